Background: an optimization exercise with open tools, aiming at small area. Do not read the settings as production practice. In this exercise RTL edits were held to simulation tests only and were not proved equivalent to the original. Runs are listed by start time; runs that overlapped did not see each other's results, and the first one shown may already differ from the original design. Not every run is shown, and edits may drop behaviour that the tests do not exercise. Power is estimated from default activity; no workload was simulated. The flow treats the clock pin as an ideal source, which a real chip does not have.

===== config.mk =====
export PLATFORM = sky130hd
export DESIGN_NAME = binary_erode3x3
export DESIGN_NICKNAME = binary_erode3x3
export VERILOG_FILES = /design/flow/design.v
export SDC_FILE = /design/flow/constraint.sdc
export NUM_CORES = 4
export LEC_CHECK = 0
export CAP_MARGIN = 20
export CORE_MARGIN = 2
export CORE_UTILIZATION = 40
export SLEW_MARGIN = 20

===== constraint.sdc =====
create_clock -name core_clock -period 10.0 [get_ports {clk_i}]
set_input_delay 2.0000 -clock core_clock [delete_from_list [all_inputs] [get_ports {clk_i}]]
set_output_delay 2.0000 -clock core_clock [all_outputs]
set_load 0.01 [all_outputs]

===== design.v =====
package morph_pkg;
  typedef enum logic [1:0] {
    IDLE  = 2'd0,
    RUN   = 2'd1,
    FLUSH = 2'd2
  } state_e;
  localparam int WIN = 3;
  function automatic integer cnt_width(input integer w, input integer h);
    cnt_width = $clog2(w * h + w + 2);
  endfunction
endpackage
module bin_line_buffer #(
  parameter int DEPTH = 640
) (
  input  logic clk_i,
  input  logic rst_i,
  input  logic shift_en_i,
  input  logic bit_i,
  output logic bit_o
);
  localparam int AW = (DEPTH > 1) ? $clog2(DEPTH) : 1;
  logic          mem [DEPTH];
  logic [AW-1:0] wr_ptr_reg;
  logic [AW-1:0] rd_ptr;
  logic          bit_reg;
  always_comb begin
    rd_ptr = wr_ptr_reg + 1'b1;
    if (wr_ptr_reg == AW'(DEPTH - 1)) begin
      rd_ptr = '0;
    end
  end
  always_ff @(posedge clk_i) begin
    if (rst_i) begin
      wr_ptr_reg <= '0;
      bit_reg    <= 1'b0;
    end else if (shift_en_i) begin
      wr_ptr_reg <= rd_ptr;
      bit_reg    <= mem[rd_ptr];
    end
  end
  always_ff @(posedge clk_i) begin
    if (shift_en_i) begin
      mem[wr_ptr_reg] <= bit_i;
    end
  end
  assign bit_o = bit_reg;
endmodule
module binary_erode3x3 #(
  parameter int DATA_WIDTH = 8,
  parameter int IMG_WIDTH  = 640,
  parameter int IMG_HEIGHT = 480
) (
  input  logic                  clk_i,
  input  logic                  rst_i,
  input  logic                  pixel_datav_i,
  input  logic                  pixel_sof_i,
  input  logic [DATA_WIDTH-1:0] pixel_data_i,
  output logic                  erode_datav_o,
  output logic                  erode_sof_o,
  output logic [DATA_WIDTH-1:0] erode_data_o,
  output logic                  overrun_o
);
  localparam int CW = morph_pkg::cnt_width(IMG_WIDTH, IMG_HEIGHT);
  localparam logic [CW-1:0] LAST_PIX  = CW'(IMG_WIDTH * IMG_HEIGHT - 1);
  localparam logic [CW-1:0] LAST_BEAT = CW'(IMG_WIDTH * IMG_HEIGHT + IMG_WIDTH);
  localparam logic [CW-1:0] FIRST_OUT = CW'(IMG_WIDTH + 1);
  localparam logic [CW-1:0] LAST_COL  = CW'(IMG_WIDTH - 1);
  localparam logic [CW-1:0] LAST_ROW  = CW'(IMG_HEIGHT - 1);
  morph_pkg::state_e                  state_reg;
  logic [CW-1:0]           beat_cnt_reg;
  logic [CW-1:0]           out_col_reg;
  logic [CW-1:0]           out_row_reg;
  logic                    datav_reg;
  logic                    sof_reg;
  logic [DATA_WIDTH-1:0]   data_reg;
  logic                    overrun_reg;
  logic                    beat;
  logic                    restart;
  logic                    px_in;
  logic [CW-1:0]           beat_idx;
  logic                    emit;
  logic                    interior;
  logic                    fg_all;
  logic                    hit;
  logic                    lb0_bit;
  logic                    lb1_bit;
  logic [morph_pkg::WIN-1:0]          new_col;
  logic [morph_pkg::WIN-1:0]          win_col_reg [morph_pkg::WIN-1];
  logic [morph_pkg::WIN*morph_pkg::WIN-1:0]      window;
  always_comb begin
    beat    = 1'b0;
    restart = 1'b0;
    px_in   = 1'b0;
    case (state_reg)
      morph_pkg::IDLE: begin
        if (pixel_datav_i && pixel_sof_i) begin
          beat    = 1'b1;
          restart = 1'b1;
          px_in   = |pixel_data_i;
        end
      end
      morph_pkg::RUN: begin
        if (pixel_datav_i) begin
          beat    = 1'b1;
          restart = pixel_sof_i;
          px_in   = |pixel_data_i;
        end
      end
      morph_pkg::FLUSH: begin
        beat = 1'b1;
      end
      default: begin
        beat = 1'b0;
      end
    endcase
    beat_idx = restart ? '0 : beat_cnt_reg;
    emit     = beat && (beat_idx >= FIRST_OUT);
  end
  bin_line_buffer #(
    .DEPTH(IMG_WIDTH)
  ) u_lb0 (
    .clk_i     (clk_i),
    .rst_i     (rst_i),
    .shift_en_i(beat),
    .bit_i     (px_in),
    .bit_o     (lb0_bit)
  );
  bin_line_buffer #(
    .DEPTH(IMG_WIDTH)
  ) u_lb1 (
    .clk_i     (clk_i),
    .rst_i     (rst_i),
    .shift_en_i(beat),
    .bit_i     (lb0_bit),
    .bit_o     (lb1_bit)
  );
  assign new_col = {lb1_bit, lb0_bit, px_in};
  genvar gi;
  generate
    for (gi = 0; gi < morph_pkg::WIN - 1; gi++) begin : g_win
      if (gi == 0) begin : g_head
        always_ff @(posedge clk_i) begin
          if (beat) begin
            win_col_reg[gi] <= new_col;
          end
        end
      end else begin : g_tail
        always_ff @(posedge clk_i) begin
          if (beat) begin
            win_col_reg[gi] <= win_col_reg[gi-1];
          end
        end
      end
    end
  endgenerate
  assign window   = {new_col, win_col_reg[0], win_col_reg[1]};
  assign fg_all   = &window;
  assign interior = (out_row_reg != '0) && (out_row_reg != LAST_ROW) &&
                    (out_col_reg != '0) && (out_col_reg != LAST_COL);
  assign hit    = fg_all;
  always_ff @(posedge clk_i) begin
    if (rst_i) begin
      state_reg    <= morph_pkg::IDLE;
      beat_cnt_reg <= '0;
      out_col_reg  <= '0;
      out_row_reg  <= '0;
      datav_reg    <= 1'b0;
      sof_reg      <= 1'b0;
      data_reg     <= '0;
      overrun_reg  <= 1'b0;
    end else begin
      datav_reg <= emit;
      sof_reg   <= emit && (out_col_reg == '0) && (out_row_reg == '0);
      data_reg  <= (emit && interior && hit) ? '1 : '0;
      if (state_reg == morph_pkg::FLUSH && pixel_datav_i) begin
        overrun_reg <= 1'b1;
      end
      if (beat) begin
        beat_cnt_reg <= beat_idx + 1'b1;
      end
      if (restart) begin
        out_col_reg <= '0;
        out_row_reg <= '0;
      end else if (emit) begin
        if (out_col_reg == LAST_COL) begin
          out_col_reg <= '0;
          out_row_reg <= out_row_reg + 1'b1;
        end else begin
          out_col_reg <= out_col_reg + 1'b1;
        end
      end
      case (state_reg)
        morph_pkg::IDLE: begin
          if (restart) begin
            state_reg <= morph_pkg::RUN;
          end
        end
        morph_pkg::RUN: begin
          if (beat && beat_idx == LAST_PIX) begin
            state_reg <= morph_pkg::FLUSH;
          end
        end
        morph_pkg::FLUSH: begin
          if (beat_idx == LAST_BEAT) begin
            state_reg    <= morph_pkg::IDLE;
            beat_cnt_reg <= '0;
            out_col_reg  <= '0;
            out_row_reg  <= '0;
          end
        end
        default: begin
          state_reg <= morph_pkg::IDLE;
        end
      endcase
    end
  end
  assign erode_datav_o = datav_reg;
  assign erode_sof_o   = sof_reg;
  assign erode_data_o  = data_reg;
  assign overrun_o     = overrun_reg;
endmodule

===== run.sh =====
#!/bin/bash
# synth_recipe.tcl (not shown) runs the flow's synth.tcl, then flattens the netlist and writes it again
# the make line also repeats each setting of config.mk as NAME=value (left out here)
make -C /OpenROAD-flow-scripts/flow DESIGN_CONFIG=/design/flow/config.mk WORK_HOME=/design/flow/orfs CLKGATE_MAP_FILE= SYNTH_SCRIPT=/design/flow/synth_recipe.tcl finish

==> impl_results.md, run 1 <==
- Status: timing/DRC/antenna clean
- First-pass GRT wire length: 258 mm
- Most common cell in the netlist: nor2_1
- Starting density of the core: 0.404
- TritonRoute pass-1 iters: 6
- Chip height: 396 µm
- Syn Nets: 5182
- Post-synthesis cell count: 5155
- Slew @ Worst Pin: 1.23 ns
- Cts repair resizes: 0
- Final TNS setup: 0 ns
- Nets: 5008
- Ys async rst share: 0
- Logic pwr share: 0.056
- TritonCTS Buffers: 139
- Syn-to-layout area delta: 10.6%
- Setup violations, final: 0
- Fill cells: 14000
- # DRC: 0
- Synthesized area per cell: 11.9 µm²
- NetSw: 2.70 mW
- Post-CTS Setup Bufs: 0
- Boundary Pins: 23
- Post-synth top cells: nor2_1, edfxtp_1, nand2_1
- Cell Area, Synth: 61500 µm²
- Part of the cycle the worst path needs: 0.538
- DRT Wirelength: 173 mm
- Final hold viol count: 0
- Row count: 143
- Yosys top cell area share: 0.628
- Final core area utilization: 0.446
- Switching Share: 0.223
- Cell taking the most area after synthesis: edfxtp_1
- CTS tree: done
- Required @ worst endpoint: 10.62 ns
- Power Total: 12.1 mW
- Startpoint types: flop
- CP Class: flop to flop
- Hold Buf Count CTS: 0
- Die area: 157000 µm²
- VDD IR max: 0.124 mV
- Initial antenna violation count: 1
- Fin crit period: 5.38 ns
- Post-synth cell types: 92
- Pwr dens: 178 nW/µm²
- Clk sinks: 1371
- Setup crit end kind: flop
- DR iter-0 viols: 4722
- Total grt overflow: 0
- Syn. warnings: 3
- WL/cell: 24.3 µm
- Pleak: 20.0 nW
- Largest net degree at the start of global routing: 273
- Seq/Total Area, Yosys: 0.656
- Clk pin slew, worst setup/hold paths: 0.07 ns
- Ys flop type: edfxtp_1
- GPL Wtd Cong: 0.885
- Non-filler instance count after layout: 7117
- RSZ-0062 raised after global routing: no
- Vias: 41400
- Worst-skew pair later-pin latency: 0.79 ns
- Relative slew slack: 0.178
- Clock group share of total power: 0.421
- Achievable Freq: 0.186 GHz
- Post-placement cell count: 6870
- EDFF count, synth: 1286
- CP Max Fanout: 77
- Crit path DAT: 6.00 ns
- Clk root buf: clkbuf_16
- Hold Crit Class: flop to flop
- Layout cell share with drive strength beyond 1: 0.104
- Die W: 396 µm
- Gr usage total: 0.218
- Seq pwr share: 0.523
- Dpl hpwl: 98.9 mm
- Final max-slew violation count: 0
- Vias in the first global route: 39900
- H-tree depth: 4
- Yosys reg bits: 1371
- Vias per cell: 5.82
- DRT antenna net count: 0
- # Max-Cap Violations: 0
- CORE AREA: 152000 µm²
- Port Buf Inserts: 22
- Top area cells in the synthesized netlist: edfxtp_1, nor2_1, mux4_2
- CTS Buffer Depth: 3
- Pint: 9.43 mW
- Clk_skew: 0.0268 ns
[stage by stage]
stage               area (µm²)  setup WS, ns  hold WS, ns
floorplan                61500        0.0583        0.426
global placement         63500          3.74        0.432
detailed placement       63600          4.11        0.437
CTS                      68000          4.69        0.450
global route             68000          4.46        0.467
finish                   68000          4.62        0.448
[metal layers]
layer	track usage	vias to the layer above	routed length (µm)
met3	0.0296	359	13000
met4	0.0917	0	6690
met2	0.359	1810	83500
met1	0.289	21000	69600
met5	0	-	0
li1	-	18300	-
[placed cells by master, fill, tap and decap left out, types with 46 or more instances in the layout]
| master | instances |
|---|---|
| a21oi_1 | 136 |
| dfxtp_1 | 82 |
| o211ai_1 | 51 |
| buf_4 | 137 |
| nor3_1 | 46 |
| nor2_1 | 1447 |
| nand3_1 | 137 |
| mux2i_1 | 160 |
| clkbuf_16 | 144 |
| mux4_2 | 119 |
| o21ai_0 | 54 |
| o221ai_1 | 74 |
| nand2_1 | 442 |
| edfxtp_1 | 1286 |
| a31oi_1 | 51 |
| nand4_1 | 51 |
[cell families after synthesis]
group / after synthesis / share of synthesized area
compound gates: 597 / 0.0685
xor+xnor: 68 / 0.00981
fa+ha+maj: 15 / 0.00305
buf+inv: 505 / 0.0353
flops: 1371 / 0.656
mux: 299 / 0.0733
simple gates: 2300 / 0.154
[critical path, stage by stage, from the launching register on]
cell and delay [ns]:
dfxtp_4 0.53, buf_12 0.46, ha_1 0.66, xor2_4 0.68
buf_12 0.49, nand2_1 0.31, o21ai_0 0.23, a21oi_1 0.12
a32oi_1 0.40, o21ai_0 0.28, a2111oi_0 0.86, a2111oi_2 0.11
[path summary, 6_finish.rpt]
| check | from | to | slack, ns | cells past startpoint |
|---|---|---|---|---|
| max | u_lb0.wr_ptr_reg[0] | u_lb0.bit_reg | 4.62 | 11 |
| min | win_col_reg[0][2] | win_col_reg[1][2] | 0.45 | 0 |
| max reg2reg | u_lb0.wr_ptr_reg[0] | u_lb0.bit_reg | 4.62 | 11 |
| min reg2reg | win_col_reg[0][2] | win_col_reg[1][2] | 0.45 | 0 |
[power by group through the flow]
| stage | Clock (mW) | Sequential, mW | Combinational, mW |
|---|---|---|---|
| after floorplan | 0 | 6.54 | 0.409 |
| after global placement | 0 | 6.46 | 0.661 |
| after detailed placement | 0 | 6.47 | 0.668 |
| after CTS | 5.19 | 6.34 | 0.670 |
| after global routing | 5.41 | 6.34 | 0.714 |
| final | 5.11 | 6.34 | 0.674 |
[cell type report]
type / instances / area (µm²) / share of cell area
flip-flops and latches: 1371 / 40300 / 0.593
multi-input cells: 3279 / 19200 / 0.283
clock buffers: 175 / 3720 / 0.0547
well taps: 2030 / 2540 / 0.0374
repair buffers: 171 / 1470 / 0.0216
clock inverters: 71 / 638 / 0.00939
inverters: 19 / 71.3 / 0.00105
diodes: 1 / 2.50 / 0.0000368
==> run 2, diff against run 1 <==
==> design.v (replaced) <==
package morph_pkg;
  localparam int WIN = 3;
  localparam int GRP  = 4;
  localparam int GBIT = 5;
endpackage
module bin_line_buffer #(
  parameter int DEPTH = 159,
  parameter int WIDTH = 5
) (
  input  logic             clk_i,
  input  logic             shift_en_i,
  input  logic [WIDTH-1:0] word_i,
  output logic [WIDTH-1:0] word_o
);
  logic [DEPTH*WIDTH-1:0] sr_reg;
  always_ff @(posedge clk_i) begin
    if (shift_en_i) begin
      sr_reg <= {sr_reg[(DEPTH-1)*WIDTH-1:0], word_i};
    end
  end
  assign word_o = sr_reg[DEPTH*WIDTH-1 -: WIDTH];
endmodule
module binary_erode3x3 #(
  parameter int DATA_WIDTH = 8,
  parameter int IMG_WIDTH  = 640,
  parameter int IMG_HEIGHT = 480
) (
  input  logic                  clk_i,
  input  logic                  rst_i,
  input  logic                  pixel_datav_i,
  input  logic                  pixel_sof_i,
  input  logic [DATA_WIDTH-1:0] pixel_data_i,
  output logic                  erode_datav_o,
  output logic                  erode_sof_o,
  output logic [DATA_WIDTH-1:0] erode_data_o,
  output logic                  overrun_o
);
  localparam int GRP    = morph_pkg::GRP;
  localparam int GBIT   = morph_pkg::GBIT;
  localparam int CW     = $clog2(IMG_WIDTH);
  localparam int RW     = $clog2(IMG_HEIGHT + 2);
  localparam int NGRP   = IMG_WIDTH / GRP - 1;
  localparam logic [CW-1:0] LAST_COL = CW'(IMG_WIDTH - 1);
  localparam logic [RW-1:0] LAST_ROW = RW'(IMG_HEIGHT - 1);
  localparam logic [RW-1:0] FLUSH_ROW = RW'(IMG_HEIGHT);
  logic            active_reg;
  logic [CW-1:0]   col_reg;
  logic [RW-1:0]   row_reg;
  logic            datav_reg;
  logic            sof_reg;
  logic            data_reg;
  logic            overrun_reg;
  logic            flush;
  logic            beat;
  logic            restart;
  logic [CW-1:0]   col_b;
  logic [RW-1:0]   row_b;
  logic            p_in;
  logic            p1_reg, p2_reg;
  logic            h_cur;
  logic [5:1]      hs_reg;
  logic [4:1]      ws_reg;
  logic [4:1]      rb_reg;
  logic [3:1]      rw_reg;
  logic            e_old;
  logic            w_new;
  logic [GRP-1:0]  enc_b, enc_w;
  logic [GBIT-1:0] enc_c;
  logic [GBIT-1:0] dec_c;
  logic [GRP-1:0]  dec_b, dec_w;
  logic [1:0]      rd_sel;
  logic            grp_shift;
  assign flush   = active_reg && (row_reg >= FLUSH_ROW);
  assign restart = pixel_datav_i && pixel_sof_i && !flush;
  assign beat    = flush || (pixel_datav_i && (pixel_sof_i || active_reg));
  assign col_b   = restart ? '0 : col_reg;
  assign row_b   = restart ? '0 : row_reg;
  assign p_in  = |pixel_data_i;
  assign h_cur = p2_reg && p1_reg && p_in && (col_b >= CW'(2));
  assign e_old = rb_reg[4] && rb_reg[3] && rb_reg[2];
  assign w_new = e_old && h_cur && (row_b != '0);
  assign enc_b[0] = hs_reg[5] | hs_reg[4] | hs_reg[3];
  assign enc_b[1] = hs_reg[4] | hs_reg[3] | hs_reg[2];
  assign enc_b[2] = hs_reg[3] | hs_reg[2] | hs_reg[1];
  assign enc_b[3] = hs_reg[2] | hs_reg[1] | h_cur;
  assign enc_w    = {ws_reg[1], ws_reg[2], ws_reg[3], ws_reg[4]};
  assign grp_shift = beat && (col_b[1:0] == 2'd1);
  always_comb begin
    if (&enc_b) begin
      enc_c = {1'b1, enc_w[3], enc_w[2], enc_w[1], enc_w[0]};
    end else if (!enc_b[1] && !enc_b[2]) begin
      enc_c = {1'b1, enc_b[0] | enc_b[3], !enc_b[0], enc_b[0], !enc_b[0] | enc_b[3]};
    end else if (enc_b[0] && enc_b[1]) begin
      enc_c = {2'b00, enc_b[2], enc_w[1] | enc_b[3], enc_w[0]};
    end else begin
      enc_c = {2'b01, enc_b[1], enc_w[2] | enc_b[0], enc_w[3]};
    end
  end
  bin_line_buffer #(
    .DEPTH(NGRP),
    .WIDTH(GBIT)
  ) u_store (
    .clk_i     (clk_i),
    .shift_en_i(grp_shift),
    .word_i    (enc_c),
    .word_o    (dec_c)
  );
  always_comb begin
    dec_b = '0;
    dec_w = '0;
    if (dec_c[4]) begin
      if ((dec_c[0] && !dec_c[1] && dec_c[2]) || (dec_c[1] && !dec_c[2] && dec_c[3])) begin
        dec_b = {dec_c[3] & dec_c[0], 2'b00, dec_c[1]};
      end else begin
        dec_b = 4'b1111;
        dec_w = dec_c[3:0];
      end
    end else if (!dec_c[3]) begin
      dec_b = {dec_c[1] & !dec_c[2], dec_c[2], 2'b11};
      dec_w = {2'b00, dec_c[2] & dec_c[1], dec_c[0]};
    end else begin
      dec_b = {2'b11, dec_c[2], dec_c[1] & !dec_c[2]};
      dec_w = {dec_c[0], dec_c[2] & dec_c[1], 2'b00};
    end
  end
  assign rd_sel = col_b[1:0] + 2'd2;
  always_ff @(posedge clk_i) begin
    if (beat) begin
      p1_reg <= p_in;
      p2_reg <= p1_reg;
      hs_reg <= {hs_reg[4:1], h_cur};
      ws_reg <= {ws_reg[3:1], w_new};
      rb_reg <= {rb_reg[3:1], dec_b[rd_sel]};
      rw_reg <= {rw_reg[2:1], dec_w[rd_sel]};
    end
  end
  always_ff @(posedge clk_i) begin
    if (rst_i) begin
      active_reg  <= 1'b0;
      datav_reg   <= 1'b0;
      sof_reg     <= 1'b0;
      data_reg    <= 1'b0;
      overrun_reg <= 1'b0;
    end else begin
      datav_reg <= beat && ((row_b >= RW'(2)) || (row_b == RW'(1) && col_b != '0));
      sof_reg   <= beat && (row_b == RW'(1)) && (col_b == CW'(1));
      data_reg  <= beat && (row_b >= RW'(2)) && (row_b <= LAST_ROW) && h_cur && rw_reg[3];
      if (flush && pixel_datav_i) begin
        overrun_reg <= 1'b1;
      end
      if (restart) begin
        active_reg <= 1'b1;
      end else if (flush && row_reg[0]) begin
        active_reg <= 1'b0;
      end
    end
  end
  always_ff @(posedge clk_i) begin
    if (beat) begin
      if (col_b == LAST_COL) begin
        col_reg <= '0;
        row_reg <= row_b + 1'b1;
      end else begin
        col_reg <= col_b + 1'b1;
        row_reg <= row_b;
      end
    end
  end
  assign erode_datav_o = datav_reg;
  assign erode_sof_o   = sof_reg;
  assign erode_data_o  = {DATA_WIDTH{data_reg}};
  assign overrun_o     = overrun_reg;
endmodule
==> impl_results.md, run 2 <==
- Achievable Freq: 0.184 GHz (-1.1%)
- Cell Area, Synth: 26400 µm² (-57%)
- Clk sinks: 837 (-39%)
- Yosys reg bits: 837 (-39%)
- Setup violations, final: 0 (unchanged)
- CP Class: input pin to flop
- Nets: 1159 (-77%)
- Cell family with most CP delay: buffers and inverters
- Worst Setup EP: u_store.sr_reg[129]
- Fin crit period: 5.44 ns (+0.0613 ns)
- Clk_skew: 0.0186 ns (-0.00813 ns)
- Required @ worst endpoint: 10.24 ns (-0.38 ns)
- Total grt overflow: 0 (unchanged)
- Reg2Reg Launch Point: row_reg[8]
- Seq pwr share: 0.549 (+0.026)
- DRT Wirelength: 32.4 mm (-81%)
- Gr usage total: 0.0944 (-0.123)
- Hold Crit Class: flop to flop
- Buf/Inv on CP: 3 (+1)
- Final max-slew violation count: 0 (unchanged)
- Row count: 94 (-34%)
- Ys flop type: edfxtp_1
- WL/cell: 15.6 µm (-36%)
- Vias in the first global route: 9060 (-77%)
- Cts repair resizes: 0 (unchanged)
- TritonCTS Buffers: 83 (-40%)
- TritonRoute pass-1 iters: 6 (unchanged)
- Crit path DAT: 5.68 ns (-0.32 ns)
- Post-synth cell types: 59 (-36%)
- Pint: 5.76 mW (-39%)
- FF-to-FF End: u_store.sr_reg[129]
- Final hold viol count: 0 (unchanged)
- NetSw: 1.37 mW (-49%)
- CP cell instances: clkdlybuf4s50_1 > nand2_1 > o21bai_1 > nand2_1 > ha_1 > and2_4 > buf_4 > buf_4
- Post-CTS Setup Bufs: 0 (unchanged)
- Crit path launch: pixel_datav_i
- Power Total: 7.12 mW (-41%)
- Seq/Total Area, Yosys: 0.950 (+0.294)
- Die W: 261 µm (-34%)
- GPL Wtd Cong: 0.723 (-18%)
- CP max stage delay: 0.72 ns (-0.14 ns)
- Hold Buf Count CTS: 0 (unchanged)
- Cell taking the most area after synthesis: edfxtp_1
- Switching Share: 0.192 (-0.0311)
- Logic pwr share: 0.014 (-0.042)
- Startpoint types: input pin
- Path depth of the worst reg2reg path: 6 (-5)
- Syn. warnings: 2 (-1)
- Pwr dens: 234 nW/µm² (+31%)
- EDFF count, synth: 832 (-35%)
- Yosys top cell area share: 0.946 (+0.317)
- Status: timing/DRC/antenna clean
- Vias per cell: 4.60 (-21%)
- CTS Buffer Depth: 3 (unchanged)
- Clock group share of total power: 0.437 (+0.016)
- Fill cells: 5164 (-63%)
- RSZ-0062 raised after global routing: no
- CP Max Fanout: 66 (-14%)
- Diode count: 0 (-1)
- Ys async rst share: 0 (unchanged)
- # DRC: 0 (unchanged)
- Largest register FFs: 795
- Dpl hpwl: 14.1 mm (-86%)
- Crit-path slowest cell: and2_4
- Initial antenna violation count: 0 (-1)
- Pleak: 7.82 nW (-61%)
- VDD IR max: 0.129 mV (+3.7%)
- Most common cell in the netlist: edfxtp_1
- Setup crit end kind: flop
- Relative slew slack: 0.310 (+0.132)
- Post-synthesis cell count: 1043 (-80%)
- Slew @ Worst Pin: 1.04 ns (-0.193 ns)
- Levels on crit path: 8 (-3)
- Starting density of the core: 0.403 (about the same)
- Final TNS setup: 0 ns (unchanged)
- Layout cell share with drive strength beyond 1: 0.123 (+0.0198)
- Commonest cells after routing, fill and taps aside: edfxtp_1, clkbuf_16, nor2_1
- Worst-skew pair later-pin latency: 0.62 ns (-0.17 ns)
- Syn-to-layout area delta: 15.5%
- Boundary Pins: 23 (unchanged)
- Die area: 68100 µm² (-57%)
- First-pass GRT wire length: 50.6 mm (-80%)
- CTS tree: done
- Part of the cycle the worst path needs: 0.544 (+0.00613)
- Syn Nets: 1063 (-79%)
- Synthesized area per cell: 25.3 µm² (+110%)
- Chip height: 261 µm (-34%)
- DR iter-0 viols: 1013 (-79%)
- Post-synth top cells: edfxtp_1, nor2_1, nand2_1
- Reg-to-reg slack, setup: 5.99 ns (+1.37 ns)
- Vias: 9528 (-77%)
- Clk root buf: clkbuf_16
- Commonest non-fill, non-tap cell in the layout: edfxtp_1
- CORE AREA: 65500 µm² (-57%)
- Clk pin slew, worst setup/hold paths: 0.06 ns (about the same)
- H-tree depth: 3 (-1)
- DRT antenna net count: 0 (unchanged)
- Port Buf Inserts: 22 (unchanged)
- # Max-Cap Violations: 0 (unchanged)
- Top area cells in the synthesized netlist: edfxtp_1, dfxtp_1, ha_1
- Largest net degree at the start of global routing: 212 (-22%)
-- run 2: final cells by class --
class	instances	area [µm²]	share of cell area
multi-input combinational	179	1200	0.0395
inverter	9	33.8	0.00111
clock inverter	55	632	0.0207
clock buffer	98	2150	0.0706
tap	864	1080	0.0354
timing repair buffer	29	310	0.0102
sequential	837	25100	0.822
-- run 2: per-layer routing --
layer | up-vias | global-route usage | routed length (µm)
met5 | - | 0 | 0
met4 | 0 | 0.0414 | 922
met3 | 82 | 0.0285 | 1360
met2 | 161 | 0.115 | 12600
met1 | 4897 | 0.153 | 17500
li1 | 4388 | - | -
-- run 2: power groups by stage --
stage	logic (mW)	clock network (mW)	registers, mW
finish	0.101	3.11	3.91
global route	0.113	3.37	3.91
CTS	0.103	3.22	3.91
detailed placement	0.104	0	3.98
global placement	0.0991	0	3.98
floorplan	0.0727	0	4.00
-- run 2: how the worst min path moves through the flow --
stage	slack, ns	depth (start not counted)	startpoint	endpoint
floorplan	0.40	0	rb_reg[1]	rb_reg[2]
global placement	0.40	0	u_store.sr_reg[540]	u_store.sr_reg[545]
detailed placement	0.40	0	u_store.sr_reg[126]	u_store.sr_reg[131]
CTS	0.40	0	u_store.sr_reg[543]	u_store.sr_reg[548]
global route	0.41	0	u_store.sr_reg[543]	u_store.sr_reg[548]
finish	0.40	0	u_store.sr_reg[543]	u_store.sr_reg[548]
-- run 2: worst reg2reg max path: stages (launching register included) --
cell,delay [ns]
edfxtp_1,0.51
nand4_2,0.21
o21ai_4,0.16
buf_4,0.46
and2_4,0.86
buf_4,0.71
buf_4,0.69
-- run 2: kinds of logic (layout without fill, tap and decap cells) --
group | count (synthesis) | count (layout) | share of synthesized area
and+or+nand+nor | 107 | 107 | 0.0226
muxes | 5 | 5 | 0.00194
xor gates and xnor gates | 14 | 14 | 0.00464
AOI/OAI and AO/OA | 45 | 45 | 0.0121
buffers and inverters | 27 | 191 | 0.00521
DFF | 837 | 837 | 0.950
adders and majority gates | 8 | 8 | 0.00379
-- run 2: through the flow --
step / setup WS, ns / cell area, µm² / hold WS [ns] / utilization / cells
after floorplan: 0.986 / 26400 / 0.400 / - / 1043
after global placement: 4.03 / 27700 / 0.402 / 0.423 / 1918
after detailed placement: 3.89 / 27700 / 0.405 / 0.423 / 1918
after CTS: 4.55 / 30500 / 0.402 / 0.466 / 2071
after global routing: 4.21 / 30500 / 0.406 / 0.466 / 2071
final: 4.56 / 30500 / 0.400 / 0.466 / 2071
==> run 3, diff against run 2 <==
--- a/config.mk
+++ b/config.mk
@@ -9,3 +9,6 @@
 export CORE_MARGIN = 2
-export CORE_UTILIZATION = 40
+export CORE_UTILIZATION = 75
+export CTS_BUF_LIST = sky130_fd_sc_hd__clkbuf_4 sky130_fd_sc_hd__clkbuf_8
+export CTS_CLUSTER_DIAMETER = 35
+export CTS_CLUSTER_SIZE = 15
 export SLEW_MARGIN = 20
==> impl_results.md, run 3 <==
- Status: timing/DRC/antenna clean
- Final WS setup: 4.70 ns (+0.141 ns)
- Syn-to-layout area delta: 10.8%
- Clk pin slew, worst setup/hold paths: 0.08 ns (+0.02 ns)
- Vias per cell: 5.87 (+28%)
- Commonest cells after routing, fill and taps aside: edfxtp_1, clkbuf_8, nor2_1
- Yosys top cell area share: 0.946 (unchanged)
- Port Buf Inserts: 22 (unchanged)
- Vias in the first global route: 9674 (+6.8%)
- First-pass GRT wire length: 56.4 mm (+11%)
- Relative slew slack: 0.307 (-0.00279)
- DR iter-0 viols: 1199 (+18%)
- Fill cells: 1267 (-75%)
- Die area: 36700 µm² (-46%)
- Seq/Total Area, Yosys: 0.950 (unchanged)
- Pint: 5.07 mW (-12%)
- DRT antenna net count: 0 (unchanged)
- Chip height: 192 µm (-27%)
- H-tree depth: 3 (unchanged)
- Logic pwr share: 0.016 (+0.002)
- Vias: 9849 (+3.4%)
- # DRC: 0 (unchanged)
- CORE AREA: 34600 µm² (-47%)
- EDFF count, synth: 832 (unchanged)
- Final core area utilization: 0.845 (+0.380)
- Gr usage total: 0.215 (+0.120)
- GPL Wtd Cong: 0.785 (+8.5%)
- Die W: 192 µm (-27%)
- Top area cells in the synthesized netlist: edfxtp_1, dfxtp_1, ha_1
- Achievable Freq: 0.189 GHz (+2.7%)
- Final max-slew violation count: 0 (unchanged)
- Path depth of the worst reg2reg path: 10 (+4)
- Seq pwr share: 0.605 (+0.056)
- Non-filler instance count after layout: 1678 (-19%)
- Commonest non-fill, non-tap cell in the layout: edfxtp_1
- Crit path DAT: 5.58 ns (-0.10 ns)
- Fin crit period: 5.30 ns (-0.141 ns)
- Clk_skew: 0.0283 ns (+0.00966 ns)
- Nets: 1169 (+0.86%)
- Cts repair resizes: 0 (unchanged)
- Row count: 68 (-28%)
- Ys async rst share: 0 (unchanged)
- # Max-Cap Violations: 0 (unchanged)
- Setup crit end kind: flop
- Yosys reg bits: 837 (unchanged)
- CP Class: input pin to flop
- Boundary Pins: 23 (unchanged)
- CTS tree: done
- Layout cell share with drive strength beyond 1: 0.152 (+0.0288)
- TritonRoute pass-1 iters: 5 (-1)
- Total grt overflow: 0 (unchanged)
- Synthesized area per cell: 25.3 µm² (unchanged)
- CP Max Fanout: 190 (+190%)
- WL/cell: 22.6 µm (+44%)
- Clock group share of total power: 0.379 (-0.058)
- Required @ worst endpoint: 10.28 ns (+0.04 ns)
- Pleak: 7.44 nW (-4.8%)
- CTS Buffer Depth: 3 (unchanged)
- Cell taking the most area after synthesis: edfxtp_1
- Largest net degree at the start of global routing: 193 (-9.0%)
- Hold Crit Class: flop to flop
- Final hold viol count: 0 (unchanged)
- Worst hold slack: 0.405 ns (+0.00500 ns)
- Post-synthesis cell count: 1043 (unchanged)
- VDD IR max: 0.187 mV (+45%)
- Hold Buf Count CTS: 0 (unchanged)
- Initial antenna violation count: 2 (+2)
- RSZ-0062 raised after global routing: no
- Hold Path Origin: u_store.sr_reg[430]
- Pwr dens: 221 nW/µm² (-5.5%)
- Sequential cell area: 25100 µm² (unchanged)
- Area of the multi-input gates: 1200 µm² (unchanged)
- Post-synth top cells: edfxtp_1, nor2_1, nand2_1
- Switching Share: 0.215 (+0.0234)
- Ys flop type: edfxtp_1
- Dpl hpwl: 17.1 mm (+21%)
- Reg2Reg Launch Point: row_reg[6]
- Most common cell in the netlist: edfxtp_1
- Clk root buf: clkbuf_8
- Cell Area, Synth: 26400 µm² (unchanged)
- Crit path launch: pixel_datav_i
- Syn Nets: 1063 (unchanged)
- NetSw: 1.39 mW (+1.8%)
- Slew @ Worst Pin: 1.04 ns (+0.00419 ns)
- Post-synth cell types: 59 (unchanged)
- Clk sinks: 837 (unchanged)
- Largest register FFs: 795 (unchanged)
- Syn. warnings: 2 (unchanged)
- Post-CTS Setup Bufs: 0 (unchanged)
- Starting density of the core: 0.763 (+0.360)
- Final TNS setup: 0 ns (unchanged)
- Setup violations, final: 0 (unchanged)
- Part of the cycle the worst path needs: 0.530 (-0.0141)
- Place WS: 4.07 ns (+0.178 ns)
- Min-Delay Path Depth: 0 (unchanged)
- DRT Wirelength: 37.9 mm (+17%)
- Post-placement cell count: 1508 (-21%)
- Startpoint types: input pin
- TritonCTS Buffers: 94 (+13%)
- Worst-skew pair later-pin latency: 0.67 ns (+0.05 ns)
==> run 3: path summary, 6_finish.rpt <==
kind,endpoint,slack [ns]
max,u_store.sr_reg[264],4.70
min,u_store.sr_reg[435],0.40
max reg2reg,row_reg[8],6.04
min reg2reg,u_store.sr_reg[435],0.40
==> run 3: critical path: stages <==
cell             delay [ns]
clkdlybuf4s50_1        0.53
nand2_1                0.13
o21bai_1               0.39
nand2_1                0.28
ha_1                   0.21
and2_4                 0.49
buf_12                 0.59
buf_12                 0.73
==> run 3: cell families after synthesis <==
family,synth area share
flops,0.950
simple gates,0.0226
compound gates,0.0121
buf+inv,0.00521
xor+xnor,0.00464
fa+ha+maj,0.00379
mux,0.00194
==> run 3: cell type report <==
cell class / count / area share
multi-input combinational: 179 / 0.0412
clock inverter: 73 / 0.0255
clock buffer: 96 / 0.0449
tap: 455 / 0.0194
inverter: 9 / 0.00115
sequential: 837 / 0.857
timing repair buffer: 28 / 0.0108
antenna: 1 / 0.0000855
==> run 3: power groups by stage <==
stage | registers (mW) | logic, mW | clock network (mW)
after floorplan | 4.00 | 0.0727 | 0
after global placement | 3.98 | 0.0988 | 0
after detailed placement | 3.98 | 0.104 | 0
after CTS | 3.91 | 0.104 | 2.53
after global routing | 3.91 | 0.116 | 2.65
final | 3.91 | 0.104 | 2.45
==> run 3: metal layers <==
layer  track usage  up-vias  share of wire
met5             0        -              0
met2         0.317      366           0.47
met1         0.324     5005           0.44
met3        0.0537       75          0.060
met4        0.0793        0          0.025
li1              -     4403              -
==> run 3: stage by stage <==
stage	power, mW	cell area [µm²]
after floorplan	4.07	26400
after global placement	4.08	27200
after detailed placement	4.09	27200
after CTS	6.54	29300
after global routing	6.68	29300
final	6.46	29300
==> run 4, diff against run 3 <==
--- a/config.mk
+++ b/config.mk
@@ -9,6 +9,6 @@
 export CORE_MARGIN = 2
-export CORE_UTILIZATION = 75
-export CTS_BUF_LIST = sky130_fd_sc_hd__clkbuf_4 sky130_fd_sc_hd__clkbuf_8
-export CTS_CLUSTER_DIAMETER = 35
-export CTS_CLUSTER_SIZE = 15
+export CORE_UTILIZATION = 70
+export CTS_BUF_LIST = sky130_fd_sc_hd__clkbuf_8
+export CTS_CLUSTER_DIAMETER = 40
+export CTS_CLUSTER_SIZE = 20
 export SLEW_MARGIN = 20
==> impl_results.md, run 4 <==
- Gr usage total: 0.159 (-0.0563)
- DRT Wirelength: 30.3 mm (-20%)
- Syn. warnings: 2 (unchanged)
- Syn-to-layout area delta: 10.1%
- Dpl hpwl: 14.0 mm (-18%)
- Pleak: 7.35 nW (-1.2%)
- Reg-to-reg slack, setup: 6.31 ns (+0.27 ns)
- Post-synth top cells: edfxtp_1, nor2_1, nand2_1
- Ys async rst share: 0 (unchanged)
- Power Total: 6.20 mW (-4.0%)
- CORE AREA: 37400 µm² (+8.0%)
- Largest net degree at the start of global routing: 213 (+10%)
- Nets: 1155 (-1.2%)
- Crit path DAT: 5.30 ns (-0.28 ns)
- GPL Wtd Cong: 0.755 (-3.8%)
- Top area cells in the synthesized netlist: edfxtp_1, dfxtp_1, ha_1
- Clk root buf: clkbuf_8
- Final hold viol count: 0 (unchanged)
- Path depth of the worst reg2reg path: 10 (unchanged)
- Worst Setup EP: u_store.sr_reg[187]
- Clk_skew: 0.0356 ns (+0.00735 ns)
- VDD IR max: 0.205 mV (+9.9%)
- EDFF count, synth: 832 (unchanged)
- Initial antenna violation count: 0 (-2)
- Clk pin slew, worst setup/hold paths: 0.09 ns (about the same)
- Cell area after layout: 29100 µm² (-0.67%)
- Cell Area, Synth: 26400 µm² (unchanged)
- Fill cells: 1884 (+49%)
- Cts repair resizes: 0 (unchanged)
- Syn Nets: 1063 (unchanged)
- Final WS setup: 4.95 ns (+0.249 ns)
- Non-filler instance count after layout: 1706 (+1.7%)
- Post-CTS Setup Bufs: 0 (unchanged)
- Hold Buf Count CTS: 0 (unchanged)
- Commonest cells after routing, fill and taps aside: edfxtp_1, clkbuf_8, nor2_1
- DP Area: 27300 µm² (+0.25%)
- Status: timing/DRC/antenna clean
- First-pass GRT wire length: 46.7 mm (-17%)
- Vias: 9274 (-5.8%)
- Post-synthesis cell count: 1043 (unchanged)
- Vias in the first global route: 8616 (-11%)
- Post-synth cell types: 59 (unchanged)
- Part of the cycle the worst path needs: 0.505 (-0.0249)
- Relative slew slack: 0.316 (+0.00853)
- TritonRoute pass-1 iters: 5 (unchanged)
- Cell taking the most area after synthesis: edfxtp_1
- Final max-slew violation count: 0 (unchanged)
- Total grt overflow: 0 (unchanged)
- Startpoint types: input pin
- Boundary Pins: 23 (unchanged)
- Row count: 71 (+4.4%)
- CP Class: input pin to flop
- Commonest non-fill, non-tap cell in the layout: edfxtp_1
- Required @ worst endpoint: 10.25 ns (-0.03 ns)
- Yosys reg bits: 837 (unchanged)
- Post-placement cell count: 1567 (+3.9%)
- Diode count: 0 (-1)
- RSZ-0062 raised after global routing: no
- TritonCTS Buffers: 77 (-18%)
- Setup violations, final: 0 (unchanged)
- CTS Buffer Depth: 3 (unchanged)
- Worst-skew pair later-pin latency: 0.65 ns (-0.02 ns)
- Chip height: 198 µm (+3.4%)
- WL/cell: 17.7 µm (-22%)
- CTS tree: done
- DR iter-0 viols: 900 (-25%)
- Hold Crit Class: flop to flop
- Vias per cell: 5.44 (-7.4%)
- # Max-Cap Violations: 0 (unchanged)
- Reg2Reg Launch Point: row_reg[8]
- Synthesized area per cell: 25.3 µm² (unchanged)
- Ys flop type: edfxtp_1
- H-tree depth: 3 (unchanged)
- Die area: 39300 µm² (+7.0%)
- Place WS: 4.12 ns (+0.0496 ns)
- Starting density of the core: 0.706 (-0.0565)
- Largest register FFs: 795 (unchanged)
- Most common cell in the netlist: edfxtp_1
- Fin crit period: 5.05 ns (-0.249 ns)
- Pwr dens: 213 nW/µm² (-3.4%)
- Die W: 198 µm (+3.4%)
- Slew @ Worst Pin: 1.03 ns (-0.0128 ns)
- CP Max Fanout: 186 (-2.1%)
- Clk sinks: 837 (unchanged)
- Seq/Total Area, Yosys: 0.950 (unchanged)
- Yosys top cell area share: 0.946 (unchanged)
- DRT antenna net count: 0 (unchanged)
- Crit path launch: pixel_datav_i
- FF-to-FF End: row_reg[8]
- Final TNS setup: 0 ns (unchanged)
- Achievable Freq: 0.198 GHz (+4.9%)
- Setup crit end kind: flop
- Layout cell share with drive strength beyond 1: 0.131 (-0.0208)
- Port Buf Inserts: 22 (unchanged)
- # DRC: 0 (unchanged)
## run 4: logic make-up after synthesis
kind of cell / synth area share
AOI/OAI and AO/OA: 0.0121
xor gates and xnor gates: 0.00464
adders and majority gates: 0.00379
buffers and inverters: 0.00521
DFF: 0.950
muxes: 0.00194
and+or+nand+nor: 0.0226
## run 4: worst min path at each step
stage                        startpoint  slack (ns)  depth (start not counted)                   to
global placement    u_store.sr_reg[402]        0.40                          0  u_store.sr_reg[407]
CTS                 u_store.sr_reg[469]        0.40                          0  u_store.sr_reg[474]
floorplan                     rb_reg[1]        0.40                          0            rb_reg[2]
global route        u_store.sr_reg[469]        0.41                          0  u_store.sr_reg[474]
detailed placement  u_store.sr_reg[111]        0.40                          0  u_store.sr_reg[116]
finish              u_store.sr_reg[718]        0.41                          0  u_store.sr_reg[723]
## run 4: layout make-up
cell class                 count  area (µm²)  share of cell area
multi-input combinational    179        1200              0.0414
timing repair buffer          31         317              0.0109
inverter                       9        33.8             0.00116
clock inverter                60         709              0.0244
tap                          511         639              0.0220
clock buffer                  79        1090              0.0374
sequential                   837       25100               0.863
## run 4: per-layer routing
| metal | vias to the layer above | global-route usage | part of all wire |
|---|---|---|---|
| li1 | 4352 | - | - |
| met2 | 161 | 0.196 | 0.40 |
| met5 | - | 0 | 0 |
| met4 | 0 | 0.0596 | 0.022 |
| met3 | 55 | 0.0414 | 0.040 |
| met1 | 4706 | 0.274 | 0.54 |
## run 4: critical path, stage by stage
cell and delay, ns:
clkdlybuf4s50_1 0.52, nand2_1 0.13, o21bai_1 0.39, nand2_1 0.25, ha_1 0.17, and2_4 0.40, buf_4 0.59, buf_12 0.70
## run 4: through the flow
step	hold slack (ns)	utilization
2_1_floorplan	0.400	-
3_3_place_gp	0.401	0.729
3_5_place_dp	0.405	0.729
4_1_cts	0.399	0.777
5_1_grt	0.407	0.777
6_report	0.408	0.777
## run 4: power by group
| group | switching (mW) | total, mW | internal [mW] |
|---|---|---|---|
| clock | 1.18 | 2.20 | 1.02 |
| sequential | 0.0204 | 3.90 | 3.88 |
| combinational | 0.0748 | 0.0987 | 0.0239 |
| total | 1.28 | 6.20 | 4.93 |
==> run 5, diff against run 4 <==
--- a/config.mk
+++ b/config.mk
@@ -10,5 +10,5 @@
 export CORE_UTILIZATION = 70
-export CTS_BUF_LIST = sky130_fd_sc_hd__clkbuf_8
-export CTS_CLUSTER_DIAMETER = 40
-export CTS_CLUSTER_SIZE = 20
+export CTS_BUF_LIST = sky130_fd_sc_hd__clkbuf_16
+export CTS_CLUSTER_DIAMETER = 60
+export CTS_CLUSTER_SIZE = 40
 export SLEW_MARGIN = 20
==> impl_results.md, run 5 <==
- Total grt overflow: 0 (unchanged)
- Vias per cell: 5.51 (+1.4%)
- Seq/Total Area, Yosys: 0.950 (unchanged)
- Yosys reg bits: 837 (unchanged)
- CTS Buffer Depth: 3 (unchanged)
- First-pass GRT wire length: 44.7 mm (-4.3%)
- Cell Area, Synth: 26400 µm² (unchanged)
- Die W: 198 µm (unchanged)
- Syn-to-layout area delta: 8.42%
- Chip height: 198 µm (unchanged)
- Status: timing/DRC/antenna clean
- Top area cells in the synthesized netlist: edfxtp_1, dfxtp_1, ha_1
- Clk sinks: 837 (unchanged)
- Setup violations, final: 0 (unchanged)
- Hold Buf Count CTS: 0 (unchanged)
- Relative slew slack: 0.295 (-0.0205)
- CORE AREA: 37400 µm² (unchanged)
- CP Max Fanout: 186 (unchanged)
- DR iter-0 viols: 795 (-12%)
- # Max-Cap Violations: 0 (unchanged)
- Ys flop type: edfxtp_1
- Synthesized area per cell: 25.3 µm² (unchanged)
- Initial antenna violation count: 1 (+1)
- Post-CTS Setup Bufs: 0 (unchanged)
- GPL Wtd Cong: 0.755 (unchanged)
- Area of the multi-input gates: 1200 µm² (unchanged)
- Required @ worst endpoint: 10.22 ns (-0.03 ns)
- VDD IR max: 0.203 mV (-1.2%)
- Row count: 71 (unchanged)
- Pwr dens: 205 nW/µm² (-3.7%)
- Die area: 39300 µm² (unchanged)
- Commonest non-fill, non-tap cell in the layout: edfxtp_1
- Ys async rst share: 0 (unchanged)
- Fin crit period: 5.08 ns (+0.0232 ns)
- Starting density of the core: 0.706 (unchanged)
- Crit path DAT: 5.30 ns (about the same)
- Cts repair resizes: 0 (unchanged)
- H-tree depth: 2 (-1)
- Post-synthesis cell count: 1043 (unchanged)
- Clk root buf: clkbuf_16
- Startpoint types: input pin
- Min-Delay Path Depth: 0 (unchanged)
- Vias in the first global route: 8067 (-6.4%)
- Slew @ Worst Pin: 1.06 ns (+0.0307 ns)
- Logic pwr share: 0.017 (about the same)
- DRT antenna net count: 0 (unchanged)
- Largest net degree at the start of global routing: 213 (unchanged)
- Worst-skew pair later-pin latency: 0.60 ns (-0.05 ns)
- Switching Share: 0.203 (-0.00307)
- CP Class: input pin to flop
- Gr usage total: 0.151 (-0.00737)
- # DRC: 0 (unchanged)
- TritonCTS Buffers: 38 (-51%)
- Pint: 4.69 mW (-4.8%)
- Dpl hpwl: 14.0 mm (unchanged)
- Sequential cell area: 25100 µm² (unchanged)
- Post-synth top cells: edfxtp_1, nor2_1, nand2_1
- Nets: 1116 (-3.4%)
- Syn. warnings: 2 (unchanged)
- Power Total: 5.88 mW (-5.1%)
- Setup crit end kind: flop
- Diode count: 0 (unchanged)
- DRT Wirelength: 29.2 mm (-3.4%)
- RSZ-0062 raised after global routing: no
- Cell taking the most area after synthesis: edfxtp_1
- NetSw: 1.19 mW (-6.5%)
- Post-placement cell count: 1567 (unchanged)
- Layout cell share with drive strength beyond 1: 0.0835 (-0.0479)
- Final hold viol count: 0 (unchanged)
- Syn Nets: 1063 (unchanged)
- Hold Crit Class: flop to flop
- Clk_skew: 0.0306 ns (-0.00504 ns)
- Vias: 9026 (-2.7%)
- Non-filler instance count after layout: 1637 (-4.0%)
- TritonRoute pass-1 iters: 5 (unchanged)
- Achievable Freq: 0.197 GHz (-0.46%)
- Commonest cells after routing, fill and taps aside: edfxtp_1, clkbuf_16, nor2_1
- EDFF count, synth: 832 (unchanged)
- Yosys top cell area share: 0.946 (unchanged)
- Pleak: 7.12 nW (-3.2%)
- Post-synth cell types: 59 (unchanged)
- Most common cell in the netlist: edfxtp_1
- Boundary Pins: 23 (unchanged)
- Path depth of the worst reg2reg path: 10 (unchanged)
- Port Buf Inserts: 22 (unchanged)
- Part of the cycle the worst path needs: 0.508 (+0.00232)
- Clock group share of total power: 0.320 (-0.035)
- Largest register FFs: 795 (unchanged)
- Seq pwr share: 0.663 (+0.034)
- CTS tree: done
- Final TNS setup: 0 ns (unchanged)
- Clk pin slew, worst setup/hold paths: 0.11 ns (+0.02 ns)
- Final max-slew violation count: 0 (unchanged)
- Fill cells: 1948 (+3.4%)
- WL/cell: 17.9 µm (+0.71%)
run 5: final timing paths:
check / start / to / slack, ns
setup / recovery: pixel_datav_i / u_store.sr_reg[366] / 4.92
hold / removal: u_store.sr_reg[753] / u_store.sr_reg[758] / 0.41
setup reg to reg: row_reg[8] / row_reg[8] / 6.31
hold reg to reg: u_store.sr_reg[753] / u_store.sr_reg[758] / 0.41
run 5: logic make-up (layout without fill, tap and decap cells):
logic type	count (synthesis)	in the layout	share of synthesized area
simple gates	107	107	0.0226
mux	5	5	0.00194
flops	837	837	0.950
xor+xnor	14	14	0.00464
compound gates	45	45	0.0121
buf+inv	27	110	0.00521
fa+ha+maj	8	8	0.00379
run 5: cell type report:
class                   instances  share of cell area
clock inverters                32              0.0142
repair buffers                 31              0.0111
multi-input cells             179              0.0421
well taps                     511              0.0223
flip-flops and latches        837               0.876
inverters                       9             0.00118
clock buffers                  38              0.0332
run 5: routing by layer:
metal,track usage,up-vias,part of all wire
met2,0.190,104,0.40
met1,0.268,4619,0.55
met3,0.0281,39,0.033
met5,0,-,0
met4,0.0546,0,0.022
li1,-,4264,-
run 5: power by group through the flow:
stage / clock network (mW) / logic, mW / registers, mW
after floorplan: 0 / 0.0727 / 4.00
after global placement: 0 / 0.0987 / 3.98
after CTS: 1.95 / 0.100 / 3.90
after detailed placement: 0 / 0.101 / 3.98
after global routing: 2.06 / 0.112 / 3.91
final: 1.88 / 0.0991 / 3.90
run 5: metrics by stage:
step                hold slack (ns)  setup WS, ns  instance area [µm²]  utilization
floorplan                     0.400         0.986                26400            -
CTS                           0.411          4.80                28600        0.766
global placement              0.401          4.23                27300        0.729
global route                  0.414          4.66                28600        0.766
detailed placement            0.405          4.12                27300        0.729
finish                        0.411          4.92                28600        0.766
run 5: critical path, stage by stage:
cell and delay (ns):
clkdlybuf4s50_1 0.52, nand2_1 0.13, o21bai_1 0.39, nand2_1 0.25
ha_1 0.17, and2_4 0.40, buf_4 0.59, buf_12 0.71
==> run 6, diff against run 5 <==
--- a/config.mk
+++ b/config.mk
@@ -7,2 +7,3 @@
 export LEC_CHECK = 0
+export ABC_AREA = 1
 export CAP_MARGIN = 20
==> impl_results.md, run 6 <==
- Cell Area, Synth: 26500 µm² (+0.36%)
- Clock group share of total power: 0.317 (-0.003)
- CTS Buffer Depth: 3 (unchanged)
- Final WS setup: 4.55 ns (-0.373 ns)
- Worst-skew pair later-pin latency: 0.58 ns (-0.02 ns)
- NetSw: 1.17 mW (-2.0%)
- DP Area: 27400 µm² (+0.53%)
- Chip height: 199 µm (+0.18%)
- Post-CTS Setup Bufs: 0 (unchanged)
- Starting density of the core: 0.707 (+0.000896)
- RSZ-0062 raised after global routing: no
- Top area cells in the synthesized netlist: edfxtp_1, nand2_1, inv_1
- Status: timing/DRC/antenna clean
- Reg2Reg Launch Point: row_reg[7]
- Pwr dens: 204 nW/µm² (-0.92%)
- Required @ worst endpoint: 10.20 ns (-0.02 ns)
- CORE AREA: 37500 µm² (+0.24%)
- Gr usage total: 0.155 (+0.00349)
- Clk root buf: clkbuf_16
- WL/cell: 17.8 µm (-0.39%)
- CP Max Fanout: 180 (-3.2%)
- Largest register FFs: 795 (unchanged)
- Setup violations, final: 0 (unchanged)
- Relative slew slack: 0.273 (-0.0220)
- Clk_skew: 0.0260 ns (-0.00461 ns)
- First-pass GRT wire length: 45.8 mm (+2.6%)
- Ys flop type: edfxtp_1
- Cell taking the most area after synthesis: edfxtp_1
- Slew @ Worst Pin: 1.09 ns (+0.0330 ns)
- Startpoint types: input pin
- Initial antenna violation count: 0 (-1)
- Fin crit period: 5.45 ns (+0.373 ns)
- Dpl hpwl: 14.2 mm (+1.3%)
- Die area: 39400 µm² (+0.35%)
- Power Total: 5.85 mW (-0.57%)
- Clk pin slew, worst setup/hold paths: 0.12 ns (about the same)
- Most common cell in the netlist: edfxtp_1
- Crit path launch: pixel_datav_i
- DRT Wirelength: 30.2 mm (+3.4%)
- Setup crit end kind: flop
- VDD IR max: 0.176 mV (-14%)
- Die W: 199 µm (+0.18%)
- Crit-path slowest cell: buf_12
- Pint: 4.68 mW (-0.20%)
- H-tree depth: 2 (unchanged)
- CP max stage delay: 0.59 ns (-0.12 ns)
- Yosys reg bits: 837 (unchanged)
- Part of the cycle the worst path needs: 0.545 (+0.0373)
- Hold Crit Class: flop to flop
- Logic pwr share: 0.018 (about the same)
- Post-synth top cells: edfxtp_1, nand2_1, inv_1
- Vias in the first global route: 8327 (+3.2%)
- Final core area utilization: 0.767 (+0.000922)
- Synthesized area per cell: 23.9 µm² (-5.4%)
- CP Class: input pin to flop
- Syn-to-layout area delta: 8.41% (about the same)
- Switching Share: 0.200 (-0.00293)
- # Max-Cap Violations: 0 (unchanged)
- Vias: 9264 (+2.6%)
- # DRC: 0 (unchanged)
- Boundary Pins: 23 (unchanged)
- Hold Buf Count CTS: 0 (unchanged)
- Post-synth cell types: 35 (-41%)
- Worst hold slack: 0.416 ns (+0.00439 ns)
- Diode count: 0 (unchanged)
- Total grt overflow: 0 (unchanged)
- Row count: 71 (unchanged)
- TritonCTS Buffers: 37 (-2.6%)
- Seq/Total Area, Yosys: 0.946 (-0.00345)
- Buf/Inv on CP: 4 (+1)
- Crit-path most repeated cell: buf_12
- CTS tree: done
- Commonest cells after routing, fill and taps aside: edfxtp_1, nand2_1, clkbuf_16
- Final max-slew violation count: 0 (unchanged)
- Seq pwr share: 0.665 (+0.002)
- Cell family with most CP delay: buffers and inverters
- Pleak: 7.27 nW (+2.2%)
- Syn Nets: 1127 (+6.0%)
- Final hold viol count: 0 (unchanged)
- Nets: 1182 (+5.9%)
- Cell area after layout: 28700 µm² (+0.36%)
- GPL Wtd Cong: 0.829 (+9.8%)
- Achievable Freq: 0.184 GHz (-6.8%)
- Post-synthesis cell count: 1107 (+6.1%)
- DR iter-0 viols: 885 (+11%)
- Cts repair resizes: 0 (unchanged)
- DRT antenna net count: 0 (unchanged)
- Fill cells: 2013 (+3.3%)
- CP cell instances: clkdlybuf4s50_1 > nand2_4 > o21bai_4 > nand2_1 > ha_4 > inv_2 > nor2_4 > buf_12 > buf_12
- Port Buf Inserts: 22 (unchanged)
- Ys async rst share: 0 (unchanged)
- Syn. warnings: 2 (unchanged)
- TritonRoute pass-1 iters: 5 (unchanged)
- Largest net degree at the start of global routing: 209 (-1.9%)
- Hold Path Origin: u_store.sr_reg[224]
- Vias per cell: 5.45 (-1.1%)
- Layout cell share with drive strength beyond 1: 0.0850 (+0.00154)
- Crit path DAT: 5.65 ns (+0.35 ns)
- Place WS: 4.06 ns (-0.0564 ns)
- Clk sinks: 837 (unchanged)
- Yosys top cell area share: 0.942 (-0.00344)
- EDFF count, synth: 832 (unchanged)
- Commonest non-fill, non-tap cell in the layout: edfxtp_1
run 6: changes by cell type after synthesis, moves of 6 or more:
cell / before / now
nand2_1: 18 / 69
nand4_1: 10 / 4
nand2_2: 0 / 8
nor2_1: 26 / 35
o21ai_0: 7 / 21
nand3_1: 12 / 25
inv_1: 8 / 37
run 6: kinds of logic (layout without fill, tap and decap cells):
family          count (synthesis)  after routing  share of synthesized area
flops                         837            837                      0.946
simple gates                  159            159                     0.0278
buf+inv                        52            133                    0.00963
compound gates                 42             42                    0.00958
xor+xnor                        9              9                    0.00297
fa+ha+maj                       8              8                    0.00378
run 6: routing by layer:
metal	part of all wire	track usage
met1	0.53	0.265
met2	0.41	0.203
met3	0.042	0.0358
met4	0.019	0.0448
met5	0	0
run 6: metrics by stage:
step                      TNS [ns]  instances
final                            0       1699
after global routing             0       1699
after CTS                        0       1699
after detailed placement         0       1634
after global placement           0       1634
after floorplan           -3875.59       1107
run 6: final cells by class:
| cell class | instances | area (µm²) | share of cell area |
|---|---|---|---|
| Tap cell | 511 | 639 | 0.0222 |
| Clock inverter | 28 | 390 | 0.0136 |
| Inverter | 40 | 158 | 0.00549 |
| Clock buffer | 37 | 926 | 0.0322 |
| Multi-Input combinational cell | 218 | 1220 | 0.0425 |
| Timing Repair Buffer | 28 | 319 | 0.0111 |
| Sequential cell | 837 | 25100 | 0.873 |
run 6: final timing paths:
| path | to | slack, ns | depth (start not counted) |
|---|---|---|---|
| max | u_store.sr_reg[34] | 4.55 | 9 |
| min | u_store.sr_reg[229] | 0.42 | 0 |
| max reg2reg | u_store.sr_reg[34] | 5.81 | 9 |
| min reg2reg | u_store.sr_reg[229] | 0.42 | 0 |
run 6: power groups by stage:
stage,Clock [mW],Sequential [mW],Combinational [mW]
detailed placement,0,3.97,0.110
finish,1.85,3.89,0.107
CTS,1.92,3.89,0.109
floorplan,0,4.01,0.0793
global placement,0,3.97,0.106
global route,2.03,3.90,0.122
==> run 7, diff against run 6 <==
--- a/design.v
+++ b/design.v
@@ -39,11 +39,11 @@
   localparam int GBIT   = morph_pkg::GBIT;
-  localparam int CW     = $clog2(IMG_WIDTH);
-  localparam int RW     = $clog2(IMG_HEIGHT + 2);
   localparam int NGRP   = IMG_WIDTH / GRP - 1;
-  localparam logic [CW-1:0] LAST_COL = CW'(IMG_WIDTH - 1);
-  localparam logic [RW-1:0] LAST_ROW = RW'(IMG_HEIGHT - 1);
-  localparam logic [RW-1:0] FLUSH_ROW = RW'(IMG_HEIGHT);
+  localparam logic [7:0] GRP_LAST  = 8'd45;    
+  localparam logic [8:0] ROW_ONE   = 9'd1;     
+  localparam logic [8:0] ROW_FLUSH = 9'd36;    
+  localparam logic [8:0] ROW_END   = 9'd73;    
   logic            active_reg;
-  logic [CW-1:0]   col_reg;
-  logic [RW-1:0]   row_reg;
+  logic [1:0]      ph_reg;
+  logic [7:0]      grp_reg;
+  logic [8:0]      row_reg;
   logic            datav_reg;
@@ -55,4 +55,10 @@
   logic            restart;
-  logic [CW-1:0]   col_b;
-  logic [RW-1:0]   row_b;
+  logic [1:0]      ph_b;
+  logic [7:0]      grp_b;
+  logic [8:0]      row_b;
+  logic            grp0;
+  logic            col_last;
+  logic            row0;
+  logic            row1;
+  logic            row_end;
   logic            p_in;
@@ -72,11 +78,17 @@
   logic            grp_shift;
-  assign flush   = active_reg && (row_reg >= FLUSH_ROW);
+  assign row_end = (row_reg == ROW_END);
+  assign flush   = active_reg && (row_end || row_reg == ROW_FLUSH);
   assign restart = pixel_datav_i && pixel_sof_i && !flush;
   assign beat    = flush || (pixel_datav_i && (pixel_sof_i || active_reg));
-  assign col_b   = restart ? '0 : col_reg;
+  assign ph_b    = restart ? '0 : ph_reg;
+  assign grp_b   = restart ? '0 : grp_reg;
   assign row_b   = restart ? '0 : row_reg;
+  assign grp0     = (grp_b == '0);
+  assign col_last = (ph_b == 2'd3) && (grp_b == GRP_LAST);
+  assign row0     = (row_b == '0);
+  assign row1     = (row_b == ROW_ONE);
   assign p_in  = |pixel_data_i;
-  assign h_cur = p2_reg && p1_reg && p_in && (col_b >= CW'(2));
+  assign h_cur = p2_reg && p1_reg && p_in && !(grp0 && !ph_b[1]);
   assign e_old = rb_reg[4] && rb_reg[3] && rb_reg[2];
-  assign w_new = e_old && h_cur && (row_b != '0);
+  assign w_new = e_old && h_cur && !row0;
   assign enc_b[0] = hs_reg[5] | hs_reg[4] | hs_reg[3];
@@ -86,3 +98,3 @@
   assign enc_w    = {ws_reg[1], ws_reg[2], ws_reg[3], ws_reg[4]};
-  assign grp_shift = beat && (col_b[1:0] == 2'd1);
+  assign grp_shift = beat && (ph_b == 2'd1);
   always_comb begin
@@ -125,3 +137,3 @@
   end
-  assign rd_sel = col_b[1:0] + 2'd2;
+  assign rd_sel = ph_b + 2'd2;
   always_ff @(posedge clk_i) begin
@@ -144,5 +156,5 @@
     end else begin
-      datav_reg <= beat && ((row_b >= RW'(2)) || (row_b == RW'(1) && col_b != '0));
-      sof_reg   <= beat && (row_b == RW'(1)) && (col_b == CW'(1));
-      data_reg  <= beat && (row_b >= RW'(2)) && (row_b <= LAST_ROW) && h_cur && rw_reg[3];
+      datav_reg <= beat && !row0 && !(row1 && grp0 && ph_b == 2'd0);
+      sof_reg   <= beat && row1 && grp0 && (ph_b == 2'd1);
+      data_reg  <= beat && !row0 && !row1 && !flush && h_cur && rw_reg[3];
       if (flush && pixel_datav_i) begin
@@ -152,3 +164,3 @@
         active_reg <= 1'b1;
-      end else if (flush && row_reg[0]) begin
+      end else if (flush && row_end) begin
         active_reg <= 1'b0;
@@ -159,7 +171,12 @@
     if (beat) begin
-      if (col_b == LAST_COL) begin
-        col_reg <= '0;
-        row_reg <= row_b + 1'b1;
+      ph_reg <= ph_b + 1'b1;
+      if (col_last) begin
+        grp_reg <= '0;
+        row_reg <= {row_b[7:0], !(row_b[8] ^ row_b[4])};
       end else begin
-        col_reg <= col_b + 1'b1;
+        if (ph_b == 2'd3) begin
+          grp_reg <= {grp_b[6:0], !(grp_b[7] ^ grp_b[5] ^ grp_b[4] ^ grp_b[3])};
+        end else begin
+          grp_reg <= grp_b;
+        end
         row_reg <= row_b;
--- a/config.mk
+++ b/config.mk
@@ -7,3 +7,2 @@
 export LEC_CHECK = 0
-export ABC_AREA = 1
 export CAP_MARGIN = 20
==> impl_results.md, run 7 <==
- CORE AREA: 36700 µm² (-2.1%)
- Startpoint types: input pin
- RSZ-0062 raised after global routing: no
- NetSw: 1.17 mW (+0.46%)
- Final core area utilization: 0.776 (+0.00895)
- Diode count: 0 (unchanged)
- # Max-Cap Violations: 0 (unchanged)
- Final TNS setup: 0 ns (unchanged)
- Hold Buf Count CTS: 0 (unchanged)
- Fill cells: 1805 (-10%)
- VDD IR max: 0.182 mV (+3.9%)
- FF-to-FF End: u_store.sr_reg[692]
- Fin crit period: 4.81 ns (-0.634 ns)
- Power Total: 5.92 mW (+1.2%)
- CTS tree: done
- DR iter-0 viols: 870 (-1.7%)
- Syn-to-layout area delta: 8.69%
- Setup violations, final: 0 (unchanged)
- Achievable Freq: 0.208 GHz (+13%)
- CP Class: input pin to flop
- Layout cell share with drive strength beyond 1: 0.0764 (-0.00865)
- Starting density of the core: 0.714 (+0.00644)
- Port Buf Inserts: 22 (unchanged)
- Syn. warnings: 2 (unchanged)
- Die W: 197 µm (-0.60%)
- Top area cells in the synthesized netlist: edfxtp_1, nand2_1, dfxtp_1
- TritonCTS Buffers: 38 (+2.7%)
- Post-synth top cells: edfxtp_1, nand2_1, a21oi_1
- Min-Delay Path Depth: 0 (unchanged)
- Worst-skew pair later-pin latency: 0.59 ns (about the same)
- Worst Hold Path EP: u_store.sr_reg[98]
- Reg-to-reg slack, setup: 5.50 ns (-0.31 ns)
- Setup crit end kind: flop
- Vias: 8948 (-3.4%)
- Relative slew slack: 0.317 (+0.0438)
- Largest net degree at the start of global routing: 226 (+8.1%)
- Switching Share: 0.198 (-0.00141)
- Nets: 1086 (-8.1%)
- Most common cell in the netlist: edfxtp_1
- CP Max Fanout: 87 (-52%)
- Post-synthesis simple-gate area fraction: 0.0173 (-0.0105)
- EDFF count, synth: 832 (unchanged)
- Post-synthesis cell count: 1019 (-7.9%)
- Final max-slew violation count: 0 (unchanged)
- Dpl hpwl: 12.9 mm (-9.2%)
- Post-synthesis mux area share: 0.00268 (+0.00268)
- Row count: 70 (-1.4%)
- Clk root buf: clkbuf_16
- Chip height: 197 µm (-0.60%)
- TritonRoute pass-1 iters: 4 (-1)
- Seq pwr share: 0.657 (-0.008)
- Reg2Reg Launch Point: row_reg[7]
- Clock group share of total power: 0.329 (+0.012)
- GPL Wtd Cong: 0.769 (-7.2%)
- Pint: 4.74 mW (+1.3%)
- Initial antenna violation count: 0 (unchanged)
- Hold Crit Class: flop to flop
- Pleak: 7.03 nW (-3.3%)
- DRT Wirelength: 28.7 mm (-5.0%)
- Path depth of the worst reg2reg path: 8 (-1)
- Hold Path Origin: u_store.sr_reg[93]
- Die area: 39000 µm² (-1.2%)
- H-tree depth: 2 (unchanged)
- Syn Nets: 1034 (-8.3%)
- Synthesized area per cell: 25.7 µm² (+7.3%)
- Cts repair resizes: 0 (unchanged)
- Slew @ Worst Pin: 1.02 ns (-0.0694 ns)
- Gr usage total: 0.148 (-0.00684)
- Total grt overflow: 0 (unchanged)
- Cell Area, Synth: 26200 µm² (-1.2%)
- Cell taking the most area after synthesis: edfxtp_1
- Crit path DAT: 5.01 ns (-0.64 ns)
- Part of the cycle the worst path needs: 0.481 (-0.0634)
- Xor and xnor area share after synthesis: 0.00134 (-0.00164)
- Status: timing/DRC/antenna clean
- Vias in the first global route: 7910 (-5.0%)
- Commonest non-fill, non-tap cell in the layout: edfxtp_1
- DRT antenna net count: 0 (unchanged)
- Clk_skew: 0.0311 ns (+0.00507 ns)
- Compound-Gate Fraction of Synth Area: 0.0142 (+0.00466)
- Final hold viol count: 0 (unchanged)
- Pwr dens: 208 nW/µm² (+2.2%)
- Seq/Total Area, Yosys: 0.958 (+0.0117)
- Clk pin slew, worst setup/hold paths: 0.12 ns (about the same)
- # DRC: 0 (unchanged)
- Clk sinks: 837 (unchanged)
- Required @ worst endpoint: 10.20 ns (about the same)
- CTS Buffer Depth: 3 (unchanged)
- Commonest cells after routing, fill and taps aside: edfxtp_1, clkbuf_16, nand2_1
- Largest register FFs: 795 (unchanged)
- Ys async rst share: 0 (unchanged)
- Yosys reg bits: 837 (unchanged)
- Logic pwr share: 0.014 (-0.004)
- Post-CTS Setup Bufs: 0 (unchanged)
- Yosys top cell area share: 0.954 (+0.0116)
- First-pass GRT wire length: 43.3 mm (-5.4%)
- Main combinational cell family by area after synthesis: simple AND/OR/NAND/NOR gates
- Post-synth cell types: 50 (+43%)
- WL/cell: 18.3 µm (+3.0%)
- Vias per cell: 5.71 (+4.7%)
- Boundary Pins: 23 (unchanged)
- Ys flop type: edfxtp_1
- Post-synthesis adder-cell area fraction: 0.00143 (-0.00234)
run 7: changes by cell type after synthesis, moves of 7 or more:
| cell | previous run | this run |
|---|---|---|
| nand2_1 | 69 | 33 |
| nor4_1 | 0 | 7 |
| o21ai_0 | 21 | 12 |
| nand2_2 | 8 | 0 |
| nand3_1 | 25 | 4 |
| inv_1 | 37 | 7 |
| mux2i_1 | 0 | 7 |
| nor2_1 | 35 | 12 |
run 7: how the worst max path moves through the flow:
stage                              from                  end  slack [ns]  cells past startpoint
after floorplan           pixel_datav_i    u_store.sr_reg[0]        0.91                      3
after global placement    pixel_datav_i   u_store.sr_reg[29]        4.45                      7
after detailed placement  pixel_datav_i  u_store.sr_reg[255]        4.33                      7
after CTS                 pixel_datav_i  u_store.sr_reg[692]        4.99                      7
after global routing      pixel_datav_i  u_store.sr_reg[692]        4.95                      8
final                     pixel_datav_i  u_store.sr_reg[692]        5.19                      8
run 7: power by group through the flow:
stage | clock, mW | combinational (mW) | sequential (mW)
floorplan | 0 | 0.0592 | 3.98
global placement | 0 | 0.0815 | 3.97
detailed placement | 0 | 0.0840 | 3.97
CTS | 2.03 | 0.0831 | 3.89
global route | 2.13 | 0.0944 | 3.89
finish | 1.95 | 0.0836 | 3.89
run 7: kinds of logic (layout without fill, tap and decap cells):
logic type | count (synthesis) | in the layout
DFF | 837 | 837
buffers and inverters | 25 | 106
muxes | 7 | 7
adders and majority gates | 3 | 3
xor gates and xnor gates | 4 | 4
AOI/OAI and AO/OA | 55 | 55
and+or+nand+nor | 88 | 88
run 7: per-stage QoR:
step	instance area, µm²	hold slack (ns)	instances	setup slack [ns]
after floorplan	26200	0.400	1019	0.910
after global placement	27000	0.401	1497	4.45
after detailed placement	27000	0.405	1497	4.33
after CTS	28400	0.412	1566	4.99
after global routing	28500	0.417	1568	4.95
final	28500	0.405	1568	5.19
run 7: cell type report:
| cell class | count | area (µm²) | area share |
|---|---|---|---|
| repair buffers | 30 | 358 | 0.0126 |
| multi-input cells | 157 | 971 | 0.0341 |
| well taps | 468 | 586 | 0.0206 |
| flip-flops and latches | 837 | 25100 | 0.881 |
| inverters | 7 | 26.3 | 0.000923 |
| clock inverters | 28 | 410 | 0.0144 |
| clock buffers | 41 | 1030 | 0.0360 |
run 7: routing by layer:
| metal | vias up | share of wire | GRT usage |
|---|---|---|---|
| met5 | - | 0 | 0 |
| met4 | 0 | 0.026 | 0.0568 |
| met3 | 46 | 0.030 | 0.0266 |
| met2 | 109 | 0.40 | 0.181 |
| met1 | 4625 | 0.55 | 0.267 |
| li1 | 4168 | - | - |
run 7: worst max-delay path, stage by stage:
cell	delay (ns)
clkdlybuf4s50_1	0.48
nand2_1	0.31
or2_2	0.22
and2_1	0.17
ha_1	0.18
and2_4	0.42
buf_16	0.31
buf_4	0.81
==> run 8, diff against run 7 <==
==> flow/run.sh (new file) <==
#!/bin/bash
# Standard ORFS layout, with the port buffers made from the smallest buffer cell.
set -euo pipefail
export BUFFER_PORTS_ARGS="-buffer_cell sky130_fd_sc_hd__buf_1"
bash standard.sh > standard.log 2>&1
==> standard.sh (new file) <==
#!/bin/bash
# synth_recipe.tcl (not shown) runs the flow's synth.tcl, then flattens the netlist and writes it again
# the make line also repeats each setting of config.mk as NAME=value (left out here)
make -C /OpenROAD-flow-scripts/flow DESIGN_CONFIG=/design/flow/config.mk WORK_HOME=/design/flow/orfs CLKGATE_MAP_FILE= SYNTH_SCRIPT=/design/flow/synth_recipe.tcl "${@:-finish}"
removed: run.sh
==> impl_results.md, run 8 <==
- Post-synthesis cell count: 1019 (unchanged)
- Reg-to-reg slack, setup: 5.23 ns (-0.27 ns)
- CORE AREA: 36700 µm² (unchanged)
- Starting density of the core: 0.714 (unchanged)
- Crit path DAT: 5.06 ns (+0.05 ns)
- Boundary Pins: 23 (unchanged)
- Vias: 8935 (-0.15%)
- Top area cells in the synthesized netlist: edfxtp_1, nand2_1, dfxtp_1
- TritonCTS Buffers: 38 (unchanged)
- H-tree depth: 2 (unchanged)
- # Max-Cap Violations: 0 (unchanged)
- WL/cell: 18.3 µm (-0.22%)
- Seq/Total Area, Yosys: 0.958 (unchanged)
- Ys async rst share: 0 (unchanged)
- Pleak: 6.96 nW (-1.0%)
- Syn Nets: 1034 (unchanged)
- Relative slew slack: 0.305 (-0.0115)
- Cell area after layout: 28300 µm² (-0.59%)
- Gr usage total: 0.149 (+0.000976)
- VDD IR max: 0.175 mV (-4.1%)
- CP Max Fanout: 176 (+100%)
- Layout cell share with drive strength beyond 1: 0.0773 (+0.000979)
- Achievable Freq: 0.206 GHz (-0.70%)
- Clk root buf: clkbuf_16
- Status: timing/DRC/antenna clean
- CTS Buffer Depth: 3 (unchanged)
- CP max stage delay: 0.70 ns (-0.11 ns)
- Syn-to-layout area delta: 8.04%
- Final hold viol count: 0 (unchanged)
- First-pass GRT wire length: 43.7 mm (+0.80%)
- Die area: 39000 µm² (unchanged)
- Clk sinks: 837 (unchanged)
- Vias per cell: 5.70 (about the same)
- Yosys reg bits: 837 (unchanged)
- Setup violations, final: 0 (unchanged)
- Die W: 197 µm (unchanged)
- DP Area: 26800 µm² (-0.48%)
- Worst-skew pair later-pin latency: 0.60 ns (about the same)
- Clk pin slew, worst setup/hold paths: 0.12 ns (about the same)
- EDFF count, synth: 832 (unchanged)
- Post-synth top cells: edfxtp_1, nand2_1, a21oi_1
- Chip height: 197 µm (unchanged)
- Synthesized area per cell: 25.7 µm² (unchanged)
- Crit path launch: pixel_datav_i
- Initial antenna violation count: 0 (unchanged)
- Crit-path slowest cell: buf_12
- Part of the cycle the worst path needs: 0.485 (+0.00339)
- Row count: 70 (unchanged)
- Fin crit period: 4.85 ns (+0.0339 ns)
- Post-CTS Setup Bufs: 0 (unchanged)
- Hold Crit Class: flop to flop
- Port Buf Inserts: 22 (unchanged)
- Worst Setup EP: u_store.sr_reg[693]
- Hold Buf Count CTS: 0 (unchanged)
- GPL Wtd Cong: 0.790 (+2.7%)
- Largest net degree at the start of global routing: 214 (-5.3%)
- TritonRoute pass-1 iters: 5 (+1)
- Cell taking the most area after synthesis: edfxtp_1
- Path depth of the worst reg2reg path: 9 (+1)
- Slew @ Worst Pin: 1.04 ns (+0.0210 ns)
- Largest register FFs: 795 (unchanged)
- CP cell instances: buf_1 > nand2_1 > o21a_1 > inv_1 > ha_1 > and2_4 > buf_4 > buf_12
- Reg2Reg Launch Point: row_reg[7]
- CTS tree: done
- Cts repair resizes: 0 (unchanged)
- Required @ worst endpoint: 10.21 ns (about the same)
- DRT Wirelength: 28.6 mm (-0.29%)
- # DRC: 0 (unchanged)
- Pwr dens: 209 nW/µm² (+0.55%)
- Final TNS setup: 0 ns (unchanged)
- Setup crit end kind: flop
- CP Class: input pin to flop
- DRT antenna net count: 0 (unchanged)
- Yosys top cell area share: 0.954 (unchanged)
- Final max-slew violation count: 0 (unchanged)
- Commonest non-fill, non-tap cell in the layout: edfxtp_1
- Dpl hpwl: 13.2 mm (+2.4%)
- RSZ-0062 raised after global routing: no
- Most common cell in the netlist: edfxtp_1
- Commonest cells after routing, fill and taps aside: edfxtp_1, clkbuf_16, nand2_1
- Clk_skew: 0.0260 ns (-0.00508 ns)
- FF-to-FF End: u_store.sr_reg[693]
- Total grt overflow: 0 (unchanged)
- Vias in the first global route: 8013 (+1.3%)
- Min-Delay Path Depth: 0 (unchanged)
- Ys flop type: edfxtp_1
- Syn. warnings: 2 (unchanged)
- Cell Area, Synth: 26200 µm² (unchanged)
- Startpoint types: input pin
- Post-synth cell types: 50 (unchanged)
- Fill cells: 1864 (+3.3%)
- DR iter-0 viols: 849 (-2.4%)
- Diode count: 0 (unchanged)
- Nets: 1085 (-0.092%)
## run 8: critical path: cells and delay by family
kind                     cells  cell delay (ns)
AO/OA/AOI/OAI                1             0.30
adder cells (fa/ha/maj)      1             0.17
buffers and inverters        4             1.62
AND/OR/NAND/NOR              2             0.83
## run 8: cells by family (layout without fill, tap and decap cells)
logic type | count (synthesis) | in the layout | share of synthesized area
buffers and inverters | 25 | 105 | 0.00511
adder cells (fa/ha/maj) | 3 | 3 | 0.00143
AND/OR/NAND/NOR | 88 | 88 | 0.0173
multiplexers | 7 | 7 | 0.00268
XOR/XNOR | 4 | 4 | 0.00134
flip-flops | 837 | 837 | 0.958
AO/OA/AOI/OAI | 55 | 55 | 0.0142
## run 8: stage by stage
| stage | util | hold WS [ns] | std cells | setup slack [ns] | total power, mW |
|---|---|---|---|---|---|
| finish | 0.771 | 0.405 | 1567 | 5.15 | 5.92 |
| global route | 0.771 | 0.410 | 1567 | 4.85 | 6.11 |
| CTS | 0.771 | 0.407 | 1567 | 5.22 | 6.00 |
| detailed placement | 0.731 | 0.405 | 1498 | 4.56 | 4.05 |
| global placement | 0.731 | 0.401 | 1498 | 4.68 | 4.04 |
| floorplan | - | 0.400 | 1019 | 0.910 | 4.04 |
## run 8: how the worst min path moves through the flow
stage                                to                 from  slack (ns)
floorplan                     rb_reg[2]            rb_reg[1]        0.40
detailed placement  u_store.sr_reg[119]  u_store.sr_reg[114]        0.40
global placement    u_store.sr_reg[655]  u_store.sr_reg[650]        0.40
global route         u_store.sr_reg[32]   u_store.sr_reg[27]        0.41
finish               u_store.sr_reg[32]   u_store.sr_reg[27]        0.40
CTS                 u_store.sr_reg[176]  u_store.sr_reg[171]        0.41
## run 8: area by class of cell
| type | count | area (µm²) | area share |
|---|---|---|---|
| clock buffers | 41 | 1030 | 0.0363 |
| well taps | 468 | 586 | 0.0207 |
| multi-input cells | 157 | 973 | 0.0344 |
| flip-flops and latches | 837 | 25100 | 0.887 |
| repair buffers | 29 | 173 | 0.00610 |
| inverters | 7 | 26.3 | 0.000929 |
| clock inverters | 28 | 424 | 0.0150 |
## run 8: where the power goes
part / switching (mW) / internal (mW) / total [mW]
combinational: 0.0625 / 0.0161 / 0.0787
sequential: 0.0162 / 3.87 / 3.89
clock: 1.11 / 0.838 / 1.95
total: 1.19 / 4.72 / 5.92
## run 8: metal layers
metal  GRT usage  vias up  part of all wire
met5           0        -                 0
met4      0.0468        0             0.023
met3      0.0345       49             0.037
met2       0.184      123              0.40
met1       0.266     4588              0.54
li1            -     4175                 -
==> run 9, diff against run 8 <==
==> flow/run.sh (replaced) <==
#!/bin/bash
# Standard ORFS layout, with the port buffers made from the smallest buffer cell and
# power recovery (downsizing of cells off the critical paths) after global routing.
set -euo pipefail
export BUFFER_PORTS_ARGS="-buffer_cell sky130_fd_sc_hd__buf_1"
export RECOVER_POWER=100
bash standard.sh > standard.log 2>&1
==> impl_results.md, run 9 <==
- Clk root buf: clkbuf_16
- Final hold viol count: 0 (unchanged)
- Yosys reg bits: 837 (unchanged)
- Cell Area, Synth: 26200 µm² (unchanged)
- VDD IR max: 0.175 mV (about the same)
- CP Class: flop to flop
- Dpl hpwl: 13.2 mm (unchanged)
- Cell area after layout: 28300 µm² (-0.11%)
- Commonest non-fill, non-tap cell in the layout: edfxtp_1
- Layout cell share with drive strength beyond 1: 0.0728 (-0.00455)
- Post-synthesis cell count: 1019 (unchanged)
- Starting density of the core: 0.714 (unchanged)
- Clk sinks: 837 (unchanged)
- CTS Buffer Depth: 3 (unchanged)
- Achievable Freq: 0.145 GHz (-30%)
- Vias in the first global route: 8013 (unchanged)
- Syn-to-layout area delta: 7.92%
- Vias: 8887 (-0.54%)
- # DRC: 0 (unchanged)
- CP max stage delay: 2.50 ns (+1.80 ns)
- Die area: 39000 µm² (unchanged)
- Synthesized area per cell: 25.7 µm² (unchanged)
- Commonest cells after routing, fill and taps aside: edfxtp_1, clkbuf_16, nand2_1
- DRT antenna net count: 0 (unchanged)
- Worst hold slack: 0.405 ns (unchanged)
- Post-synth top cells: edfxtp_1, nand2_1, a21oi_1
- Pwr dens: 209 nW/µm² (about the same)
- Buf/Inv on CP: 1 (-3)
- CTS tree: done
- Initial antenna violation count: 0 (unchanged)
- Seq/Total Area, Yosys: 0.958 (unchanged)
- EDFF count, synth: 832 (unchanged)
- Die W: 197 µm (unchanged)
- Vias per cell: 5.67 (-0.54%)
- Nets: 1085 (unchanged)
- Relative slew slack: -1.33 (-1.63)
- Diode count: 0 (unchanged)
- First-pass GRT wire length: 43.7 mm (unchanged)
- Setup violations, final: 0 (unchanged)
- GPL Wtd Cong: 0.790 (unchanged)
- RSZ-0062 raised after global routing: no
- Largest register FFs: 795 (unchanged)
- SO Faults: max-capacitance violations, max-slew violations
- Final TNS setup: 0 ns (unchanged)
- H-tree depth: 2 (unchanged)
- Worst-skew pair later-pin latency: 0.60 ns (about the same)
- Final core area utilization: 0.770 (-0.000886)
- Setup crit end kind: flop
- Post-CTS Setup Bufs: 0 (unchanged)
- TritonCTS Buffers: 38 (unchanged)
- Most common cell in the netlist: edfxtp_1
- Crit-path slowest cell: clkbuf_1
- DR iter-0 viols: 844 (-0.59%)
- Crit path launch: row_reg[7]
- Hold Crit Class: flop to flop
- Final max-slew violation count: 112 (+112)
- Syn. warnings: 2 (unchanged)
- Crit path DAT: 7.01 ns (+1.95 ns)
- Cell family with most CP delay: buffers and inverters
- Boundary Pins: 23 (unchanged)
- Syn Nets: 1034 (unchanged)
- Required @ worst endpoint: 10.11 ns (-0.10 ns)
- Clk pin slew, worst setup/hold paths: 0.12 ns (about the same)
- CP Max Fanout: 71 (-60%)
- CP cell instances: or4_1 > or3_2 > a21boi_0 > or2_2 > and2_0 > ha_1 > and2_4 > clkbuf_1
- Post-synth cell types: 50 (unchanged)
- Hold Buf Count CTS: 0 (unchanged)
- Clk_skew: 0.0260 ns (+0.000000300 ns)
- Cts repair resizes: 0 (unchanged)
- Slew @ Worst Pin: 3.49 ns (+2.45 ns)
- Ys async rst share: 0 (unchanged)
- DRT Wirelength: 28.6 mm (about the same)
- Fin crit period: 6.89 ns (+2.04 ns)
- WL/cell: 18.3 µm (about the same)
- Gr usage total: 0.149 (unchanged)
- Hold Path Origin: u_store.sr_reg[27]
- Part of the cycle the worst path needs: 0.689 (+0.204)
- Top area cells in the synthesized netlist: edfxtp_1, nand2_1, dfxtp_1
- TritonRoute pass-1 iters: 5 (unchanged)
- Startpoint types: flop
- Chip height: 197 µm (unchanged)
- Port Buf Inserts: 22 (unchanged)
- Ys flop type: edfxtp_1
- Power Total: 5.92 mW (about the same)
- Pleak: 6.95 nW (-0.19%)
- Yosys top cell area share: 0.954 (unchanged)
- Total grt overflow: 0 (unchanged)
- CORE AREA: 36700 µm² (unchanged)
- # Max-Cap Violations: 2 (+2)
- Status: complete, but fails checks
- Largest net degree at the start of global routing: 214 (unchanged)
- Cell taking the most area after synthesis: edfxtp_1
- DP Area: 26800 µm² (unchanged)
- Row count: 70 (unchanged)
- Reg2Reg Launch Point: row_reg[7]
-- run 9: cell counts after synthesis --
No cell type changed its count.
-- run 9: worst paths after layout --
path	end	slack [ns]	depth (start not counted)
worst max-delay path	u_store.sr_reg[0]	3.11	8
worst min-delay path	u_store.sr_reg[32]	0.40	0
worst min register to register	u_store.sr_reg[32]	0.40	0
worst max register to register	u_store.sr_reg[0]	3.11	8
-- run 9: final cells by class --
cell class	count	area, µm²
sequential	837	25100
fill	1870	8440
clock buffer	41	1030
multi-input combinational	157	948
tap	468	586
clock inverter	28	424
timing repair buffer	29	165
inverter	7	26.3
-- run 9: where the power goes --
group | internal [mW] | leakage (nW) | switching, mW
combinational | 0.0154 | 0.457 | 0.0624
sequential | 3.87 | 5.80 | 0.0161
clock | 0.838 | 0.690 | 1.11
-- run 9: per-stage QoR --
stage	setup WS (ns)	cells
floorplan	0.910	1019
global placement	4.68	1498
detailed placement	4.56	1498
CTS	5.22	1567
global route	2.43	1567
finish	3.11	1567
-- run 9: per-layer routing --
layer / GRT usage / part of all wire / up-vias
li1: - / - / 4173
met1: 0.266 / 0.54 / 4562
met2: 0.184 / 0.40 / 107
met3: 0.0345 / 0.036 / 45
met4: 0.0468 / 0.022 / 0
met5: 0 / 0 / -
-- run 9: logic make-up (layout without fill, tap and decap cells) --
group / Yosys count / in the layout / synth area share
flops: 837 / 837 / 0.958
compound gates: 55 / 55 / 0.0142
fa+ha+maj: 3 / 3 / 0.00143
buf+inv: 25 / 105 / 0.00511
mux: 7 / 7 / 0.00268
xor+xnor: 4 / 4 / 0.00134
simple gates: 88 / 88 / 0.0173
==> run 10, diff against run 9 <==
==> flow/run.sh (replaced) <==
#!/bin/bash
# Standard ORFS layout, with the port buffers made from the smallest buffer cell and a
# clock tree built without CTS's dummy balancing loads.
set -euo pipefail
export BUFFER_PORTS_ARGS="-buffer_cell sky130_fd_sc_hd__buf_1"
export CTS_ARGS="-sink_clustering_enable -repair_clock_nets -sink_clustering_size 40 -sink_clustering_max_diameter 60 -buf_list sky130_fd_sc_hd__clkbuf_16 -dont_use_dummy_load"
bash standard.sh > standard.log 2>&1
==> impl_results.md, run 10 <==
- CORE AREA: 36700 µm² (unchanged)
- Post-synth cell types: 50 (unchanged)
- Die area: 39000 µm² (unchanged)
- Hold Buf Count CTS: 0 (unchanged)
- Syn. warnings: 2 (unchanged)
- Crit path DAT: 5.07 ns (-1.94 ns)
- Final TNS setup: 0 ns (unchanged)
- First-pass GRT wire length: 43.3 mm (-0.87%)
- Seq/Total Area, Yosys: 0.958 (unchanged)
- DR iter-0 viols: 799 (-5.3%)
- Layout cell share with drive strength beyond 1: 0.0515 (-0.0213)
- Setup violations, final: 0 (unchanged)
- Post-CTS Setup Bufs: 0 (unchanged)
- Part of the cycle the worst path needs: 0.490 (-0.199)
- Initial antenna violation count: 0 (unchanged)
- Top area cells in the synthesized netlist: edfxtp_1, nand2_1, dfxtp_1
- Yosys top cell area share: 0.954 (unchanged)
- Worst hold slack: 0.361 ns (-0.0441 ns)
- CP Max Fanout: 174 (+150%)
- Row count: 70 (unchanged)
- RSZ-0062 raised after global routing: no
- H-tree depth: 2 (unchanged)
- Chip height: 197 µm (unchanged)
- Vias: 8862 (-0.28%)
- Nets: 1085 (unchanged)
- Commonest cells after routing, fill and taps aside: edfxtp_1, clkbuf_16, nand2_1
- CTS tree: done
- Final max-slew violation count: 0 (-100%)
- TritonCTS Buffers: 38 (unchanged)
- Post-placement cell count: 1498 (unchanged)
- Post-synth top cells: edfxtp_1, nand2_1, a21oi_1
- Clk root buf: clkbuf_16
- Power Total: 5.55 mW (-6.2%)
- Most common cell in the netlist: edfxtp_1
- Ys flop type: edfxtp_1
- DP Area: 26800 µm² (unchanged)
- Clk_skew: 0.0634 ns (+0.0374 ns)
- Hold Crit Class: flop to flop
- Crit path launch: pixel_datav_i
- Commonest non-fill, non-tap cell in the layout: edfxtp_1
- Starting density of the core: 0.714 (unchanged)
- Path depth of the worst reg2reg path: 9 (+1)
- M3 GR Usage: 0.0282 (-0.00632)
- DRT antenna net count: 0 (unchanged)
- TritonRoute pass-1 iters: 4 (-1)
- VDD IR max: 0.173 mV (-1.1%)
- Pleak: 6.74 nW (-3.0%)
- Relative slew slack: 0.279 (+1.61)
- # Max-Cap Violations: 0 (-2)
- CTS Buffer Depth: 3 (unchanged)
- Clk sinks: 837 (unchanged)
- Boundary Pins: 23 (unchanged)
- WL/cell: 18.5 µm (+1.2%)
- Cell area after layout: 27800 µm² (-1.6%)
- Worst Setup EP: u_store.sr_reg[355]
- Met2 usage: 0.180 (-0.00391)
- Achievable Freq: 0.204 GHz (+41%)
- Cell Area, Synth: 26200 µm² (unchanged)
- Cts repair resizes: 0 (unchanged)
- GR peak layer: met1
- Status: timing/DRC/antenna clean
- Final core area utilization: 0.757 (-0.0126)
- Synthesized area per cell: 25.7 µm² (unchanged)
- CP Class: input pin to flop
- Reg2Reg Launch Point: row_reg[7]
- Clk pin slew, worst setup/hold paths: 0.12 ns (about the same)
- Fin crit period: 4.90 ns (-1.99 ns)
- Port Buf Inserts: 22 (unchanged)
- Final hold viol count: 0 (unchanged)
- Non-filler instance count after layout: 1537 (-1.9%)
- Syn-to-layout area delta: 6.14%
- # DRC: 0 (unchanged)
- Largest net degree at the start of global routing: 214 (unchanged)
- EDFF count, synth: 832 (unchanged)
- Final WS setup: 5.10 ns (+1.99 ns)
- Required @ worst endpoint: 10.17 ns (+0.06 ns)
- Slew @ Worst Pin: 1.08 ns (-2.41 ns)
- Setup crit end kind: flop
- Cell taking the most area after synthesis: edfxtp_1
- Vias in the first global route: 7965 (-0.60%)
- Reg-to-reg slack, setup: 5.21 ns (+2.10 ns)
- Place WS: 4.56 ns (unchanged)
- Vias per cell: 5.77 (+1.7%)
- Met1 global-route usage: 0.264 (-0.00147)
- Syn Nets: 1034 (unchanged)
- GPL Wtd Cong: 0.790 (unchanged)
- Startpoint types: input pin
- Dpl hpwl: 13.2 mm (unchanged)
- Yosys reg bits: 837 (unchanged)
- Worst-skew pair later-pin latency: 0.60 ns (about the same)
- Pwr dens: 200 nW/µm² (-4.6%)
- Die W: 197 µm (unchanged)
- Largest register FFs: 795 (unchanged)
- Ys async rst share: 0 (unchanged)
- Gr usage total: 0.147 (-0.00138)
- FF-to-FF End: u_store.sr_reg[355]
- Post-synthesis cell count: 1019 (unchanged)
- Total grt overflow: 0 (unchanged)
- DRT Wirelength: 28.4 mm (-0.78%)
==> run 10: how the worst min path moves through the flow <==
stage                     cells after the start                  end                 from  slack, ns
final                                         0   u_store.sr_reg[32]   u_store.sr_reg[27]       0.36
after global routing                          0   u_store.sr_reg[32]   u_store.sr_reg[27]       0.36
after CTS                                     0   u_store.sr_reg[17]   u_store.sr_reg[12]       0.37
after detailed placement                      0  u_store.sr_reg[119]  u_store.sr_reg[114]       0.40
after global placement                        0  u_store.sr_reg[655]  u_store.sr_reg[650]       0.40
after floorplan                               0            rb_reg[2]            rb_reg[1]       0.40
==> run 10: area by class of cell <==
class / count / area (µm²)
clock buffer: 38 / 951
sequential: 837 / 25100
inverter: 7 / 26.3
multi-input combinational: 157 / 973
timing repair buffer: 29 / 173
fill: 1914 / 8900
tap: 468 / 586
antenna: 1 / 2.50
==> run 10: kinds of logic after synthesis <==
kind of cell	synth area share
buffers and inverters	0.00511
AO/OA/AOI/OAI	0.0142
AND/OR/NAND/NOR	0.0173
adder cells (fa/ha/maj)	0.00143
XOR/XNOR	0.00134
multiplexers	0.00268
flip-flops	0.958
==> run 10: power breakdown <==
part	internal, mW	switching [mW]	total [mW]	leakage (nW)
Combinational	0.0161	0.0626	0.0788	0.470
Clock	0.683	0.899	1.58	0.468
Sequential	3.87	0.0162	3.89	5.80
Total	4.57	0.978	5.55	6.74
==> run 10: critical path, stage by stage <==
cell and delay, ns:
buf_1 0.16, nand2_1 0.28, o21a_1 0.30, inv_1 0.09
ha_1 0.17, and2_4 0.56, buf_4 0.67, buf_12 0.62
==> run 10: layer usage <==
metal | routed length, µm | vias to the layer above
li1 | - | 4140
met1 | 15400 | 4551
met2 | 11400 | 129
met3 | 981 | 42
met4 | 713 | 0
met5 | 0 | -
==> run 11, diff against run 10 <==
==> flow/run.sh (replaced) <==
#!/bin/bash
# Standard ORFS layout, with the port buffers made from the smallest buffer cell and a
# clock tree built without CTS's dummy balancing loads.
set -euo pipefail
export BUFFER_PORTS_ARGS="-buffer_cell sky130_fd_sc_hd__buf_1"
export CTS_ARGS="-sink_clustering_enable -repair_clock_nets -sink_clustering_size 50 -sink_clustering_max_diameter 60 -buf_list sky130_fd_sc_hd__clkbuf_16 -dont_use_dummy_load"
bash standard.sh > standard.log 2>&1
==> impl_results.md, run 11 <==
- Status: timing/DRC/antenna clean
- GPL Wtd Cong: 0.790 (unchanged)
- Boundary Pins: 23 (unchanged)
- CP Max Fanout: 176 (+1.1%)
- Area of the multi-input gates: 973 µm² (unchanged)
- Syn. warnings: 2 (unchanged)
- Die area: 39000 µm² (unchanged)
- Nets: 1085 (unchanged)
- Vias per cell: 5.78 (+0.24%)
- Synthesized area per cell: 25.7 µm² (unchanged)
- Setup violations, final: 0 (unchanged)
- Seq/Total Area, Yosys: 0.958 (unchanged)
- Cell Area, Synth: 26200 µm² (unchanged)
- Dpl hpwl: 13.2 mm (unchanged)
- CTS tree: done
- Achievable Freq: 0.205 GHz (+0.63%)
- Clk pin slew, worst setup/hold paths: 0.11 ns (about the same)
- EDFF count, synth: 832 (unchanged)
- Commonest cells after routing, fill and taps aside: edfxtp_1, clkbuf_16, nand2_1
- Part of the cycle the worst path needs: 0.487 (-0.00307)
- Pwr dens: 200 nW/µm² (about the same)
- # DRC: 0 (unchanged)
- Cts repair resizes: 0 (unchanged)
- First-pass GRT wire length: 43.3 mm (about the same)
- Commonest non-fill, non-tap cell in the layout: edfxtp_1
- Sequential cell area: 25100 µm² (unchanged)
- Starting density of the core: 0.714 (unchanged)
- Clk_skew: 0.0488 ns (-0.0147 ns)
- Min-Delay Path Depth: 0 (unchanged)
- VDD IR max: 0.152 mV (-12%)
- Worst hold slack: 0.373 ns (+0.0117 ns)
- Worst-skew pair later-pin latency: 0.58 ns (-0.02 ns)
- FF-to-FF End: u_store.sr_reg[302]
- Setup crit end kind: flop
- Yosys top cell area share: 0.954 (unchanged)
- Top area cells in the synthesized netlist: edfxtp_1, nand2_1, dfxtp_1
- WL/cell: 18.5 µm (about the same)
- Most common cell in the netlist: edfxtp_1
- TritonCTS Buffers: 38 (unchanged)
- DP Area: 26800 µm² (unchanged)
- Cell taking the most area after synthesis: edfxtp_1
- Final core area utilization: 0.757 (unchanged)
- Crit path launch: pixel_datav_i
- Yosys reg bits: 837 (unchanged)
- # Max-Cap Violations: 0 (unchanged)
- Power Total: 5.55 mW (about the same)
- Die W: 197 µm (unchanged)
- Final hold viol count: 0 (unchanged)
- DR iter-0 viols: 858 (+7.4%)
- CORE AREA: 36700 µm² (unchanged)
- Reg2Reg Launch Point: row_reg[7]
- RSZ-0062 raised after global routing: no
- Fin crit period: 4.87 ns (-0.0307 ns)
- Startpoint types: input pin
- Syn Nets: 1034 (unchanged)
- DRT Wirelength: 28.4 mm (about the same)
- CP cell instances: buf_1 > nand2_1 > o21a_1 > inv_1 > ha_1 > and2_4 > buf_4 > buf_12
- Chip height: 197 µm (unchanged)
- Required @ worst endpoint: 10.17 ns (about the same)
- Crit path DAT: 5.04 ns (-0.03 ns)
- Layout cell share with drive strength beyond 1: 0.0515 (unchanged)
- Ys flop type: edfxtp_1
- Post-synthesis cell count: 1019 (unchanged)
- CTS Buffer Depth: 3 (unchanged)
- Post-CTS Setup Bufs: 0 (unchanged)
- Largest net degree at the start of global routing: 214 (unchanged)
- Largest register FFs: 795 (unchanged)
- Hold Crit Class: flop to flop
- Initial antenna violation count: 0 (unchanged)
- Cell area after layout: 27800 µm² (unchanged)
- Slew @ Worst Pin: 1.06 ns (-0.0248 ns)
- Post-placement cell count: 1498 (unchanged)
- DRT antenna net count: 0 (unchanged)
- Post-synth cell types: 50 (unchanged)
- Place WS: 4.56 ns (unchanged)
- Total grt overflow: 0 (unchanged)
- Clk root buf: clkbuf_16
- Relative slew slack: 0.296 (+0.0166)
- Path depth of the worst reg2reg path: 9 (unchanged)
- Fill cells: 1920 (+0.31%)
- Pleak: 6.74 nW (unchanged)
- Non-filler instance count after layout: 1537 (unchanged)
- Row count: 70 (unchanged)
- Crit-path slowest cell: buf_12
- Worst Setup EP: u_store.sr_reg[302]
- CP Class: input pin to flop
- Final TNS setup: 0 ns (unchanged)
- Reg-to-reg slack, setup: 5.23 ns (+0.02 ns)
- Vias in the first global route: 7990 (+0.31%)
- Port Buf Inserts: 22 (unchanged)
- Final max-slew violation count: 0 (unchanged)
- Syn-to-layout area delta: 6.14% (unchanged)
- H-tree depth: 2 (unchanged)
- Clk sinks: 837 (unchanged)
- Hold Buf Count CTS: 0 (unchanged)
- Post-synth top cells: edfxtp_1, nand2_1, a21oi_1
- Ys async rst share: 0 (unchanged)
- TritonRoute pass-1 iters: 5 (+1)
- Final WS setup: 5.13 ns (+0.0307 ns)
- CP max stage delay: 0.71 ns (+0.04 ns)
- Gr usage total: 0.147 (-0.000376)
- Vias: 8883 (+0.24%)
-- run 11: cell counts in the layout (fill, tap and decap cells not counted) --
No cell type changed its count.
-- run 11: final cells by class --
cell class / instances / area share
flip-flops and latches: 837 / 0.902
well taps: 468 / 0.0211
repair buffers: 29 / 0.00621
clock buffers: 38 / 0.0342
multi-input cells: 157 / 0.0350
inverters: 7 / 0.000945
diodes: 1 / 0.0000900
-- run 11: routing by layer --
layer,up-vias,part of all wire,track usage
met4,0,0.022,0.0563
met1,4556,0.54,0.264
met3,40,0.039,0.0287
met5,-,0,0
met2,147,0.40,0.180
li1,4140,-,-
-- run 11: kinds of logic after synthesis --
| group | count (synthesis) | synth area share |
|---|---|---|
| fa+ha+maj | 3 | 0.00143 |
| simple gates | 88 | 0.0173 |
| mux | 7 | 0.00268 |
| buf+inv | 25 | 0.00511 |
| flops | 837 | 0.958 |
| xor+xnor | 4 | 0.00134 |
| compound gates | 55 | 0.0142 |
-- run 11: worst max-delay path, delay by kind of cell --
family,cells,cell delay [ns]
buf+inv,4,1.63
simple gates,2,0.84
compound gates,1,0.30
fa+ha+maj,1,0.17
-- run 11: how the worst min path moves through the flow --
stage,end,startpoint
after floorplan,rb_reg[2],rb_reg[1]
after global placement,u_store.sr_reg[655],u_store.sr_reg[650]
after detailed placement,u_store.sr_reg[119],u_store.sr_reg[114]
after CTS,u_store.sr_reg[793],u_store.sr_reg[788]
after global routing,u_store.sr_reg[793],u_store.sr_reg[788]
final,u_store.sr_reg[793],u_store.sr_reg[788]
-- run 11: power breakdown --
group	internal, mW	switching [mW]	total [mW]
combinational	0.0161	0.0625	0.0787
clock	0.683	0.899	1.58
sequential	3.87	0.0162	3.89
==> run 12, diff against run 11 <==
==> flow/run.sh (replaced) <==
#!/bin/bash
# Standard ORFS layout, with the port buffers made from the smallest buffer cell and a
# clock tree built without CTS's dummy balancing loads.
set -euo pipefail
export BUFFER_PORTS_ARGS="-buffer_cell sky130_fd_sc_hd__buf_1"
export CTS_ARGS="-sink_clustering_enable -repair_clock_nets -sink_clustering_size 40 -sink_clustering_max_diameter 60 -buf_list sky130_fd_sc_hd__clkbuf_16 -dont_use_dummy_load"
bash standard.sh > standard.log 2>&1
--- a/config.mk
+++ b/config.mk
@@ -9,3 +9,3 @@
 export CORE_MARGIN = 2
-export CORE_UTILIZATION = 70
+export CORE_UTILIZATION = 85
 export CTS_BUF_LIST = sky130_fd_sc_hd__clkbuf_16
==> impl_results.md, run 12 <==
- Main combinational cell family by area after synthesis: simple AND/OR/NAND/NOR gates
- Post-synthesis simple-gate area fraction: 0.0173 (unchanged)
- EDFF count, synth: 832 (unchanged)
- Most common cell in the netlist: edfxtp_1
- Post-synth top cells: edfxtp_1, nand2_1, a21oi_1
- Post-synthesis adder-cell area fraction: 0.00143 (unchanged)
- Port Buf Inserts: 22 (unchanged)
- Error: Error: detail_place.tcl, 38 bad optional access
- Syn Nets: 1034 (unchanged)
- Top area cells in the synthesized netlist: edfxtp_1, nand2_1, dfxtp_1
- Die W: 180 µm (-9.1%)
- Ys async rst share: 0 (unchanged)
- Syn. warnings: 2 (unchanged)
- Yosys reg bits: 837 (unchanged)
- Synthesized area per cell: 25.7 µm² (unchanged)
- Boundary Pins: 23 (unchanged)
- Halt Stage: 3_5_place_dp
- Compound-Gate Fraction of Synth Area: 0.0142 (unchanged)
- Seq/Total Area, Yosys: 0.958 (unchanged)
- Xor and xnor area share after synthesis: 0.00134 (unchanged)
- Cell taking the most area after synthesis: edfxtp_1
- Starting density of the core: 0.861 (+0.147)
- Cell Area, Synth: 26200 µm² (unchanged)
- GPL Wtd Cong: 0.786 (-0.54%)
- Post-synthesis mux area share: 0.00268 (unchanged)
- Chip height: 180 µm (-9.1%)
- Ys flop type: edfxtp_1
- Status: aborted with a tool error
- Yosys top cell area share: 0.954 (unchanged)
- Post-synth cell types: 50 (unchanged)
- Row count: 64 (-8.6%)
- Post-synthesis cell count: 1019 (unchanged)
-- run 12: cell counts after synthesis --
Identical to the previous run, type by type.
-- run 12: worst min path at each step --
stage                   startpoint             endpoint  slack (ns)  cells past startpoint
3_3_place_gp   u_store.sr_reg[512]  u_store.sr_reg[517]        0.40                      0
2_1_floorplan            rb_reg[1]            rb_reg[2]        0.40                      0
-- run 12: through the flow --
stage	total power, mW	setup WS, ns	instances	instance area [µm²]
floorplan	4.04	0.910	1019	26200
global placement	4.04	5.04	1424	26700
-- run 12: cells by family after synthesis --
| kind of cell | count (synthesis) |
|---|---|
| AO/OA/AOI/OAI | 55 |
| XOR/XNOR | 4 |
| adder cells (fa/ha/maj) | 3 |
| buffers and inverters | 25 |
| flip-flops | 837 |
| multiplexers | 7 |
| AND/OR/NAND/NOR | 88 |
-- run 12: power by group through the flow --
stage             Clock, mW  Sequential, mW  Combinational [mW]
floorplan                 0            3.98              0.0592
global placement          0            3.96              0.0774
==> run 13, diff against run 12 <==
==> flow/run.sh (replaced) <==
#!/bin/bash
# Standard ORFS layout, with the port buffers made from the smallest buffer cell and a
# clock tree built without CTS's dummy balancing loads.
set -euo pipefail
export BUFFER_PORTS_ARGS="-buffer_cell sky130_fd_sc_hd__buf_1"
export CTS_ARGS="-sink_clustering_enable -repair_clock_nets -sink_clustering_size 40 -sink_clustering_max_diameter 75 -buf_list sky130_fd_sc_hd__clkbuf_16 -dont_use_dummy_load"
bash standard.sh > standard.log 2>&1
--- a/config.mk
+++ b/config.mk
@@ -9,3 +9,3 @@
 export CORE_MARGIN = 2
-export CORE_UTILIZATION = 85
+export CORE_UTILIZATION = 70
 export CTS_BUF_LIST = sky130_fd_sc_hd__clkbuf_16
==> impl_results.md, run 13 <==
- Status: timing/DRC/antenna clean
- Ys flop type: edfxtp_1
- Top area cells in the synthesized netlist: edfxtp_1, nand2_1, dfxtp_1
- Slew @ Worst Pin: 1.09 ns
- Startpoint types: input pin
- EDFF count, synth: 832 (unchanged)
- Dpl hpwl: 13.2 mm
- Syn Nets: 1034 (unchanged)
- Hold Crit Class: flop to flop
- Total grt overflow: 0
- DRT Wirelength: 28.4 mm
- Post-synth top cells: edfxtp_1, nand2_1, a21oi_1
- DRT antenna net count: 0
- CP Class: input pin to flop
- Required @ worst endpoint: 10.18 ns
- Fin crit period: 4.86 ns
- Post-synthesis cell count: 1019 (unchanged)
- H-tree depth: 2
- Diode count: 0
- VDD IR max: 0.179 mV
- Vias in the first global route: 7947
- Largest register FFs: 795
- Die W: 197 µm (+10%)
- Syn-to-layout area delta: 5.94%
- Most common cell in the netlist: edfxtp_1
- Die area: 39000 µm²
- GPL Wtd Cong: 0.790 (+0.55%)
- Synthesized area per cell: 25.7 µm² (unchanged)
- DR iter-0 viols: 834
- Row count: 70 (+9.4%)
- Fill cells: 1909
- Crit path DAT: 5.05 ns
- Clk root buf: clkbuf_16
- Starting density of the core: 0.714 (-0.147)
- Final TNS setup: 0 ns
- RSZ-0062 raised after global routing: no
- Setup crit end kind: flop
- Clk_skew: 0.0489 ns
- Relative slew slack: 0.272
- Cell Area, Synth: 26200 µm² (unchanged)
- # Max-Cap Violations: 0
- Gr usage total: 0.146
- Post-CTS Setup Bufs: 0
- Seq/Total Area, Yosys: 0.958 (unchanged)
- Boundary Pins: 23 (unchanged)
- Port Buf Inserts: 22 (unchanged)
- Pleak: 6.72 nW
- Worst-skew pair later-pin latency: 0.57 ns
- First-pass GRT wire length: 43.2 mm
- Part of the cycle the worst path needs: 0.486
- Layout cell share with drive strength beyond 1: 0.0497
- WL/cell: 18.5 µm
- Vias: 8791
- TritonCTS Buffers: 36
- Clk sinks: 837
- Vias per cell: 5.73
- Syn. warnings: 2 (unchanged)
- Ys async rst share: 0 (unchanged)
- CORE AREA: 36700 µm²
- Setup violations, final: 0
- Cell taking the most area after synthesis: edfxtp_1
- Initial antenna violation count: 0
- Chip height: 197 µm (+10%)
- # DRC: 0
- Worst hold slack: 0.384 ns
- CP Max Fanout: 174
- Clk pin slew, worst setup/hold paths: 0.09 ns
- Nets: 1083
- Achievable Freq: 0.206 GHz
- Final max-slew violation count: 0
- Yosys top cell area share: 0.954 (unchanged)
- Pwr dens: 199 nW/µm²
- CTS tree: done
- Hold Buf Count CTS: 0
- Largest net degree at the start of global routing: 214
- CTS Buffer Depth: 3
- Commonest non-fill, non-tap cell in the layout: edfxtp_1
- Commonest cells after routing, fill and taps aside: edfxtp_1, clkbuf_16, nand2_1
- Cts repair resizes: 0
- Yosys reg bits: 837 (unchanged)
- TritonRoute pass-1 iters: 5
- Final hold viol count: 0
- Post-synth cell types: 50 (unchanged)
[run 13: cell counts after synthesis]
No cell type changed its count.
[run 13: worst paths after layout]
check                             end           startpoint  depth (start not counted)  slack, ns
setup / recovery  u_store.sr_reg[353]        pixel_datav_i                          8       5.14
hold / removal    u_store.sr_reg[780]  u_store.sr_reg[775]                          0       0.38
setup reg to reg  u_store.sr_reg[353]           row_reg[7]                          9       5.29
hold reg to reg   u_store.sr_reg[780]  u_store.sr_reg[775]                          0       0.38
[run 13: kinds of logic after synthesis]
group	share of synthesized area
flops	0.958
simple gates	0.0173
compound gates	0.0142
buf+inv	0.00511
mux	0.00268
xor+xnor	0.00134
fa+ha+maj	0.00143
[run 13: worst max-delay path, stage by stage]
cell and delay (ns):
buf_1 0.17, nand2_1 0.29, o21a_1 0.30, inv_1 0.09
ha_1 0.17, and2_4 0.54, buf_4 0.66, buf_12 0.65
[run 13: stage by stage]
| stage | setup WS (ns) | power [mW] | cell area, µm² | util | instances |
|---|---|---|---|---|---|
| after global placement | 4.68 | 4.04 | 26800 | 0.731 | 1498 |
| after floorplan | 0.910 | 4.04 | 26200 | - | 1019 |
| final | 5.14 | 5.51 | 27700 | 0.756 | 1534 |
| after detailed placement | 4.56 | 4.05 | 26800 | 0.731 | 1498 |
| after CTS | 5.19 | 5.59 | 27700 | 0.756 | 1534 |
| after global routing | 4.83 | 5.69 | 27700 | 0.756 | 1534 |
[run 13: routing by layer]
metal / vias to the layer above / track usage / routed length [µm]
li1: 4134 / - / -
met3: 47 / 0.0283 / 979
met4: 0 / 0.0546 / 687
met1: 4487 / 0.262 / 15500
met2: 123 / 0.181 / 11200
met5: - / 0 / 0
[run 13: power breakdown]
group | total (mW) | switching [mW] | internal [mW]
clock network | 1.55 | 0.899 | 0.649
registers | 3.89 | 0.0163 | 3.87
logic | 0.0786 | 0.0625 | 0.0161
[run 13: area by class of cell]
| class | instances | area [µm²] | area share |
|---|---|---|---|
| Timing Repair Buffer | 29 | 173 | 0.00622 |
| Inverter | 7 | 26.3 | 0.000947 |
| Clock buffer | 36 | 901 | 0.0325 |
| Sequential cell | 837 | 25100 | 0.904 |
| Tap cell | 468 | 586 | 0.0211 |
| Multi-Input combinational cell | 157 | 973 | 0.0351 |
==> run 14, diff against run 13 <==
==> flow/run.sh (replaced) <==
#!/bin/bash
# Standard ORFS layout, with the port buffers made from the smallest buffer cell and a
# clock tree built without CTS's dummy balancing loads.
set -euo pipefail
export BUFFER_PORTS_ARGS="-buffer_cell sky130_fd_sc_hd__buf_1"
export CTS_ARGS="-sink_clustering_enable -repair_clock_nets -sink_clustering_size 34 -sink_clustering_max_diameter 90 -buf_list sky130_fd_sc_hd__clkbuf_16 -dont_use_dummy_load"
bash standard.sh > standard.log 2>&1
==> impl_results.md, run 14 <==
- Die area: 39000 µm² (unchanged)
- Relative slew slack: 0.288 (+0.0160)
- Cell taking the most area after synthesis: edfxtp_1
- Synthesized area per cell: 25.7 µm² (unchanged)
- Main combinational cell family by area after synthesis: simple AND/OR/NAND/NOR gates
- Starting density of the core: 0.714 (unchanged)
- Row count: 70 (unchanged)
- CP Class: input pin to flop
- Largest net degree at the start of global routing: 214 (unchanged)
- Commonest non-fill, non-tap cell in the layout: edfxtp_1
- GPL Wtd Cong: 0.790 (unchanged)
- Pwr dens: 194 nW/µm² (-2.6%)
- DR iter-0 viols: 863 (+3.5%)
- Final hold viol count: 0 (unchanged)
- WL/cell: 18.4 µm (-0.87%)
- Nets: 1075 (-0.74%)
- Post-synthesis adder-cell area fraction: 0.00143 (unchanged)
- Vias in the first global route: 7819 (-1.6%)
- Layout cell share with drive strength beyond 1: 0.0425 (-0.00719)
- CP max stage delay: 0.67 ns (about the same)
- EDFF count, synth: 832 (unchanged)
- Post-synth cell types: 50 (unchanged)
- Post-synth top cells: edfxtp_1, nand2_1, a21oi_1
- Post-synthesis simple-gate area fraction: 0.0173 (unchanged)
- Xor and xnor area share after synthesis: 0.00134 (unchanged)
- Syn-to-layout area delta: 5.18%
- TritonCTS Buffers: 28 (-22%)
- Crit-path slowest cell: buf_4
- Total grt overflow: 0 (unchanged)
- Chip height: 197 µm (unchanged)
- # Max-Cap Violations: 0 (unchanged)
- CTS tree: done
- First-pass GRT wire length: 42.8 mm (-0.90%)
- Required @ worst endpoint: 10.22 ns (+0.04 ns)
- Compound-Gate Fraction of Synth Area: 0.0142 (unchanged)
- Power Total: 5.33 mW (-3.3%)
- Final TNS setup: 0 ns (unchanged)
- DRT Wirelength: 28.0 mm (-1.4%)
- Die W: 197 µm (unchanged)
- Pleak: 6.62 nW (-1.5%)
- Crit path DAT: 5.11 ns (+0.06 ns)
- Post-CTS Setup Bufs: 0 (unchanged)
- RSZ-0062 raised after global routing: no
- Clk root buf: clkbuf_16
- Top area cells in the synthesized netlist: edfxtp_1, nand2_1, dfxtp_1
- Initial antenna violation count: 0 (unchanged)
- Gr usage total: 0.143 (-0.00349)
- # DRC: 0 (unchanged)
- Most common cell in the netlist: edfxtp_1
- Hold Buf Count CTS: 0 (unchanged)
- Yosys top cell area share: 0.954 (unchanged)
- Largest register FFs: 795 (unchanged)
- Clk sinks: 837 (unchanged)
- Slew @ Worst Pin: 1.07 ns (-0.0240 ns)
- Part of the cycle the worst path needs: 0.489 (+0.00274)
- Port Buf Inserts: 22 (unchanged)
- VDD IR max: 0.169 mV (-5.3%)
- Cell Area, Synth: 26200 µm² (unchanged)
- CP cell instances: buf_1 > nand2_1 > o21a_1 > inv_1 > ha_1 > and2_4 > buf_4 > buf_12
- Post-placement cell count: 1498 (unchanged)
- Clk_skew: 0.0364 ns (-0.0124 ns)
- Final max-slew violation count: 0 (unchanged)
- CP Max Fanout: 174 (unchanged)
- Status: timing/DRC/antenna clean
- Setup crit end kind: flop
- Ys async rst share: 0 (unchanged)
- Post-synthesis cell count: 1019 (unchanged)
- CTS Buffer Depth: 3 (unchanged)
- Hold Crit Class: flop to flop
- Ys flop type: edfxtp_1
- DRT antenna net count: 0 (unchanged)
- Syn Nets: 1034 (unchanged)
- Clk pin slew, worst setup/hold paths: 0.11 ns (+0.02 ns)
- Post-synthesis mux area share: 0.00268 (unchanged)
- Commonest cells after routing, fill and taps aside: edfxtp_1, nand2_1, clkbuf_16
- Syn. warnings: 2 (unchanged)
- Startpoint types: input pin
- Fin crit period: 4.89 ns (+0.0274 ns)
- Vias: 8748 (-0.49%)
- Final core area utilization: 0.751 (-0.00546)
- Diode count: 0 (unchanged)
- H-tree depth: 1 (-1)
- Vias per cell: 5.73 (about the same)
- Fill cells: 1925 (+0.84%)
- CORE AREA: 36700 µm² (unchanged)
- Seq/Total Area, Yosys: 0.958 (unchanged)
- Achievable Freq: 0.205 GHz (-0.56%)
- Yosys reg bits: 837 (unchanged)
- Worst-skew pair later-pin latency: 0.61 ns (+0.04 ns)
- Setup violations, final: 0 (unchanged)
- TritonRoute pass-1 iters: 7 (+2)
- Cts repair resizes: 0 (unchanged)
- Boundary Pins: 23 (unchanged)
- Non-filler instance count after layout: 1526 (-0.52%)
- Dpl hpwl: 13.2 mm (unchanged)
[run 14: power breakdown]
part | internal (mW) | switching, mW
clock network | 0.506 | 0.861
logic | 0.0161 | 0.0626
registers | 3.87 | 0.0162
[run 14: through the flow]
step,worst slack (ns),hold slack [ns],instance area (µm²)
floorplan,0.910,0.400,26200
global placement,4.68,0.401,26800
detailed placement,4.56,0.405,26800
CTS,5.21,0.419,27500
global route,4.87,0.429,27500
finish,5.11,0.419,27500
[run 14: cell families (layout without fill, tap and decap cells)]
| group | after synthesis | count (layout) |
|---|---|---|
| XOR/XNOR | 4 | 4 |
| AO/OA/AOI/OAI | 55 | 55 |
| flip-flops | 837 | 837 |
| buffers and inverters | 25 | 64 |
| adder cells (fa/ha/maj) | 3 | 3 |
| multiplexers | 7 | 7 |
| AND/OR/NAND/NOR | 88 | 88 |
[run 14: critical path: cells and delay by family]
family          cells  cell delay, ns
buf+inv             4            1.51
fa+ha+maj           1            0.17
simple gates        2            0.83
compound gates      1            0.30
[run 14: layout make-up]
class	instances	area (µm²)	area share
Clock buffer	28	701	0.0254
Inverter	7	26.3	0.000954
Multi-Input combinational cell	157	973	0.0353
Tap cell	468	586	0.0213
Sequential cell	837	25100	0.911
Timing Repair Buffer	29	173	0.00627
[run 14: path summary, 6_finish.rpt]
kind         slack, ns             endpoint                start  cells past startpoint
min               0.42  u_store.sr_reg[793]  u_store.sr_reg[788]                      0
min reg2reg       0.42  u_store.sr_reg[793]  u_store.sr_reg[788]                      0
max               5.11  u_store.sr_reg[589]        pixel_datav_i                      8
max reg2reg       5.18  u_store.sr_reg[589]           row_reg[7]                      9
[run 14: per-layer routing]
layer / wire length [µm] / part of all wire / track usage
met1: 15300 / 0.54 / 0.263
met2: 11200 / 0.40 / 0.180
met3: 883 / 0.032 / 0.0253
met4: 633 / 0.023 / 0.0351
met5: 0 / 0 / 0
==> run 15, diff against run 14 <==
==> flow/run.sh (replaced) <==
#!/bin/bash
# Standard ORFS layout, with the port buffers made from the smallest buffer cell and a
# clock tree built without CTS's dummy balancing loads.
set -euo pipefail
export BUFFER_PORTS_ARGS="-buffer_cell sky130_fd_sc_hd__buf_1"
export CTS_ARGS="-sink_clustering_enable -repair_clock_nets -sink_clustering_size 40 -sink_clustering_max_diameter 75 -buf_list sky130_fd_sc_hd__clkbuf_16 -dont_use_dummy_load"
bash standard.sh > standard.log 2>&1
--- a/config.mk
+++ b/config.mk
@@ -9,3 +9,3 @@
 export CORE_MARGIN = 2
-export CORE_UTILIZATION = 70
+export CORE_UTILIZATION = 78
 export CTS_BUF_LIST = sky130_fd_sc_hd__clkbuf_16
==> impl_results.md, run 15 <==
- Status: aborted with a tool error
- Halt Stage: 4_1_cts
- Error: [ERROR DPL-0033] detailed placement checks failed during check placement.
- Post-synth cell types: 50 (unchanged)
- Cell Area, Synth: 26200 µm² (unchanged)
- Ys async rst share: 0 (unchanged)
- Yosys top cell area share: 0.954 (unchanged)
- GPL Wtd Cong: 0.789 (-0.10%)
- Clk sinks: 837 (unchanged)
- H-tree depth: 2 (+1)
- Post-CTS Setup Bufs: 0 (unchanged)
- Chip height: 187 µm (-5.2%)
- Post-synth top cells: edfxtp_1, nand2_1, a21oi_1
- DP Area: 26800 µm² (about the same)
- Place WS: 4.89 ns (+0.328 ns)
- Synthesized area per cell: 25.7 µm² (unchanged)
- Syn Nets: 1034 (unchanged)
- Ys flop type: edfxtp_1
- Seq/Total Area, Yosys: 0.958 (unchanged)
- Top area cells in the synthesized netlist: edfxtp_1, nand2_1, dfxtp_1
- Starting density of the core: 0.787 (+0.0733)
- Hold Buf Count CTS: 0 (unchanged)
- TritonCTS Buffers: 34 (+21%)
- Post-placement cell count: 1478 (-1.3%)
- Clk root buf: clkbuf_16
- Post-synthesis cell count: 1019 (unchanged)
- Die W: 187 µm (-5.2%)
- Port Buf Inserts: 22 (unchanged)
- Boundary Pins: 23 (unchanged)
- Yosys reg bits: 837 (unchanged)
- Syn. warnings: 2 (unchanged)
- EDFF count, synth: 832 (unchanged)
- Most common cell in the netlist: edfxtp_1
- CTS Buffer Depth: 3 (unchanged)
- Dpl hpwl: 15.4 mm (+17%)
- Row count: 67 (-4.3%)
- Cell taking the most area after synthesis: edfxtp_1
- Cts repair resizes: 0 (unchanged)
## run 15: cell counts after synthesis
Identical to the previous run, type by type.
## run 15: worst min-delay path by stage
stage / startpoint / to / depth (start not counted)
floorplan: rb_reg[1] / rb_reg[2] / 0
global placement: u_store.sr_reg[244] / u_store.sr_reg[249] / 0
detailed placement: u_store.sr_reg[120] / u_store.sr_reg[125] / 0
## run 15: power groups by stage
| stage | clock network [mW] | logic (mW) | registers (mW) |
|---|---|---|---|
| after floorplan | 0 | 0.0592 | 3.98 |
| after global placement | 0 | 0.0780 | 3.97 |
| after detailed placement | 0 | 0.0817 | 3.97 |
## run 15: cells by family after synthesis
group           Yosys count  share of synthesized area
compound gates           55                     0.0142
xor+xnor                  4                    0.00134
fa+ha+maj                 3                    0.00143
buf+inv                  25                    0.00511
flops                   837                      0.958
mux                       7                    0.00268
simple gates             88                     0.0173
==> run 16, diff against run 15 <==
--- a/design.v
+++ b/design.v
@@ -56,4 +56,2 @@
   logic [1:0]      ph_b;
-  logic [7:0]      grp_b;
-  logic [8:0]      row_b;
   logic            grp0;
@@ -83,8 +81,6 @@
   assign ph_b    = restart ? '0 : ph_reg;
-  assign grp_b   = restart ? '0 : grp_reg;
-  assign row_b   = restart ? '0 : row_reg;
-  assign grp0     = (grp_b == '0);
-  assign col_last = (ph_b == 2'd3) && (grp_b == GRP_LAST);
-  assign row0     = (row_b == '0);
-  assign row1     = (row_b == ROW_ONE);
+  assign grp0     = restart || (grp_reg == '0);
+  assign col_last = (ph_b == 2'd3) && (grp_reg == GRP_LAST);
+  assign row0     = restart || (row_reg == '0);
+  assign row1     = !restart && (row_reg == ROW_ONE);
   assign p_in  = |pixel_data_i;
@@ -172,12 +168,15 @@
       ph_reg <= ph_b + 1'b1;
-      if (col_last) begin
+    end
+    if (beat && (restart || ph_reg == 2'd3)) begin
+      if (restart || grp_reg == GRP_LAST) begin
         grp_reg <= '0;
-        row_reg <= {row_b[7:0], !(row_b[8] ^ row_b[4])};
       end else begin
-        if (ph_b == 2'd3) begin
-          grp_reg <= {grp_b[6:0], !(grp_b[7] ^ grp_b[5] ^ grp_b[4] ^ grp_b[3])};
-        end else begin
-          grp_reg <= grp_b;
-        end
-        row_reg <= row_b;
+        grp_reg <= {grp_reg[6:0], !(grp_reg[7] ^ grp_reg[5] ^ grp_reg[4] ^ grp_reg[3])};
+      end
+    end
+    if (beat && (restart || col_last)) begin
+      if (restart) begin
+        row_reg <= '0;
+      end else begin
+        row_reg <= {row_reg[7:0], !(row_reg[8] ^ row_reg[4])};
       end
==> flow/run.sh (replaced) <==
#!/bin/bash
# Standard ORFS layout, with the port buffers made from the smallest buffer cell and a
# clock tree built without CTS's dummy balancing loads.
set -euo pipefail
export BUFFER_PORTS_ARGS="-buffer_cell sky130_fd_sc_hd__buf_1"
export CTS_ARGS="-sink_clustering_enable -repair_clock_nets -sink_clustering_size 34 -sink_clustering_max_diameter 90 -buf_list sky130_fd_sc_hd__clkbuf_16 -dont_use_dummy_load"
bash standard.sh > standard.log 2>&1
--- a/config.mk
+++ b/config.mk
@@ -9,3 +9,3 @@
 export CORE_MARGIN = 2
-export CORE_UTILIZATION = 78
+export CORE_UTILIZATION = 70
 export CTS_BUF_LIST = sky130_fd_sc_hd__clkbuf_16
==> impl_results.md, run 16 <==
- WL/cell: 19.2 µm
- Min-Delay Path Depth: 0
- Final hold viol count: 0
- Hold Path Origin: u_store.sr_reg[32]
- Die area: 38800 µm²
- Largest net degree at the start of global routing: 240
- Clk_skew: 0.0362 ns
- Clk pin slew, worst setup/hold paths: 0.11 ns
- GPL Wtd Cong: 0.844 (+6.9%)
- Commonest non-fill, non-tap cell in the layout: edfxtp_1
- Post-synth top cells: edfxtp_1, nand2_1, nor2_1, nor2b_1, a21oi_1
- H-tree depth: 1 (-1)
- Dpl hpwl: 13.3 mm (-14%)
- Syn-to-layout area delta: 5.54%
- Setup crit end kind: flop
- Final max-slew violation count: 0
- CTS tree: done
- Pwr dens: 194 nW/µm²
- Fill cells: 1903
- Yosys reg bits: 837 (unchanged)
- Cts repair resizes: 0 (unchanged)
- Syn. warnings: 2 (unchanged)
- Fin crit period: 5.45 ns
- Met3 WL: 892 µm
- Hold Buf Count CTS: 0 (unchanged)
- Crit path DAT: 5.68 ns
- Slew @ Worst Pin: 0.980 ns
- Vias per cell: 5.78
- Syn Nets: 1008 (-2.5%)
- Cell Area, Synth: 26100 µm² (-0.47%)
- Boundary Pins: 23 (unchanged)
- Post-CTS Setup Bufs: 0 (unchanged)
- Reg2Reg Launch Point: row_reg[4]
- TritonCTS Buffers: 28 (-18%)
- Achievable Freq: 0.183 GHz
- CP Max Fanout: 130
- Total grt overflow: 0
- Yosys top cell area share: 0.959 (+0.00449)
- Vias in the first global route: 8026
- # DRC: 0
- Largest register FFs: 795
- DRT antenna net count: 0
- RSZ-0062 raised after global routing: no
- Worst Setup EP: u_store.sr_reg[521]
- Cell taking the most area after synthesis: edfxtp_1
- Met2 WL: 12.3 mm
- # Max-Cap Violations: 0
- Most common cell in the netlist: edfxtp_1
- Clk root buf: clkbuf_16
- Reg-to-reg slack, setup: 5.46 ns
- Worst-skew pair later-pin latency: 0.59 ns
- DRT Wirelength: 29.0 mm
- CTS Buffer Depth: 3 (unchanged)
- Post-synthesis cell count: 993 (-2.6%)
- Pleak: 6.58 nW
- DR top layer: met4
- Post-synth cell types: 45 (-10%)
- Synthesized area per cell: 26.2 µm² (+2.1%)
- Starting density of the core: 0.712 (-0.0749)
- Part of the cycle the worst path needs: 0.545
- Layout cell share with drive strength beyond 1: 0.0511
- Hold Crit Class: flop to flop
- CORE AREA: 36600 µm²
- Port Buf Inserts: 22 (unchanged)
- Top area cells in the synthesized netlist: edfxtp_1, dfxtp_1, nor2b_1
- CP Class: input pin to flop
- Vias: 8704
- Diode count: 0
- Setup violations, final: 0
- Crit path launch: pixel_datav_i
- Row count: 70 (+4.5%)
- Required @ worst endpoint: 10.23 ns
- Gr usage total: 0.146
- Clk sinks: 837 (unchanged)
- Die W: 197 µm (+5.2%)
- Ys async rst share: 0 (unchanged)
- Nets: 1054
- Status: timing/DRC/antenna clean
- TritonRoute pass-1 iters: 5
- Startpoint types: input pin
- Commonest cells after routing, fill and taps aside: edfxtp_1, clkbuf_16, buf_1
- VDD IR max: 0.157 mV
- DR iter-0 viols: 707
- Worst hold slack: 0.400 ns
- Seq/Total Area, Yosys: 0.962 (+0.00451)
- Initial antenna violation count: 0
- EDFF count, synth: 832 (unchanged)
- Ys flop type: edfxtp_1
- Power Total: 5.33 mW
- M1 wire length: 15.2 mm
- First-pass GRT wire length: 44.3 mm
- Chip height: 197 µm (+5.2%)
- FF-to-FF End: u_store.sr_reg[521]
- Path depth of the worst reg2reg path: 10
- Relative slew slack: 0.347
## run 16: changes by cell type after synthesis, sizes merged, moves of 4 or more
cell    previous run  this run
nor2b              2        16
nor2              12        16
nand2             33        18
nand2b             6         2
mux2i              7         0
## run 16: cell type report
type	count	area (µm²)	share of cell area
Sequential cell	837	25100	0.912
Multi-Input combinational cell	133	896	0.0326
Clock buffer	28	701	0.0255
Tap cell	468	586	0.0213
Timing Repair Buffer	30	204	0.00741
Inverter	9	36.3	0.00132
## run 16: metrics by stage
step | setup TNS (ns) | utilization | instance area (µm²) | worst slack (ns) | instances
3_5_place_dp | 0 | 0.731 | 26800 | 4.08 | 1476
5_1_grt | 0 | 0.751 | 27500 | 4.27 | 1505
3_3_place_gp | 0 | 0.731 | 26800 | 4.28 | 1476
4_1_cts | 0 | 0.750 | 27500 | 4.73 | 1504
6_report | 0 | 0.751 | 27500 | 4.55 | 1505
2_1_floorplan | -3824.32 | - | 26100 | -4.81 | 993
## run 16: logic make-up (layout without fill, tap and decap cells)
family,after synthesis,count (layout),synth area share
adders and majority gates,3,3,0.00144
buffers and inverters,23,67,0.00494
muxes,1,1,0.000432
DFF,837,837,0.962
AOI/OAI and AO/OA,38,38,0.00859
xor gates and xnor gates,5,5,0.00168
and+or+nand+nor,86,86,0.0205
## run 16: how the worst min path moves through the flow
stage | end | slack, ns
2_1_floorplan | rb_reg[2] | 0.40
3_3_place_gp | u_store.sr_reg[536] | 0.40
3_5_place_dp | u_store.sr_reg[120] | 0.40
6_report | u_store.sr_reg[37] | 0.40
5_1_grt | u_store.sr_reg[53] | 0.41
4_1_cts | u_store.sr_reg[53] | 0.40
## run 16: per-layer routing
metal / global-route usage / up-vias
met5: 0 / -
met4: 0.0304 / 0
met3: 0.0205 / 36
met2: 0.206 / 130
met1: 0.254 / 4537
li1: - / 4001
## run 16: power breakdown
part	internal, mW	leakage [nW]	switching, mW
combinational	0.0153	0.442	0.0620
clock	0.507	0.345	0.864
sequential	3.87	5.79	0.0141
## run 16: worst max-delay path, cell delays in order
cell and delay, ns:
buf_1 0.26, nand2_8 0.08, nor3_4 0.68, nor2b_1 0.16, inv_1 0.14, ha_2 0.19
nor2b_4 0.69, buf_4 0.36, buf_12 0.44, buf_16 0.50
==> run 17, diff against run 16 <==
==> flow/run.sh (replaced) <==
#!/bin/bash
# Standard ORFS layout, with the port buffers made from the smallest buffer cell and a
# clock tree built without CTS's dummy balancing loads.
set -euo pipefail
export BUFFER_PORTS_ARGS="-buffer_cell sky130_fd_sc_hd__buf_1"
export CTS_ARGS="-sink_clustering_enable -repair_clock_nets -sink_clustering_size 20 -sink_clustering_max_diameter 60 -buf_list sky130_fd_sc_hd__clkbuf_8 -dont_use_dummy_load"
bash standard.sh > standard.log 2>&1
==> impl_results.md, run 17 <==
- Status: timing/DRC/antenna clean
- Slew @ Worst Pin: 1.05 ns (+0.0717 ns)
- Boundary Pins: 23 (unchanged)
- WL/cell: 19.4 µm (+1.1%)
- # DRC: 0 (unchanged)
- VDD IR max: 0.127 mV (-19%)
- DR iter-0 viols: 763 (+7.9%)
- Post-synthesis cell count: 993 (unchanged)
- Hold Crit Class: flop to flop
- EDFF count, synth: 832 (unchanged)
- Part of the cycle the worst path needs: 0.538 (-0.00657)
- Dpl hpwl: 13.3 mm (unchanged)
- Synthesized area per cell: 26.2 µm² (unchanged)
- CP Max Fanout: 146 (+12%)
- Cell Area, Synth: 26100 µm² (unchanged)
- Ys flop type: edfxtp_1
- Seq/Total Area, Yosys: 0.962 (unchanged)
- H-tree depth: 2 (+1)
- Port Buf Inserts: 22 (unchanged)
- Cts repair resizes: 0 (unchanged)
- Yosys top cell area share: 0.959 (unchanged)
- Syn. warnings: 2 (unchanged)
- RSZ-0062 raised after global routing: no
- Syn-to-layout area delta: 5.38%
- Crit path DAT: 5.65 ns (-0.03 ns)
- Reg-to-reg slack, setup: 5.49 ns (+0.03 ns)
- CTS tree: done
- Total grt overflow: 0 (unchanged)
- Ys async rst share: 0 (unchanged)
- Reg2Reg Launch Point: row_reg[0]
- Post-synth cell types: 45 (unchanged)
- Post-CTS Setup Bufs: 0 (unchanged)
- Clk pin slew, worst setup/hold paths: 0.11 ns (about the same)
- # Max-Cap Violations: 0 (unchanged)
- Top area cells in the synthesized netlist: edfxtp_1, dfxtp_1, nor2b_1
- GPL Wtd Cong: 0.844 (unchanged)
- Clk_skew: 0.0443 ns (+0.00812 ns)
- DRT Wirelength: 29.7 mm (+2.4%)
- Relative slew slack: 0.299 (-0.0478)
- Yosys reg bits: 837 (unchanged)
- Hold Buf Count CTS: 0 (unchanged)
- Startpoint types: input pin
- TritonCTS Buffers: 48 (+71%)
- Worst-skew pair later-pin latency: 0.66 ns (+0.07 ns)
- Commonest cells after routing, fill and taps aside: edfxtp_1, clkbuf_8, buf_1
- Final max-slew violation count: 0 (unchanged)
- Chip height: 197 µm (unchanged)
- Gr usage total: 0.154 (+0.00753)
- Syn Nets: 1008 (unchanged)
- Row count: 70 (unchanged)
- Die W: 197 µm (unchanged)
- Final core area utilization: 0.750 (-0.00109)
- Setup crit end kind: flop
- TritonRoute pass-1 iters: 5 (unchanged)
- Power Total: 5.28 mW (-0.96%)
- Initial antenna violation count: 0 (unchanged)
- Achievable Freq: 0.186 GHz (+1.2%)
- Vias: 8801 (+1.1%)
- Pwr dens: 192 nW/µm² (-0.81%)
- CTS Buffer Depth: 3 (unchanged)
- Required @ worst endpoint: 10.26 ns (+0.03 ns)
- Fill cells: 1885 (-0.95%)
- Crit path launch: pixel_datav_i
- Final hold viol count: 0 (unchanged)
- Diode count: 0 (unchanged)
- Die area: 38800 µm² (unchanged)
- Largest register FFs: 795 (unchanged)
- Fin crit period: 5.38 ns (-0.0657 ns)
- Largest net degree at the start of global routing: 240 (unchanged)
- Vias in the first global route: 8194 (+2.1%)
- Clk sinks: 837 (unchanged)
- Post-synth top cells: edfxtp_1, nand2_1, nor2_1, nor2b_1, a21oi_1
- Nets: 1074 (+1.9%)
- CP Class: input pin to flop
- CORE AREA: 36600 µm² (unchanged)
- Cell taking the most area after synthesis: edfxtp_1
- Clk root buf: clkbuf_8
- Setup violations, final: 0 (unchanged)
- Commonest non-fill, non-tap cell in the layout: edfxtp_1
- Layout cell share with drive strength beyond 1: 0.0691 (+0.0180)
- First-pass GRT wire length: 45.3 mm (+2.3%)
- Starting density of the core: 0.712 (unchanged)
- Pleak: 6.58 nW (about the same)
- Vias per cell: 5.77 (-0.21%)
- Hold Path Origin: u_store.sr_reg[203]
- DRT antenna net count: 0 (unchanged)
- Most common cell in the netlist: edfxtp_1
[run 17: cell counts after synthesis]
No cell type changed its count.
[run 17: final timing paths]
path	depth (start not counted)	endpoint
worst max-delay path	10	u_store.sr_reg[332]
worst min register to register	0	u_store.sr_reg[208]
worst min-delay path	0	u_store.sr_reg[208]
worst max register to register	10	u_store.sr_reg[332]
[run 17: power by group]
| part | total [mW] | internal [mW] | switching, mW |
|---|---|---|---|
| clock | 1.32 | 0.435 | 0.885 |
| sequential | 3.88 | 3.87 | 0.0141 |
| combinational | 0.0773 | 0.0153 | 0.0620 |
| total | 5.28 | 4.32 | 0.961 |
[run 17: metrics by stage]
stage | setup WS (ns) | setup TNS [ns] | area (µm²) | hold slack [ns] | instances
finish | 4.62 | 0 | 27500 | 0.402 | 1525
global placement | 4.28 | 0 | 26800 | 0.402 | 1476
floorplan | -4.81 | -3824.32 | 26100 | 0.400 | 993
CTS | 4.80 | 0 | 27400 | 0.400 | 1524
detailed placement | 4.08 | 0 | 26800 | 0.405 | 1476
global route | 4.34 | 0 | 27500 | 0.416 | 1525
[run 17: worst max-delay path: stages]
cell,delay [ns]
buf_1,0.26
nand2_8,0.08
nor3_4,0.69
nor2b_1,0.16
inv_1,0.14
ha_2,0.19
nor2b_4,0.68
buf_4,0.36
buf_12,0.41
buf_16,0.51
[run 17: layer usage]
layer  track usage  part of all wire
met3        0.0342             0.038
met5             0                 0
met1         0.261              0.52
met2         0.204              0.42
met4        0.0515             0.023
[run 17: logic make-up after synthesis]
| group | Yosys count | synth area share |
|---|---|---|
| buffers and inverters | 23 | 0.00494 |
| XOR/XNOR | 5 | 0.00168 |
| multiplexers | 1 | 0.000432 |
| AO/OA/AOI/OAI | 38 | 0.00859 |
| adder cells (fa/ha/maj) | 3 | 0.00144 |
| flip-flops | 837 | 0.962 |
| AND/OR/NAND/NOR | 86 | 0.0205 |
[run 17: area by class of cell]
type                            instances  area [µm²]  share of cell area
Multi-Input combinational cell        133         896              0.0326
Tap cell                              468         586              0.0213
Sequential cell                       837       25100               0.913
Inverter                                9        36.3             0.00132
Clock buffer                           48         661              0.0241
Timing Repair Buffer                   30         204             0.00743
==> run 18, diff against run 17 <==
==> flow/run.sh (replaced) <==
#!/bin/bash
# Standard ORFS layout, with the port buffers made from the smallest buffer cell and a
# clock tree built without CTS's dummy balancing loads.
set -euo pipefail
export BUFFER_PORTS_ARGS="-buffer_cell sky130_fd_sc_hd__buf_1"
export CTS_ARGS="-sink_clustering_enable -repair_clock_nets -sink_clustering_size 30 -sink_clustering_max_diameter 60 -buf_list sky130_fd_sc_hd__clkbuf_16 -dont_use_dummy_load"
bash standard.sh > standard.log 2>&1
==> impl_results.md, run 18 <==
- Status: timing/DRC/antenna clean
- TritonCTS Buffers: 38 (-21%)
- CP max stage delay: 0.70 ns (about the same)
- # Max-Cap Violations: 0 (unchanged)
- Post-synth cell types: 45 (unchanged)
- Cell taking the most area after synthesis: edfxtp_1
- Seq/Total Area, Yosys: 0.962 (unchanged)
- Syn Nets: 1008 (unchanged)
- Post-placement cell count: 1476 (unchanged)
- Chip height: 197 µm (unchanged)
- Post-synthesis simple-gate area fraction: 0.0205 (unchanged)
- Compound-Gate Fraction of Synth Area: 0.00859 (unchanged)
- Worst-skew pair later-pin latency: 0.58 ns (-0.08 ns)
- Final max-slew violation count: 0 (unchanged)
- Pwr dens: 200 nW/µm² (+3.9%)
- CTS Buffer Depth: 3 (unchanged)
- Final core area utilization: 0.758 (+0.00793)
- Starting density of the core: 0.712 (unchanged)
- Cts repair resizes: 0 (unchanged)
- DRT Wirelength: 29.4 mm (-0.98%)
- Clk sinks: 837 (unchanged)
- Reg-to-reg slack, setup: 5.46 ns (-0.03 ns)
- Xor and xnor area share after synthesis: 0.00168 (unchanged)
- Required @ worst endpoint: 10.18 ns (-0.08 ns)
- Post-synthesis mux area share: 0.000432 (unchanged)
- Ys async rst share: 0 (unchanged)
- Crit-path slowest cell: nor2b_4
- Post-synthesis cell count: 993 (unchanged)
- Largest net degree at the start of global routing: 240 (unchanged)
- Vias per cell: 5.72 (-0.90%)
- Setup violations, final: 0 (unchanged)
- Die W: 197 µm (unchanged)
- Main combinational cell family by area after synthesis: simple AND/OR/NAND/NOR gates
- Achievable Freq: 0.182 GHz (-2.1%)
- Clk pin slew, worst setup/hold paths: 0.09 ns (-0.02 ns)
- GPL Wtd Cong: 0.844 (unchanged)
- CTS tree: done
- DP Area: 26800 µm² (unchanged)
- Syn. warnings: 2 (unchanged)
- Slew @ Worst Pin: 1.00 ns (-0.0476 ns)
- WL/cell: 19.4 µm (-0.33%)
- Cell Area, Synth: 26100 µm² (unchanged)
- Total grt overflow: 0 (unchanged)
- H-tree depth: 2 (unchanged)
- Clk_skew: 0.0465 ns (+0.00212 ns)
- Worst hold slack: 0.390 ns (-0.0114 ns)
- Post-synth top cells: edfxtp_1, nand2_1, nor2_1, nor2b_1, a21oi_1
- Largest register FFs: 795 (unchanged)
- Port Buf Inserts: 22 (unchanged)
- Pleak: 6.70 nW (+1.9%)
- # DRC: 0 (unchanged)
- Synthesized area per cell: 26.2 µm² (unchanged)
- Gr usage total: 0.151 (-0.00268)
- Yosys reg bits: 837 (unchanged)
- Part of the cycle the worst path needs: 0.550 (+0.0114)
- Cell family with most CP delay: buffers and inverters
- Nets: 1064 (-0.93%)
- Crit path DAT: 5.68 ns (+0.03 ns)
- Row count: 70 (unchanged)
- Diode count: 0 (unchanged)
- TritonRoute pass-1 iters: 4 (-1)
- Fill cells: 1876 (-0.48%)
- Boundary Pins: 23 (unchanged)
- Initial antenna violation count: 0 (unchanged)
- Top area cells in the synthesized netlist: edfxtp_1, dfxtp_1, nor2b_1
- Most common cell in the netlist: edfxtp_1
- Clk root buf: clkbuf_16
- CP Max Fanout: 140 (-4.1%)
- Cell area after layout: 27800 µm² (+1.1%)
- DRT antenna net count: 0 (unchanged)
- CP cell instances: buf_1 > nand2_8 > nor3_4 > nor2b_1 > inv_1 > ha_2 > nor2b_4 > buf_4 > buf_12 > buf_16
- Setup crit end kind: flop
- DR iter-0 viols: 792 (+3.8%)
- Hold Crit Class: flop to flop
- Relative slew slack: 0.331 (+0.0317)
- Post-synthesis adder-cell area fraction: 0.00144 (unchanged)
- Yosys top cell area share: 0.959 (unchanged)
- First-pass GRT wire length: 44.6 mm (-1.6%)
- Final hold viol count: 0 (unchanged)
- Layout cell share with drive strength beyond 1: 0.0602 (-0.00889)
- Vias: 8665 (-1.5%)
- Dpl hpwl: 13.3 mm (unchanged)
- Vias in the first global route: 8050 (-1.8%)
- EDFF count, synth: 832 (unchanged)
- RSZ-0062 raised after global routing: no
- Post-CTS Setup Bufs: 0 (unchanged)
- Non-filler instance count after layout: 1515 (-0.66%)
- VDD IR max: 0.134 mV (+5.6%)
- Ys flop type: edfxtp_1
- Commonest non-fill, non-tap cell in the layout: edfxtp_1
- Hold Buf Count CTS: 0 (unchanged)
- Fin crit period: 5.50 ns (+0.114 ns)
- CORE AREA: 36600 µm² (unchanged)
- Buf/Inv on CP: 5 (unchanged)
- Commonest cells after routing, fill and taps aside: edfxtp_1, clkbuf_16, buf_1
- Die area: 38800 µm² (unchanged)
- Startpoint types: input pin
- CP Class: input pin to flop
- Syn-to-layout area delta: 6.50%
run 18: cell counts after synthesis:
No cell type changed its count.
run 18: cell type report:
cell class                      count  area [µm²]  share of cell area
Clock buffer                       38         951              0.0343
Tap cell                          468         586              0.0211
Multi-Input combinational cell    133         896              0.0323
Sequential cell                   837       25100               0.904
Inverter                            9        36.3             0.00131
Timing Repair Buffer               30         204             0.00735
run 18: kinds of logic (layout without fill, tap and decap cells):
family                   count (synthesis)  in the layout
AO/OA/AOI/OAI                           38             38
flip-flops                             837            837
multiplexers                             1              1
XOR/XNOR                                 5              5
buffers and inverters                   23             77
adder cells (fa/ha/maj)                  3              3
AND/OR/NAND/NOR                         86             86
run 18: worst paths after layout:
path | startpoint | to | cells after the start
worst max-delay path | pixel_datav_i | u_store.sr_reg[417] | 10
worst min-delay path | u_store.sr_reg[688] | u_store.sr_reg[693] | 0
worst max register to register | row_reg[4] | u_store.sr_reg[417] | 10
worst min register to register | u_store.sr_reg[688] | u_store.sr_reg[693] | 0
run 18: stage by stage:
step           total power, mW  TNS (ns)  setup WS [ns]
3_5_place_dp              4.04         0           4.08
2_1_floorplan             4.06  -3824.32          -4.81
6_report                  5.54         0           4.50
3_3_place_gp              4.03         0           4.28
5_1_grt                   5.73         0           4.23
4_1_cts                   5.61         0           4.70
run 18: routing by layer:
layer / up-vias / GRT usage / part of all wire
li1: 4023 / - / -
met1: 4508 / 0.254 / 0.53
met2: 105 / 0.206 / 0.42
met3: 29 / 0.0349 / 0.033
met4: 0 / 0.0418 / 0.018
met5: - / 0 / 0
run 18: power by group:
group	switching (mW)	leakage, nW	internal [mW]
logic	0.0622	0.442	0.0153
registers	0.0142	5.79	3.87
clock network	0.900	0.468	0.683
==> run 19, diff against run 18 <==
==> flow/run.sh (replaced) <==
#!/bin/bash
# Standard ORFS layout, with the port buffers made from the smallest buffer cell and a
# clock tree built without CTS's dummy balancing loads.
set -euo pipefail
export BUFFER_PORTS_ARGS="-buffer_cell sky130_fd_sc_hd__buf_1"
export CTS_ARGS="-sink_clustering_enable -repair_clock_nets -sink_clustering_size 18 -sink_clustering_max_diameter 50 -buf_list sky130_fd_sc_hd__clkbuf_8 -dont_use_dummy_load"
bash standard.sh > standard.log 2>&1
==> impl_results.md, run 19 <==
- Status: timing/DRC/antenna clean
- Xor and xnor area share after synthesis: 0.00168 (unchanged)
- Synthesized area per cell: 26.2 µm² (unchanged)
- GPL Wtd Cong: 0.844 (unchanged)
- Part of the cycle the worst path needs: 0.540 (-0.00954)
- Crit-path slowest cell: nor3_4
- DR iter-0 viols: 766 (-3.3%)
- WL/cell: 19.4 µm (about the same)
- Final max-slew violation count: 0 (unchanged)
- Row count: 70 (unchanged)
- Fin crit period: 5.40 ns (-0.0954 ns)
- Clk pin slew, worst setup/hold paths: 0.10 ns (about the same)
- DP Area: 26800 µm² (unchanged)
- Clk root buf: clkbuf_8
- EDFF count, synth: 832 (unchanged)
- Post-placement cell count: 1476 (unchanged)
- CP Max Fanout: 130 (-7.1%)
- Cell Area, Synth: 26100 µm² (unchanged)
- Compound-Gate Fraction of Synth Area: 0.00859 (unchanged)
- Met3 WL: 1.25 mm (+28%)
- CORE AREA: 36600 µm² (unchanged)
- Area of the multi-input gates: 896 µm² (unchanged)
- # DRC: 0 (unchanged)
- Chip height: 197 µm (unchanged)
- M1 wire length: 15.2 mm (-1.6%)
- Ys async rst share: 0 (unchanged)
- Diode count: 0 (unchanged)
- First-pass GRT wire length: 45.5 mm (+2.0%)
- Layout cell share with drive strength beyond 1: 0.0752 (+0.0150)
- # Max-Cap Violations: 0 (unchanged)
- Cts repair resizes: 0 (unchanged)
- RSZ-0062 raised after global routing: no
- Crit path DAT: 5.67 ns (about the same)
- TritonRoute pass-1 iters: 5 (+1)
- Cell family with most CP delay: buffers and inverters
- Starting density of the core: 0.712 (unchanged)
- Final TNS setup: 0 ns (unchanged)
- Post-synthesis simple-gate area fraction: 0.0205 (unchanged)
- Commonest cells after routing, fill and taps aside: edfxtp_1, clkbuf_8, buf_1
- Largest net degree at the start of global routing: 240 (unchanged)
- Clk sinks: 837 (unchanged)
- Post-synth top cells: edfxtp_1, nand2_1, nor2_1, nor2b_1, a21oi_1
- CP Class: input pin to flop
- Non-filler instance count after layout: 1532 (+1.1%)
- Commonest non-fill, non-tap cell in the layout: edfxtp_1
- Boundary Pins: 23 (unchanged)
- Dpl hpwl: 13.3 mm (unchanged)
- TritonCTS Buffers: 55 (+45%)
- Yosys top cell area share: 0.959 (unchanged)
- CP max stage delay: 0.68 ns (-0.02 ns)
- H-tree depth: 2 (unchanged)
- Nets: 1081 (+1.6%)
- Setup violations, final: 0 (unchanged)
- Yosys reg bits: 837 (unchanged)
- DRT antenna net count: 0 (unchanged)
- Setup crit end kind: flop
- Clk_skew: 0.0518 ns (+0.00538 ns)
- Met2 WL: 12.5 mm (+1.0%)
- Post-synthesis mux area share: 0.000432 (unchanged)
- Initial antenna violation count: 0 (unchanged)
- Vias in the first global route: 8287 (+2.9%)
- Main combinational cell family by area after synthesis: simple AND/OR/NAND/NOR gates
- Most common cell in the netlist: edfxtp_1
- DR top layer: met4
- Achievable Freq: 0.185 GHz (+1.8%)
- Worst-skew pair later-pin latency: 0.64 ns (+0.06 ns)
- CP cell instances: buf_1 > nand2_8 > nor3_4 > nor2b_1 > inv_1 > ha_2 > nor2b_4 > buf_4 > buf_12 > buf_16
- Startpoint types: input pin
- Post-CTS Setup Bufs: 0 (unchanged)
- CTS tree: done
- Port Buf Inserts: 22 (unchanged)
- Top area cells in the synthesized netlist: edfxtp_1, dfxtp_1, nor2b_1
- Post-synth cell types: 45 (unchanged)
- Pwr dens: 194 nW/µm² (-2.8%)
- Post-synthesis adder-cell area fraction: 0.00144 (unchanged)
- Largest register FFs: 795 (unchanged)
- Pleak: 6.63 nW (-1.1%)
- Die area: 38800 µm² (unchanged)
- Cell taking the most area after synthesis: edfxtp_1
- Syn Nets: 1008 (unchanged)
- Hold Crit Class: flop to flop
- Cell area after layout: 27600 µm² (-0.70%)
- Die W: 197 µm (unchanged)
- Required @ worst endpoint: 10.27 ns (+0.09 ns)
- Fill cells: 1875 (-0.053%)
- Post-synthesis cell count: 993 (unchanged)
- Syn. warnings: 2 (unchanged)
- Power Total: 5.35 mW (-3.5%)
- Final core area utilization: 0.753 (-0.00530)
- VDD IR max: 0.123 mV (-7.7%)
- Buf/Inv on CP: 5 (unchanged)
- Gr usage total: 0.153 (+0.00243)
- Relative slew slack: 0.315 (-0.0152)
- Vias per cell: 5.79 (+1.2%)
- Slew @ Worst Pin: 1.03 ns (+0.0228 ns)
- Hold Buf Count CTS: 0 (unchanged)
- Syn-to-layout area delta: 5.75%
- CTS Buffer Depth: 3 (unchanged)
- Total grt overflow: 0 (unchanged)
- Final hold viol count: 0 (unchanged)
- Sequential cell area: 25100 µm² (unchanged)
- DRT Wirelength: 29.7 mm (+1.1%)
- Ys flop type: edfxtp_1
- Seq/Total Area, Yosys: 0.962 (unchanged)
- Vias: 8866 (+2.3%)
[run 19: changes by cell type in the layout (fill, tap and decap cells not counted)]
cell,previous run,this run
clkbuf_8,0,55
clkbuf_16,38,0
[run 19: cells by family after synthesis]
family          count (synthesis)
flops                         837
xor+xnor                        5
buf+inv                        23
compound gates                 38
mux                             1
fa+ha+maj                       3
simple gates                   86
[run 19: power by group]
part / switching, mW / internal [mW]
clock network: 0.897 / 0.493
logic: 0.0622 / 0.0153
registers: 0.0141 / 3.87
[run 19: worst paths after layout]
path,startpoint,to,slack (ns),cells after the start
setup / recovery,pixel_datav_i,u_store.sr_reg[201],4.60,10
hold reg to reg,u_store.sr_reg[118],u_store.sr_reg[123],0.36,0
setup reg to reg,row_reg[4],u_store.sr_reg[201],5.48,10
hold / removal,u_store.sr_reg[118],u_store.sr_reg[123],0.36,0
[run 19: layer usage]
metal,up-vias,GRT usage
met3,64,0.0303
met2,151,0.205
met4,0,0.0585
met1,4610,0.259
met5,-,0
li1,4041,-
[run 19: final cells by class]
type / count / area share
sequential: 837 / 0.910
multi-input combinational: 133 / 0.0325
clock buffer: 55 / 0.0275
tap: 468 / 0.0212
inverter: 9 / 0.00132
timing repair buffer: 30 / 0.00740
[run 19: stage by stage]
step / setup slack [ns] / hold slack, ns
2_1_floorplan: -4.81 / 0.400
3_3_place_gp: 4.28 / 0.402
3_5_place_dp: 4.08 / 0.405
4_1_cts: 4.82 / 0.360
5_1_grt: 4.33 / 0.360
6_report: 4.60 / 0.361
==> run 20, diff against run 19 <==
==> flow/run.sh (replaced) <==
#!/bin/bash
# Standard ORFS layout, with the port buffers made from the smallest buffer cell and a
# clock tree built without CTS's dummy balancing loads.
set -euo pipefail
export BUFFER_PORTS_ARGS="-buffer_cell sky130_fd_sc_hd__buf_1"
export CTS_ARGS="-sink_clustering_enable -repair_clock_nets -sink_clustering_size 22 -sink_clustering_max_diameter 55 -buf_list sky130_fd_sc_hd__clkbuf_8 -dont_use_dummy_load"
bash standard.sh > standard.log 2>&1
--- a/config.mk
+++ b/config.mk
@@ -9,3 +9,3 @@
 export CORE_MARGIN = 2
-export CORE_UTILIZATION = 70
+export CORE_UTILIZATION = 74
 export CTS_BUF_LIST = sky130_fd_sc_hd__clkbuf_16
==> impl_results.md, run 20 <==
- H-tree depth: 2 (unchanged)
- DP Area: 26800 µm² (about the same)
- Commonest cells after routing, fill and taps aside: edfxtp_1, clkbuf_8, buf_1
- Total grt overflow: 0 (unchanged)
- Required @ worst endpoint: 10.23 ns (-0.04 ns)
- Starting density of the core: 0.753 (+0.0407)
- Hold Crit Class: flop to flop
- Worst-skew pair later-pin latency: 0.61 ns (-0.03 ns)
- Yosys top cell area share: 0.959 (unchanged)
- DRT Wirelength: 30.7 mm (+3.3%)
- GPL Wtd Cong: 0.791 (-6.3%)
- Syn. warnings: 2 (unchanged)
- Boundary Pins: 23 (unchanged)
- Post-synthesis cell count: 993 (unchanged)
- WL/cell: 20.3 µm (+4.8%)
- First-pass GRT wire length: 46.3 mm (+1.8%)
- Cts repair resizes: 0 (unchanged)
- Worst hold slack: 0.390 ns (+0.0289 ns)
- CTS Buffer Depth: 3 (unchanged)
- Hold Buf Count CTS: 0 (unchanged)
- Crit path DAT: 5.60 ns (-0.07 ns)
- Final max-slew violation count: 0 (unchanged)
- Part of the cycle the worst path needs: 0.537 (-0.00342)
- Dpl hpwl: 14.7 mm (+10%)
- # Max-Cap Violations: 0 (unchanged)
- Yosys reg bits: 837 (unchanged)
- CP Max Fanout: 70 (-46%)
- Post-synth top cells: edfxtp_1, nand2_1, nor2_1, nor2b_1, a21oi_1
- Cell Area, Synth: 26100 µm² (unchanged)
- Die W: 192 µm (-2.7%)
- CTS tree: done
- VDD IR max: 0.161 mV (+30%)
- Cell area after layout: 27400 µm² (-0.54%)
- CORE AREA: 34600 µm² (-5.4%)
- Post-synth cell types: 45 (unchanged)
- Syn Nets: 1008 (unchanged)
- Vias: 8860 (-0.068%)
- Ys async rst share: 0 (unchanged)
- Post-CTS Setup Bufs: 0 (unchanged)
- Relative slew slack: 0.326 (+0.0105)
- DR iter-0 viols: 806 (+5.2%)
- Achievable Freq: 0.186 GHz (+0.64%)
- Synthesized area per cell: 26.2 µm² (unchanged)
- Fin crit period: 5.37 ns (-0.0342 ns)
- Most common cell in the netlist: edfxtp_1
- Final hold viol count: 0 (unchanged)
- Gr usage total: 0.168 (+0.0142)
- Initial antenna violation count: 0 (unchanged)
- Final core area utilization: 0.792 (+0.0388)
- Vias per cell: 5.87 (+1.4%)
- Clk_skew: 0.0423 ns (-0.00953 ns)
- # DRC: 0 (unchanged)
- Row count: 68 (-2.9%)
- CP Class: input pin to flop
- Port Buf Inserts: 22 (unchanged)
- Top area cells in the synthesized netlist: edfxtp_1, dfxtp_1, nor2b_1
- Vias in the first global route: 8315 (+0.34%)
- Layout cell share with drive strength beyond 1: 0.0664 (-0.00877)
- Syn-to-layout area delta: 5.17%
- TritonCTS Buffers: 47 (-15%)
- Setup crit end kind: flop
- Largest net degree at the start of global routing: 201 (-16%)
- Cell taking the most area after synthesis: edfxtp_1
- Seq/Total Area, Yosys: 0.962 (unchanged)
- Sequential cell area: 25100 µm² (unchanged)
- Clk sinks: 837 (unchanged)
- Slew @ Worst Pin: 1.01 ns (-0.0178 ns)
- RSZ-0062 raised after global routing: no
- Pwr dens: 192 nW/µm² (-1.3%)
- Nets: 1071 (-0.93%)
- Fill cells: 1517 (-19%)
- DRT antenna net count: 0 (unchanged)
- TritonRoute pass-1 iters: 5 (unchanged)
- Area of the multi-input gates: 896 µm² (unchanged)
- Largest register FFs: 795 (unchanged)
- Die area: 36700 µm² (-5.3%)
- Clk root buf: clkbuf_8
- Chip height: 192 µm (-2.7%)
- Commonest non-fill, non-tap cell in the layout: edfxtp_1
- Place WS: 3.97 ns (-0.111 ns)
- Startpoint types: input pin
- EDFF count, synth: 832 (unchanged)
- Pleak: 6.56 nW (-1.1%)
- Ys flop type: edfxtp_1
- Final WS setup: 4.63 ns (+0.0342 ns)
- Setup violations, final: 0 (unchanged)
- Status: timing/DRC/antenna clean
- Clk pin slew, worst setup/hold paths: 0.11 ns (about the same)
## run 20: changes by cell type in the layout (fill, tap and decap cells not counted), sizes merged
cell | previous run | this run
clkbuf | 55 | 47
buf | 30 | 28
diode | 0 | 1
## run 20: cell type report
| type | instances | share of cell area |
|---|---|---|
| Antenna cell | 1 | 0.0000913 |
| Clock buffer | 47 | 0.0236 |
| Inverter | 9 | 0.00132 |
| Multi-Input combinational cell | 133 | 0.0327 |
| Sequential cell | 837 | 0.915 |
| Tap cell | 455 | 0.0208 |
| Timing Repair Buffer | 28 | 0.00648 |
## run 20: critical path: stages
cell and delay [ns]:
buf_1 0.25, nand2_8 0.08, nor3_4 0.68, nor2b_1 0.17
inv_1 0.13, ha_2 0.19, nor2b_4 0.81, buf_4 0.52
buf_4 0.71
## run 20: routing by layer
| metal | wire, µm | global-route usage |
|---|---|---|
| met2 | 14000 | 0.249 |
| met5 | 0 | 0 |
| met4 | 592 | 0.0464 |
| met3 | 1400 | 0.0314 |
| met1 | 14700 | 0.267 |
## run 20: path summary, 6_finish.rpt
kind	endpoint	cells past startpoint	startpoint	slack, ns
max reg2reg	u_store.sr_reg[7]	9	row_reg[4]	5.53
min	u_store.sr_reg[289]	0	u_store.sr_reg[284]	0.39
min reg2reg	u_store.sr_reg[289]	0	u_store.sr_reg[284]	0.39
max	u_store.sr_reg[7]	9	pixel_datav_i	4.63
## run 20: report_power, final
part           switching [mW]  total, mW  internal, mW  leakage, nW
combinational          0.0617     0.0763        0.0146        0.427
clock                   0.869       1.29         0.426        0.338
sequential             0.0149       3.88          3.87         5.79
## run 20: cell families (layout without fill, tap and decap cells)
group | count (synthesis) | in the layout | share of synthesized area
flip-flops | 837 | 837 | 0.962
AO/OA/AOI/OAI | 38 | 38 | 0.00859
multiplexers | 1 | 1 | 0.000432
other | 0 | 1 | 0
adder cells (fa/ha/maj) | 3 | 3 | 0.00144
AND/OR/NAND/NOR | 86 | 86 | 0.0205
XOR/XNOR | 5 | 5 | 0.00168
buffers and inverters | 23 | 84 | 0.00494
## run 20: through the flow
stage	TNS, ns	std cells	power, mW
5_1_grt	0	1509	5.44
4_1_cts	0	1509	5.32
2_1_floorplan	-3824.32	993	4.06
3_3_place_gp	0	1462	4.03
6_report	0	1510	5.25
3_5_place_dp	0	1462	4.04
==> run 21, diff against run 20 <==
==> flow/run.sh (replaced) <==
#!/bin/bash
# Standard ORFS layout, with the port buffers made from the smallest buffer cell and a
# clock tree built without CTS's dummy balancing loads.
set -euo pipefail
export BUFFER_PORTS_ARGS="-buffer_cell sky130_fd_sc_hd__buf_1"
export CTS_ARGS="-sink_clustering_enable -repair_clock_nets -sink_clustering_size 18 -sink_clustering_max_diameter 50 -buf_list sky130_fd_sc_hd__clkbuf_8 -dont_use_dummy_load"
bash standard.sh > standard.log 2>&1
==> impl_results.md, run 21 <==
- Place WS: 3.97 ns (unchanged)
- Clk sinks: 837 (unchanged)
- Fin crit period: 5.36 ns (-0.00957 ns)
- Crit path DAT: 5.60 ns (about the same)
- Commonest cells after routing, fill and taps aside: edfxtp_1, clkbuf_8, buf_1
- Yosys top cell area share: 0.959 (unchanged)
- Total grt overflow: 0 (unchanged)
- Starting density of the core: 0.753 (unchanged)
- Chip height: 192 µm (unchanged)
- Clk root buf: clkbuf_8
- DRT Wirelength: 31.1 mm (+1.4%)
- Post-synthesis cell count: 993 (unchanged)
- Top area cells in the synthesized netlist: edfxtp_1, dfxtp_1, nor2b_1
- Final TNS setup: 0 ns (unchanged)
- Reg-to-reg slack, setup: 5.53 ns (about the same)
- Initial antenna violation count: 0 (unchanged)
- Fill cells: 1513 (-0.26%)
- Worst Hold Path EP: u_store.sr_reg[67]
- Vias in the first global route: 8345 (+0.36%)
- Worst-skew pair later-pin latency: 0.66 ns (+0.05 ns)
- Port Buf Inserts: 22 (unchanged)
- Syn Nets: 1008 (unchanged)
- Cts repair resizes: 0 (unchanged)
- Reg2Reg Launch Point: row_reg[4]
- Ys flop type: edfxtp_1
- RSZ-0062 raised after global routing: no
- Startpoint types: input pin
- Syn. warnings: 2 (unchanged)
- Yosys reg bits: 837 (unchanged)
- DRT antenna net count: 0 (unchanged)
- Post-synth top cells: edfxtp_1, nand2_1, nor2_1, nor2b_1, a21oi_1
- TritonRoute pass-1 iters: 7 (+2)
- CTS Buffer Depth: 3 (unchanged)
- Pwr dens: 194 nW/µm² (+1.3%)
- Clk pin slew, worst setup/hold paths: 0.10 ns (about the same)
- DR iter-0 viols: 836 (+3.7%)
- VDD IR max: 0.162 mV (+0.54%)
- TritonCTS Buffers: 54 (+15%)
- Most common cell in the netlist: edfxtp_1
- Setup crit end kind: flop
- Achievable Freq: 0.187 GHz (+0.18%)
- Final WS setup: 4.64 ns (+0.00957 ns)
- Commonest non-fill, non-tap cell in the layout: edfxtp_1
- CTS tree: done
- Final hold viol count: 0 (unchanged)
- CP Max Fanout: 70 (unchanged)
- Row count: 68 (unchanged)
- EDFF count, synth: 832 (unchanged)
- Largest register FFs: 795 (unchanged)
- Setup violations, final: 0 (unchanged)
- Die W: 192 µm (unchanged)
- Part of the cycle the worst path needs: 0.536 (-0.000957)
- Hold Buf Count CTS: 0 (unchanged)
- Cell Area, Synth: 26100 µm² (unchanged)
- CP Class: input pin to flop
- Layout cell share with drive strength beyond 1: 0.0726 (+0.00616)
- Boundary Pins: 23 (unchanged)
- Min-Delay Path Depth: 0 (unchanged)
- Nets: 1078 (+0.65%)
- Post-CTS Setup Bufs: 0 (unchanged)
- Die area: 36700 µm² (unchanged)
- Seq/Total Area, Yosys: 0.962 (unchanged)
- First-pass GRT wire length: 46.7 mm (+0.97%)
- FF-to-FF End: u_store.sr_reg[77]
- Vias per cell: 5.85 (-0.21%)
- Slew @ Worst Pin: 1.01 ns (+0.00532 ns)
- Ys async rst share: 0 (unchanged)
- # Max-Cap Violations: 0 (unchanged)
- Status: timing/DRC/antenna clean
- Hold Crit Class: flop to flop
- Vias: 8882 (+0.25%)
- Dpl hpwl: 14.7 mm (unchanged)
- CORE AREA: 34600 µm² (unchanged)
- H-tree depth: 2 (unchanged)
- WL/cell: 20.5 µm (+0.98%)
- GPL Wtd Cong: 0.791 (unchanged)
- Synthesized area per cell: 26.2 µm² (unchanged)
- # DRC: 0 (unchanged)
- Required @ worst endpoint: 10.24 ns (about the same)
- Pleak: 6.61 nW (+0.77%)
- Largest net degree at the start of global routing: 201 (unchanged)
- Relative slew slack: 0.322 (-0.00355)
- Hold Path Origin: u_store.sr_reg[62]
- Cell taking the most area after synthesis: edfxtp_1
- Final max-slew violation count: 0 (unchanged)
- Post-synth cell types: 45 (unchanged)
- Clk_skew: 0.0399 ns (-0.00239 ns)
- Path depth of the worst reg2reg path: 9 (unchanged)
- Syn-to-layout area delta: 5.54%
- Gr usage total: 0.171 (+0.00341)
[run 21: cell count changes in the layout (fill, tap and decap cells not counted), sizes merged]
cell,before,now
clkbuf,47,54
[run 21: area by class of cell]
cell class                 instances  area [µm²]  share of cell area
clock buffer                      54         743              0.0270
antenna                            1        2.50           0.0000910
multi-input combinational        133         896              0.0326
timing repair buffer              28         178             0.00646
sequential                       837       25100               0.912
tap                              455         569              0.0207
inverter                           9        36.3             0.00132
[run 21: report_power, final]
group	switching, mW	leakage [nW]	internal [mW]
registers	0.0149	5.79	3.87
clock network	0.895	0.388	0.484
logic	0.0616	0.427	0.0146
total	0.972	6.61	4.37
[run 21: cells by family (layout without fill, tap and decap cells)]
family	Yosys count	in the layout	share of synthesized area
simple gates	86	86	0.0205
mux	1	1	0.000432
xor+xnor	5	5	0.00168
compound gates	38	38	0.00859
fa+ha+maj	3	3	0.00144
buf+inv	23	91	0.00494
other cells	0	1	0
flops	837	837	0.962
[run 21: worst max path at each step]
stage	startpoint	end	slack, ns
2_1_floorplan	pixel_datav_i	u_store.sr_reg[0]	-4.81
3_3_place_gp	pixel_datav_i	u_store.sr_reg[48]	4.17
3_5_place_dp	pixel_datav_i	u_store.sr_reg[28]	3.97
4_1_cts	pixel_datav_i	u_store.sr_reg[57]	4.67
5_1_grt	pixel_datav_i	u_store.sr_reg[7]	4.39
6_report	pixel_datav_i	u_store.sr_reg[77]	4.64
[run 21: metal layers]
metal	wire, µm	GRT usage	vias to the layer above
li1	-	-	4041
met5	0	0	-
met4	610	0.0447	0
met1	14800	0.272	4580
met3	1490	0.0415	56
met2	14200	0.249	205
[run 21: worst max-delay path, cell delays in order]
cell and delay, ns:
buf_1 0.25, nand2_8 0.08, nor3_4 0.68, nor2b_1 0.17, inv_1 0.13, ha_2 0.19, nor2b_4 0.82, buf_4 0.52
buf_4 0.69
[run 21: stage by stage]
stage	instances	utilization	power, mW	hold WS, ns	area [µm²]
3_3_place_gp	1462	0.773	4.03	0.402	26800
3_5_place_dp	1462	0.773	4.04	0.405	26800
5_1_grt	1516	0.794	5.54	0.398	27500
2_1_floorplan	993	-	4.06	0.400	26100
6_report	1517	0.794	5.34	0.389	27500
4_1_cts	1516	0.794	5.40	0.390	27500

[re-timing with driven ports]
The results above use ideal ports. As a check the final layouts listed here were re-extracted and re-timed, cells and wires unchanged.
Step 1, drivers: a clkbuf_16 drives clk_i and a buf_2 each remaining input, both assumed.
Step 2 times the ports against the registers' clock, not the clock port: input delays grow and output delays shrink by t, the midpoint of the rising clock arrivals with the driver on.
Slacks: ideal ports / drivers / drivers and shift; pairs: ideal ports / drivers.
run | shift t [ns] | setup slack, ns | clock arrival spread, ns | worst register clock-pin slew, ns | pins driven straight from the clock port
run 1 | 0.861 | 4.620 / 4.620 / 4.135 | 0.027 / 0.027 | 0.07 / 0.07 | 1
run 2 | 0.667 | 4.558 / 4.591 / 3.923 | 0.019 / 0.019 | 0.06 / 0.06 | 1
run 3 | 0.714 | 4.699 / 4.722 / 4.008 | 0.038 / 0.038 | 0.10 / 0.10 | 1
run 4 | 0.681 | 4.948 / 4.968 / 4.286 | 0.039 / 0.039 | 0.10 / 0.10 | 1
run 5 | 0.643 | 4.924 / 4.950 / 4.307 | 0.030 / 0.031 | 0.12 / 0.12 | 1
run 6 | 0.621 | 4.552 / 4.576 / 3.955 | 0.027 / 0.027 | 0.12 / 0.12 | 1
run 7 | 0.629 | 5.185 / 5.211 / 4.581 | 0.032 / 0.031 | 0.12 / 0.12 | 1
run 8 | 0.631 | 5.151 / 5.179 / 4.548 | 0.031 / 0.031 | 0.12 / 0.12 | 1
run 9 | 0.631 | 3.108 / 3.108 / 3.108 | 0.032 / 0.031 | 0.12 / 0.12 | 1
run 10 | 0.619 | 5.098 / 5.131 / 4.512 | 0.066 / 0.065 | 0.12 / 0.12 | 1
run 11 | 0.608 | 5.129 / 5.160 / 4.552 | 0.051 / 0.052 | 0.11 / 0.11 | 1
run 13 | 0.599 | 5.138 / 5.169 / 4.571 | 0.054 / 0.053 | 0.12 / 0.12 | 1
run 14 | 0.645 | 5.111 / 5.144 / 4.500 | 0.037 / 0.037 | 0.12 / 0.12 | 1
run 16 | 0.631 | 4.550 / 4.580 / 3.949 | 0.037 / 0.036 | 0.12 / 0.12 | 1
run 17 | 0.685 | 4.615 / 4.641 / 3.956 | 0.056 / 0.056 | 0.12 / 0.12 | 1
run 18 | 0.614 | 4.502 / 4.532 / 3.918 | 0.054 / 0.054 | 0.10 / 0.10 | 1
run 19 | 0.664 | 4.597 / 4.621 / 3.956 | 0.059 / 0.059 | 0.10 / 0.10 | 1
run 20 | 0.644 | 4.631 / 4.651 / 4.007 | 0.042 / 0.042 | 0.12 / 0.12 | 1
run 21 | 0.675 | 4.641 / 4.655 / 3.980 | 0.055 / 0.054 | 0.10 / 0.10 | 1
For run 3, which loses most, drivers alone change the setup slack by +0.023 ns; drivers and shift together by -0.691 ns.
